This design comes from an exercise in tuning for small area, a short achievable clock period and few clock cycles per item on the open sky130 flow, not from production work. At most, simulation tests tie the RTL to the original design; equivalence was not proved. The runs stand in the order in which they began. Some may have run side by side, so a run need not build on the results above it, and the first need not be the original design. Some runs may be left out. An edit can pass the tests and still lose a function that they never use. No functional check of the RTL was part of runs 3 and 8 to 10.

==> flow/design.v <==
`timescale 1ns/10ps
package rv_isa_pkg;
    typedef logic [31:0] xlen_t;      
    typedef logic [4:0]  reg_addr_t;
    typedef logic [11:0] csr_addr_t;
    typedef logic [3:0]  cause_t;     
    typedef logic [2:0]  funct3_t;
    localparam logic [1:0] SZ_BYTE = 2'b00;
    localparam logic [1:0] SZ_HALF = 2'b01;
    localparam logic [1:0] SZ_WORD = 2'b10;
    localparam csr_addr_t MTVEC    = 12'h305;
    localparam csr_addr_t MSCRATCH = 12'h340;
    localparam csr_addr_t MEPC     = 12'h341;
    localparam csr_addr_t MCAUSE   = 12'h342;
    localparam csr_addr_t MTVAL    = 12'h343;
    localparam xlen_t MTVEC_RESET = 32'h0000_0100;
    localparam logic [11:0] F12_ECALL  = 12'h000;
    localparam logic [11:0] F12_EBREAK = 12'h001;
    localparam logic [11:0] F12_MRET   = 12'h302;
    localparam cause_t E_ILLEGAL_INST              = 4'd2;
    localparam cause_t E_BREAKPOINT                = 4'd3;
    localparam cause_t E_LOAD_ADDR_MISALIGNED      = 4'd4;
    localparam cause_t E_LOAD_ACCESS_FAULT         = 4'd5;
    localparam cause_t E_STORE_AMO_ADDR_MISALIGNED = 4'd6;
    localparam cause_t E_STORE_AMO_ACCESS_FAULT    = 4'd7;
    localparam cause_t E_ECALL_FROM_M              = 4'd11;
endpackage
`timescale 1ns/10ps
package wb_pkg;
    typedef enum logic [1:0] {
        CSR_NONE  = 2'd0,
        CSR_WRITE = 2'd1,
        CSR_SET   = 2'd2,
        CSR_CLEAR = 2'd3
    } csr_cmd_e;
    typedef enum logic [1:0] {
        SEL_ALU = 2'd0,
        SEL_LSU = 2'd1,
        SEL_CSR = 2'd2,
        SEL_PC4 = 2'd3
    } wb_sel_e;
    typedef enum logic [1:0] {
        IDLE = 2'd0,
        EXEC = 2'd1,
        MEM  = 2'd2,
        DONE = 2'd3
    } seq_state_e;
    typedef struct packed {
        logic [31:0]  pc;
        logic [31:0]  instr;
        logic [31:0]  alu_result;    
        logic [31:0]  store_data;
        logic               rf_we;
        logic               mem_en;
        logic               mem_rw;        
        csr_cmd_e           csr_cmd;
        wb_sel_e            sel_wb;
        logic               ecall_break;   
        logic               ex_exception;
        logic [3:0] ex_xcause;
        logic [31:0]  ex_mtval;
    } wb_instr_t;
    typedef struct packed {
        logic                  rf_we;
        logic [4:0] rd;
        logic [31:0]     wdata;
        logic                  exception;
        logic [3:0]    xcause;
        logic [31:0]     mtval;
        logic                  redirect;
        logic [31:0]     redirect_pc;
    } wb_commit_t;
    typedef struct packed {
        logic [31:0] addr;
        logic [31:0] dat;
        logic [3:0]        sel;
        logic              cyc;
        logic              stb;
        logic              we;
    } dbus_req_t;
    typedef struct packed {
        logic [31:0] dat;
        logic              ack;
        logic              err;
    } dbus_rsp_t;
endpackage
`timescale 1ns/10ps
import rv_isa_pkg::*;
module wb_lsu (
    input  logic                clk_i,
    input  logic                rst_n_i,
    input  logic                start_i,
    input  logic [31:0]   addr_i,
    input  logic [31:0]   wdata_i,
    input  logic                store_i,
    input  logic [2:0] funct3_i,
    output logic [31:0]   rdata_o,
    output logic                done_o,
    output logic                misaligned_o,
    output logic                ld_err_o,
    output logic                st_err_o,
    output wb_pkg::dbus_req_t   dbus_o,
    input  wb_pkg::dbus_rsp_t   dbus_i
);
    logic       busy_q;
    logic       misaligned;
    logic [3:0] sel_d;
    logic [31:0]      dat_d;
    logic [31:0]      addr_q;
    logic [31:0]      dat_q;
    logic [3:0] sel_q;
    logic       we_q;
    logic [2:0]    f3_q;
    logic [31:0]      shifted;
    logic       bus_end;
    always_comb begin
        unique case (funct3_i[1:0])
            SZ_BYTE: begin
                misaligned = 1'b0;
                sel_d      = 4'b0001 << addr_i[1:0];
                dat_d      = {4{wdata_i[7:0]}};
            end
            SZ_HALF: begin
                misaligned = addr_i[0];
                sel_d      = 4'b0011 << addr_i[1:0];
                dat_d      = {2{wdata_i[15:0]}};
            end
            default: begin   
                misaligned = |addr_i[1:0];
                sel_d      = 4'b1111;
                dat_d      = wdata_i;
            end
        endcase
    end
    assign misaligned_o = start_i & misaligned;   
    assign bus_end      = busy_q & (dbus_i.ack | dbus_i.err);
    always_ff @(posedge clk_i or negedge rst_n_i) begin
        if (!rst_n_i) begin
            busy_q <= 1'b0;
        end else if (start_i && !misaligned) begin
            busy_q <= 1'b1;
        end else if (bus_end) begin
            busy_q <= 1'b0;                       
        end
    end
    always_ff @(posedge clk_i) begin
        if (start_i && !misaligned) begin
            addr_q <= addr_i;
            dat_q  <= dat_d;
            sel_q  <= sel_d;
            we_q   <= store_i;
            f3_q   <= funct3_i;
        end
    end
    assign dbus_o.addr = addr_q;
    assign dbus_o.dat  = dat_q;
    assign dbus_o.sel  = sel_q;
    assign dbus_o.cyc  = busy_q;
    assign dbus_o.stb  = busy_q;
    assign dbus_o.we   = we_q;
    assign done_o   = misaligned_o | bus_end;
    assign ld_err_o = busy_q & dbus_i.err & ~we_q;
    assign st_err_o = busy_q & dbus_i.err & we_q;
    always_comb begin
        shifted = dbus_i.dat >> {addr_q[1:0], 3'b000};
        unique case (f3_q[1:0])
            SZ_BYTE: rdata_o = {{24{shifted[7] & ~f3_q[2]}}, shifted[7:0]};
            SZ_HALF: rdata_o = {{16{shifted[15] & ~f3_q[2]}}, shifted[15:0]};
            default: rdata_o = shifted;
        endcase
    end
endmodule
`timescale 1ns/10ps
import rv_isa_pkg::*;
import wb_pkg::*;
module wb_csr_file (
    input  logic                  clk_i,
    input  logic                  rst_n_i,
    input  logic [11:0] addr_i,
    input  wb_pkg::csr_cmd_e      cmd_i,
    input  logic [31:0]     wdata_i,
    input  logic                  rs1_zero_i,
    input  logic                  commit_i,
    input  logic                  trap_i,
    input  logic [31:0]     trap_pc_i,
    input  logic [3:0]    trap_cause_i,
    input  logic [31:0]     trap_mtval_i,
    output logic [31:0]     rdata_o,
    output logic                  illegal_o,
    output logic [31:0]     mtvec_o,
    output logic [31:0]     mepc_o
);
    logic [31:0]  mtvec_q;
    logic [31:0]  mscratch_q;
    logic [31:0]  mepc_q;
    logic [3:0] mcause_q;
    logic [31:0]  mtval_q;
    logic   hit;
    logic   wr_en;
    logic [31:0]  new_val;
    assign mtvec_o = {mtvec_q[31:2], 2'b00};   
    assign mepc_o  = {mepc_q[31:2], 2'b00};
    always_comb begin
        hit = 1'b1;
        unique case (addr_i)
            MTVEC:    rdata_o = mtvec_o;
            MSCRATCH: rdata_o = mscratch_q;
            MEPC:     rdata_o = mepc_o;
            MCAUSE:   rdata_o = {28'b0, mcause_q};
            MTVAL:    rdata_o = mtval_q;
            default: begin
                hit     = 1'b0;
                rdata_o = '0;
            end
        endcase
    end
    assign illegal_o = (cmd_i != CSR_NONE) && !hit;
    always_comb begin
        unique case (cmd_i)
            CSR_SET:   new_val = rdata_o | wdata_i;
            CSR_CLEAR: new_val = rdata_o & ~wdata_i;
            default:   new_val = wdata_i;
        endcase
    end
    assign wr_en = commit_i && !trap_i && cmd_i != CSR_NONE
                   && !(cmd_i != CSR_WRITE && rs1_zero_i);
    always_ff @(posedge clk_i or negedge rst_n_i) begin
        if (!rst_n_i) begin
            mtvec_q    <= MTVEC_RESET;
            mscratch_q <= '0;
            mepc_q     <= '0;
            mcause_q   <= '0;
            mtval_q    <= '0;
        end else if (commit_i && trap_i) begin
            mepc_q   <= trap_pc_i;
            mcause_q <= trap_cause_i;
            mtval_q  <= trap_mtval_i;
        end else if (wr_en) begin
            unique case (addr_i)
                MTVEC:    mtvec_q    <= new_val;
                MSCRATCH: mscratch_q <= new_val;
                MEPC:     mepc_q     <= new_val;
                MCAUSE:   mcause_q   <= new_val[3:0];   
                MTVAL:    mtval_q    <= new_val;
                default:  ;
            endcase
        end
    end
endmodule
`timescale 1ns/10ps
import rv_isa_pkg::*;
module wb_trap_arbiter (
    input  wb_pkg::wb_instr_t  instr_i,
    input  logic               misaligned_i,
    input  logic               ld_err_i,
    input  logic               st_err_i,
    input  logic               csr_illegal_i,
    output logic               exception_o,
    output logic [3:0] xcause_o,
    output logic [31:0]  mtval_o,
    output logic               mret_o
);
    logic        ecall;
    logic        ebreak;
    logic [11:0] funct12;
    assign funct12 = instr_i.instr[31:20];
    assign ecall   = instr_i.ecall_break && funct12 == F12_ECALL;
    assign ebreak  = instr_i.ecall_break && funct12 == F12_EBREAK;
    assign mret_o  = instr_i.ecall_break && funct12 == F12_MRET;
    assign exception_o = |{instr_i.ex_exception, misaligned_i, ld_err_i, st_err_i,
                           csr_illegal_i, ecall, ebreak};
    always_comb begin
        if (instr_i.ex_exception) begin
            xcause_o = instr_i.ex_xcause;   
            mtval_o  = instr_i.ex_mtval;
        end else if (misaligned_i) begin
            xcause_o = instr_i.instr[5] ? E_STORE_AMO_ADDR_MISALIGNED
                                        : E_LOAD_ADDR_MISALIGNED;   
            mtval_o  = instr_i.alu_result;
        end else if (ld_err_i) begin
            xcause_o = E_LOAD_ACCESS_FAULT;
            mtval_o  = instr_i.alu_result;
        end else if (st_err_i) begin
            xcause_o = E_STORE_AMO_ACCESS_FAULT;
            mtval_o  = instr_i.alu_result;
        end else if (csr_illegal_i) begin
            xcause_o = E_ILLEGAL_INST;
            mtval_o  = instr_i.instr;       
        end else if (ecall) begin
            xcause_o = E_ECALL_FROM_M;
            mtval_o  = '0;
        end else if (ebreak) begin
            xcause_o = E_BREAKPOINT;
            mtval_o  = instr_i.pc;
        end else begin
            xcause_o = '0;
            mtval_o  = '0;
        end
    end
endmodule
`timescale 1ns/10ps
import rv_isa_pkg::*;
import wb_pkg::*;
module wb_stage (
    input  logic               clk_i,
    input  logic               rst_n_i,
    input  logic               in_req_i,
    input  wb_pkg::wb_instr_t  in_instr_i,
    output logic               in_ack_o,
    output wb_pkg::wb_commit_t commit_o,
    output wb_pkg::dbus_req_t  dbus_o,
    input  wb_pkg::dbus_rsp_t  dbus_i
);
    wb_pkg::seq_state_e state_q;
    wb_pkg::seq_state_e state_d;
    wb_pkg::wb_instr_t  rec_q;
    wb_pkg::wb_commit_t commit_d;
    logic       lsu_start;
    logic       lsu_done;
    logic       lsu_misaligned;
    logic       lsu_ld_err;
    logic       lsu_st_err;
    logic [31:0]      lsu_rdata;
    logic [31:0]      csr_rdata;
    logic [31:0]      csr_wdata;
    logic       csr_illegal;
    logic [31:0]      mtvec;
    logic [31:0]      mepc;
    logic       exception;
    logic [3:0]     xcause;
    logic [31:0]      mtval;
    logic       mret;
    logic       enter_done;
    logic [31:0]      wb_wdata;
    assign lsu_start  = state_q == EXEC && rec_q.mem_en && !rec_q.ex_exception;
    assign enter_done = (state_q == EXEC && (!lsu_start || lsu_done))
                        || (state_q == MEM && lsu_done);
    always_comb begin
        state_d = state_q;
        unique case (state_q)
            IDLE: if (in_req_i) state_d = EXEC;
            EXEC: state_d = (lsu_start && !lsu_done) ? MEM : DONE;
            MEM:  if (lsu_done) state_d = DONE;
            DONE: if (!in_req_i) state_d = IDLE;   
            default: state_d = IDLE;
        endcase
    end
    always_ff @(posedge clk_i or negedge rst_n_i) begin
        if (!rst_n_i) begin
            state_q <= IDLE;
        end else begin
            state_q <= state_d;
        end
    end
    always_ff @(posedge clk_i) begin
        if (state_q == IDLE && in_req_i) rec_q <= in_instr_i;
    end
    assign in_ack_o = state_q == DONE;
    wb_lsu u_lsu (
        .clk_i        (clk_i),
        .rst_n_i      (rst_n_i),
        .start_i      (lsu_start),
        .addr_i       (rec_q.alu_result),
        .wdata_i      (rec_q.store_data),
        .store_i      (rec_q.mem_rw),
        .funct3_i     (rec_q.instr[14:12]),
        .rdata_o      (lsu_rdata),
        .done_o       (lsu_done),
        .misaligned_o (lsu_misaligned),
        .ld_err_o     (lsu_ld_err),
        .st_err_o     (lsu_st_err),
        .dbus_o       (dbus_o),
        .dbus_i       (dbus_i)
    );
    assign csr_wdata = rec_q.instr[14] ? {27'b0, rec_q.instr[19:15]} : rec_q.alu_result;
    wb_csr_file u_csr (
        .clk_i        (clk_i),
        .rst_n_i      (rst_n_i),
        .addr_i       (rec_q.instr[31:20]),
        .cmd_i        (rec_q.csr_cmd),
        .wdata_i      (csr_wdata),
        .rs1_zero_i   (rec_q.instr[19:15] == 5'd0),
        .commit_i     (enter_done),
        .trap_i       (exception),
        .trap_pc_i    (rec_q.pc),
        .trap_cause_i (xcause),
        .trap_mtval_i (mtval),
        .rdata_o      (csr_rdata),
        .illegal_o    (csr_illegal),
        .mtvec_o      (mtvec),
        .mepc_o       (mepc)
    );
    wb_trap_arbiter u_arb (
        .instr_i       (rec_q),
        .misaligned_i  (lsu_misaligned),
        .ld_err_i      (lsu_ld_err),
        .st_err_i      (lsu_st_err),
        .csr_illegal_i (csr_illegal),
        .exception_o   (exception),
        .xcause_o      (xcause),
        .mtval_o       (mtval),
        .mret_o        (mret)
    );
    always_comb begin
        unique case (rec_q.sel_wb)
            SEL_ALU: wb_wdata = rec_q.alu_result;
            SEL_LSU: wb_wdata = lsu_rdata;
            SEL_CSR: wb_wdata = csr_rdata;   
            default: wb_wdata = rec_q.pc + 32'd4;
        endcase
    end
    assign commit_d.rf_we       = rec_q.rf_we && !exception;
    assign commit_d.rd          = rec_q.instr[11:7];
    assign commit_d.wdata       = wb_wdata;
    assign commit_d.exception   = exception;
    assign commit_d.xcause      = xcause;
    assign commit_d.mtval       = mtval;
    assign commit_d.redirect    = exception || mret;
    assign commit_d.redirect_pc = exception ? mtvec : mepc;
    always_ff @(posedge clk_i or negedge rst_n_i) begin
        if (!rst_n_i) begin
            commit_o <= '0;
        end else if (enter_done) begin
            commit_o <= commit_d;   
        end
    end
endmodule
`timescale 1ns/10ps
module wb_stage_top (
    input  logic        clk_i,
    input  logic        rst_n_i,
    input  logic        in_req_i,
    input  logic [31:0] in_pc_i,
    input  logic [31:0] in_instr_i,
    input  logic [31:0] in_alu_result_i,
    input  logic [31:0] in_store_data_i,
    input  logic        in_rf_we_i,
    input  logic        in_mem_en_i,
    input  logic        in_mem_rw_i,
    input  logic [1:0]  in_csr_cmd_i,
    input  logic [1:0]  in_sel_wb_i,
    input  logic        in_ecall_break_i,
    input  logic        in_ex_exception_i,
    input  logic [3:0]  in_ex_xcause_i,
    input  logic [31:0] in_ex_mtval_i,
    output logic        in_ack_o,
    output logic        commit_rf_we_o,
    output logic [4:0]  commit_rd_o,
    output logic [31:0] commit_wdata_o,
    output logic        commit_exception_o,
    output logic [3:0]  commit_xcause_o,
    output logic [31:0] commit_mtval_o,
    output logic        commit_redirect_o,
    output logic [31:0] commit_redirect_pc_o,
    output logic [31:0] dbus_adr_o,
    output logic [31:0] dbus_dat_o,
    output logic [3:0]  dbus_sel_o,
    output logic        dbus_cyc_o,
    output logic        dbus_stb_o,
    output logic        dbus_we_o,
    input  logic [31:0] dbus_dat_i,
    input  logic        dbus_ack_i,
    input  logic        dbus_err_i
);
    wb_pkg::wb_instr_t  in_instr;
    wb_pkg::wb_commit_t commit;
    wb_pkg::dbus_req_t  dbus_req;
    wb_pkg::dbus_rsp_t  dbus_rsp;
    assign in_instr.pc           = in_pc_i;
    assign in_instr.instr        = in_instr_i;
    assign in_instr.alu_result   = in_alu_result_i;
    assign in_instr.store_data   = in_store_data_i;
    assign in_instr.rf_we        = in_rf_we_i;
    assign in_instr.mem_en       = in_mem_en_i;
    assign in_instr.mem_rw       = in_mem_rw_i;
    assign in_instr.csr_cmd      = wb_pkg::csr_cmd_e'(in_csr_cmd_i);
    assign in_instr.sel_wb       = wb_pkg::wb_sel_e'(in_sel_wb_i);
    assign in_instr.ecall_break  = in_ecall_break_i;
    assign in_instr.ex_exception = in_ex_exception_i;
    assign in_instr.ex_xcause    = in_ex_xcause_i;
    assign in_instr.ex_mtval     = in_ex_mtval_i;
    assign dbus_rsp.dat = dbus_dat_i;
    assign dbus_rsp.ack = dbus_ack_i;
    assign dbus_rsp.err = dbus_err_i;
    wb_stage u_stage (
        .clk_i      (clk_i),
        .rst_n_i    (rst_n_i),
        .in_req_i   (in_req_i),
        .in_instr_i (in_instr),
        .in_ack_o   (in_ack_o),
        .commit_o   (commit),
        .dbus_o     (dbus_req),
        .dbus_i     (dbus_rsp)
    );
    assign commit_rf_we_o       = commit.rf_we;
    assign commit_rd_o          = commit.rd;
    assign commit_wdata_o       = commit.wdata;
    assign commit_exception_o   = commit.exception;
    assign commit_xcause_o      = commit.xcause;
    assign commit_mtval_o       = commit.mtval;
    assign commit_redirect_o    = commit.redirect;
    assign commit_redirect_pc_o = commit.redirect_pc;
    assign dbus_adr_o = dbus_req.addr;
    assign dbus_dat_o = dbus_req.dat;
    assign dbus_sel_o = dbus_req.sel;
    assign dbus_cyc_o = dbus_req.cyc;
    assign dbus_stb_o = dbus_req.stb;
    assign dbus_we_o  = dbus_req.we;
endmodule
==> flow/run.sh <==
#!/bin/bash
# synth_recipe.tcl (not shown) runs the flow's synth.tcl, then flattens the netlist and writes it again
# the make line also repeats each setting of config.mk as NAME=value (left out here)
make -C /OpenROAD-flow-scripts/flow DESIGN_CONFIG=/design/flow/config.mk WORK_HOME=/design/flow/orfs CLKGATE_MAP_FILE= SYNTH_SCRIPT=/design/flow/synth_recipe.tcl finish
==> flow/config.mk <==
export PLATFORM = sky130hd
export DESIGN_NAME = wb_stage_top
export DESIGN_NICKNAME = wb_stage_top
export VERILOG_FILES = /design/flow/design.v
export SDC_FILE = /design/flow/constraint.sdc
export NUM_CORES = 4
export LEC_CHECK = 0
export CAP_MARGIN = 20
export CORE_MARGIN = 2
export CORE_UTILIZATION = 40
export PLACE_DENSITY = 0.6
export SLEW_MARGIN = 20
==> flow/constraint.sdc <==
create_clock -name core_clock -period 4.5 [get_ports {clk_i}]
set_input_delay 0.9000 -clock core_clock [delete_from_list [all_inputs] [get_ports {clk_i}]]
set_output_delay 0.9000 -clock core_clock [all_outputs]
set_load 0.01 [all_outputs]
==> out/summary.json, run 1 <==
{
  "status": {"value": "no timing/DRC/antenna violations"},
  "grt_setup_unrepaired": {"value": "no"},
  "post_cts_hold_buffer_count": {"value": 0},
  "cts_resized": {"value": 0},
  "route.final.wire_length": {"value": 87.1, "unit": "mm"},
  "tightest_slew": {"value": 1.06, "unit": "ns"},
  "final_min_period": {"value": 3.49, "unit": "ns"},
  "gp_congestion": {"value": 0.952},
  "drv.max_cap_violation_count": {"value": 0},
  "post-cts-setup-buffer-count": {"value": 0},
  "antenna-diode-count": {"value": 0},
  "cts-buffers-inserted": {"value": 52},
  "io_pins": {"value": 390},
  "final_cell_mix": {"value": "sky130_fd_sc_hd__clkdlybuf4s50_1 (386), sky130_fd_sc_hd__nand2_1 (332), sky130_fd_sc_hd__edfxtp_1 (245)"},
  "detail_route.iter0.violations": {"value": 2172},
  "synth_area": {"value": 0.0216, "unit": "mm²"},
  "first_pass_iteration_count_of_the_detailed_router": {"value": 6},
  "clk_latency": {"value": 0.61, "unit": "ns"},
  "seqCellArea": {"value": 0.0133, "unit": "mm²"},
  "finalHoldViolCount": {"value": 0},
  "final_antenna_net_count": {"value": 0},
  "detailroute.via_count": {"value": 18300},
  "worstPathMaxFanout": {"value": 19},
  "post_synth.cell_area_avg": {"value": 11.2, "unit": "µm²"},
  "floorplan.core_area": {"value": 0.0536, "unit": "mm²"},
  "synth.ff_latch_count": {"value": 482},
  "h-tree-depth": {"value": 2},
  "port_buffers": {"value": 387},
  "finClkSkew": {"value": 0.0210, "unit": "ns"},
  "critPathCaptureType": {"value": "flop"},
  "fmax": {"value": 0.286, "unit": "GHz"},
  "synthDistinctLibCells": {"value": 73},
  "finalMaxSlewViolations": {"value": 0},
  "worstPathArrival": {"value": 3.93, "unit": "ns"},
  "post_syn_instances": {"value": 1935},
  "setup_tns": {"value": 0, "unit": "ns"},
  "post_route_cells_drive_above_1_share": {"value": 0.0920},
  "seq_area_frac_synth": {"value": 0.615},
  "filler_cell_count": {"value": 4723},
  "finalCritPeriodShare": {"value": 0.776},
  "cts_tree": {"value": "done"},
  "asyncSetResetFlopFracSynth": {"value": 0.492},
  "ys.flop_type": {"value": "sky130_fd_sc_hd__edfxtp_1"},
  "global_route.overflow_total": {"value": 0},
  "endpoints_failing_setup": {"value": 0},
  "initial_core_util": {"value": 0.403},
  "cp.required": {"value": 4.94, "unit": "ns"},
  "reg2reg_from": {"value": "u_stage.state_q[1]$_DFFE_PN0P_"},
  "max_slew_margin": {"value": 0.292},
  "finalNetCount": {"value": 2532},
  "grt_usage": {"value": 0.310},
  "clk_pin_slew_worst_paths": {"value": 0.06, "unit": "ns"},
  "fp.dieH": {"value": 236, "unit": "µm"},
  "critPathLaunchType": {"value": "flop"},
  "grt_start_max_net_pins": {"value": 108},
  "cts.root.buffer_cell": {"value": "sky130_fd_sc_hd__clkbuf_16"},
  "worstSetupStartpoint": {"value": "u_stage.state_q[1]$_DFFE_PN0P_"},
  "dieArea": {"value": 0.0559, "unit": "mm²"},
  "grt_antenna_before_repair": {"value": 8},
  "first_pass_grt_wire_length": {"value": 127, "unit": "mm"},
  "crit_type": {"value": "flop to flop"},
  "clock_sinks": {"value": 482},
  "wl_per_cell": {"value": 28.5, "unit": "µm"},
  "area_occupied_by_multi_input_gates": {"value": 0.00767, "unit": "mm²"},
  "detailed_place_hpwl": {"value": 63.1, "unit": "mm"},
  "holdCritPathClass": {"value": "primary input to async pin"},
  "synth_edf_count": {"value": 245},
  "drc_errors_left": {"value": 0},
  "first_global_vias": {"value": 18100},
  "die_x": {"value": 236, "unit": "µm"},
  "areaGrowthSynthToFinish": {"value": 30.4, "unit": "%"},
  "route.detailed.vias_per_inst": {"value": 6.00},
  "layout_commonest_cell": {"value": "sky130_fd_sc_hd__clkdlybuf4s50_1"},
  "clock_path_buffers": {"value": 3},
  "yosysWarnings": {"value": 4},
  "fp-row-count": {"value": 85},
  "r2r.worst_path.cells": {"value": 9}
}
[sequential cells by signal, indices dropped and copies added, names as in the netlist]
signal,flops
u_stage.u_csr.mtvec_q,30
u_stage.u_csr.mcause_q,4
u_stage.u_lsu.sel_q,4
u_stage.u_csr.mepc_q,30
u_stage.u_lsu.f3_q,3
u_stage.state_q,2
u_stage.u_csr.mtval_q,32
u_stage.commit_o,106
u_stage.u_lsu.we_q,1
u_stage.u_lsu.addr_q,32
u_stage.u_lsu.dat_q,32
u_stage.u_lsu.busy_q,1
u_stage.u_csr.mscratch_q,32
u_stage.rec_q,173
[synth_stat cells, types with 19 or more instances]
cell type / instances / area share
sky130_fd_sc_hd__a31oi_1: 28 / 0.0081
sky130_fd_sc_hd__inv_1: 40 / 0.0069
sky130_fd_sc_hd__a211oi_1: 26 / 0.0090
sky130_fd_sc_hd__a222oi_1: 31 / 0.014
sky130_fd_sc_hd__edfxtp_1: 245 / 0.34
sky130_fd_sc_hd__and2_1: 19 / 0.0055
sky130_fd_sc_hd__buf_2: 28 / 0.0065
sky130_fd_sc_hd__o211ai_1: 50 / 0.017
sky130_fd_sc_hd__mux2i_1: 50 / 0.023
sky130_fd_sc_hd__a22o_1: 36 / 0.015
sky130_fd_sc_hd__clkbuf_1: 91 / 0.016
sky130_fd_sc_hd__a22oi_1: 44 / 0.015
sky130_fd_sc_hd__nand2_1: 332 / 0.058
sky130_fd_sc_hd__dfrtp_1: 236 / 0.27
sky130_fd_sc_hd__o21ai_0: 173 / 0.040
sky130_fd_sc_hd__nor2_1: 116 / 0.020
sky130_fd_sc_hd__nand3_1: 40 / 0.0093
sky130_fd_sc_hd__a21oi_1: 105 / 0.024
sky130_fd_sc_hd__mux2_2: 30 / 0.016
[worst max-delay path, cell delays in order, from the launching register on]
cell and delay (ns):
sky130_fd_sc_hd__dfrtp_1 0.41, sky130_fd_sc_hd__inv_1 0.13, sky130_fd_sc_hd__ha_1 0.20, sky130_fd_sc_hd__nand3b_1 0.17, sky130_fd_sc_hd__o31ai_4 0.81, sky130_fd_sc_hd__buf_4 0.43, sky130_fd_sc_hd__nor3_1 0.11, sky130_fd_sc_hd__a221o_1 0.27
sky130_fd_sc_hd__o21ai_0 0.62, sky130_fd_sc_hd__o211ai_1 0.18
[worst paths after layout]
| kind | end | slack [ns] |
|---|---|---|
| setup / recovery | u_stage.u_csr.mtval_q[22]$_DFFE_PN0P_ | 1.01 |
| min in group core_clock | u_stage.u_lsu.we_q$_DFFE_PP_ | 0.45 |
| hold / removal | u_stage.commit_o[25]$_DFFE_PN0N_ | 0.40 |
| hold reg to reg | u_stage.u_lsu.we_q$_DFFE_PP_ | 0.45 |
| setup reg to reg | u_stage.u_csr.mtval_q[22]$_DFFE_PN0P_ | 1.01 |
| max in group asynchronous | u_stage.commit_o[61]$_DFFE_PN0N_ | 3.09 |
[layout make-up]
class                   count  area share
repair buffers            462       0.160
clock inverters            17     0.00515
multi-input cells        1276       0.272
clock buffers              80      0.0542
inverters                  42     0.00559
flip-flops and latches    482       0.472
well taps                 696      0.0309
[metal layers]
| metal | wire length [µm] | vias to the layer above | global-route usage |
|---|---|---|---|
| met5 | 88 | - | 0 |
| met4 | 2820 | 14 | 0.101 |
| met3 | 9400 | 168 | 0.0848 |
| met2 | 38500 | 1113 | 0.468 |
| met1 | 36400 | 9139 | 0.432 |
| li1 | - | 7899 | - |
[metrics by stage]
step / cells / hold slack [ns] / setup WS [ns] / instance area (µm²) / utilization
floorplan: 1936 / 0.400 / 1.02 / 21600 / -
global placement: 2958 / 0.404 / 0.826 / 26500 / 0.494
detailed placement: 2958 / 0.433 / 0.718 / 26500 / 0.494
CTS: 3055 / 0.415 / 1.04 / 28200 / 0.526
global route: 3055 / 0.445 / 0.878 / 28200 / 0.526
finish: 3055 / 0.403 / 1.01 / 28200 / 0.526
[cell families (layout without fill, tap and decap cells)]
kind of cell / Yosys count / in the layout / share of synthesized area
AOI/OAI and AO/OA: 574 / 574 / 0.175
xor gates and xnor gates: 25 / 25 / 0.0101
buffers and inverters: 178 / 601 / 0.0331
adders and majority gates: 6 / 6 / 0.00347
and+or+nand+nor: 582 / 582 / 0.117
muxes: 87 / 87 / 0.0461
DFF: 482 / 482 / 0.615
other: 1 / 2 / 0.000174
Testbench counts, summed over its fixed seeds: cycles 130,618, instructions 32,000.
Power of run 1 is not shown: the default activity estimate is doubtful for this run.
==> run 2, diff against run 1 <==
==> flow/design.v (replaced) <==
`timescale 1ns/10ps
package rv_isa_pkg;
    typedef logic [31:0] xlen_t;      
    typedef logic [4:0]  reg_addr_t;
    typedef logic [11:0] csr_addr_t;
    typedef logic [3:0]  cause_t;     
    typedef logic [2:0]  funct3_t;
    localparam logic [1:0] SZ_BYTE = 2'b00;
    localparam logic [1:0] SZ_HALF = 2'b01;
    localparam logic [1:0] SZ_WORD = 2'b10;
    localparam csr_addr_t MTVEC    = 12'h305;
    localparam csr_addr_t MSCRATCH = 12'h340;
    localparam csr_addr_t MEPC     = 12'h341;
    localparam csr_addr_t MCAUSE   = 12'h342;
    localparam csr_addr_t MTVAL    = 12'h343;
    localparam xlen_t MTVEC_RESET = 32'h0000_0100;
    localparam logic [11:0] F12_ECALL  = 12'h000;
    localparam logic [11:0] F12_EBREAK = 12'h001;
    localparam logic [11:0] F12_MRET   = 12'h302;
    localparam cause_t E_ILLEGAL_INST              = 4'd2;
    localparam cause_t E_BREAKPOINT                = 4'd3;
    localparam cause_t E_LOAD_ADDR_MISALIGNED      = 4'd4;
    localparam cause_t E_LOAD_ACCESS_FAULT         = 4'd5;
    localparam cause_t E_STORE_AMO_ADDR_MISALIGNED = 4'd6;
    localparam cause_t E_STORE_AMO_ACCESS_FAULT    = 4'd7;
    localparam cause_t E_ECALL_FROM_M              = 4'd11;
endpackage
`timescale 1ns/10ps
package wb_pkg;
    typedef enum logic [1:0] {
        CSR_NONE  = 2'd0,
        CSR_WRITE = 2'd1,
        CSR_SET   = 2'd2,
        CSR_CLEAR = 2'd3
    } csr_cmd_e;
    typedef enum logic [1:0] {
        SEL_ALU = 2'd0,
        SEL_LSU = 2'd1,
        SEL_CSR = 2'd2,
        SEL_PC4 = 2'd3
    } wb_sel_e;
endpackage
`timescale 1ns/10ps
module wb_lsu (
    input  logic        open_i,         
    input  logic        mem_en_i,
    input  logic        ex_exception_i,
    input  logic [2:0]  funct3_i,
    input  logic [31:0] addr_i,
    input  logic [31:0] wdata_i,
    input  logic [31:0] bus_dat_i,
    output logic        misaligned_o,   
    output logic        bus_o,          
    output logic        cyc_o,
    output logic [3:0]  sel_o,
    output logic [31:0] dat_o,
    output logic [31:0] rdata_o
);
    logic       is_byte;
    logic       is_word;
    logic       mis;
    logic [1:0] a;
    logic [7:0] lane;
    logic       sgn;
    assign a       = addr_i[1:0];
    assign is_byte = funct3_i[1:0] == 2'b00;
    assign is_word = funct3_i[1];
    assign mis          = (funct3_i[1:0] == 2'b01 && a[0]) || (is_word && a != 2'b00);
    assign misaligned_o = mem_en_i && !ex_exception_i && mis;
    assign bus_o        = mem_en_i && !ex_exception_i && !mis;
    assign cyc_o        = open_i && bus_o;
    assign sel_o[0] = is_word || (!a[1] && (funct3_i[0] || !a[0]));
    assign sel_o[1] = is_word || (!a[1] && (funct3_i[0] ||  a[0]));
    assign sel_o[2] = is_word || ( a[1] && (funct3_i[0] || !a[0]));
    assign sel_o[3] = is_word || ( a[1] && (funct3_i[0] ||  a[0]));
    assign dat_o[7:0]   = wdata_i[7:0];
    assign dat_o[15:8]  = is_byte ? wdata_i[7:0] : wdata_i[15:8];
    assign dat_o[23:16] = is_word ? wdata_i[23:16] : wdata_i[7:0];
    assign dat_o[31:24] = is_word ? wdata_i[31:24] : (is_byte ? wdata_i[7:0] : wdata_i[15:8]);
    always_comb begin
        unique case (a)
            2'd0:    lane = bus_dat_i[7:0];
            2'd1:    lane = bus_dat_i[15:8];
            2'd2:    lane = bus_dat_i[23:16];
            default: lane = bus_dat_i[31:24];
        endcase
    end
    assign sgn = !funct3_i[2] && (is_byte ? lane[7] : (a[1] ? bus_dat_i[31] : bus_dat_i[15]));
    assign rdata_o[7:0]   = lane;
    assign rdata_o[15:8]  = is_byte ? {8{sgn}} : (a[1] ? bus_dat_i[31:24] : bus_dat_i[15:8]);
    assign rdata_o[31:16] = is_word ? bus_dat_i[31:16] : {16{sgn}};
endmodule
`timescale 1ns/10ps
import rv_isa_pkg::*;
import wb_pkg::*;
module wb_csr_file (
    input  logic        clk_i,
    input  logic        rst_n_i,
    input  logic [11:0] addr_i,
    input  logic [1:0]  cmd_i,
    input  logic [31:0] wdata_i,
    input  logic        wr_i,           
    input  logic        trap_i,         
    input  logic [31:0] trap_pc_i,
    input  logic [3:0]  trap_cause_i,
    input  logic [31:0] trap_mtval_i,
    output logic [31:0] rdata_o,
    output logic        hit_o,
    output logic [31:0] mtvec_o,
    output logic [31:0] mepc_o
);
    logic [31:2] mtvec_q;
    logic [31:0] mscratch_q;
    logic [31:2] mepc_q;
    logic [3:0]  mcause_q;
    logic [31:0] mtval_q;
    logic        h_mtvec, h_mscratch, h_mepc, h_mcause, h_mtval;
    logic [31:0] new_val;
    assign mtvec_o = {mtvec_q, 2'b00};
    assign mepc_o  = {mepc_q, 2'b00};
    assign h_mtvec    = addr_i == MTVEC;
    assign h_mscratch = addr_i == MSCRATCH;
    assign h_mepc     = addr_i == MEPC;
    assign h_mcause   = addr_i == MCAUSE;
    assign h_mtval    = addr_i == MTVAL;
    assign hit_o      = h_mtvec | h_mscratch | h_mepc | h_mcause | h_mtval;
    assign rdata_o = ({32{h_mtvec}}    & mtvec_o)
                   | ({32{h_mscratch}} & mscratch_q)
                   | ({32{h_mepc}}     & mepc_o)
                   | ({32{h_mcause}}   & {28'b0, mcause_q})
                   | ({32{h_mtval}}    & mtval_q);
    always_comb begin
        unique case (cmd_i)
            CSR_SET:   new_val = rdata_o | wdata_i;
            CSR_CLEAR: new_val = rdata_o & ~wdata_i;
            default:   new_val = wdata_i;
        endcase
    end
    always_ff @(posedge clk_i or negedge rst_n_i) begin
        if (!rst_n_i) begin
            mtvec_q    <= MTVEC_RESET[31:2];
            mscratch_q <= '0;
            mepc_q     <= '0;
            mcause_q   <= '0;
            mtval_q    <= '0;
        end else if (trap_i) begin
            mepc_q   <= trap_pc_i[31:2];
            mcause_q <= trap_cause_i;
            mtval_q  <= trap_mtval_i;
        end else if (wr_i) begin
            if (h_mtvec)    mtvec_q    <= new_val[31:2];
            if (h_mscratch) mscratch_q <= new_val;
            if (h_mepc)     mepc_q     <= new_val[31:2];
            if (h_mcause)   mcause_q   <= new_val[3:0];   
            if (h_mtval)    mtval_q    <= new_val;
        end
    end
endmodule
`timescale 1ns/10ps
import rv_isa_pkg::*;
module wb_trap_arbiter (
    input  logic        ex_exception_i,
    input  logic [3:0]  ex_xcause_i,
    input  logic        ecall_break_i,
    input  logic [11:0] funct12_i,
    input  logic        instr5_i,
    input  logic        mem_rw_i,
    input  logic        misaligned_i,
    input  logic        bus_err_i,
    input  logic        csr_illegal_i,
    output logic        exception_o,
    output logic [3:0]  xcause_o,
    output logic [3:0]  mtval_sel_o,    
    output logic        mret_o
);
    logic ecall;
    logic ebreak;
    assign ecall  = ecall_break_i && funct12_i == F12_ECALL;
    assign ebreak = ecall_break_i && funct12_i == F12_EBREAK;
    assign mret_o = ecall_break_i && funct12_i == F12_MRET;
    assign exception_o = |{ex_exception_i, misaligned_i, bus_err_i, csr_illegal_i, ecall, ebreak};
    always_comb begin
        mtval_sel_o = 4'b0000;
        if (ex_exception_i) begin
            xcause_o       = ex_xcause_i;
            mtval_sel_o[0] = 1'b1;
        end else if (misaligned_i) begin
            xcause_o       = instr5_i ? E_STORE_AMO_ADDR_MISALIGNED : E_LOAD_ADDR_MISALIGNED;
            mtval_sel_o[1] = 1'b1;
        end else if (bus_err_i) begin
            xcause_o       = mem_rw_i ? E_STORE_AMO_ACCESS_FAULT : E_LOAD_ACCESS_FAULT;
            mtval_sel_o[1] = 1'b1;
        end else if (csr_illegal_i) begin
            xcause_o       = E_ILLEGAL_INST;
            mtval_sel_o[2] = 1'b1;
        end else if (ecall) begin
            xcause_o       = E_ECALL_FROM_M;
        end else if (ebreak) begin
            xcause_o       = E_BREAKPOINT;
            mtval_sel_o[3] = 1'b1;
        end else begin
            xcause_o       = 4'd0;
        end
    end
endmodule
`timescale 1ns/10ps
import rv_isa_pkg::*;
import wb_pkg::*;
module wb_stage (
    input  logic        clk_i,
    input  logic        rst_n_i,
    input  logic        in_req_i,
    input  logic [31:0] in_pc_i,
    input  logic [31:0] in_instr_i,
    input  logic [31:0] in_alu_result_i,
    input  logic [31:0] in_store_data_i,
    input  logic        in_rf_we_i,
    input  logic        in_mem_en_i,
    input  logic        in_mem_rw_i,
    input  logic [1:0]  in_csr_cmd_i,
    input  logic [1:0]  in_sel_wb_i,
    input  logic        in_ecall_break_i,
    input  logic        in_ex_exception_i,
    input  logic [3:0]  in_ex_xcause_i,
    input  logic [31:0] in_ex_mtval_i,
    output logic        in_ack_o,
    output logic        commit_rf_we_o,
    output logic [4:0]  commit_rd_o,
    output logic [31:0] commit_wdata_o,
    output logic        commit_exception_o,
    output logic [3:0]  commit_xcause_o,
    output logic [31:0] commit_mtval_o,
    output logic        commit_redirect_o,
    output logic [31:0] commit_redirect_pc_o,
    output logic [31:0] dbus_adr_o,
    output logic [31:0] dbus_dat_o,
    output logic [3:0]  dbus_sel_o,
    output logic        dbus_cyc_o,
    output logic        dbus_stb_o,
    output logic        dbus_we_o,
    input  logic [31:0] dbus_dat_i,
    input  logic        dbus_ack_i,
    input  logic        dbus_err_i
);
    logic        ack_q;
    logic        open;
    logic        bus;
    logic        cyc;
    logic        bus_end;
    logic        fire;
    logic        misaligned;
    logic        bus_err;
    logic [31:0] lsu_rdata;
    logic [31:0] csr_rdata;
    logic [31:0] csr_wdata;
    logic        csr_hit;
    logic        csr_illegal;
    logic        csr_wr;
    logic [31:0] mtvec;
    logic [31:0] mepc;
    logic        exception;
    logic [3:0]  xcause;
    logic [3:0]  mtval_sel;
    logic [31:0] mtval;
    logic        mret;
    logic [31:0] wb_wdata;
    logic        exc_q;
    logic [3:0]  xcause_q;
    logic [3:0]  mtval_sel_q;
    logic        redirect_q;
    logic [31:0] wdata_q;
    assign open    = in_req_i && !ack_q;
    assign bus_end = dbus_ack_i || dbus_err_i;
    assign fire    = open && (!bus || bus_end);
    always_ff @(posedge clk_i or negedge rst_n_i) begin
        if (!rst_n_i) begin
            ack_q <= 1'b0;
        end else begin
            ack_q <= in_req_i && (ack_q || !bus || bus_end);   
        end
    end
    assign in_ack_o = ack_q;
    wb_lsu u_lsu (
        .open_i         (open),
        .mem_en_i       (in_mem_en_i),
        .ex_exception_i (in_ex_exception_i),
        .funct3_i       (in_instr_i[14:12]),
        .addr_i         (in_alu_result_i),
        .wdata_i        (in_store_data_i),
        .bus_dat_i      (dbus_dat_i),
        .misaligned_o   (misaligned),
        .bus_o          (bus),
        .cyc_o          (cyc),
        .sel_o          (dbus_sel_o),
        .dat_o          (dbus_dat_o),
        .rdata_o        (lsu_rdata)
    );
    assign dbus_adr_o = in_alu_result_i;
    assign dbus_we_o  = in_mem_rw_i;
    assign dbus_cyc_o = cyc;
    assign dbus_stb_o = cyc;
    assign bus_err = bus && dbus_err_i;
    assign csr_wdata   = in_instr_i[14] ? {27'b0, in_instr_i[19:15]} : in_alu_result_i;
    assign csr_illegal = in_csr_cmd_i != CSR_NONE && !csr_hit;
    assign csr_wr      = fire && !exception && in_csr_cmd_i != CSR_NONE
                         && !(in_csr_cmd_i[1] && in_instr_i[19:15] == 5'd0);
    wb_trap_arbiter u_arb (
        .ex_exception_i (in_ex_exception_i),
        .ex_xcause_i    (in_ex_xcause_i),
        .ecall_break_i  (in_ecall_break_i),
        .funct12_i      (in_instr_i[31:20]),
        .instr5_i       (in_instr_i[5]),
        .mem_rw_i       (in_mem_rw_i),
        .misaligned_i   (misaligned),
        .bus_err_i      (bus_err),
        .csr_illegal_i  (csr_illegal),
        .exception_o    (exception),
        .xcause_o       (xcause),
        .mtval_sel_o    (mtval_sel),
        .mret_o         (mret)
    );
    assign mtval = ({32{mtval_sel[0]}} & in_ex_mtval_i)
                 | ({32{mtval_sel[1]}} & in_alu_result_i)
                 | ({32{mtval_sel[2]}} & in_instr_i)
                 | ({32{mtval_sel[3]}} & in_pc_i);
    wb_csr_file u_csr (
        .clk_i        (clk_i),
        .rst_n_i      (rst_n_i),
        .addr_i       (in_instr_i[31:20]),
        .cmd_i        (in_csr_cmd_i),
        .wdata_i      (csr_wdata),
        .wr_i         (csr_wr),
        .trap_i       (fire && exception),
        .trap_pc_i    (in_pc_i),
        .trap_cause_i (xcause),
        .trap_mtval_i (mtval),
        .rdata_o      (csr_rdata),
        .hit_o        (csr_hit),
        .mtvec_o      (mtvec),
        .mepc_o       (mepc)
    );
    always_comb begin
        unique case (in_sel_wb_i)
            SEL_ALU: wb_wdata = in_alu_result_i;
            SEL_LSU: wb_wdata = lsu_rdata;
            SEL_CSR: wb_wdata = csr_rdata;   
            default: wb_wdata = {in_pc_i[31:2] + 30'd1, in_pc_i[1:0]};
        endcase
    end
    always_ff @(posedge clk_i) begin
        if (!ack_q) begin
            exc_q       <= exception;
            xcause_q    <= xcause;
            mtval_sel_q <= mtval_sel;
            redirect_q  <= exception || mret;
            wdata_q     <= wb_wdata;
        end
    end
    assign commit_rf_we_o       = in_rf_we_i && !exc_q;
    assign commit_rd_o          = in_instr_i[11:7];
    assign commit_wdata_o       = wdata_q;
    assign commit_exception_o   = exc_q;
    assign commit_xcause_o      = xcause_q;
    assign commit_mtval_o       = ({32{mtval_sel_q[0]}} & in_ex_mtval_i)
                                | ({32{mtval_sel_q[1]}} & in_alu_result_i)
                                | ({32{mtval_sel_q[2]}} & in_instr_i)
                                | ({32{mtval_sel_q[3]}} & in_pc_i);
    assign commit_redirect_o    = redirect_q;
    assign commit_redirect_pc_o = exc_q ? mtvec : mepc;
endmodule
`timescale 1ns/10ps
module wb_stage_top (
    input  logic        clk_i,
    input  logic        rst_n_i,
    input  logic        in_req_i,
    input  logic [31:0] in_pc_i,
    input  logic [31:0] in_instr_i,
    input  logic [31:0] in_alu_result_i,
    input  logic [31:0] in_store_data_i,
    input  logic        in_rf_we_i,
    input  logic        in_mem_en_i,
    input  logic        in_mem_rw_i,
    input  logic [1:0]  in_csr_cmd_i,
    input  logic [1:0]  in_sel_wb_i,
    input  logic        in_ecall_break_i,
    input  logic        in_ex_exception_i,
    input  logic [3:0]  in_ex_xcause_i,
    input  logic [31:0] in_ex_mtval_i,
    output logic        in_ack_o,
    output logic        commit_rf_we_o,
    output logic [4:0]  commit_rd_o,
    output logic [31:0] commit_wdata_o,
    output logic        commit_exception_o,
    output logic [3:0]  commit_xcause_o,
    output logic [31:0] commit_mtval_o,
    output logic        commit_redirect_o,
    output logic [31:0] commit_redirect_pc_o,
    output logic [31:0] dbus_adr_o,
    output logic [31:0] dbus_dat_o,
    output logic [3:0]  dbus_sel_o,
    output logic        dbus_cyc_o,
    output logic        dbus_stb_o,
    output logic        dbus_we_o,
    input  logic [31:0] dbus_dat_i,
    input  logic        dbus_ack_i,
    input  logic        dbus_err_i
);
    wb_stage u_stage (
        .clk_i                (clk_i),
        .rst_n_i              (rst_n_i),
        .in_req_i             (in_req_i),
        .in_pc_i              (in_pc_i),
        .in_instr_i           (in_instr_i),
        .in_alu_result_i      (in_alu_result_i),
        .in_store_data_i      (in_store_data_i),
        .in_rf_we_i           (in_rf_we_i),
        .in_mem_en_i          (in_mem_en_i),
        .in_mem_rw_i          (in_mem_rw_i),
        .in_csr_cmd_i         (in_csr_cmd_i),
        .in_sel_wb_i          (in_sel_wb_i),
        .in_ecall_break_i     (in_ecall_break_i),
        .in_ex_exception_i    (in_ex_exception_i),
        .in_ex_xcause_i       (in_ex_xcause_i),
        .in_ex_mtval_i        (in_ex_mtval_i),
        .in_ack_o             (in_ack_o),
        .commit_rf_we_o       (commit_rf_we_o),
        .commit_rd_o          (commit_rd_o),
        .commit_wdata_o       (commit_wdata_o),
        .commit_exception_o   (commit_exception_o),
        .commit_xcause_o      (commit_xcause_o),
        .commit_mtval_o       (commit_mtval_o),
        .commit_redirect_o    (commit_redirect_o),
        .commit_redirect_pc_o (commit_redirect_pc_o),
        .dbus_adr_o           (dbus_adr_o),
        .dbus_dat_o           (dbus_dat_o),
        .dbus_sel_o           (dbus_sel_o),
        .dbus_cyc_o           (dbus_cyc_o),
        .dbus_stb_o           (dbus_stb_o),
        .dbus_we_o            (dbus_we_o),
        .dbus_dat_i           (dbus_dat_i),
        .dbus_ack_i           (dbus_ack_i),
        .dbus_err_i           (dbus_err_i)
    );
endmodule
==> run 2 against run 1 <==
Compared with the run above: non-clock buffer count rose by 26; sequential share of layout area fell by 23 points; critical path depth fell by 3; fmax fell by 12%.
==> out/summary.json, run 2 <==
{
  "worstPathArrival": {"value": 3.07, "unit": "ns", "change": "was 3.93 ns"},
  "reg2reg_setup_slack": {"value": 1.98, "unit": "ns", "change": "was 1.01 ns"},
  "fmax": {"value": 0.252, "unit": "GHz", "change": "was 0.286 GHz"},
  "reg2reg_from": {"value": "u_stage.ack_q$_DFF_PN0_", "change": "was u_stage.state_q[1]$_DFFE_PN0P_"},
  "synthDistinctLibCells": {"value": 75, "change": "was 73"},
  "post-synth-top-count-cell": {"value": "sky130_fd_sc_hd__nand2_1", "change": "unchanged"},
  "cts-buffers-inserted": {"value": 17, "change": "was 52"},
  "finalHoldViolCount": {"value": 0, "change": "unchanged"},
  "port_buffers": {"value": 387, "change": "unchanged"},
  "synth_edf_count": {"value": 42, "change": "was 245"},
  "filler_cell_count": {"value": 3086, "change": "was 4,723"},
  "yosysWarnings": {"value": 4, "change": "unchanged"},
  "global_route.overflow_total": {"value": 0, "change": "unchanged"},
  "route.detailed.vias_per_inst": {"value": 6.43, "change": "was 6.00"},
  "crit_slowest_cell": {"value": "sky130_fd_sc_hd__clkdlybuf4s50_1", "change": "was sky130_fd_sc_hd__o31ai_4"},
  "asyncSetResetFlopFracSynth": {"value": 0.754, "change": "was 0.492"},
  "hold_path.startpoint": {"value": "u_stage.u_csr.mscratch_q[28]$_DFFE_PN0P_"},
  "synth.ff_latch_count": {"value": 171, "change": "was 482"},
  "cts_tree": {"value": "done", "change": "unchanged"},
  "fp.dieH": {"value": 187, "unit": "µm", "change": "was 236 µm"},
  "critPathMaxStageDelay": {"value": 0.60, "unit": "ns", "change": "was 0.81 ns"},
  "h-tree-depth": {"value": 4, "change": "was 2"},
  "final_util": {"value": 0.558, "change": "was 0.526"},
  "die_x": {"value": 187, "unit": "µm", "change": "was 236 µm"},
  "crit_path_cell_trace": {"value": "clkdlybuf4s50_1, nor2_1, buf_4, mux2_2, mux2_2, clkdlybuf4s50_1", "change": "was inv_1, ha_1, nand3b_1, o31ai_4, buf_4, nor3_1, a221o_1, o21ai_0, o211ai_1"},
  "ys.flop_type": {"value": "sky130_fd_sc_hd__dfrtp_1", "change": "was sky130_fd_sc_hd__edfxtp_1"},
  "dieArea": {"value": 0.0349, "unit": "mm²", "change": "was 0.0559 mm²"},
  "drc_errors_left": {"value": 0, "change": "unchanged"},
  "seq_area_frac_synth": {"value": 0.336, "change": "was 0.615"},
  "layout_top_registers": {"value": "u_stage.u_csr.mscratch_q x32, u_stage.u_csr.mtval_q x32, u_stage.wdata_q x32", "change": "was u_stage.rec_q x173, u_stage.commit_o x106"},
  "r2r.worst_path.cells": {"value": 7, "change": "was 9"},
  "worstPathMaxFanout": {"value": 17, "change": "was 19"},
  "post_synth.cell_area_avg": {"value": 8.43, "unit": "µm²", "change": "was 11.2 µm²"},
  "regToRegEndpoint": {"value": "u_stage.u_csr.mepc_q[3]$_DFFE_PN0P_", "change": "was u_stage.u_csr.mtval_q[22]$_DFFE_PN0P_"},
  "antenna-diode-count": {"value": 0, "change": "unchanged"},
  "seqCellArea": {"value": 0.00449, "unit": "mm²", "change": "was 0.0133 mm²"},
  "min_path_cells": {"value": 2},
  "status": {"value": "no timing/DRC/antenna violations", "change": "unchanged"},
  "tightest_slew": {"value": 1.16, "unit": "ns", "change": "was 1.06 ns"},
  "finClkSkew": {"value": 0.00943, "unit": "ns", "change": "was 0.0210 ns"},
  "critical_path.top_delay_family": {"value": "buffers and inverters", "change": "was compound AO/OA/AOI/OAI gates"},
  "final_cell_mix": {"value": "sky130_fd_sc_hd__clkdlybuf4s50_1 (383), sky130_fd_sc_hd__nand2_1 (203), sky130_fd_sc_hd__o21ai_0 (141)", "change": "was sky130_fd_sc_hd__clkdlybuf4s50_1 (386), sky130_fd_sc_hd__nand2_1 (332), sky130_fd_sc_hd__edfxtp_1 (245)"},
  "netlist_top_cells_area": {"value": "sky130_fd_sc_hd__dfrtp_1 (24%), sky130_fd_sc_hd__edfxtp_1 (9.4%), sky130_fd_sc_hd__mux2_2 (6.0%)", "change": "was sky130_fd_sc_hd__edfxtp_1 (34%), sky130_fd_sc_hd__dfrtp_1 (27%), sky130_fd_sc_hd__nand2_1 (5.8%)"},
  "finalMaxSlewViolations": {"value": 0, "change": "unchanged"},
  "final_antenna_net_count": {"value": 0, "change": "unchanged"},
  "fp-row-count": {"value": 66, "change": "was 85"},
  "critPathLaunchType": {"value": "primary input", "change": "was flop"},
  "finalNetCount": {"value": 2117, "change": "was 2,532"},
  "first_pass_grt_wire_length": {"value": 99.7, "unit": "mm", "change": "was 127 mm"},
  "fraction_of_post_synthesis_cell_area_in_the_top_cell_type_by_area": {"value": 0.239, "change": "was 0.340"},
  "synth_area": {"value": 0.0134, "unit": "mm²", "change": "was 0.0216 mm²"},
  "post_cts_hold_buffer_count": {"value": 0, "change": "unchanged"},
  "drv.max_cap_violation_count": {"value": 0, "change": "unchanged"},
  "holdCritPathClass": {"value": "flop to flop", "change": "was primary input to async pin"},
  "route.final.wire_length": {"value": 69.0, "unit": "mm", "change": "was 87.1 mm"},
  "setup_tns": {"value": 0, "unit": "ns", "change": "unchanged"},
  "gp_congestion": {"value": 0.999, "change": "was 0.952"},
  "finalCritPeriodShare": {"value": 0.882, "change": "was 0.776"},
  "initial_core_util": {"value": 0.409, "change": "was 0.403"},
  "post_syn_instances": {"value": 1587, "change": "was 1,935"},
  "first_global_vias": {"value": 14500, "change": "was 18,100"},
  "netlist_top_cells_count": {"value": "sky130_fd_sc_hd__nand2_1 (203), sky130_fd_sc_hd__o21ai_0 (141), sky130_fd_sc_hd__dfrtp_1 (128)", "change": "was sky130_fd_sc_hd__nand2_1 (332), sky130_fd_sc_hd__edfxtp_1 (245), sky130_fd_sc_hd__dfrtp_1 (236)"},
  "min_to": {"value": "u_stage.u_csr.mscratch_q[28]$_DFFE_PN0P_"},
  "io_pins": {"value": 390, "change": "unchanged"},
  "first_pass_iteration_count_of_the_detailed_router": {"value": 6, "change": "unchanged"},
  "final_min_period": {"value": 3.97, "unit": "ns", "change": "was 3.49 ns"},
  "crit_type": {"value": "primary input to primary output", "change": "was flop to flop"},
  "numPlacedInstances": {"value": 2329, "change": "was 2,958"},
  "detailroute.via_count": {"value": 15200, "change": "was 18,300"},
  "wl_per_cell": {"value": 29.2, "unit": "µm", "change": "was 28.5 µm"},
  "clk_latency": {"value": 0.45, "unit": "ns", "change": "was 0.61 ns"},
  "detail_route.iter0.violations": {"value": 2246, "change": "was 2,172"},
  "grt_antenna_before_repair": {"value": 0, "change": "was 8"},
  "clock_sinks": {"value": 171, "change": "was 482"},
  "post_route_cells_drive_above_1_share": {"value": 0.129, "change": "was 0.0920"},
  "areaGrowthSynthToFinish": {"value": 36.5, "unit": "%", "change": "was 30.4%"},
  "cts_resized": {"value": 0, "change": "unchanged"},
  "critical_path.n_buffers_inverters": {"value": 3, "change": "was 2"},
  "cp.required": {"value": 3.60, "unit": "ns", "change": "was 4.94 ns"},
  "endpoints_failing_setup": {"value": 0, "change": "unchanged"},
  "grt_usage": {"value": 0.385, "change": "was 0.310"},
  "yosysTopAreaCell": {"value": "sky130_fd_sc_hd__dfrtp_1", "change": "was sky130_fd_sc_hd__edfxtp_1"},
  "clock_path_buffers": {"value": 2, "change": "was 3"},
  "layout_commonest_cell": {"value": "sky130_fd_sc_hd__clkdlybuf4s50_1", "change": "unchanged"},
  "floorplan.core_area": {"value": 0.0327, "unit": "mm²", "change": "was 0.0536 mm²"},
  "clk_pin_slew_worst_paths": {"value": 0.07, "unit": "ns", "change": "was 0.06 ns"},
  "finalNonFillerCells": {"value": 2361, "change": "was 3,055"},
  "max_slew_margin": {"value": 0.226, "change": "was 0.292"},
  "detailed_place_hpwl": {"value": 51.8, "unit": "mm", "change": "was 63.1 mm"},
  "area_occupied_by_multi_input_gates": {"value": 0.00789, "unit": "mm²", "change": "was 0.00767 mm²"},
  "grt_setup_unrepaired": {"value": "no", "change": "unchanged"},
  "critPathCaptureType": {"value": "primary output", "change": "was flop"},
  "grt_start_max_net_pins": {"value": 89, "change": "was 108"},
  "post-cts-setup-buffer-count": {"value": 0, "change": "unchanged"},
  "cts.root.buffer_cell": {"value": "sky130_fd_sc_hd__clkbuf_16", "change": "unchanged"}
}
## run 2: final cells by class
type / count / area share
tap: 442 / 0.0303
multi-input combinational: 1206 / 0.432
sequential: 171 / 0.246
clock buffer: 17 / 0.0233
clock inverter: 15 / 0.00877
timing repair buffer: 488 / 0.255
inverter: 22 / 0.00452
## run 2: worst max path at each step
stage                        start        endpoint  slack (ns)  depth (start not counted)
floorplan           in_instr_i[13]  dbus_dat_o[26]        1.16                          5
global placement    in_instr_i[13]  dbus_dat_o[28]        0.56                          6
detailed placement  in_instr_i[13]  dbus_dat_o[27]        0.56                          6
CTS                 in_instr_i[13]  dbus_dat_o[25]        0.55                          6
global route        in_instr_i[13]  dbus_dat_o[27]        0.42                          6
finish              in_instr_i[13]  dbus_dat_o[27]        0.53                          6
## run 2: cell families after synthesis
group,count (synthesis),synth area share
compound gates,578,0.289
xor+xnor,26,0.0170
fa+ha+maj,1,0.000935
buf+inv,211,0.0778
flops,171,0.336
mux,126,0.113
other cells,1,0.000280
simple gates,473,0.166
## run 2: through the flow
step | setup slack [ns] | hold slack [ns] | area, µm²
floorplan | 1.16 | 0.442 | 13400
global placement | 0.561 | 0.456 | 17700
detailed placement | 0.563 | 0.470 | 17700
CTS | 0.555 | 0.486 | 18300
global route | 0.423 | 0.513 | 18300
finish | 0.531 | 0.484 | 18300
## run 2: routing by layer
metal  part of all wire  vias up  GRT usage
met2               0.45     1135      0.593
li1                   -     6547          -
met3               0.11      178     0.0617
met5                  0        -          0
met1               0.39     7318      0.527
met4              0.053        0      0.186
## run 2: worst reg2reg max path: cells and delay by family (launching register included)
family | cells | cell delay, ns
flip-flops | 1 | 0.42
AND/OR/NAND/NOR | 3 | 1.04
AO/OA/AOI/OAI | 3 | 0.57
buffers and inverters | 1 | 0.37
Testbench counts for the RTL of run 2, summed over its fixed seeds: cycles 86,085, instructions 32,000.
Power of run 2 is not shown: the default activity estimate is doubtful for this run.
==> run 3, diff against run 2 <==
--- a/flow/design.v
+++ b/flow/design.v
@@ -109,2 +109,4 @@
     output logic [31:0] mtvec_o,
+    output logic [3:0]  mcause_o,
+    output logic [31:0] mtval_o,
     output logic [31:0] mepc_o
@@ -120,2 +122,4 @@
     assign mepc_o  = {mepc_q, 2'b00};
+    assign mcause_o = mcause_q;
+    assign mtval_o  = mtval_q;
     assign h_mtvec    = addr_i == MTVEC;
@@ -260,2 +264,4 @@
     logic [31:0] mepc;
+    logic [3:0]  mcause;
+    logic [31:0] mtval_csr;
     logic        exception;
@@ -267,4 +273,2 @@
     logic        exc_q;
-    logic [3:0]  xcause_q;
-    logic [3:0]  mtval_sel_q;
     logic        redirect_q;
@@ -339,2 +343,4 @@
         .mtvec_o      (mtvec),
+        .mcause_o     (mcause),
+        .mtval_o      (mtval_csr),
         .mepc_o       (mepc)
@@ -352,4 +358,2 @@
             exc_q       <= exception;
-            xcause_q    <= xcause;
-            mtval_sel_q <= mtval_sel;
             redirect_q  <= exception || mret;
@@ -362,7 +366,4 @@
     assign commit_exception_o   = exc_q;
-    assign commit_xcause_o      = xcause_q;
-    assign commit_mtval_o       = ({32{mtval_sel_q[0]}} & in_ex_mtval_i)
-                                | ({32{mtval_sel_q[1]}} & in_alu_result_i)
-                                | ({32{mtval_sel_q[2]}} & in_instr_i)
-                                | ({32{mtval_sel_q[3]}} & in_pc_i);
+    assign commit_xcause_o      = mcause;
+    assign commit_mtval_o       = mtval_csr;
     assign commit_redirect_o    = redirect_q;
--- a/flow/config.mk
+++ b/flow/config.mk
@@ -11,2 +11,3 @@
 export PLACE_DENSITY = 0.6
+export SETUP_SLACK_MARGIN = 2.0
 export SLEW_MARGIN = 20
==> run 3 against run 2 <==
Compared with the run above: non-clock buffer count increased by 150; sequential share of layout area shrank 4.2 points; utilization rose by 11 points; design area increased by 14%; die area shrank 4.8%; critical endpoint is now u_stage.u_csr.mscratch_q[21]$_DFFE_PN0P_; still clean on timing, DRC and antenna; final cell count decreased by 5.0%; fmax grew 37%; sequential cell count fell by 8.
==> out/summary.json, run 3 <==
{
  "clock_path_buffers": {"value": 2, "change": "unchanged"},
  "finalNetCount": {"value": 2037, "change": "was 2,117"},
  "clk_latency": {"value": 0.45, "unit": "ns", "change": "about the same"},
  "clk_pin_slew_worst_paths": {"value": 0.08, "unit": "ns", "change": "was 0.07 ns"},
  "fp.dieH": {"value": 182, "unit": "µm", "change": "was 187 µm"},
  "finalCritPeriodShare": {"value": 0.644, "change": "was 0.882"},
  "detail_route.iter0.violations": {"value": 1830, "change": "was 2,246"},
  "routed-wl-met2": {"value": 29.3, "unit": "mm", "change": "was 30.8 mm"},
  "met3_wirelength": {"value": 7.10, "unit": "mm", "change": "was 7.42 mm"},
  "reg2reg_setup_slack": {"value": 1.97, "unit": "ns", "change": "was 1.98 ns"},
  "synth_edf_count": {"value": 34, "change": "was 42"},
  "initial_core_util": {"value": 0.405, "change": "was 0.409"},
  "finalHoldViolCount": {"value": 0, "change": "unchanged"},
  "netlist_top_cells_area": {"value": "sky130_fd_sc_hd__dfrtp_1 (25%), sky130_fd_sc_hd__mux2i_1 (12%), sky130_fd_sc_hd__mux2_2 (11%)", "change": "was sky130_fd_sc_hd__dfrtp_1 (24%), sky130_fd_sc_hd__edfxtp_1 (9.4%), sky130_fd_sc_hd__mux2_2 (6.0%)"},
  "route.final.wire_length": {"value": 67.6, "unit": "mm", "change": "was 69.0 mm"},
  "areaGrowthSynthToFinish": {"value": 64.2, "unit": "%", "change": "was 36.5%"},
  "first_pass_iteration_count_of_the_detailed_router": {"value": 5, "change": "was 6"},
  "worstPathMaxFanout": {"value": 7, "change": "was 17"},
  "gp_congestion": {"value": 0.958, "change": "was 0.999"},
  "endpoints_failing_setup": {"value": 0, "change": "unchanged"},
  "critPathMaxStageDelay": {"value": 0.58, "unit": "ns", "change": "was 0.60 ns"},
  "synth.ff_latch_count": {"value": 163, "change": "was 171"},
  "detailroute.via_count": {"value": 14100, "change": "was 15,200"},
  "layout_top_registers": {"value": "u_stage.u_csr.mscratch_q x32, u_stage.u_csr.mtval_q x32, u_stage.wdata_q x32", "change": "unchanged"},
  "worstPathArrival": {"value": 3.22, "unit": "ns", "change": "was 3.07 ns"},
  "seq_area_frac_synth": {"value": 0.334, "change": "was 0.336"},
  "holdCritPathClass": {"value": "primary input to async pin", "change": "was flop to flop"},
  "global_route.overflow_total": {"value": 0, "change": "unchanged"},
  "cts.root.buffer_cell": {"value": "sky130_fd_sc_hd__clkbuf_16", "change": "unchanged"},
  "finalMaxSlewViolations": {"value": 0, "change": "unchanged"},
  "final_min_period": {"value": 2.90, "unit": "ns", "change": "was 3.97 ns"},
  "route.detailed.vias_per_inst": {"value": 6.31, "change": "was 6.43"},
  "grt_antenna_before_repair": {"value": 0, "change": "unchanged"},
  "tightest_slew": {"value": 0.729, "unit": "ns", "change": "was 1.16 ns"},
  "filler_cell_count": {"value": 2429, "change": "was 3,086"},
  "final_cell_mix": {"value": "sky130_fd_sc_hd__clkdlybuf4s50_1 (186), sky130_fd_sc_hd__mux2i_1 (150), sky130_fd_sc_hd__dfrtp_1 (128)", "change": "was sky130_fd_sc_hd__clkdlybuf4s50_1 (383), sky130_fd_sc_hd__nand2_1 (203), sky130_fd_sc_hd__o21ai_0 (141)"},
  "crit_slowest_cell": {"value": "sky130_fd_sc_hd__or4b_4", "change": "was sky130_fd_sc_hd__clkdlybuf4s50_1"},
  "status": {"value": "no timing/DRC/antenna violations", "change": "unchanged"},
  "first_pass_grt_wire_length": {"value": 94.4, "unit": "mm", "change": "was 99.7 mm"},
  "floorplan.core_area": {"value": 0.0314, "unit": "mm²", "change": "was 0.0327 mm²"},
  "cp.required": {"value": 4.82, "unit": "ns", "change": "was 3.60 ns"},
  "asyncSetResetFlopFracSynth": {"value": 0.791, "change": "was 0.754"},
  "first_global_vias": {"value": 13700, "change": "was 14,500"},
  "fraction_of_post_synthesis_cell_area_in_the_top_cell_type_by_area": {"value": 0.252, "change": "was 0.239"},
  "synthDistinctLibCells": {"value": 82, "change": "was 75"},
  "grt_usage": {"value": 0.390, "change": "was 0.385"},
  "netlist_top_cells_count": {"value": "sky130_fd_sc_hd__mux2i_1 (150), sky130_fd_sc_hd__nand2_1 (150), sky130_fd_sc_hd__dfrtp_1 (128), sky130_fd_sc_hd__mux2_2 (128), sky130_fd_sc_hd__o21ai_0 (71)", "change": "was sky130_fd_sc_hd__nand2_1 (203), sky130_fd_sc_hd__o21ai_0 (141), sky130_fd_sc_hd__dfrtp_1 (128)"},
  "max_slew_margin": {"value": 0.514, "change": "was 0.226"},
  "fp-row-count": {"value": 65, "change": "was 66"},
  "dieArea": {"value": 0.0332, "unit": "mm²", "change": "was 0.0349 mm²"},
  "yosysWarnings": {"value": 4, "change": "unchanged"},
  "wl_per_cell": {"value": 30.1, "unit": "µm", "change": "was 29.2 µm"},
  "critPathCaptureType": {"value": "flop", "change": "was primary output"},
  "drv.max_cap_violation_count": {"value": 0, "change": "unchanged"},
  "final_antenna_net_count": {"value": 0, "change": "unchanged"},
  "io_pins": {"value": 390, "change": "unchanged"},
  "grt_setup_unrepaired": {"value": "yes", "change": "was no"},
  "ys.flop_type": {"value": "sky130_fd_sc_hd__dfrtp_1", "change": "unchanged"},
  "cts-buffers-inserted": {"value": 17, "change": "unchanged"},
  "port_buffers": {"value": 387, "change": "unchanged"},
  "grt_start_max_net_pins": {"value": 76, "change": "was 89"},
  "highest_routed_layer": {"value": "met4", "change": "unchanged"},
  "crit_path_cell_trace": {"value": "buf_8, or4b_4, nor4_4, nor2_4, a21boi_4, buf_6, nand4_4, buf_6, buf_12, buf_16, mux2_2", "change": "was clkdlybuf4s50_1, nor2_1, buf_4, mux2_2, mux2_2, clkdlybuf4s50_1"},
  "finClkSkew": {"value": 0.0163, "unit": "ns", "change": "was 0.00943 ns"},
  "wl_met1": {"value": 26.7, "unit": "mm", "change": "was 27.2 mm"},
  "post_synth.cell_area_avg": {"value": 9.62, "unit": "µm²", "change": "was 8.43 µm²"},
  "setup_tns": {"value": 0, "unit": "ns", "change": "unchanged"},
  "clock_sinks": {"value": 163, "change": "was 171"},
  "layout_commonest_cell": {"value": "sky130_fd_sc_hd__clkdlybuf4s50_1", "change": "unchanged"},
  "post_syn_instances": {"value": 1322, "change": "was 1,587"},
  "critPathLaunchType": {"value": "primary input", "change": "unchanged"},
  "fmax": {"value": 0.345, "unit": "GHz", "change": "was 0.252 GHz"},
  "timing.critical_path.mode_cell": {"value": "sky130_fd_sc_hd__buf_6"},
  "h-tree-depth": {"value": 4, "change": "unchanged"},
  "detailed_place_hpwl": {"value": 46.0, "unit": "mm", "change": "was 51.8 mm"},
  "die_x": {"value": 182, "unit": "µm", "change": "was 187 µm"},
  "drc_errors_left": {"value": 0, "change": "unchanged"},
  "crit_type": {"value": "primary input to flop", "change": "was primary input to primary output"},
  "yosysTopAreaCell": {"value": "sky130_fd_sc_hd__dfrtp_1", "change": "unchanged"},
  "cts_tree": {"value": "done", "change": "unchanged"},
  "post_route_cells_drive_above_1_share": {"value": 0.392, "change": "was 0.129"},
  "synth_area": {"value": 0.0127, "unit": "mm²", "change": "was 0.0134 mm²"}
}
-- run 3: layout make-up --
type | instances | area (µm²) | share of cell area
antenna | 1 | 2.50 | 0.000120
clock buffer | 20 | 479 | 0.0230
clock inverter | 12 | 105 | 0.00503
inverter | 41 | 161 | 0.00773
multi-input combinational | 964 | 8530 | 0.409
sequential | 163 | 4250 | 0.204
tap | 402 | 503 | 0.0241
timing repair buffer | 638 | 6840 | 0.328
timing repair inverter | 1 | 7.51 | 0.000360
-- run 3: worst max-delay path: cells and delay by family --
kind	cells	cell delay, ns
compound gates	1	0.17
simple gates	4	1.19
buf+inv	5	0.67
mux	1	0.28
-- run 3: what timing repair did --
| item | in CTS | in global routing |
|---|---|---|
| hold buffers | 0 | 0 |
| setup endpoints to repair | 270 | 218 |
| cloned | 19 | 4 |
| pin swaps | 44 | 41 |
| setup buffers | 104 | 39 |
| resized for setup | 809 | 172 |
-- run 3: worst paths after layout --
path,cells after the start,startpoint,endpoint
max in group asynchronous,2,rst_n_i,u_stage.u_csr.mtval_q[26]$_DFFE_PN0P_
hold / removal,1,rst_n_i,u_stage.u_csr.mscratch_q[6]$_DFFE_PN0P_
setup reg to reg,11,u_stage.ack_q$_DFF_PN0_,u_stage.u_csr.mscratch_q[21]$_DFFE_PN0P_
setup / recovery,11,in_instr_i[25],u_stage.u_csr.mscratch_q[21]$_DFFE_PN0P_
hold reg to reg,1,u_stage.u_csr.mscratch_q[3]$_DFFE_PN0P_,u_stage.u_csr.mscratch_q[3]$_DFFE_PN0P_
min in group core_clock,1,u_stage.u_csr.mscratch_q[3]$_DFFE_PN0P_,u_stage.u_csr.mscratch_q[3]$_DFFE_PN0P_
-- run 3: kinds of logic (layout without fill, tap and decap cells) --
family,Yosys count,count (layout),synth area share
AO/OA/AOI/OAI,318,318,0.176
XOR/XNOR,25,25,0.0172
adder cells (fa/ha/maj),1,1,0.000984
buffers and inverters,196,712,0.0830
flip-flops,163,163,0.334
multiplexers,300,300,0.264
other,1,3,0.000295
AND/OR/NAND/NOR,318,318,0.124
-- run 3: layer usage --
layer | track usage | vias to the layer above
met5 | 0 | -
li1 | - | 5928
met1 | 0.525 | 6977
met2 | 0.586 | 1032
met4 | 0.210 | 0
met3 | 0.0816 | 202
-- run 3: through the flow --
step	util	std cells	hold slack [ns]	area, µm²	setup WS (ns)
global route	0.665	2241	0.513	20900	1.59
detailed placement	0.547	2043	0.493	17200	0.442
global placement	0.547	2043	0.484	17200	0.456
finish	0.665	2242	0.470	20900	1.60
floorplan	-	1323	0.475	13100	1.46
CTS	0.630	2198	0.494	19800	1.68
Power of run 3 is not shown: the default activity estimate is doubtful for this run.
==> run 4, diff against run 3 <==
--- a/flow/design.v
+++ b/flow/design.v
@@ -76,5 +76,5 @@
     assign dat_o[7:0]   = wdata_i[7:0];
-    assign dat_o[15:8]  = is_byte ? wdata_i[7:0] : wdata_i[15:8];
-    assign dat_o[23:16] = is_word ? wdata_i[23:16] : wdata_i[7:0];
-    assign dat_o[31:24] = is_word ? wdata_i[31:24] : (is_byte ? wdata_i[7:0] : wdata_i[15:8]);
+    assign dat_o[15:8]  = a[0] ? wdata_i[7:0] : wdata_i[15:8];
+    assign dat_o[23:16] = a[1] ? wdata_i[7:0] : wdata_i[23:16];
+    assign dat_o[31:24] = a[1] ? (a[0] ? wdata_i[7:0] : wdata_i[15:8]) : wdata_i[31:24];
     always_comb begin
@@ -105,3 +105,7 @@
     input  logic [3:0]  trap_cause_i,
-    input  logic [31:0] trap_mtval_i,
+    input  logic [3:0]  trap_mtval_sel_i,   
+    input  logic [31:0] ex_mtval_i,
+    input  logic [31:0] addr_val_i,
+    input  logic [31:0] instr_i,
+    input  logic        rd_en_i,        
     output logic [31:0] rdata_o,
@@ -109,5 +113,5 @@
     output logic [31:0] mtvec_o,
+    output logic [31:0] mepc_o,
     output logic [3:0]  mcause_o,
-    output logic [31:0] mtval_o,
-    output logic [31:0] mepc_o
+    output logic [31:0] mtval_o
 );
@@ -119,7 +123,7 @@
     logic        h_mtvec, h_mscratch, h_mepc, h_mcause, h_mtval;
-    logic [31:0] new_val;
-    assign mtvec_o = {mtvec_q, 2'b00};
-    assign mepc_o  = {mepc_q, 2'b00};
-    assign mcause_o = mcause_q;
-    assign mtval_o  = mtval_q;
+    logic        c_wr, c_set, c_clr;
+    assign mtvec_o    = {mtvec_q, 2'b00};
+    assign mepc_o     = {mepc_q, 2'b00};
+    assign mcause_o   = mcause_q;
+    assign mtval_o    = mtval_q;
     assign h_mtvec    = addr_i == MTVEC;
@@ -130,14 +134,19 @@
     assign hit_o      = h_mtvec | h_mscratch | h_mepc | h_mcause | h_mtval;
-    assign rdata_o = ({32{h_mtvec}}    & mtvec_o)
-                   | ({32{h_mscratch}} & mscratch_q)
-                   | ({32{h_mepc}}     & mepc_o)
-                   | ({32{h_mcause}}   & {28'b0, mcause_q})
-                   | ({32{h_mtval}}    & mtval_q);
-    always_comb begin
-        unique case (cmd_i)
-            CSR_SET:   new_val = rdata_o | wdata_i;
-            CSR_CLEAR: new_val = rdata_o & ~wdata_i;
-            default:   new_val = wdata_i;
-        endcase
-    end
+    assign rdata_o = ({32{rd_en_i && h_mtvec}}    & mtvec_o)
+                   | ({32{rd_en_i && h_mscratch}} & mscratch_q)
+                   | ({32{rd_en_i && h_mepc}}     & mepc_o)
+                   | ({32{rd_en_i && h_mcause}}   & {28'b0, mcause_q})
+                   | ({32{rd_en_i && h_mtval}}    & mtval_q);
+    assign c_wr  = wr_i && cmd_i == CSR_WRITE;
+    assign c_set = wr_i && cmd_i == CSR_SET;
+    assign c_clr = wr_i && cmd_i == CSR_CLEAR;
+    function automatic logic [31:0] upd(input logic [31:0] q, input logic [31:0] w,
+                                        input logic hit, input logic wr, input logic set,
+                                        input logic clr);
+        logic        k;
+        logic        s;
+        k = hit && wr;
+        s = hit && (wr || set);
+        upd = (q & ~({32{k}} | ({32{hit && clr}} & w))) | ({32{s}} & w);
+    endfunction
     always_ff @(posedge clk_i or negedge rst_n_i) begin
@@ -149,12 +158,17 @@
             mtval_q    <= '0;
-        end else if (trap_i) begin
-            mepc_q   <= trap_pc_i[31:2];
-            mcause_q <= trap_cause_i;
-            mtval_q  <= trap_mtval_i;
-        end else if (wr_i) begin
-            if (h_mtvec)    mtvec_q    <= new_val[31:2];
-            if (h_mscratch) mscratch_q <= new_val;
-            if (h_mepc)     mepc_q     <= new_val[31:2];
-            if (h_mcause)   mcause_q   <= new_val[3:0];   
-            if (h_mtval)    mtval_q    <= new_val;
+        end else begin
+            mtvec_q    <= upd(mtvec_o, wdata_i, h_mtvec, c_wr, c_set, c_clr) >> 2;
+            mscratch_q <= upd(mscratch_q, wdata_i, h_mscratch, c_wr, c_set, c_clr);
+            if (trap_i) begin
+                mepc_q   <= trap_pc_i[31:2];
+                mcause_q <= trap_cause_i;
+                mtval_q  <= ({32{trap_mtval_sel_i[0]}} & ex_mtval_i)
+                          | ({32{trap_mtval_sel_i[1]}} & addr_val_i)
+                          | ({32{trap_mtval_sel_i[2]}} & instr_i)
+                          | ({32{trap_mtval_sel_i[3]}} & trap_pc_i);
+            end else begin
+                mepc_q   <= upd(mepc_o, wdata_i, h_mepc, c_wr, c_set, c_clr) >> 2;
+                mcause_q <= upd({28'b0, mcause_q}, wdata_i, h_mcause, c_wr, c_set, c_clr);   
+                mtval_q  <= upd(mtval_q, wdata_i, h_mtval, c_wr, c_set, c_clr);
+            end
         end
@@ -175,2 +189,3 @@
     output logic        exception_o,
+    output logic        exc_other_o,    
     output logic [3:0]  xcause_o,
@@ -184,3 +199,4 @@
     assign mret_o = ecall_break_i && funct12_i == F12_MRET;
-    assign exception_o = |{ex_exception_i, misaligned_i, bus_err_i, csr_illegal_i, ecall, ebreak};
+    assign exc_other_o = |{ex_exception_i, misaligned_i, bus_err_i, ecall, ebreak};
+    assign exception_o = exc_other_o | csr_illegal_i;
     always_comb begin
@@ -267,5 +283,5 @@
     logic        exception;
+    logic        exc_other;
     logic [3:0]  xcause;
     logic [3:0]  mtval_sel;
-    logic [31:0] mtval;
     logic        mret;
@@ -308,3 +324,3 @@
     assign csr_illegal = in_csr_cmd_i != CSR_NONE && !csr_hit;
-    assign csr_wr      = fire && !exception && in_csr_cmd_i != CSR_NONE
+    assign csr_wr      = fire && !exc_other && in_csr_cmd_i != CSR_NONE
                          && !(in_csr_cmd_i[1] && in_instr_i[19:15] == 5'd0);
@@ -321,2 +337,3 @@
         .exception_o    (exception),
+        .exc_other_o    (exc_other),
         .xcause_o       (xcause),
@@ -325,6 +342,2 @@
     );
-    assign mtval = ({32{mtval_sel[0]}} & in_ex_mtval_i)
-                 | ({32{mtval_sel[1]}} & in_alu_result_i)
-                 | ({32{mtval_sel[2]}} & in_instr_i)
-                 | ({32{mtval_sel[3]}} & in_pc_i);
     wb_csr_file u_csr (
@@ -339,3 +352,7 @@
         .trap_cause_i (xcause),
-        .trap_mtval_i (mtval),
+        .trap_mtval_sel_i (mtval_sel),
+        .ex_mtval_i   (in_ex_mtval_i),
+        .addr_val_i   (in_alu_result_i),
+        .instr_i      (in_instr_i),
+        .rd_en_i      (in_sel_wb_i == SEL_CSR),
         .rdata_o      (csr_rdata),
@@ -347,10 +364,6 @@
     );
-    always_comb begin
-        unique case (in_sel_wb_i)
-            SEL_ALU: wb_wdata = in_alu_result_i;
-            SEL_LSU: wb_wdata = lsu_rdata;
-            SEL_CSR: wb_wdata = csr_rdata;   
-            default: wb_wdata = {in_pc_i[31:2] + 30'd1, in_pc_i[1:0]};
-        endcase
-    end
+    assign wb_wdata = ({32{in_sel_wb_i == SEL_ALU}} & in_alu_result_i)
+                    | ({32{in_sel_wb_i == SEL_LSU}} & lsu_rdata)
+                    | ({32{in_sel_wb_i == SEL_PC4}} & {in_pc_i[31:2] + 30'd1, in_pc_i[1:0]})
+                    | csr_rdata;
     always_ff @(posedge clk_i) begin
==> flow/flow/run.sh (new file) <==
#!/bin/bash
# Standard layout, with plain buffers on the ports instead of the delay buffers
# buffer_ports picks by default.
export BUFFER_PORTS_ARGS="-buffer_cell sky130_fd_sc_hd__buf_1"
bash standard.sh > standard.log 2>&1
==> flow/standard.sh (new file) <==
#!/bin/bash
# synth_recipe.tcl (not shown) runs the flow's synth.tcl, then flattens the netlist and writes it again
# the make line also repeats each setting of config.mk as NAME=value (left out here)
make -C /OpenROAD-flow-scripts/flow DESIGN_CONFIG=/design/flow/config.mk WORK_HOME=/design/flow/orfs CLKGATE_MAP_FILE= SYNTH_SCRIPT=/design/flow/synth_recipe.tcl "${@:-finish}"
--- a/flow/config.mk
+++ b/flow/config.mk
@@ -7,6 +7,8 @@
 export LEC_CHECK = 0
+export ABC_AREA = 1
 export CAP_MARGIN = 20
 export CORE_MARGIN = 2
-export CORE_UTILIZATION = 40
-export PLACE_DENSITY = 0.6
+export CORE_UTILIZATION = 55
+export CTS_BUF_LIST = sky130_fd_sc_hd__clkbuf_4 sky130_fd_sc_hd__clkbuf_8
+export PLACE_DENSITY = 0.7
 export SETUP_SLACK_MARGIN = 2.0
removed: flow/run.sh
==> run 4 against run 3 <==
Compared with the run above: utilization grew 3.8 points; fmax grew 9.2%; synthesized area rose by 5.7%; still clean; sequential share of layout area grew 4.7 points; setup slack better by 0.24 ns; clock-buffer cell count fell by 1; final cell count rose by 29%.
==> out/summary.json, run 4 <==
{
  "seq_area_frac_synth": {"value": 0.316, "change": "was 0.334"},
  "route.detailed.vias_per_inst": {"value": 6.24, "change": "was 6.31"},
  "worstPathArrival": {"value": 1.75, "unit": "ns", "change": "was 3.22 ns"},
  "fp-row-count": {"value": 57, "change": "was 65"},
  "netlist_top_cells_area": {"value": "sky130_fd_sc_hd__dfrtp_1 (24%), sky130_fd_sc_hd__nand2_1 (17%), sky130_fd_sc_hd__nor2_1 (13%)", "change": "was sky130_fd_sc_hd__dfrtp_1 (25%), sky130_fd_sc_hd__mux2i_1 (12%), sky130_fd_sc_hd__mux2_2 (11%)"},
  "grt_setup_unrepaired": {"value": "yes", "change": "unchanged"},
  "final_min_period": {"value": 2.65, "unit": "ns", "change": "was 2.90 ns"},
  "first_pass_iteration_count_of_the_detailed_router": {"value": 11, "change": "was 5"},
  "port_buffers": {"value": 387, "change": "unchanged"},
  "asyncSetResetFlopFracSynth": {"value": 0.791, "change": "unchanged"},
  "r2r.worst_path.cells": {"value": 13, "change": "was 11"},
  "synthDistinctLibCells": {"value": 38, "change": "was 82"},
  "detailed_place.area": {"value": 0.0148, "unit": "mm²", "change": "was 0.0172 mm²"},
  "post_synth.cell_area_avg": {"value": 6.08, "unit": "µm²", "change": "was 9.62 µm²"},
  "ys.flop_type": {"value": "sky130_fd_sc_hd__dfrtp_1", "change": "unchanged"},
  "netlist_top_cells_count": {"value": "sky130_fd_sc_hd__nand2_1 (611), sky130_fd_sc_hd__nor2_1 (457), sky130_fd_sc_hd__inv_1 (209)", "change": "was sky130_fd_sc_hd__mux2i_1 (150), sky130_fd_sc_hd__nand2_1 (150), sky130_fd_sc_hd__dfrtp_1 (128), sky130_fd_sc_hd__mux2_2 (128), sky130_fd_sc_hd__o21ai_0 (71)"},
  "final_antenna_net_count": {"value": 0, "change": "unchanged"},
  "cts-buffers-inserted": {"value": 17, "change": "unchanged"},
  "clock_sinks": {"value": 163, "change": "unchanged"},
  "critPathCaptureType": {"value": "primary output", "change": "was flop"},
  "finClkSkew": {"value": 0.0268, "unit": "ns", "change": "was 0.0163 ns"},
  "detailed_place_hpwl": {"value": 42.6, "unit": "mm", "change": "was 46.0 mm"},
  "largest_family_of_logic_cells_by_synthesized_area": {"value": "simple AND/OR/NAND/NOR gates", "change": "was multiplexers"},
  "synth_xor_xnor_area_share": {"value": 0, "change": "was 0.0172"},
  "setup_tns": {"value": 0, "unit": "ns", "change": "unchanged"},
  "yosysWarnings": {"value": 4, "change": "unchanged"},
  "post_syn_instances": {"value": 2210, "change": "was 1,322"},
  "drv.max_cap_violation_count": {"value": 0, "change": "unchanged"},
  "cp.required": {"value": 3.60, "unit": "ns", "change": "was 4.82 ns"},
  "cts.root.buffer_cell": {"value": "sky130_fd_sc_hd__clkbuf_8", "change": "was sky130_fd_sc_hd__clkbuf_16"},
  "reg2reg_setup_slack": {"value": 2.29, "unit": "ns", "change": "was 1.97 ns"},
  "worstPathMaxFanout": {"value": 6, "change": "was 7"},
  "synth_edf_count": {"value": 34, "change": "unchanged"},
  "global_route.overflow_total": {"value": 0, "change": "unchanged"},
  "worstSetupStartpoint": {"value": "in_alu_result_i[0]", "change": "was in_instr_i[25]"},
  "layout_commonest_cell": {"value": "sky130_fd_sc_hd__nand2_1", "change": "was sky130_fd_sc_hd__clkdlybuf4s50_1"},
  "detailroute.via_count": {"value": 18100, "change": "was 14,100"},
  "post-place-ws": {"value": 0.607, "unit": "ns", "change": "was 0.442 ns"},
  "h-tree-depth": {"value": 4, "change": "unchanged"},
  "post_route_cells_drive_above_1_share": {"value": 0.127, "change": "was 0.392"},
  "critPathLaunchType": {"value": "primary input", "change": "unchanged"},
  "final_instance_area": {"value": 0.0170, "unit": "mm²", "change": "was 0.0209 mm²"},
  "clk_pin_slew_worst_paths": {"value": 0.12, "unit": "ns", "change": "was 0.08 ns"},
  "die_x": {"value": 160, "unit": "µm", "change": "was 182 µm"},
  "grt_start_max_net_pins": {"value": 68, "change": "was 76"},
  "post-synth-top-count-cell": {"value": "sky130_fd_sc_hd__nand2_1"},
  "finalNetCount": {"value": 2767, "change": "was 2,037"},
  "grt_usage": {"value": 0.475, "change": "was 0.390"},
  "muxShareOfSynthArea": {"value": 0, "change": "was 0.264"},
  "initial_core_util": {"value": 0.556, "change": "was 0.405"},
  "tightest_slew": {"value": 0.877, "unit": "ns", "change": "was 0.729 ns"},
  "route.final.wire_length": {"value": 66.8, "unit": "mm", "change": "was 67.6 mm"},
  "synth_area": {"value": 0.0134, "unit": "mm²", "change": "was 0.0127 mm²"},
  "floorplan.core_area": {"value": 0.0242, "unit": "mm²", "change": "was 0.0314 mm²"},
  "max_slew_margin": {"value": 0.411, "change": "was 0.514"},
  "synth.ff_latch_count": {"value": 163, "change": "unchanged"},
  "first_pass_grt_wire_length": {"value": 92.7, "unit": "mm", "change": "was 94.4 mm"},
  "post_cts_hold_buffer_count": {"value": 0, "change": "unchanged"},
  "yosys.area_share.simple": {"value": 0.448, "change": "was 0.124"},
  "grt_antenna_before_repair": {"value": 3, "change": "was 0"},
  "final_cell_mix": {"value": "sky130_fd_sc_hd__nand2_1 (570), sky130_fd_sc_hd__nor2_1 (433), sky130_fd_sc_hd__buf_1 (341)", "change": "was sky130_fd_sc_hd__clkdlybuf4s50_1 (186), sky130_fd_sc_hd__mux2i_1 (150), sky130_fd_sc_hd__dfrtp_1 (128)"},
  "worst_setup_path_endpoint": {"value": "dbus_dat_o[26]", "change": "was u_stage.u_csr.mscratch_q[21]$_DFFE_PN0P_"},
  "dieArea": {"value": 0.0257, "unit": "mm²", "change": "was 0.0332 mm²"},
  "synth_compound_area_frac": {"value": 0.101, "change": "was 0.176"},
  "reg2reg_from": {"value": "u_stage.ack_q$_DFF_PN0_", "change": "unchanged"},
  "layout_setup_ws": {"value": 1.85, "unit": "ns", "change": "was 1.60 ns"},
  "finalHoldViolCount": {"value": 0, "change": "unchanged"},
  "synthAdderAreaFrac": {"value": 0.000931, "change": "was 0.000984"},
  "crit_type": {"value": "primary input to primary output", "change": "was primary input to flop"},
  "yosysTopAreaCell": {"value": "sky130_fd_sc_hd__dfrtp_1", "change": "unchanged"},
  "fraction_of_post_synthesis_cell_area_in_the_top_cell_type_by_area": {"value": 0.238, "change": "was 0.252"},
  "endpoints_failing_setup": {"value": 0, "change": "unchanged"},
  "first_global_vias": {"value": 15800, "change": "was 13,700"},
  "areaGrowthSynthToFinish": {"value": 26.4, "unit": "%", "change": "was 64.2%"},
  "fmax": {"value": 0.377, "unit": "GHz", "change": "was 0.345 GHz"},
  "wl_per_cell": {"value": 23.1, "unit": "µm", "change": "was 30.1 µm"},
  "finalCritPeriodShare": {"value": 0.590, "change": "was 0.644"},
  "layout_top_registers": {"value": "u_stage.u_csr.mscratch_q x32, u_stage.u_csr.mtval_q x32, u_stage.wdata_q x32", "change": "unchanged"},
  "drc_errors_left": {"value": 0, "change": "unchanged"},
  "finalMaxSlewViolations": {"value": 0, "change": "unchanged"},
  "io_pins": {"value": 390, "change": "unchanged"},
  "gp_congestion": {"value": 1.00, "change": "was 0.958"},
  "detail_route.iter0.violations": {"value": 2862, "change": "was 1,830"},
  "holdCritPathClass": {"value": "primary input to async pin", "change": "unchanged"},
  "clk_latency": {"value": 0.49, "unit": "ns", "change": "was 0.45 ns"},
  "clock_path_buffers": {"value": 2, "change": "unchanged"},
  "regToRegEndpoint": {"value": "u_stage.u_csr.mscratch_q[21]$_DFF_PN0_", "change": "was u_stage.u_csr.mscratch_q[21]$_DFFE_PN0P_"},
  "status": {"value": "no timing/DRC/antenna violations", "change": "unchanged"},
  "cts_tree": {"value": "done", "change": "unchanged"},
  "fp.dieH": {"value": 160, "unit": "µm", "change": "was 182 µm"}
}
[run 4: cell types whose count changed after synthesis, moves of 128 or more]
cell                      change
sky130_fd_sc_hd__mux2_2     -128
sky130_fd_sc_hd__inv_1      +169
sky130_fd_sc_hd__nand3_1    +140
sky130_fd_sc_hd__mux2i_1    -150
sky130_fd_sc_hd__nand2_1    +461
sky130_fd_sc_hd__nand4_1    +137
sky130_fd_sc_hd__nor2_1     +413
[run 4: how the worst min path moves through the flow]
stage	startpoint	endpoint	slack (ns)	depth (start not counted)
3_5_place_dp	u_stage.u_csr.mtvec_q[8]$_DFF_PN1_	u_stage.u_csr.mtvec_q[8]$_DFF_PN1_	0.48	2
5_1_grt	u_stage.u_csr.mscratch_q[27]$_DFF_PN0_	u_stage.u_csr.mscratch_q[27]$_DFF_PN0_	0.53	2
2_1_floorplan	u_stage.u_csr.mtvec_q[8]$_DFF_PN1_	u_stage.u_csr.mtvec_q[8]$_DFF_PN1_	0.47	2
6_report	rst_n_i	u_stage.u_csr.mscratch_q[27]$_DFF_PN0_	0.50	1
4_1_cts	u_stage.u_csr.mtvec_q[8]$_DFF_PN1_	u_stage.u_csr.mtvec_q[8]$_DFF_PN1_	0.50	2
3_3_place_gp	u_stage.u_csr.mtvec_q[8]$_DFF_PN1_	u_stage.u_csr.mtvec_q[8]$_DFF_PN1_	0.47	2
[run 4: kinds of logic after synthesis]
family,Yosys count
DFF,163
buffers and inverters,394
AOI/OAI and AO/OA,234
other,1
and+or+nand+nor,1417
adders and majority gates,1
[run 4: worst max-delay path, cell delays in order]
cell and delay (ns):
sky130_fd_sc_hd__buf_8 0.10, sky130_fd_sc_hd__clkinvlp_4 0.08, sky130_fd_sc_hd__buf_8 0.13, sky130_fd_sc_hd__buf_8 0.15, sky130_fd_sc_hd__nand2_4 0.07, sky130_fd_sc_hd__a31oi_4 0.17
sky130_fd_sc_hd__buf_2 0.15
[run 4: final cells by class]
cell class	instances	area (µm²)
Antenna cell	1	2.50
Clock buffer	19	249
Clock inverter	13	143
Fill cell	2157	7190
Inverter	214	823
Multi-Input combinational cell	1654	7960
Sequential cell	163	4250
Tap cell	324	405
Timing Repair Buffer	505	3150
Timing Repair inverter	1	5.00
[run 4: metrics by stage]
| stage | hold WS, ns | cells | util |
|---|---|---|---|
| after CTS | 0.498 | 2847 | 0.656 |
| after global placement | 0.473 | 2790 | 0.614 |
| after detailed placement | 0.485 | 2790 | 0.614 |
| after floorplan | 0.466 | 2211 | - |
| after global routing | 0.533 | 2893 | 0.703 |
| final | 0.504 | 2894 | 0.703 |
[run 4: what timing repair did]
item / CTS / global route
setup endpoints to repair: 191 / 198
resized for setup: 117 / 147
setup buffers: 19 / 32
gates cloned: 6 / 14
pin swaps: 10 / 21
[run 4: per-layer routing]
layer | up-vias | global-route usage | routed length [µm]
met5 | - | 0 | 27
met1 | 8057 | 0.627 | 23100
met2 | 1765 | 0.706 | 28000
met3 | 404 | 0.134 | 10800
li1 | 7825 | - | -
met4 | 4 | 0.261 | 4820
Testbench counts for the RTL of run 4, summed over its fixed seeds: cycles 86,085, instructions 32,000.
Power of run 4 is not shown: the default activity estimate is doubtful for this run.
==> run 5, diff against run 4 <==
--- a/flow/config.mk
+++ b/flow/config.mk
@@ -7,3 +7,2 @@
 export LEC_CHECK = 0
-export ABC_AREA = 1
 export CAP_MARGIN = 20
@@ -13,3 +12,3 @@
 export PLACE_DENSITY = 0.7
-export SETUP_SLACK_MARGIN = 2.0
+export SETUP_SLACK_MARGIN = 1.6
 export SLEW_MARGIN = 20
==> run 5 against run 4 <==
Compared with the run above: die area shrank 12%; via count shrank 24%; still clean on timing, DRC and antenna; highest routed layer unchanged; worst hold slack lost 0.0077 ns; clock skew shrank 0.0025 ns.
==> out/summary.json, run 5 <==
{
  "clk_pin_slew_worst_paths": {"value": 0.10, "unit": "ns", "change": "was 0.12 ns"},
  "initial_core_util": {"value": 0.561, "change": "was 0.556"},
  "clock_sinks": {"value": 163, "change": "unchanged"},
  "post_synth.cell_area_avg": {"value": 8.80, "unit": "µm²", "change": "was 6.08 µm²"},
  "max_slew_margin": {"value": 0.310, "change": "was 0.411"},
  "cts-buffers-inserted": {"value": 17, "change": "unchanged"},
  "drc_errors_left": {"value": 0, "change": "unchanged"},
  "numPlacedInstances": {"value": 1904, "change": "was 2,790"},
  "detailed_place_hpwl": {"value": 40.2, "unit": "mm", "change": "was 42.6 mm"},
  "detail_route.iter0.violations": {"value": 2008, "change": "was 2,862"},
  "crit_path_cell_trace": {"value": "buf_1, nand4_1, nor4_4, buf_4, nand3_1, xnor2_1, nand2_1, nand4_1", "change": "was buf_8, clkinvlp_4, buf_8, buf_8, nand2_4, a31oi_4, buf_2"},
  "gp_congestion": {"value": 1.07, "change": "was 1.00"},
  "detailroute.via_count": {"value": 13700, "change": "was 18,100"},
  "tightest_slew": {"value": 1.03, "unit": "ns", "change": "was 0.877 ns"},
  "seq_area_frac_synth": {"value": 0.360, "change": "was 0.316"},
  "dieArea": {"value": 0.0226, "unit": "mm²", "change": "was 0.0257 mm²"},
  "finalHoldViolCount": {"value": 0, "change": "unchanged"},
  "post-place-ws": {"value": 0.819, "unit": "ns", "change": "was 0.607 ns"},
  "ys.flop_type": {"value": "sky130_fd_sc_hd__dfrtp_1", "change": "unchanged"},
  "yosysWarnings": {"value": 4, "change": "unchanged"},
  "netlist_top_cells_area": {"value": "sky130_fd_sc_hd__dfrtp_1 (27%), sky130_fd_sc_hd__edfxtp_1 (8.7%), sky130_fd_sc_hd__o21ai_0 (6.4%)", "change": "was sky130_fd_sc_hd__dfrtp_1 (24%), sky130_fd_sc_hd__nand2_1 (17%), sky130_fd_sc_hd__nor2_1 (13%)"},
  "critPathMaxStageDelay": {"value": 0.76, "unit": "ns", "change": "was 0.17 ns"},
  "worstPathMaxFanout": {"value": 6, "change": "unchanged"},
  "fraction_of_post_synthesis_cell_area_in_the_top_cell_type_by_area": {"value": 0.272, "change": "was 0.238"},
  "finalMaxSlewViolations": {"value": 0, "change": "unchanged"},
  "grt_antenna_before_repair": {"value": 6, "change": "was 3"},
  "filler_cell_count": {"value": 1859, "change": "was 2,157"},
  "post_syn_instances": {"value": 1341, "change": "was 2,210"},
  "clock_path_buffers": {"value": 2, "change": "unchanged"},
  "port_buffers": {"value": 387, "change": "unchanged"},
  "drv.max_cap_violation_count": {"value": 0, "change": "unchanged"},
  "status": {"value": "no timing/DRC/antenna violations", "change": "unchanged"},
  "cts.root.buffer_cell": {"value": "sky130_fd_sc_hd__clkbuf_8", "change": "unchanged"},
  "finClkSkew": {"value": 0.0243, "unit": "ns", "change": "was 0.0268 ns"},
  "critical_path.n_buffers_inverters": {"value": 2, "change": "was 5"},
  "clk_latency": {"value": 0.50, "unit": "ns", "change": "was 0.49 ns"},
  "layout_top_registers": {"value": "u_stage.u_csr.mscratch_q x32, u_stage.u_csr.mtval_q x32, u_stage.wdata_q x32", "change": "unchanged"},
  "synth_area": {"value": 0.0118, "unit": "mm²", "change": "was 0.0134 mm²"},
  "synthDistinctLibCells": {"value": 73, "change": "was 38"},
  "route.final.wire_length": {"value": 55.8, "unit": "mm", "change": "was 66.8 mm"},
  "critPathLaunchType": {"value": "primary input", "change": "unchanged"},
  "final_antenna_net_count": {"value": 0, "change": "unchanged"},
  "crit_type": {"value": "primary input to flop", "change": "was primary input to primary output"},
  "wl_per_cell": {"value": 28.6, "unit": "µm", "change": "was 23.1 µm"},
  "areaGrowthSynthToFinish": {"value": 17.4, "unit": "%", "change": "was 26.4%"},
  "finalNonFillerCells": {"value": 1950, "change": "was 2,894"},
  "worstPathArrival": {"value": 3.13, "unit": "ns", "change": "was 1.75 ns"},
  "holdCritPathClass": {"value": "primary input to async pin", "change": "unchanged"},
  "setup_tns": {"value": 0, "unit": "ns", "change": "unchanged"},
  "endpoints_failing_setup": {"value": 0, "change": "unchanged"},
  "grt_setup_unrepaired": {"value": "yes", "change": "unchanged"},
  "grt_start_max_net_pins": {"value": 55, "change": "was 68"},
  "synth.ff_latch_count": {"value": 163, "change": "unchanged"},
  "fp.dieH": {"value": 150, "unit": "µm", "change": "was 160 µm"},
  "layout_setup_ws": {"value": 1.57, "unit": "ns", "change": "was 1.85 ns"},
  "crit_slowest_cell": {"value": "sky130_fd_sc_hd__nor4_4", "change": "was sky130_fd_sc_hd__a31oi_4"},
  "timing.critical_path.mode_cell": {"value": "sky130_fd_sc_hd__nand4_1", "change": "was sky130_fd_sc_hd__buf_8"},
  "fmax": {"value": 0.341, "unit": "GHz", "change": "was 0.377 GHz"},
  "first_global_vias": {"value": 13000, "change": "was 15,800"},
  "floorplan.core_area": {"value": 0.0210, "unit": "mm²", "change": "was 0.0242 mm²"},
  "cts_tree": {"value": "done", "change": "unchanged"},
  "finalCritPeriodShare": {"value": 0.652, "change": "was 0.590"},
  "global_route.overflow_total": {"value": 0, "change": "unchanged"},
  "final_cell_mix": {"value": "sky130_fd_sc_hd__buf_1 (381), sky130_fd_sc_hd__o21ai_0 (146), sky130_fd_sc_hd__dfrtp_1 (128)", "change": "was sky130_fd_sc_hd__nand2_1 (570), sky130_fd_sc_hd__nor2_1 (433), sky130_fd_sc_hd__buf_1 (341)"},
  "first_pass_iteration_count_of_the_detailed_router": {"value": 9, "change": "was 11"},
  "first_pass_grt_wire_length": {"value": 79.6, "unit": "mm", "change": "was 92.7 mm"},
  "cp.required": {"value": 4.69, "unit": "ns", "change": "was 3.60 ns"},
  "die_x": {"value": 150, "unit": "µm", "change": "was 160 µm"},
  "post-synth-top-count-cell": {"value": "sky130_fd_sc_hd__o21ai_0", "change": "was sky130_fd_sc_hd__nand2_1"},
  "asyncSetResetFlopFracSynth": {"value": 0.791, "change": "unchanged"},
  "netlist_top_cells_count": {"value": "sky130_fd_sc_hd__o21ai_0 (150), sky130_fd_sc_hd__dfrtp_1 (128), sky130_fd_sc_hd__nor2_1 (118)", "change": "was sky130_fd_sc_hd__nand2_1 (611), sky130_fd_sc_hd__nor2_1 (457), sky130_fd_sc_hd__inv_1 (209)"},
  "h-tree-depth": {"value": 4, "change": "unchanged"},
  "post_route_cells_drive_above_1_share": {"value": 0.130, "change": "was 0.127"},
  "route.detailed.vias_per_inst": {"value": 7.03, "change": "was 6.24"},
  "grt_usage": {"value": 0.481, "change": "was 0.475"},
  "synth_edf_count": {"value": 34, "change": "unchanged"},
  "io_pins": {"value": 390, "change": "unchanged"},
  "layout_commonest_cell": {"value": "sky130_fd_sc_hd__buf_1", "change": "was sky130_fd_sc_hd__nand2_1"},
  "worst_hold_slack": {"value": 0.496, "unit": "ns", "change": "was 0.504 ns"},
  "finalNetCount": {"value": 1870, "change": "was 2,767"},
  "yosysTopAreaCell": {"value": "sky130_fd_sc_hd__dfrtp_1", "change": "unchanged"},
  "critPathCaptureType": {"value": "flop", "change": "was primary output"},
  "critical_path.top_delay_family": {"value": "simple AND/OR/NAND/NOR gates", "change": "was buffers and inverters"},
  "fp-row-count": {"value": 53, "change": "was 57"},
  "final_min_period": {"value": 2.93, "unit": "ns", "change": "was 2.65 ns"}
}
run 5: cell count changes after synthesis, sizes merged, moves of 31 or more:
cell	change
nand2b	+32
inv	-202
a21oi	+68
nand4	-122
nor2b	+31
nor2	-347
nand3	-138
a221oi	+42
nand2	-536
a21o	+32
o21ai	+42
mux2	+60
run 5: final timing paths:
path / startpoint / endpoint / slack (ns) / cells past startpoint
max in group asynchronous: rst_n_i / u_stage.u_csr.mtvec_q[8]$_DFF_PN1_ / 3.06 / 2
setup reg to reg: u_stage.ack_q$_DFF_PN0_ / u_stage.u_csr.mscratch_q[8]$_DFF_PN0_ / 1.94 / 8
setup / recovery: in_pc_i[11] / u_stage.wdata_q[15]$_DFFE_PN_ / 1.57 / 8
hold reg to reg: u_stage.u_csr.mscratch_q[31]$_DFF_PN0_ / u_stage.u_csr.mscratch_q[31]$_DFF_PN0_ / 0.53 / 2
hold / removal: rst_n_i / u_stage.u_csr.mepc_q[14]$_DFF_PN0_ / 0.50 / 1
min in group core_clock: u_stage.u_csr.mscratch_q[31]$_DFF_PN0_ / u_stage.u_csr.mscratch_q[31]$_DFF_PN0_ / 0.53 / 2
run 5: layout make-up:
cell class,instances,area [µm²],share of cell area
antenna,3,7.51,0.000542
timing repair buffer,455,2090,0.151
multi-input combinational,1010,6720,0.485
tap,275,344,0.0249
inverter,12,47.5,0.00343
clock inverter,14,146,0.0106
sequential,163,4250,0.307
clock buffer,18,241,0.0174
run 5: worst register-to-register path: cells and delay by family, from the launching register on:
| kind | cells | cell delay (ns) |
|---|---|---|
| AND/OR/NAND/NOR | 4 | 0.96 |
| AO/OA/AOI/OAI | 2 | 0.54 |
| buffers and inverters | 2 | 0.50 |
| flip-flops | 1 | 0.45 |
run 5: logic make-up (layout without fill, tap and decap cells):
kind of cell / Yosys count / in the layout / synth area share
AOI/OAI and AO/OA: 526 / 526 / 0.291
xor gates and xnor gates: 33 / 33 / 0.0245
adders and majority gates: 1 / 1 / 0.00106
buffers and inverters: 170 / 499 / 0.0820
DFF: 163 / 163 / 0.360
muxes: 82 / 82 / 0.0823
other: 1 / 5 / 0.000318
and+or+nand+nor: 365 / 366 / 0.158
run 5: what timing repair did:
| item | CTS | global route |
|---|---|---|
| setup buffers | 2 | 7 |
| hold buffers | 0 | 0 |
| setup endpoints to repair | 155 | 112 |
| pin swaps | 1 | 2 |
| resized for setup | 18 | 17 |
| gates cloned | 1 | 1 |
run 5: per-layer routing:
layer / vias up / share of wire / track usage
li1: 5691 / - / -
met1: 6390 / 0.34 / 0.583
met2: 1312 / 0.44 / 0.722
met3: 306 / 0.15 / 0.170
met4: 2 / 0.073 / 0.320
met5: - / 0.00075 / 0
run 5: through the flow:
| step | util | area [µm²] |
|---|---|---|
| 6_report | 0.659 | 13800 |
| 5_1_grt | 0.659 | 13800 |
| 4_1_cts | 0.652 | 13700 |
| 3_5_place_dp | 0.628 | 13200 |
| 3_3_place_gp | 0.628 | 13200 |
| 2_1_floorplan | - | 11800 |
Power of run 5 is not shown: the default activity estimate is doubtful for this run.
==> run 6, diff against run 5 <==
--- a/flow/config.mk
+++ b/flow/config.mk
@@ -9,6 +9,6 @@
 export CORE_MARGIN = 2
-export CORE_UTILIZATION = 55
+export CORE_UTILIZATION = 65
 export CTS_BUF_LIST = sky130_fd_sc_hd__clkbuf_4 sky130_fd_sc_hd__clkbuf_8
-export PLACE_DENSITY = 0.7
-export SETUP_SLACK_MARGIN = 1.6
+export PLACE_DENSITY = 0.8
+export SETUP_SLACK_MARGIN = 1.8
 export SLEW_MARGIN = 20
==> run 6 against run 5 <==
Compared with the run above: register-to-register slack gained 0.19 ns; utilization up 13 points; sequential share of layout area shrank 0.51 points; synthesized cell count is the same; non-clock buffer count rose by 6; die area fell by 15%; critical path depth stayed put; fmax is 6.6% higher; wire length rose by 0.49%; worst hold slack got worse by 0.26 ns; still clean on timing, DRC and antenna; synthesized area unchanged.
==> out/summary.json, run 6 <==
{
  "cts.root.buffer_cell": {"value": "sky130_fd_sc_hd__clkbuf_8", "change": "unchanged"},
  "crit_path_cell_trace": {"value": "buf_1, nor3b_1, a31o_2, buf_4, a21oi_2, buf_4, a221oi_1, nor2_1", "change": "was buf_1, nand4_1, nor4_4, buf_4, nand3_1, xnor2_1, nand2_1, nand4_1"},
  "crit_type": {"value": "primary input to flop", "change": "unchanged"},
  "critPathLaunchType": {"value": "primary input", "change": "unchanged"},
  "layout_top_registers": {"value": "u_stage.u_csr.mscratch_q x32, u_stage.u_csr.mtval_q x32, u_stage.wdata_q x32", "change": "unchanged"},
  "synth_area": {"value": 0.0118, "unit": "mm²", "change": "unchanged"},
  "first_global_vias": {"value": 13700, "change": "was 13,000"},
  "detailroute.via_count": {"value": 14500, "change": "was 13,700"},
  "final_util": {"value": 0.786, "change": "was 0.659"},
  "cts_tree": {"value": "done", "change": "unchanged"},
  "critical_path.n_buffers_inverters": {"value": 3, "change": "was 2"},
  "global_route.overflow_total": {"value": 0, "change": "unchanged"},
  "finalHoldViolCount": {"value": 0, "change": "unchanged"},
  "final_cell_mix": {"value": "sky130_fd_sc_hd__buf_1 (372), sky130_fd_sc_hd__o21ai_0 (144), sky130_fd_sc_hd__dfrtp_1 (128)", "change": "was sky130_fd_sc_hd__buf_1 (381), sky130_fd_sc_hd__o21ai_0 (146), sky130_fd_sc_hd__dfrtp_1 (128)"},
  "initial_core_util": {"value": 0.659, "change": "was 0.561"},
  "grt_setup_unrepaired": {"value": "yes", "change": "unchanged"},
  "seq_area_frac_synth": {"value": 0.360, "change": "unchanged"},
  "final_antenna_net_count": {"value": 0, "change": "unchanged"},
  "final_min_period": {"value": 2.75, "unit": "ns", "change": "was 2.93 ns"},
  "regToRegEndpoint": {"value": "u_stage.u_csr.mtvec_q[6]$_DFF_PN0_", "change": "was u_stage.u_csr.mscratch_q[8]$_DFF_PN0_"},
  "fraction_of_post_synthesis_cell_area_in_the_top_cell_type_by_area": {"value": 0.272, "change": "unchanged"},
  "netlist_top_cells_count": {"value": "sky130_fd_sc_hd__o21ai_0 (150), sky130_fd_sc_hd__dfrtp_1 (128), sky130_fd_sc_hd__nor2_1 (118)", "change": "unchanged"},
  "seqCellArea": {"value": 0.00425, "unit": "mm²", "change": "unchanged"},
  "die_x": {"value": 139, "unit": "µm", "change": "was 150 µm"},
  "asyncSetResetFlopFracSynth": {"value": 0.791, "change": "unchanged"},
  "endpoints_failing_setup": {"value": 0, "change": "unchanged"},
  "timing.critical_path.mode_cell": {"value": "sky130_fd_sc_hd__buf_4", "change": "was sky130_fd_sc_hd__nand4_1"},
  "reg2reg_from": {"value": "u_stage.ack_q$_DFF_PN0_", "change": "unchanged"},
  "post_route_cells_drive_above_1_share": {"value": 0.147, "change": "was 0.130"},
  "grt_start_max_net_pins": {"value": 124, "change": "was 55"},
  "layout_setup_ws": {"value": 1.75, "unit": "ns", "change": "was 1.57 ns"},
  "synth_edf_count": {"value": 34, "change": "unchanged"},
  "port_buffers": {"value": 387, "change": "unchanged"},
  "netlist_top_cells_area": {"value": "sky130_fd_sc_hd__dfrtp_1 (27%), sky130_fd_sc_hd__edfxtp_1 (8.7%), sky130_fd_sc_hd__o21ai_0 (6.4%)", "change": "unchanged"},
  "wl_per_cell": {"value": 29.3, "unit": "µm", "change": "was 28.6 µm"},
  "worstPathMaxFanout": {"value": 31, "change": "was 6"},
  "areaGrowthSynthToFinish": {"value": 19.3, "unit": "%", "change": "was 17.4%"},
  "h-tree-depth": {"value": 4, "change": "unchanged"},
  "finalNetCount": {"value": 1878, "change": "was 1,870"},
  "detailed_place.area": {"value": 0.0131, "unit": "mm²", "change": "was 0.0132 mm²"},
  "synthDistinctLibCells": {"value": 73, "change": "unchanged"},
  "reg2reg_setup_slack": {"value": 2.13, "unit": "ns", "change": "was 1.94 ns"},
  "tightest_slew": {"value": 0.971, "unit": "ns", "change": "was 1.03 ns"},
  "clock_sinks": {"value": 163, "change": "unchanged"},
  "grt_usage": {"value": 0.553, "change": "was 0.481"},
  "holdCritPathClass": {"value": "primary input to async pin", "change": "unchanged"},
  "setup_tns": {"value": 0, "unit": "ns", "change": "unchanged"},
  "critical_path.top_delay_family": {"value": "buffers and inverters", "change": "was simple AND/OR/NAND/NOR gates"},
  "yosysWarnings": {"value": 4, "change": "unchanged"},
  "ys.flop_type": {"value": "sky130_fd_sc_hd__dfrtp_1", "change": "unchanged"},
  "finalMaxSlewViolations": {"value": 0, "change": "unchanged"},
  "r2r.worst_path.cells": {"value": 7, "change": "was 8"},
  "post_synth.cell_area_avg": {"value": 8.80, "unit": "µm²", "change": "unchanged"},
  "max_slew_margin": {"value": 0.352, "change": "was 0.310"},
  "synth.ff_latch_count": {"value": 163, "change": "unchanged"},
  "first_pass_iteration_count_of_the_detailed_router": {"value": 13, "change": "was 9"},
  "drv.max_cap_violation_count": {"value": 0, "change": "unchanged"},
  "layout_commonest_cell": {"value": "sky130_fd_sc_hd__buf_1", "change": "unchanged"},
  "cts-buffers-inserted": {"value": 17, "change": "unchanged"},
  "first_pass_grt_wire_length": {"value": 81.3, "unit": "mm", "change": "was 79.6 mm"},
  "post-place-ws": {"value": 0.820, "unit": "ns", "change": "was 0.819 ns"},
  "area_occupied_by_multi_input_gates": {"value": 0.00681, "unit": "mm²", "change": "was 0.00672 mm²"},
  "grt_antenna_before_repair": {"value": 2, "change": "was 6"},
  "fmax": {"value": 0.363, "unit": "GHz", "change": "was 0.341 GHz"},
  "drc_errors_left": {"value": 0, "change": "unchanged"},
  "post_syn_instances": {"value": 1341, "change": "unchanged"},
  "io_pins": {"value": 390, "change": "unchanged"},
  "critPathCaptureType": {"value": "flop", "change": "unchanged"},
  "fp.dieH": {"value": 139, "unit": "µm", "change": "was 150 µm"},
  "route.final.wire_length": {"value": 56.1, "unit": "mm", "change": "was 55.8 mm"},
  "floorplan.core_area": {"value": 0.0179, "unit": "mm²", "change": "was 0.0210 mm²"},
  "finalCritPeriodShare": {"value": 0.612, "change": "was 0.652"},
  "cp.required": {"value": 4.88, "unit": "ns", "change": "was 4.69 ns"},
  "clock_path_buffers": {"value": 2, "change": "unchanged"},
  "fp-row-count": {"value": 49, "change": "was 53"},
  "detail_route.iter0.violations": {"value": 2861, "change": "was 2,008"},
  "crit_cells": {"value": 8, "change": "unchanged"},
  "final_instance_area": {"value": 0.0141, "unit": "mm²", "change": "was 0.0138 mm²"},
  "dieArea": {"value": 0.0192, "unit": "mm²", "change": "was 0.0226 mm²"},
  "status": {"value": "no timing/DRC/antenna violations", "change": "unchanged"},
  "post-synth-top-count-cell": {"value": "sky130_fd_sc_hd__o21ai_0", "change": "unchanged"},
  "clk_pin_slew_worst_paths": {"value": 0.10, "unit": "ns", "change": "about the same"},
  "yosysTopAreaCell": {"value": "sky130_fd_sc_hd__dfrtp_1", "change": "unchanged"},
  "worstPathArrival": {"value": 3.13, "unit": "ns", "change": "about the same"},
  "route.detailed.vias_per_inst": {"value": 7.59, "change": "was 7.03"},
  "filler_cell_count": {"value": 1323, "change": "was 1,859"},
  "finClkSkew": {"value": 0.0136, "unit": "ns", "change": "was 0.0243 ns"},
  "gp_congestion": {"value": 1.03, "change": "was 1.07"},
  "crit_slowest_cell": {"value": "sky130_fd_sc_hd__nor3b_1", "change": "was sky130_fd_sc_hd__nor4_4"},
  "detailed_place_hpwl": {"value": 36.7, "unit": "mm", "change": "was 40.2 mm"},
  "critPathMaxStageDelay": {"value": 0.51, "unit": "ns", "change": "was 0.76 ns"},
  "clk_latency": {"value": 0.49, "unit": "ns", "change": "was 0.50 ns"}
}
[run 6: cell counts after synthesis]
Identical to the previous run, type by type.
[run 6: area by class of cell]
| cell class | count | area share |
|---|---|---|
| Sequential cell | 163 | 0.302 |
| Antenna cell | 4 | 0.000711 |
| Timing Repair Buffer | 461 | 0.161 |
| Inverter | 12 | 0.00382 |
| Tap cell | 229 | 0.0204 |
| Multi-Input combinational cell | 1012 | 0.484 |
| Clock inverter | 10 | 0.00880 |
| Clock buffer | 21 | 0.0192 |
[run 6: logic make-up (layout without fill, tap and decap cells)]
logic type,after synthesis,count (layout),share of synthesized area
mux,82,82,0.0823
flops,163,163,0.360
buf+inv,170,504,0.0820
compound gates,526,528,0.291
other cells,1,6,0.000318
xor+xnor,33,33,0.0245
simple gates,365,366,0.158
fa+ha+maj,1,1,0.00106
[run 6: layer usage]
metal	track usage	part of all wire	up-vias	wire, µm
met1	0.662	0.31	6497	17200
met5	0	0	-	0
li1	-	-	5711	-
met4	0.410	0.10	0	5760
met3	0.228	0.18	562	10000
met2	0.801	0.41	1737	23100
[run 6: metrics by stage]
step / std cells / hold WS (ns)
2_1_floorplan: 1342 / 0.473
3_3_place_gp: 1853 / 0.491
3_5_place_dp: 1853 / 0.500
4_1_cts: 1900 / 0.246
5_1_grt: 1910 / 0.236
6_report: 1912 / 0.239
[run 6: what timing repair did]
action	CTS	global route
gates cloned	3	2
setup buffers	13	6
hold buffers	0	0
endpoints found under the setup margin	200	92
pin swaps	7	6
resized for setup	40	37
[run 6: worst max path at each step]
stage,startpoint,end,slack (ns)
2_1_floorplan,in_alu_result_i[0],dbus_dat_o[27],1.76
3_3_place_gp,in_instr_i[23],u_stage.u_csr.mtval_q[14]$_DFF_PN0_,0.90
3_5_place_dp,in_instr_i[23],u_stage.u_csr.mtval_q[14]$_DFF_PN0_,0.82
4_1_cts,in_instr_i[25],u_stage.u_csr.mtval_q[10]$_DFF_PN0_,1.70
5_1_grt,in_mem_en_i,u_stage.u_csr.mtval_q[1]$_DFF_PN0_,1.75
6_report,in_mem_en_i,u_stage.u_csr.mtval_q[1]$_DFF_PN0_,1.75
Power of run 6 is not shown: the default activity estimate is doubtful for this run.
==> run 7, diff against run 6 <==
--- a/flow/config.mk
+++ b/flow/config.mk
@@ -9,5 +9,5 @@
 export CORE_MARGIN = 2
-export CORE_UTILIZATION = 65
+export CORE_UTILIZATION = 55
 export CTS_BUF_LIST = sky130_fd_sc_hd__clkbuf_4 sky130_fd_sc_hd__clkbuf_8
-export PLACE_DENSITY = 0.8
+export PLACE_DENSITY = 0.7
 export SETUP_SLACK_MARGIN = 1.8
==> run 7 against run 6 <==
Compared with the run above: register-to-register slack worse by 0.07 ns; fmax up 1.0%; synthesized cell count unchanged; die area up 18%; worst hold slack better by 0.23 ns; synthesized area unchanged; final cell count up 3.1%; largest cell class unchanged.
==> out/summary.json, run 7 <==
{
  "first_pass_iteration_count_of_the_detailed_router": {"value": 8, "change": "was 13"},
  "synth_area": {"value": 0.0118, "unit": "mm²", "change": "unchanged"},
  "fp-row-count": {"value": 53, "change": "was 49"},
  "tightest_slew": {"value": 1.04, "unit": "ns", "change": "was 0.971 ns"},
  "detailroute.via_count": {"value": 14100, "change": "was 14,500"},
  "route.detailed.vias_per_inst": {"value": 7.16, "change": "was 7.59"},
  "worstPathArrival": {"value": 3.12, "unit": "ns", "change": "was 3.13 ns"},
  "asyncSetResetFlopFracSynth": {"value": 0.791, "change": "unchanged"},
  "numPlacedInstances": {"value": 1903, "change": "was 1,853"},
  "detailed_place_hpwl": {"value": 38.1, "unit": "mm", "change": "was 36.7 mm"},
  "critPathCaptureType": {"value": "flop", "change": "unchanged"},
  "ys.flop_type": {"value": "sky130_fd_sc_hd__dfrtp_1", "change": "unchanged"},
  "clk_latency": {"value": 0.49, "unit": "ns", "change": "about the same"},
  "reg2reg_setup_slack": {"value": 2.06, "unit": "ns", "change": "was 2.13 ns"},
  "fmax": {"value": 0.367, "unit": "GHz", "change": "was 0.363 GHz"},
  "grt_start_max_net_pins": {"value": 62, "change": "was 124"},
  "r2r.worst_path.cells": {"value": 7, "change": "unchanged"},
  "floorplan.core_area": {"value": 0.0210, "unit": "mm²", "change": "was 0.0179 mm²"},
  "crit_type": {"value": "primary input to flop", "change": "unchanged"},
  "fp.dieH": {"value": 150, "unit": "µm", "change": "was 139 µm"},
  "grt_antenna_before_repair": {"value": 4, "change": "was 2"},
  "gp_congestion": {"value": 1.07, "change": "was 1.03"},
  "drv.max_cap_violation_count": {"value": 0, "change": "unchanged"},
  "cp.required": {"value": 4.90, "unit": "ns", "change": "was 4.88 ns"},
  "seq_area_frac_synth": {"value": 0.360, "change": "unchanged"},
  "finalHoldViolCount": {"value": 0, "change": "unchanged"},
  "endpoints_failing_setup": {"value": 0, "change": "unchanged"},
  "cts-buffers-inserted": {"value": 17, "change": "unchanged"},
  "grt_usage": {"value": 0.484, "change": "was 0.553"},
  "synth.ff_latch_count": {"value": 163, "change": "unchanged"},
  "final_min_period": {"value": 2.72, "unit": "ns", "change": "was 2.75 ns"},
  "layout_commonest_cell": {"value": "sky130_fd_sc_hd__buf_1", "change": "unchanged"},
  "areaGrowthSynthToFinish": {"value": 21.8, "unit": "%", "change": "was 19.3%"},
  "post_cts_hold_buffer_count": {"value": 0, "change": "unchanged"},
  "finalMaxSlewViolations": {"value": 0, "change": "unchanged"},
  "first_global_vias": {"value": 13200, "change": "was 13,700"},
  "worstPathMaxFanout": {"value": 19, "change": "was 31"},
  "finalNetCount": {"value": 1892, "change": "was 1,878"},
  "final_cell_mix": {"value": "sky130_fd_sc_hd__buf_1 (375), sky130_fd_sc_hd__o21ai_0 (146), sky130_fd_sc_hd__dfrtp_1 (128)", "change": "was sky130_fd_sc_hd__buf_1 (372), sky130_fd_sc_hd__o21ai_0 (144), sky130_fd_sc_hd__dfrtp_1 (128)"},
  "cts_tree": {"value": "done", "change": "unchanged"},
  "synthDistinctLibCells": {"value": 73, "change": "unchanged"},
  "regToRegEndpoint": {"value": "u_stage.u_csr.mtvec_q[14]$_DFF_PN0_", "change": "was u_stage.u_csr.mtvec_q[6]$_DFF_PN0_"},
  "route.final.wire_length": {"value": 56.8, "unit": "mm", "change": "was 56.1 mm"},
  "post_synth.cell_area_avg": {"value": 8.80, "unit": "µm²", "change": "unchanged"},
  "area_occupied_by_multi_input_gates": {"value": 0.00689, "unit": "mm²", "change": "was 0.00681 mm²"},
  "grt_setup_unrepaired": {"value": "yes", "change": "unchanged"},
  "seqCellArea": {"value": 0.00425, "unit": "mm²", "change": "unchanged"},
  "yosysTopAreaCell": {"value": "sky130_fd_sc_hd__dfrtp_1", "change": "unchanged"},
  "final_antenna_net_count": {"value": 0, "change": "unchanged"},
  "detail_route.iter0.violations": {"value": 2661, "change": "was 2,861"},
  "critPathLaunchType": {"value": "primary input", "change": "unchanged"},
  "finalNonFillerCells": {"value": 1972, "change": "was 1,912"},
  "reg2reg_from": {"value": "u_stage.ack_q$_DFF_PN0_", "change": "unchanged"},
  "holdCritPathClass": {"value": "primary input to async pin", "change": "unchanged"},
  "first_pass_grt_wire_length": {"value": 80.2, "unit": "mm", "change": "was 81.3 mm"},
  "synth_edf_count": {"value": 34, "change": "unchanged"},
  "final_util": {"value": 0.684, "change": "was 0.786"},
  "netlist_top_cells_area": {"value": "sky130_fd_sc_hd__dfrtp_1 (27%), sky130_fd_sc_hd__edfxtp_1 (8.7%), sky130_fd_sc_hd__o21ai_0 (6.4%)", "change": "unchanged"},
  "fraction_of_post_synthesis_cell_area_in_the_top_cell_type_by_area": {"value": 0.272, "change": "unchanged"},
  "post-synth-top-count-cell": {"value": "sky130_fd_sc_hd__o21ai_0", "change": "unchanged"},
  "clock_path_buffers": {"value": 2, "change": "unchanged"},
  "filler_cell_count": {"value": 1802, "change": "was 1,323"},
  "drc_errors_left": {"value": 0, "change": "unchanged"},
  "global_route.overflow_total": {"value": 0, "change": "unchanged"},
  "die_x": {"value": 150, "unit": "µm", "change": "was 139 µm"},
  "io_pins": {"value": 390, "change": "unchanged"},
  "netlist_top_cells_count": {"value": "sky130_fd_sc_hd__o21ai_0 (150), sky130_fd_sc_hd__dfrtp_1 (128), sky130_fd_sc_hd__nor2_1 (118)", "change": "unchanged"},
  "clock_sinks": {"value": 163, "change": "unchanged"},
  "initial_core_util": {"value": 0.561, "change": "was 0.659"},
  "finClkSkew": {"value": 0.0153, "unit": "ns", "change": "was 0.0136 ns"},
  "dieArea": {"value": 0.0226, "unit": "mm²", "change": "was 0.0192 mm²"},
  "yosysWarnings": {"value": 4, "change": "unchanged"},
  "post_syn_instances": {"value": 1341, "change": "unchanged"},
  "post_route_cells_drive_above_1_share": {"value": 0.155, "change": "was 0.147"},
  "clk_pin_slew_worst_paths": {"value": 0.10, "unit": "ns", "change": "about the same"},
  "port_buffers": {"value": 387, "change": "unchanged"},
  "status": {"value": "no timing/DRC/antenna violations", "change": "unchanged"},
  "setup_tns": {"value": 0, "unit": "ns", "change": "unchanged"},
  "cts.root.buffer_cell": {"value": "sky130_fd_sc_hd__clkbuf_8", "change": "unchanged"},
  "layout_top_registers": {"value": "u_stage.u_csr.mscratch_q x32, u_stage.u_csr.mtval_q x32, u_stage.wdata_q x32", "change": "unchanged"},
  "finalCritPeriodShare": {"value": 0.606, "change": "was 0.612"},
  "h-tree-depth": {"value": 4, "change": "unchanged"},
  "max_slew_margin": {"value": 0.308, "change": "was 0.352"},
  "wl_per_cell": {"value": 28.8, "unit": "µm", "change": "was 29.3 µm"}
}
[run 7: how the worst max path moves through the flow]
stage	startpoint	to	slack, ns	cells after the start
4_1_cts	in_instr_i[31]	u_stage.u_csr.mtval_q[21]$_DFF_PN0_	1.80	9
5_1_grt	in_mem_en_i	u_stage.u_csr.mepc_q[3]$_DFF_PN0_	1.74	8
6_report	in_instr_i[21]	u_stage.u_csr.mtval_q[21]$_DFF_PN0_	1.78	8
3_5_place_dp	in_instr_i[25]	u_stage.u_csr.mtval_q[21]$_DFF_PN0_	0.68	8
3_3_place_gp	in_instr_i[25]	u_stage.u_csr.mtval_q[17]$_DFF_PN0_	0.80	8
2_1_floorplan	in_alu_result_i[0]	dbus_dat_o[27]	1.76	6
[run 7: logic make-up (layout without fill, tap and decap cells)]
| kind of cell | after synthesis | count (layout) | synth area share |
|---|---|---|---|
| compound gates | 526 | 528 | 0.291 |
| simple gates | 365 | 365 | 0.158 |
| buf+inv | 170 | 520 | 0.0820 |
| flops | 163 | 163 | 0.360 |
| mux | 82 | 82 | 0.0823 |
| xor+xnor | 33 | 33 | 0.0245 |
| fa+ha+maj | 1 | 1 | 0.00106 |
| other cells | 1 | 5 | 0.000318 |
[run 7: through the flow]
stage / area, µm² / hold WS, ns / setup WS, ns
floorplan: 11900 / 0.473 / 1.76
global placement: 13200 / 0.488 / 0.802
detailed placement: 13200 / 0.497 / 0.678
CTS: 14000 / 0.482 / 1.80
global route: 14400 / 0.501 / 1.74
finish: 14400 / 0.466 / 1.78
[run 7: final cells by class]
cell class	count	area share
diodes	3	0.000522
clock buffers	19	0.0173
clock inverters	13	0.0127
inverters	12	0.00374
multi-input cells	1011	0.479
flip-flops and latches	163	0.296
well taps	275	0.0239
repair buffers	476	0.167
[run 7: what timing repair did]
item,4_1_cts,5_1_grt
setup buffers,16,13
cloned,3,2
endpoints found under the setup margin,175,131
resized for setup,45,40
pin swaps,8,7
[run 7: routing by layer]
| metal | routed length (µm) | vias to the layer above | part of all wire | GRT usage |
|---|---|---|---|---|
| met5 | 12 | - | 0.00021 | 0 |
| met4 | 4770 | 2 | 0.084 | 0.339 |
| met3 | 9360 | 375 | 0.16 | 0.167 |
| met2 | 24100 | 1487 | 0.42 | 0.705 |
| met1 | 18600 | 6512 | 0.33 | 0.601 |
| li1 | - | 5740 | - | - |
[run 7: critical path, stage by stage]
cell,delay [ns]
sky130_fd_sc_hd__buf_1,0.43
sky130_fd_sc_hd__nand4bb_1,0.36
sky130_fd_sc_hd__o22ai_4,0.16
sky130_fd_sc_hd__a41o_4,0.27
sky130_fd_sc_hd__nor2_4,0.41
sky130_fd_sc_hd__buf_8,0.30
sky130_fd_sc_hd__a221oi_2,0.11
sky130_fd_sc_hd__a21oi_1,0.16
Power of run 7 is not shown: the default activity estimate is doubtful for this run.
==> run 8, diff against run 7 <==
--- a/flow/design.v
+++ b/flow/design.v
@@ -110,2 +110,4 @@
     input  logic        rd_en_i,        
+    input  logic        commit_i,       
+    input  logic        exc_i,          
     output logic [31:0] rdata_o,
@@ -124,2 +126,3 @@
     logic        c_wr, c_set, c_clr;
+    logic        s_mtvec, s_mscratch, s_mepc, s_mcause, s_mtval;
     assign mtvec_o    = {mtvec_q, 2'b00};
@@ -134,7 +137,12 @@
     assign hit_o      = h_mtvec | h_mscratch | h_mepc | h_mcause | h_mtval;
-    assign rdata_o = ({32{rd_en_i && h_mtvec}}    & mtvec_o)
-                   | ({32{rd_en_i && h_mscratch}} & mscratch_q)
-                   | ({32{rd_en_i && h_mepc}}     & mepc_o)
-                   | ({32{rd_en_i && h_mcause}}   & {28'b0, mcause_q})
-                   | ({32{rd_en_i && h_mtval}}    & mtval_q);
+    assign s_mtvec    = commit_i ? exc_i  : rd_en_i && h_mtvec;
+    assign s_mepc     = commit_i ? !exc_i : rd_en_i && h_mepc;
+    assign s_mscratch = !commit_i && rd_en_i && h_mscratch;
+    assign s_mcause   = !commit_i && rd_en_i && h_mcause;
+    assign s_mtval    = !commit_i && rd_en_i && h_mtval;
+    assign rdata_o = ({32{s_mtvec}}    & mtvec_o)
+                   | ({32{s_mscratch}} & mscratch_q)
+                   | ({32{s_mepc}}     & mepc_o)
+                   | ({32{s_mcause}}   & {28'b0, mcause_q})
+                   | ({32{s_mtval}}    & mtval_q);
     assign c_wr  = wr_i && cmd_i == CSR_WRITE;
@@ -357,2 +365,4 @@
         .rd_en_i      (in_sel_wb_i == SEL_CSR),
+        .commit_i     (ack_q),
+        .exc_i        (exc_q),
         .rdata_o      (csr_rdata),
@@ -382,3 +392,3 @@
     assign commit_redirect_o    = redirect_q;
-    assign commit_redirect_pc_o = exc_q ? mtvec : mepc;
+    assign commit_redirect_pc_o = csr_rdata;
 endmodule
==> run 8 against run 7 <==
Compared with the run above: still clean on timing, DRC and antenna; clock skew grew 0.0030 ns; register-to-register slack lost 0.17 ns; wire length grew 5.6%; setup slack lost 0.89 ns; highest routed layer unchanged.
==> out/summary.json, run 8 <==
{
  "synth.ff_latch_count": {"value": 163, "change": "unchanged"},
  "clock_path_buffers": {"value": 2, "change": "unchanged"},
  "areaGrowthSynthToFinish": {"value": 35.8, "unit": "%", "change": "was 21.8%"},
  "route.final.wire_length": {"value": 60.0, "unit": "mm", "change": "was 56.8 mm"},
  "detail_route.iter0.violations": {"value": 3119, "change": "was 2,661"},
  "gp_congestion": {"value": 0.959, "change": "was 1.07"},
  "finalNetCount": {"value": 1919, "change": "was 1,892"},
  "dieArea": {"value": 0.0222, "unit": "mm²", "change": "was 0.0226 mm²"},
  "cts_tree": {"value": "done", "change": "unchanged"},
  "endpoints_failing_setup": {"value": 0, "change": "unchanged"},
  "worstSetupStartpoint": {"value": "in_instr_i[22]", "change": "was in_instr_i[21]"},
  "critPathMaxStageDelay": {"value": 0.57, "unit": "ns", "change": "was 0.43 ns"},
  "netlist_top_cells_count": {"value": "sky130_fd_sc_hd__nand2_1 (154), sky130_fd_sc_hd__dfrtp_1 (128), sky130_fd_sc_hd__o211ai_1 (125)", "change": "was sky130_fd_sc_hd__o21ai_0 (150), sky130_fd_sc_hd__dfrtp_1 (128), sky130_fd_sc_hd__nor2_1 (118)"},
  "port_buffers": {"value": 389, "change": "was 387"},
  "route.detailed.vias_per_inst": {"value": 7.38, "change": "was 7.16"},
  "seq_area_frac_synth": {"value": 0.368, "change": "was 0.360"},
  "layout_commonest_cell": {"value": "sky130_fd_sc_hd__buf_1", "change": "unchanged"},
  "crit_path_cell_trace": {"value": "buf_12, or4_4, nor4_4, buf_6, buf_12, a22o_1, a221o_1, buf_2", "change": "was buf_1, nand4bb_1, o22ai_4, a41o_4, nor2_4, buf_8, a221oi_2, a21oi_1"},
  "finalNonFillerCells": {"value": 1997, "change": "was 1,972"},
  "cp.required": {"value": 3.60, "unit": "ns", "change": "was 4.90 ns"},
  "finalCritPeriodShare": {"value": 0.803, "change": "was 0.606"},
  "yosysWarnings": {"value": 4, "change": "unchanged"},
  "crit_slowest_cell": {"value": "sky130_fd_sc_hd__or4_4", "change": "was sky130_fd_sc_hd__buf_1"},
  "holdCritPathClass": {"value": "flop to flop", "change": "was primary input to async pin"},
  "fraction_of_post_synthesis_cell_area_in_the_top_cell_type_by_area": {"value": 0.277, "change": "was 0.272"},
  "post_cts_hold_buffer_count": {"value": 0, "change": "unchanged"},
  "critPathLaunchType": {"value": "primary input", "change": "unchanged"},
  "min_path_cells": {"value": 2},
  "max_slew_margin": {"value": 0.289, "change": "was 0.308"},
  "detailroute.via_count": {"value": 14700, "change": "was 14,100"},
  "floorplan.core_area": {"value": 0.0208, "unit": "mm²", "change": "was 0.0210 mm²"},
  "layout_top_registers": {"value": "u_stage.u_csr.mscratch_q x32, u_stage.u_csr.mtval_q x32, u_stage.wdata_q x32", "change": "unchanged"},
  "grt_setup_unrepaired": {"value": "yes", "change": "unchanged"},
  "numPlacedInstances": {"value": 1853, "change": "was 1,903"},
  "finClkSkew": {"value": 0.0182, "unit": "ns", "change": "was 0.0153 ns"},
  "die_x": {"value": 149, "unit": "µm", "change": "was 150 µm"},
  "cts-buffers-inserted": {"value": 17, "change": "unchanged"},
  "global_route.overflow_total": {"value": 0, "change": "unchanged"},
  "clk_latency": {"value": 0.48, "unit": "ns", "change": "was 0.49 ns"},
  "finalMaxSlewViolations": {"value": 0, "change": "unchanged"},
  "final_cell_mix": {"value": "sky130_fd_sc_hd__buf_1 (327), sky130_fd_sc_hd__nand2_1 (143), sky130_fd_sc_hd__dfrtp_1 (127)", "change": "was sky130_fd_sc_hd__buf_1 (375), sky130_fd_sc_hd__o21ai_0 (146), sky130_fd_sc_hd__dfrtp_1 (128)"},
  "synthDistinctLibCells": {"value": 78, "change": "was 73"},
  "fmax": {"value": 0.277, "unit": "GHz", "change": "was 0.367 GHz"},
  "drv.max_cap_violation_count": {"value": 0, "change": "unchanged"},
  "first_pass_iteration_count_of_the_detailed_router": {"value": 10, "change": "was 8"},
  "clock_sinks": {"value": 163, "change": "unchanged"},
  "status": {"value": "no timing/DRC/antenna violations", "change": "unchanged"},
  "finalHoldViolCount": {"value": 0, "change": "unchanged"},
  "yosysTopAreaCell": {"value": "sky130_fd_sc_hd__dfrtp_1", "change": "unchanged"},
  "fp.dieH": {"value": 149, "unit": "µm", "change": "was 150 µm"},
  "wl_per_cell": {"value": 30.0, "unit": "µm", "change": "was 28.8 µm"},
  "synth_edf_count": {"value": 34, "change": "unchanged"},
  "post_route_cells_drive_above_1_share": {"value": 0.225, "change": "was 0.155"},
  "post-place-ws": {"value": 0.615, "unit": "ns", "change": "was 0.678 ns"},
  "r2r.worst_path.cells": {"value": 7, "change": "unchanged"},
  "initial_core_util": {"value": 0.555, "change": "was 0.561"},
  "first_pass_grt_wire_length": {"value": 80.4, "unit": "mm", "change": "was 80.2 mm"},
  "synth_area": {"value": 0.0116, "unit": "mm²", "change": "was 0.0118 mm²"},
  "asyncSetResetFlopFracSynth": {"value": 0.791, "change": "unchanged"},
  "filler_cell_count": {"value": 1520, "change": "was 1,802"},
  "setup_tns": {"value": 0, "unit": "ns", "change": "unchanged"},
  "post_synth.cell_area_avg": {"value": 8.93, "unit": "µm²", "change": "was 8.80 µm²"},
  "layout_setup_ws": {"value": 0.885, "unit": "ns", "change": "was 1.78 ns"},
  "worstPathMaxFanout": {"value": 13, "change": "was 19"},
  "ys.flop_type": {"value": "sky130_fd_sc_hd__dfrtp_1", "change": "unchanged"},
  "worstPathArrival": {"value": 2.71, "unit": "ns", "change": "was 3.12 ns"},
  "timing.critical_path.mode_cell": {"value": "sky130_fd_sc_hd__buf_12"},
  "final_util": {"value": 0.753, "change": "was 0.684"},
  "crit_type": {"value": "primary input to primary output", "change": "was primary input to flop"},
  "tightest_slew": {"value": 1.07, "unit": "ns", "change": "was 1.04 ns"},
  "final_min_period": {"value": 3.61, "unit": "ns", "change": "was 2.72 ns"},
  "h-tree-depth": {"value": 4, "change": "unchanged"},
  "netlist_top_cells_area": {"value": "sky130_fd_sc_hd__dfrtp_1 (28%), sky130_fd_sc_hd__edfxtp_1 (8.8%), sky130_fd_sc_hd__o211ai_1 (8.1%)", "change": "was sky130_fd_sc_hd__dfrtp_1 (27%), sky130_fd_sc_hd__edfxtp_1 (8.7%), sky130_fd_sc_hd__o21ai_0 (6.4%)"},
  "io_pins": {"value": 390, "change": "unchanged"},
  "cts.root.buffer_cell": {"value": "sky130_fd_sc_hd__clkbuf_8", "change": "unchanged"},
  "detailed_place_hpwl": {"value": 36.6, "unit": "mm", "change": "was 38.1 mm"},
  "critPathCaptureType": {"value": "primary output", "change": "was flop"},
  "grt_usage": {"value": 0.486, "change": "was 0.484"},
  "drc_errors_left": {"value": 0, "change": "unchanged"},
  "grt_antenna_before_repair": {"value": 3, "change": "was 4"},
  "grt_start_max_net_pins": {"value": 84, "change": "was 62"},
  "final_antenna_net_count": {"value": 0, "change": "unchanged"},
  "post_syn_instances": {"value": 1294, "change": "was 1,341"},
  "post-synth-top-count-cell": {"value": "sky130_fd_sc_hd__nand2_1", "change": "was sky130_fd_sc_hd__o21ai_0"},
  "hold_path.startpoint": {"value": "u_stage.u_csr.mtvec_q[8]$_DFF_PN1_"},
  "clk_pin_slew_worst_paths": {"value": 0.09, "unit": "ns", "change": "was 0.10 ns"},
  "fp-row-count": {"value": 53, "change": "unchanged"},
  "reg2reg_from": {"value": "u_stage.ack_q$_DFF_PN0_", "change": "unchanged"},
  "first_global_vias": {"value": 13200, "change": "about the same"}
}
run 8: cell types whose count changed after synthesis, sizes merged, moves of 27 or more:
cell,previous run,this run
nand2,80,154
a31oi,40,67
a21o,32,2
o211ai,36,126
a221oi,47,8
and3,7,36
mux2,60,27
nor2,122,81
a211oi,1,39
a21oi,84,10
o21ai,184,94
run 8: metrics by stage:
stage / hold slack, ns / instance area [µm²]
after floorplan: 0.487 / 11800
after global placement: 0.503 / 13100
after detailed placement: 0.511 / 13100
after CTS: 0.526 / 14700
after global routing: 0.552 / 15700
final: 0.526 / 15700
run 8: cell type report:
| type | instances | area [µm²] | area share |
|---|---|---|---|
| Clock inverter | 14 | 141 | 0.00901 |
| Sequential cell | 163 | 4250 | 0.271 |
| Timing Repair Buffer | 555 | 3800 | 0.242 |
| Clock buffer | 18 | 248 | 0.0158 |
| Antenna cell | 1 | 2.50 | 0.000160 |
| Inverter | 10 | 42.5 | 0.00271 |
| Tap cell | 275 | 344 | 0.0219 |
| Multi-Input combinational cell | 961 | 6860 | 0.437 |
run 8: cell families (layout without fill, tap and decap cells):
kind of cell,Yosys count,in the layout,synth area share
AO/OA/AOI/OAI,466,466,0.296
AND/OR/NAND/NOR,424,424,0.189
buffers and inverters,170,597,0.0809
flip-flops,163,163,0.368
multiplexers,43,43,0.0456
XOR/XNOR,27,27,0.0205
adder cells (fa/ha/maj),1,1,0.00108
other,0,1,0
run 8: critical path: cells and delay by family:
family	cells	cell delay (ns)
buffers and inverters	4	0.62
AOI/OAI and AO/OA	2	0.30
and+or+nand+nor	2	0.89
run 8: repair_timing:
action                                 4_1_cts  5_1_grt
endpoints found under the hold margin        0        0
setup buffers                               55       34
setup endpoints to repair                  211      178
cloned                                       9       13
gates resized for setup                    184      125
pin swaps                                   22       40
run 8: final timing paths:
check,to,slack (ns)
min reg2reg,u_stage.u_csr.mtvec_q[8]$_DFF_PN1_,0.53
min in group asynchronous,u_stage.u_csr.mepc_q[13]$_DFF_PN0_,0.55
max in group asynchronous,u_stage.u_csr.mtval_q[22]$_DFF_PN0_,3.02
max,commit_redirect_pc_o[29],0.89
max reg2reg,u_stage.u_csr.mepc_q[31]$_DFF_PN0_,1.89
min,u_stage.u_csr.mtvec_q[8]$_DFF_PN1_,0.53
run 8: per-layer routing:
| metal | share of wire | track usage |
|---|---|---|
| met5 | 0.00095 | 0 |
| met4 | 0.087 | 0.303 |
| met3 | 0.18 | 0.163 |
| met2 | 0.42 | 0.724 |
| met1 | 0.32 | 0.607 |
Power of run 8 is not shown: the default activity estimate is doubtful for this run.
==> run 9, diff against run 8 <==
--- a/flow/design.v
+++ b/flow/design.v
@@ -77,4 +77,4 @@
     assign dat_o[15:8]  = a[0] ? wdata_i[7:0] : wdata_i[15:8];
-    assign dat_o[23:16] = a[1] ? wdata_i[7:0] : wdata_i[23:16];
-    assign dat_o[31:24] = a[1] ? (a[0] ? wdata_i[7:0] : wdata_i[15:8]) : wdata_i[31:24];
+    assign dat_o[23:16] = is_word ? wdata_i[23:16] : wdata_i[7:0];
+    assign dat_o[31:24] = is_word ? wdata_i[31:24] : (a[0] ? wdata_i[7:0] : wdata_i[15:8]);
     always_comb begin
@@ -110,4 +110,2 @@
     input  logic        rd_en_i,        
-    input  logic        commit_i,       
-    input  logic        exc_i,          
     output logic [31:0] rdata_o,
@@ -126,3 +124,2 @@
     logic        c_wr, c_set, c_clr;
-    logic        s_mtvec, s_mscratch, s_mepc, s_mcause, s_mtval;
     assign mtvec_o    = {mtvec_q, 2'b00};
@@ -137,12 +134,7 @@
     assign hit_o      = h_mtvec | h_mscratch | h_mepc | h_mcause | h_mtval;
-    assign s_mtvec    = commit_i ? exc_i  : rd_en_i && h_mtvec;
-    assign s_mepc     = commit_i ? !exc_i : rd_en_i && h_mepc;
-    assign s_mscratch = !commit_i && rd_en_i && h_mscratch;
-    assign s_mcause   = !commit_i && rd_en_i && h_mcause;
-    assign s_mtval    = !commit_i && rd_en_i && h_mtval;
-    assign rdata_o = ({32{s_mtvec}}    & mtvec_o)
-                   | ({32{s_mscratch}} & mscratch_q)
-                   | ({32{s_mepc}}     & mepc_o)
-                   | ({32{s_mcause}}   & {28'b0, mcause_q})
-                   | ({32{s_mtval}}    & mtval_q);
+    assign rdata_o = ({32{rd_en_i && h_mtvec}}    & mtvec_o)
+                   | ({32{rd_en_i && h_mscratch}} & mscratch_q)
+                   | ({32{rd_en_i && h_mepc}}     & mepc_o)
+                   | ({32{rd_en_i && h_mcause}}   & {28'b0, mcause_q})
+                   | ({32{rd_en_i && h_mtval}}    & mtval_q);
     assign c_wr  = wr_i && cmd_i == CSR_WRITE;
@@ -365,4 +357,2 @@
         .rd_en_i      (in_sel_wb_i == SEL_CSR),
-        .commit_i     (ack_q),
-        .exc_i        (exc_q),
         .rdata_o      (csr_rdata),
@@ -392,3 +382,3 @@
     assign commit_redirect_o    = redirect_q;
-    assign commit_redirect_pc_o = csr_rdata;
+    assign commit_redirect_pc_o = exc_q ? mtvec : mepc;
 endmodule
==> run 9 against run 8 <==
Compared with the run above: still clean; sequential share of layout area increased by 2.4 points; wire length decreased by 4.8%; clock skew increased by 0.0044 ns; via count decreased by 5.7%; fmax increased by 29%; synthesized area increased by 2.1%; non-clock buffer count decreased by 71; worst hold slack got worse by 0.035 ns; setup slack improved by 0.81 ns; final cell count decreased by 1.6%; register-to-register slack improved by 0.27 ns; clock-buffer cell count unchanged.
==> out/summary.json, run 9 <==
{
  "status": {"value": "no timing/DRC/antenna violations", "change": "unchanged"},
  "layout_top_registers": {"value": "u_stage.u_csr.mscratch_q x32, u_stage.u_csr.mtval_q x32, u_stage.wdata_q x32", "change": "unchanged"},
  "final_antenna_net_count": {"value": 0, "change": "unchanged"},
  "reg2reg_from": {"value": "u_stage.ack_q$_DFF_PN0_", "change": "unchanged"},
  "detailed_place_hpwl": {"value": 38.8, "unit": "mm", "change": "was 36.6 mm"},
  "endpoints_failing_setup": {"value": 0, "change": "unchanged"},
  "die_x": {"value": 150, "unit": "µm", "change": "was 149 µm"},
  "final_cell_mix": {"value": "sky130_fd_sc_hd__buf_1 (363), sky130_fd_sc_hd__o21ai_0 (147), sky130_fd_sc_hd__dfrtp_1 (128)", "change": "was sky130_fd_sc_hd__buf_1 (327), sky130_fd_sc_hd__nand2_1 (143), sky130_fd_sc_hd__dfrtp_1 (127)"},
  "reg2reg_setup_slack": {"value": 2.16, "unit": "ns", "change": "was 1.89 ns"},
  "cts_tree": {"value": "done", "change": "unchanged"},
  "clock_path_buffers": {"value": 2, "change": "unchanged"},
  "synthDistinctLibCells": {"value": 74, "change": "was 78"},
  "worstPathArrival": {"value": 1.90, "unit": "ns", "change": "was 2.71 ns"},
  "areaGrowthSynthToFinish": {"value": 22.3, "unit": "%", "change": "was 35.8%"},
  "route.detailed.vias_per_inst": {"value": 7.07, "change": "was 7.38"},
  "route.final.wire_length": {"value": 57.1, "unit": "mm", "change": "was 60.0 mm"},
  "netlist_top_cells_area": {"value": "sky130_fd_sc_hd__dfrtp_1 (27%), sky130_fd_sc_hd__edfxtp_1 (8.7%), sky130_fd_sc_hd__mux2_2 (6.4%)", "change": "was sky130_fd_sc_hd__dfrtp_1 (28%), sky130_fd_sc_hd__edfxtp_1 (8.8%), sky130_fd_sc_hd__o211ai_1 (8.1%)"},
  "asyncSetResetFlopFracSynth": {"value": 0.791, "change": "unchanged"},
  "cts-buffers-inserted": {"value": 17, "change": "unchanged"},
  "seq_area_frac_synth": {"value": 0.360, "change": "was 0.368"},
  "crit_type": {"value": "primary input to primary output", "change": "unchanged"},
  "drv.max_cap_violation_count": {"value": 0, "change": "unchanged"},
  "fmax": {"value": 0.357, "unit": "GHz", "change": "was 0.277 GHz"},
  "finalMaxSlewViolations": {"value": 0, "change": "unchanged"},
  "synth_edf_count": {"value": 34, "change": "unchanged"},
  "fraction_of_post_synthesis_cell_area_in_the_top_cell_type_by_area": {"value": 0.272, "change": "was 0.277"},
  "io_pins": {"value": 390, "change": "unchanged"},
  "worst_setup_path_endpoint": {"value": "dbus_dat_o[25]", "change": "was commit_redirect_pc_o[29]"},
  "max_slew_margin": {"value": 0.239, "change": "was 0.289"},
  "grt_usage": {"value": 0.493, "change": "was 0.486"},
  "yosysWarnings": {"value": 4, "change": "unchanged"},
  "port_buffers": {"value": 387, "change": "was 389"},
  "clk_latency": {"value": 0.50, "unit": "ns", "change": "was 0.48 ns"},
  "finClkSkew": {"value": 0.0226, "unit": "ns", "change": "was 0.0182 ns"},
  "grt_start_max_net_pins": {"value": 61, "change": "was 84"},
  "cp.required": {"value": 3.60, "unit": "ns", "change": "about the same"},
  "cts.root.buffer_cell": {"value": "sky130_fd_sc_hd__clkbuf_8", "change": "unchanged"},
  "post_synth.cell_area_avg": {"value": 8.89, "unit": "µm²", "change": "was 8.93 µm²"},
  "worstSetupStartpoint": {"value": "in_alu_result_i[0]", "change": "was in_instr_i[22]"},
  "worstPathMaxFanout": {"value": 8, "change": "was 13"},
  "fp.dieH": {"value": 150, "unit": "µm", "change": "was 149 µm"},
  "finalNetCount": {"value": 1886, "change": "was 1,919"},
  "first_pass_grt_wire_length": {"value": 80.9, "unit": "mm", "change": "was 80.4 mm"},
  "floorplan.core_area": {"value": 0.0210, "unit": "mm²", "change": "was 0.0208 mm²"},
  "first_pass_iteration_count_of_the_detailed_router": {"value": 8, "change": "was 10"},
  "netlist_top_cells_count": {"value": "sky130_fd_sc_hd__o21ai_0 (148), sky130_fd_sc_hd__dfrtp_1 (128), sky130_fd_sc_hd__nor2_1 (97)", "change": "was sky130_fd_sc_hd__nand2_1 (154), sky130_fd_sc_hd__dfrtp_1 (128), sky130_fd_sc_hd__o211ai_1 (125)"},
  "setup_tns": {"value": 0, "unit": "ns", "change": "unchanged"},
  "post-synth-top-count-cell": {"value": "sky130_fd_sc_hd__o21ai_0", "change": "was sky130_fd_sc_hd__nand2_1"},
  "finalHoldViolCount": {"value": 0, "change": "unchanged"},
  "grt_antenna_before_repair": {"value": 3, "change": "unchanged"},
  "holdCritPathClass": {"value": "primary input to async pin", "change": "was flop to flop"},
  "drc_errors_left": {"value": 0, "change": "unchanged"},
  "fp-row-count": {"value": 53, "change": "unchanged"},
  "detailroute.via_count": {"value": 13900, "change": "was 14,700"},
  "ys.flop_type": {"value": "sky130_fd_sc_hd__dfrtp_1", "change": "unchanged"},
  "h-tree-depth": {"value": 4, "change": "unchanged"},
  "gp_congestion": {"value": 1.04, "change": "was 0.959"},
  "dieArea": {"value": 0.0226, "unit": "mm²", "change": "was 0.0222 mm²"},
  "first_global_vias": {"value": 12900, "change": "was 13,200"},
  "synth.ff_latch_count": {"value": 163, "change": "unchanged"},
  "wl_per_cell": {"value": 29.0, "unit": "µm", "change": "was 30.0 µm"},
  "detail_route.iter0.violations": {"value": 2276, "change": "was 3,119"},
  "grt_setup_unrepaired": {"value": "yes", "change": "unchanged"},
  "critPathLaunchType": {"value": "primary input", "change": "unchanged"},
  "post_syn_instances": {"value": 1327, "change": "was 1,294"},
  "yosysTopAreaCell": {"value": "sky130_fd_sc_hd__dfrtp_1", "change": "unchanged"},
  "critPathCaptureType": {"value": "primary output", "change": "unchanged"},
  "initial_core_util": {"value": 0.561, "change": "was 0.555"},
  "clock_sinks": {"value": 163, "change": "unchanged"},
  "post_route_cells_drive_above_1_share": {"value": 0.165, "change": "was 0.225"},
  "global_route.overflow_total": {"value": 0, "change": "unchanged"},
  "regToRegEndpoint": {"value": "u_stage.u_csr.mscratch_q[22]$_DFF_PN0_", "change": "was u_stage.u_csr.mepc_q[31]$_DFF_PN0_"},
  "r2r.worst_path.cells": {"value": 8, "change": "was 7"},
  "finalCritPeriodShare": {"value": 0.623, "change": "was 0.803"},
  "final_min_period": {"value": 2.80, "unit": "ns", "change": "was 3.61 ns"},
  "layout_commonest_cell": {"value": "sky130_fd_sc_hd__buf_1", "change": "unchanged"},
  "clk_pin_slew_worst_paths": {"value": 0.11, "unit": "ns", "change": "was 0.09 ns"},
  "synth_area": {"value": 0.0118, "unit": "mm²", "change": "was 0.0116 mm²"},
  "tightest_slew": {"value": 1.14, "unit": "ns", "change": "was 1.07 ns"}
}
==> run 9: area by class of cell <==
class                           count  area [µm²]
Antenna cell                        3        7.51
Clock buffer                       18         241
Clock inverter                     14         143
Fill cell                        1800        6600
Inverter                           12        61.3
Multi-Input combinational cell    996        6860
Sequential cell                   163        4250
Tap cell                          275         344
Timing Repair Buffer              484        2500
Timing Repair inverter              1        8.76
==> run 9: cell families (layout without fill, tap and decap cells) <==
group	count (synthesis)	in the layout	share of synthesized area
simple gates	344	344	0.152
mux	89	89	0.0890
buf+inv	170	529	0.0815
other cells	1	5	0.000318
xor+xnor	33	33	0.0245
compound gates	526	527	0.291
flops	163	163	0.360
fa+ha+maj	1	1	0.00106
==> run 9: what timing repair did <==
action                                  CTS  global route
pin swaps                                 5             8
endpoints found under the setup margin  174           130
hold buffers                              0             0
setup buffers                            14            12
gates resized for setup                  72            46
cloned                                    3             1
==> run 9: metal layers <==
metal | vias up | routed length [µm] | track usage
li1 | 5737 | - | -
met1 | 6471 | 18900 | 0.607
met2 | 1374 | 24600 | 0.711
met3 | 313 | 9450 | 0.210
met4 | 2 | 4210 | 0.309
met5 | - | 16 | 0
==> run 9: worst min-delay path by stage <==
stage,from,endpoint,slack (ns),cells after the start
final,rst_n_i,u_stage.u_csr.mtval_q[19]$_DFF_PN0_,0.49,1
after global routing,rst_n_i,u_stage.u_csr.mscratch_q[19]$_DFF_PN0_,0.55,1
after global placement,u_stage.u_csr.mscratch_q[17]$_DFF_PN0_,u_stage.u_csr.mscratch_q[17]$_DFF_PN0_,0.49,2
after detailed placement,u_stage.u_csr.mscratch_q[17]$_DFF_PN0_,u_stage.u_csr.mscratch_q[17]$_DFF_PN0_,0.50,2
after floorplan,u_stage.u_csr.mscratch_q[31]$_DFF_PN0_,u_stage.u_csr.mscratch_q[31]$_DFF_PN0_,0.47,2
after CTS,u_stage.u_csr.mscratch_q[12]$_DFF_PN0_,u_stage.u_csr.mscratch_q[12]$_DFF_PN0_,0.52,2
==> run 9: per-stage QoR <==
| step | cells | setup WS (ns) | utilization | instance area (µm²) | hold WS [ns] |
|---|---|---|---|---|---|
| 6_report | 1966 | 1.70 | 0.686 | 14400 | 0.490 |
| 5_1_grt | 1963 | 1.68 | 0.686 | 14400 | 0.550 |
| 4_1_cts | 1950 | 1.69 | 0.672 | 14100 | 0.521 |
| 3_5_place_dp | 1901 | 0.811 | 0.632 | 13300 | 0.499 |
| 3_3_place_gp | 1901 | 0.913 | 0.632 | 13300 | 0.494 |
| 2_1_floorplan | 1328 | 1.71 | - | 11900 | 0.473 |
==> run 9: worst max-delay path, cell delays in order <==
cell and delay (ns):
sky130_fd_sc_hd__clkbuf_16 0.13, sky130_fd_sc_hd__buf_12 0.14, sky130_fd_sc_hd__mux2_4 0.30, sky130_fd_sc_hd__mux2_4 0.29, sky130_fd_sc_hd__buf_6 0.13
Power of run 9 is not shown: the default activity estimate is doubtful for this run.
==> run 10, diff against run 9 <==
--- a/flow/design.v
+++ b/flow/design.v
@@ -77,4 +77,4 @@
     assign dat_o[15:8]  = a[0] ? wdata_i[7:0] : wdata_i[15:8];
-    assign dat_o[23:16] = is_word ? wdata_i[23:16] : wdata_i[7:0];
-    assign dat_o[31:24] = is_word ? wdata_i[31:24] : (a[0] ? wdata_i[7:0] : wdata_i[15:8]);
+    assign dat_o[23:16] = a[1] ? wdata_i[7:0] : wdata_i[23:16];
+    assign dat_o[31:24] = a[1] ? (a[0] ? wdata_i[7:0] : wdata_i[15:8]) : wdata_i[31:24];
     always_comb begin
@@ -370,5 +370,12 @@
         if (!ack_q) begin
-            exc_q       <= exception;
-            redirect_q  <= exception || mret;
-            wdata_q     <= wb_wdata;
+            wdata_q <= wb_wdata;
+        end
+    end
+    always_ff @(posedge clk_i or negedge rst_n_i) begin
+        if (!rst_n_i) begin
+            exc_q      <= 1'b0;
+            redirect_q <= 1'b0;
+        end else if (!ack_q) begin
+            exc_q      <= exception;
+            redirect_q <= exception || mret;
         end
==> run 10 against run 9 <==
Compared with the run above: still clean on timing, DRC and antenna; setup slack worse by 0.16 ns; non-clock buffer count up 68; synthesized cell count up 15%; critical path depth up 2; design area increased by 19%; sequential share of layout area decreased by 4.7 points; via count is 17% higher.
==> out/summary.json, run 10 <==
{
  "status": {"value": "no timing/DRC/antenna violations", "change": "unchanged"},
  "synthAdderAreaFrac": {"value": 0.000967, "change": "was 0.00106"},
  "first_pass_grt_wire_length": {"value": 91.5, "unit": "mm", "change": "was 80.9 mm"},
  "critical_path.n_buffers_inverters": {"value": 1, "change": "was 3"},
  "critPathLaunchType": {"value": "primary input", "change": "unchanged"},
  "worstPathArrival": {"value": 3.40, "unit": "ns", "change": "was 1.90 ns"},
  "post_route_cells_drive_above_1_share": {"value": 0.222, "change": "was 0.165"},
  "endpoints_failing_setup": {"value": 0, "change": "unchanged"},
  "netlist_top_cells_count": {"value": "sky130_fd_sc_hd__nand2_1 (133), sky130_fd_sc_hd__dfrtp_1 (130), sky130_fd_sc_hd__a21oi_1 (125)", "change": "was sky130_fd_sc_hd__o21ai_0 (148), sky130_fd_sc_hd__dfrtp_1 (128), sky130_fd_sc_hd__nor2_1 (97)"},
  "grt_setup_unrepaired": {"value": "yes", "change": "unchanged"},
  "synth_edf_count": {"value": 32, "change": "was 34"},
  "first_global_vias": {"value": 14900, "change": "was 12,900"},
  "synth_xor_xnor_area_share": {"value": 0.0190, "change": "was 0.0245"},
  "dieArea": {"value": 0.0248, "unit": "mm²", "change": "was 0.0226 mm²"},
  "final_antenna_net_count": {"value": 0, "change": "unchanged"},
  "finalNetCount": {"value": 2130, "change": "was 1,886"},
  "finalMaxSlewViolations": {"value": 0, "change": "unchanged"},
  "setup_tns": {"value": 0, "unit": "ns", "change": "unchanged"},
  "gp_congestion": {"value": 0.991, "change": "was 1.04"},
  "port_buffers": {"value": 387, "change": "unchanged"},
  "layout_top_registers": {"value": "u_stage.u_csr.mscratch_q x32, u_stage.u_csr.mtval_q x32, u_stage.wdata_q x32", "change": "unchanged"},
  "post_synth.cell_area_avg": {"value": 8.45, "unit": "µm²", "change": "was 8.89 µm²"},
  "detailed_place_hpwl": {"value": 41.1, "unit": "mm", "change": "was 38.8 mm"},
  "grt_antenna_before_repair": {"value": 0, "change": "was 3"},
  "io_pins": {"value": 390, "change": "unchanged"},
  "wl_per_cell": {"value": 29.1, "unit": "µm", "change": "was 29.0 µm"},
  "route.detailed.vias_per_inst": {"value": 7.20, "change": "was 7.07"},
  "asyncSetResetFlopFracSynth": {"value": 0.804, "change": "was 0.791"},
  "fp.dieH": {"value": 157, "unit": "µm", "change": "was 150 µm"},
  "cp.required": {"value": 4.94, "unit": "ns", "change": "was 3.60 ns"},
  "holdCritPathClass": {"value": "primary input to async pin", "change": "unchanged"},
  "post_syn_instances": {"value": 1531, "change": "was 1,327"},
  "grt_usage": {"value": 0.498, "change": "was 0.493"},
  "route.final.wire_length": {"value": 65.4, "unit": "mm", "change": "was 57.1 mm"},
  "fmax": {"value": 0.338, "unit": "GHz", "change": "was 0.357 GHz"},
  "finalHoldViolCount": {"value": 0, "change": "unchanged"},
  "detail_route.iter0.violations": {"value": 3066, "change": "was 2,276"},
  "seq_area_frac_synth": {"value": 0.328, "change": "was 0.360"},
  "critical_path.top_delay_family": {"value": "simple AND/OR/NAND/NOR gates", "change": "was multiplexers"},
  "max_slew_margin": {"value": 0.361, "change": "was 0.239"},
  "drc_errors_left": {"value": 0, "change": "unchanged"},
  "die_x": {"value": 157, "unit": "µm", "change": "was 150 µm"},
  "post_cts_hold_buffer_count": {"value": 0, "change": "unchanged"},
  "synth_area": {"value": 0.0129, "unit": "mm²", "change": "was 0.0118 mm²"},
  "cts.root.buffer_cell": {"value": "sky130_fd_sc_hd__clkbuf_8", "change": "unchanged"},
  "finalCritPeriodShare": {"value": 0.658, "change": "was 0.623"},
  "synth_compound_area_frac": {"value": 0.314, "change": "was 0.291"},
  "filler_cell_count": {"value": 1833, "change": "was 1,800"},
  "final_min_period": {"value": 2.96, "unit": "ns", "change": "was 2.80 ns"},
  "clk_latency": {"value": 0.50, "unit": "ns", "change": "about the same"},
  "clock_sinks": {"value": 163, "change": "unchanged"},
  "synth.ff_latch_count": {"value": 163, "change": "unchanged"},
  "fp-row-count": {"value": 56, "change": "was 53"},
  "synthDistinctLibCells": {"value": 77, "change": "was 74"},
  "crit_type": {"value": "primary input to flop", "change": "was primary input to primary output"},
  "cts_tree": {"value": "done", "change": "unchanged"},
  "critPathCaptureType": {"value": "flop", "change": "was primary output"},
  "yosysTopAreaCell": {"value": "sky130_fd_sc_hd__dfrtp_1", "change": "unchanged"},
  "ys.flop_type": {"value": "sky130_fd_sc_hd__dfrtp_1", "change": "unchanged"},
  "initial_core_util": {"value": 0.556, "change": "was 0.561"},
  "detailroute.via_count": {"value": 16200, "change": "was 13,900"},
  "crit_slowest_cell": {"value": "sky130_fd_sc_hd__or4_4", "change": "was sky130_fd_sc_hd__mux2_4"},
  "fraction_of_post_synthesis_cell_area_in_the_top_cell_type_by_area": {"value": 0.251, "change": "was 0.272"},
  "finClkSkew": {"value": 0.0155, "unit": "ns", "change": "was 0.0226 ns"},
  "tightest_slew": {"value": 0.932, "unit": "ns", "change": "was 1.14 ns"},
  "areaGrowthSynthToFinish": {"value": 32.6, "unit": "%", "change": "was 22.3%"},
  "area_occupied_by_multi_input_gates": {"value": 0.00830, "unit": "mm²", "change": "was 0.00686 mm²"},
  "cts-buffers-inserted": {"value": 17, "change": "unchanged"},
  "floorplan.core_area": {"value": 0.0233, "unit": "mm²", "change": "was 0.0210 mm²"},
  "clock_path_buffers": {"value": 2, "change": "unchanged"},
  "post-synth-top-count-cell": {"value": "sky130_fd_sc_hd__nand2_1", "change": "was sky130_fd_sc_hd__o21ai_0"},
  "antenna-diode-count": {"value": 0, "change": "was 3"},
  "seqCellArea": {"value": 0.00424, "unit": "mm²", "change": "was 0.00425 mm²"},
  "worstPathMaxFanout": {"value": 16, "change": "was 8"},
  "grt_start_max_net_pins": {"value": 54, "change": "was 61"},
  "netlist_top_cells_area": {"value": "sky130_fd_sc_hd__dfrtp_1 (25%), sky130_fd_sc_hd__edfxtp_1 (7.4%), sky130_fd_sc_hd__a221o_1 (5.0%)", "change": "was sky130_fd_sc_hd__dfrtp_1 (27%), sky130_fd_sc_hd__edfxtp_1 (8.7%), sky130_fd_sc_hd__mux2_2 (6.4%)"},
  "first_pass_iteration_count_of_the_detailed_router": {"value": 8, "change": "unchanged"},
  "crit_path_cell_trace": {"value": "buf_6, or4_4, or3_4, nor3_2, nand3_4, nor2_1, a221o_1", "change": "was clkbuf_16, buf_12, mux2_4, mux2_4, buf_6"},
  "global_route.overflow_total": {"value": 0, "change": "unchanged"},
  "clk_pin_slew_worst_paths": {"value": 0.11, "unit": "ns", "change": "about the same"},
  "muxShareOfSynthArea": {"value": 0.0683, "change": "was 0.0890"},
  "layout_commonest_cell": {"value": "sky130_fd_sc_hd__buf_1", "change": "unchanged"},
  "final_cell_mix": {"value": "sky130_fd_sc_hd__buf_1 (358), sky130_fd_sc_hd__nand2_1 (132), sky130_fd_sc_hd__dfrtp_1 (129)", "change": "was sky130_fd_sc_hd__buf_1 (363), sky130_fd_sc_hd__o21ai_0 (147), sky130_fd_sc_hd__dfrtp_1 (128)"},
  "largest_family_of_logic_cells_by_synthesized_area": {"value": "compound AO/OA/AOI/OAI gates", "change": "unchanged"},
  "drv.max_cap_violation_count": {"value": 0, "change": "unchanged"},
  "yosysWarnings": {"value": 4, "change": "unchanged"},
  "yosys.area_share.simple": {"value": 0.187, "change": "was 0.152"},
  "h-tree-depth": {"value": 4, "change": "unchanged"},
  "critPathMaxStageDelay": {"value": 0.58, "unit": "ns", "change": "was 0.30 ns"}
}
-- run 10: changes by cell type in the layout (fill, tap and decap cells not counted), moves of 18 or more --
cell and delta:
sky130_fd_sc_hd__nand3_1 +89, sky130_fd_sc_hd__o21ai_0 -82, sky130_fd_sc_hd__nand2_1 +53, sky130_fd_sc_hd__a21oi_1 +42
sky130_fd_sc_hd__a221oi_1 -39, sky130_fd_sc_hd__a22oi_2 +37, sky130_fd_sc_hd__a221o_1 +35, sky130_fd_sc_hd__a21o_1 -28
sky130_fd_sc_hd__a2bb2oi_1 +27, sky130_fd_sc_hd__a31oi_1 -27, sky130_fd_sc_hd__o21ai_1 -27, sky130_fd_sc_hd__buf_12 +26
sky130_fd_sc_hd__nand2b_1 -23, sky130_fd_sc_hd__o211ai_2 +18
-- run 10: logic make-up after synthesis --
family,after synthesis
buf+inv,217
simple gates,501
other cells,1
fa+ha+maj,1
mux,77
flops,163
compound gates,543
xor+xnor,28
-- run 10: routing by layer --
layer | GRT usage | wire, µm | part of all wire | vias up
met3 | 0.159 | 11200 | 0.17 | 432
met5 | 0 | 0 | 0 | -
met2 | 0.713 | 26900 | 0.41 | 1691
met4 | 0.355 | 5610 | 0.086 | 0
li1 | - | - | - | 6593
met1 | 0.633 | 21800 | 0.33 | 7480
-- run 10: layout make-up --
cell class	instances	share of cell area
timing repair buffer	552	0.214
clock inverter	14	0.00978
clock buffer	18	0.0141
sequential	163	0.248
tap	319	0.0233
inverter	31	0.00752
multi-input combinational	1154	0.484
-- run 10: worst paths after layout --
kind,slack [ns],end,cells after the start,startpoint
setup / recovery,1.54,u_stage.u_csr.mscratch_q[30]$_DFF_PN0_,7,in_instr_i[27]
max in group asynchronous,3.08,u_stage.u_csr.mepc_q[22]$_DFF_PN0_,2,rst_n_i
min in group core_clock,0.54,u_stage.u_csr.mtvec_q[8]$_DFF_PN1_,2,u_stage.u_csr.mtvec_q[8]$_DFF_PN1_
hold reg to reg,0.54,u_stage.u_csr.mtvec_q[8]$_DFF_PN1_,2,u_stage.u_csr.mtvec_q[8]$_DFF_PN1_
setup reg to reg,1.95,u_stage.u_csr.mtval_q[0]$_DFF_PN0_,10,u_stage.ack_q$_DFF_PN0_
hold / removal,0.50,u_stage.u_csr.mtval_q[7]$_DFF_PN0_,1,rst_n_i
-- run 10: metrics by stage --
| step | hold WS [ns] | instances | instance area (µm²) | util | setup WS (ns) |
|---|---|---|---|---|---|
| floorplan | 0.491 | 1532 | 13400 | - | 1.25 |
| global placement | 0.511 | 2117 | 14700 | 0.632 | 0.811 |
| detailed placement | 0.521 | 2118 | 14700 | 0.632 | 0.770 |
| CTS | 0.519 | 2205 | 16200 | 0.697 | 1.65 |
| global route | 0.544 | 2251 | 17100 | 0.737 | 1.58 |
| finish | 0.502 | 2251 | 17100 | 0.737 | 1.54 |
-- run 10: worst reg2reg max path: cells and delay by family (launching register included) --
| kind | cells | cell delay [ns] |
|---|---|---|
| buf+inv | 5 | 0.87 |
| compound gates | 3 | 0.58 |
| simple gates | 2 | 0.56 |
| flops | 1 | 0.44 |
-- run 10: repair_timing --
item	in CTS	in global routing
gates resized for setup	109	120
pin swaps	22	49
setup buffers	44	38
setup endpoints to repair	217	154
cloned	11	8
Power of run 10 is not shown: the default activity estimate is doubtful for this run.
==> run 11, diff against run 10 <==
--- a/flow/design.v
+++ b/flow/design.v
@@ -370,12 +370,5 @@
         if (!ack_q) begin
-            wdata_q <= wb_wdata;
-        end
-    end
-    always_ff @(posedge clk_i or negedge rst_n_i) begin
-        if (!rst_n_i) begin
-            exc_q      <= 1'b0;
-            redirect_q <= 1'b0;
-        end else if (!ack_q) begin
-            exc_q      <= exception;
-            redirect_q <= exception || mret;
+            exc_q       <= exception;
+            redirect_q  <= exception || mret;
+            wdata_q     <= wb_wdata;
         end
--- a/flow/config.mk
+++ b/flow/config.mk
@@ -12,3 +12,4 @@
 export PLACE_DENSITY = 0.7
-export SETUP_SLACK_MARGIN = 1.8
+export SETUP_SLACK_MARGIN = 2.0
 export SLEW_MARGIN = 20
+export TNS_END_PERCENT = 5
==> run 11 against run 10 <==
Compared with the run above: clock-buffer cell count rose by 1; via count fell by 12%; critical path depth rose by 2; synthesized cell count fell by 12%; worst hold slack got worse by 0.049 ns; sequential share of layout area rose by 4.0 points; design area fell by 14%; final cell count fell by 12%; die area fell by 8.6%.
==> out/summary.json, run 11 <==
{
  "final_antenna_net_count": {"value": 0, "change": "unchanged"},
  "clock_sinks": {"value": 163, "change": "unchanged"},
  "critPathCaptureType": {"value": "flop", "change": "unchanged"},
  "seq_area_frac_synth": {"value": 0.360, "change": "was 0.328"},
  "post_syn_instances": {"value": 1341, "change": "was 1,531"},
  "finClkSkew": {"value": 0.0131, "unit": "ns", "change": "was 0.0155 ns"},
  "finalHoldViolCount": {"value": 0, "change": "unchanged"},
  "dieArea": {"value": 0.0226, "unit": "mm²", "change": "was 0.0248 mm²"},
  "first_pass_grt_wire_length": {"value": 81.3, "unit": "mm", "change": "was 91.5 mm"},
  "finalMaxSlewViolations": {"value": 0, "change": "unchanged"},
  "cts.root.buffer_cell": {"value": "sky130_fd_sc_hd__clkbuf_8", "change": "unchanged"},
  "area_occupied_by_multi_input_gates": {"value": 0.00696, "unit": "mm²", "change": "was 0.00830 mm²"},
  "global_route.overflow_total": {"value": 0, "change": "unchanged"},
  "wl_per_cell": {"value": 29.2, "unit": "µm", "change": "was 29.1 µm"},
  "fp-row-count": {"value": 53, "change": "was 56"},
  "initial_core_util": {"value": 0.561, "change": "was 0.556"},
  "gp_congestion": {"value": 0.985, "change": "was 0.991"},
  "finalCritPeriodShare": {"value": 0.588, "change": "was 0.658"},
  "post_synth.cell_area_avg": {"value": 8.80, "unit": "µm²", "change": "was 8.45 µm²"},
  "yosysWarnings": {"value": 4, "change": "unchanged"},
  "synth_edf_count": {"value": 34, "change": "was 32"},
  "cts_tree": {"value": "done", "change": "unchanged"},
  "grt_antenna_before_repair": {"value": 2, "change": "was 0"},
  "netlist_top_cells_area": {"value": "sky130_fd_sc_hd__dfrtp_1 (27%), sky130_fd_sc_hd__edfxtp_1 (8.7%), sky130_fd_sc_hd__o21ai_0 (6.4%)", "change": "was sky130_fd_sc_hd__dfrtp_1 (25%), sky130_fd_sc_hd__edfxtp_1 (7.4%), sky130_fd_sc_hd__a221o_1 (5.0%)"},
  "detailed_place_hpwl": {"value": 38.1, "unit": "mm", "change": "was 41.1 mm"},
  "critPathLaunchType": {"value": "primary input", "change": "unchanged"},
  "port_buffers": {"value": 387, "change": "unchanged"},
  "ys.flop_type": {"value": "sky130_fd_sc_hd__dfrtp_1", "change": "unchanged"},
  "route.detailed.vias_per_inst": {"value": 7.19, "change": "was 7.20"},
  "yosysTopAreaCell": {"value": "sky130_fd_sc_hd__dfrtp_1", "change": "unchanged"},
  "fmax": {"value": 0.378, "unit": "GHz", "change": "was 0.338 GHz"},
  "status": {"value": "no timing/DRC/antenna violations", "change": "unchanged"},
  "finalNetCount": {"value": 1913, "change": "was 2,130"},
  "first_pass_iteration_count_of_the_detailed_router": {"value": 12, "change": "was 8"},
  "seqCellArea": {"value": 0.00425, "unit": "mm²", "change": "was 0.00424 mm²"},
  "drc_errors_left": {"value": 0, "change": "unchanged"},
  "grt_usage": {"value": 0.491, "change": "was 0.498"},
  "setup_tns": {"value": 0, "unit": "ns", "change": "unchanged"},
  "cp.required": {"value": 4.90, "unit": "ns", "change": "was 4.94 ns"},
  "r2r.worst_path.cells": {"value": 7, "change": "was 10"},
  "route.final.wire_length": {"value": 58.2, "unit": "mm", "change": "was 65.4 mm"},
  "synth.ff_latch_count": {"value": 163, "change": "unchanged"},
  "h-tree-depth": {"value": 4, "change": "unchanged"},
  "reg2reg_setup_slack": {"value": 2.19, "unit": "ns", "change": "was 1.95 ns"},
  "grt_setup_unrepaired": {"value": "yes", "change": "unchanged"},
  "floorplan.core_area": {"value": 0.0210, "unit": "mm²", "change": "was 0.0233 mm²"},
  "netlist_top_cells_count": {"value": "sky130_fd_sc_hd__o21ai_0 (150), sky130_fd_sc_hd__dfrtp_1 (128), sky130_fd_sc_hd__nor2_1 (118)", "change": "was sky130_fd_sc_hd__nand2_1 (133), sky130_fd_sc_hd__dfrtp_1 (130), sky130_fd_sc_hd__a21oi_1 (125)"},
  "post_cts_hold_buffer_count": {"value": 0, "change": "unchanged"},
  "clk_pin_slew_worst_paths": {"value": 0.10, "unit": "ns", "change": "was 0.11 ns"},
  "filler_cell_count": {"value": 1753, "change": "was 1,833"},
  "grt_start_max_net_pins": {"value": 54, "change": "unchanged"},
  "post_route_cells_drive_above_1_share": {"value": 0.177, "change": "was 0.222"},
  "cts-buffers-inserted": {"value": 17, "change": "unchanged"},
  "final_min_period": {"value": 2.65, "unit": "ns", "change": "was 2.96 ns"},
  "synthDistinctLibCells": {"value": 73, "change": "was 77"},
  "max_slew_margin": {"value": 0.469, "change": "was 0.361"},
  "die_x": {"value": 150, "unit": "µm", "change": "was 157 µm"},
  "post-synth-top-count-cell": {"value": "sky130_fd_sc_hd__o21ai_0", "change": "was sky130_fd_sc_hd__nand2_1"},
  "worstPathArrival": {"value": 3.05, "unit": "ns", "change": "was 3.40 ns"},
  "fp.dieH": {"value": 150, "unit": "µm", "change": "was 157 µm"},
  "layout_top_registers": {"value": "u_stage.u_csr.mscratch_q x32, u_stage.u_csr.mtval_q x32, u_stage.wdata_q x32", "change": "unchanged"},
  "regToRegEndpoint": {"value": "u_stage.u_csr.mtval_q[2]$_DFF_PN0_", "change": "was u_stage.u_csr.mtval_q[0]$_DFF_PN0_"},
  "io_pins": {"value": 390, "change": "unchanged"},
  "crit_type": {"value": "primary input to flop", "change": "unchanged"},
  "worstPathMaxFanout": {"value": 16, "change": "unchanged"},
  "first_global_vias": {"value": 13200, "change": "was 14,900"},
  "fraction_of_post_synthesis_cell_area_in_the_top_cell_type_by_area": {"value": 0.272, "change": "was 0.251"},
  "clk_latency": {"value": 0.50, "unit": "ns", "change": "about the same"},
  "detailroute.via_count": {"value": 14300, "change": "was 16,200"},
  "tightest_slew": {"value": 0.788, "unit": "ns", "change": "was 0.932 ns"},
  "layout_commonest_cell": {"value": "sky130_fd_sc_hd__buf_1", "change": "unchanged"},
  "final_cell_mix": {"value": "sky130_fd_sc_hd__buf_1 (365), sky130_fd_sc_hd__o21ai_0 (145), sky130_fd_sc_hd__dfrtp_1 (128)", "change": "was sky130_fd_sc_hd__buf_1 (358), sky130_fd_sc_hd__nand2_1 (132), sky130_fd_sc_hd__dfrtp_1 (129)"},
  "detail_route.iter0.violations": {"value": 2476, "change": "was 3,066"},
  "areaGrowthSynthToFinish": {"value": 25.2, "unit": "%", "change": "was 32.6%"},
  "synth_area": {"value": 0.0118, "unit": "mm²", "change": "was 0.0129 mm²"},
  "holdCritPathClass": {"value": "primary input to async pin", "change": "unchanged"},
  "asyncSetResetFlopFracSynth": {"value": 0.791, "change": "was 0.804"},
  "reg2reg_from": {"value": "u_stage.ack_q$_DFF_PN0_", "change": "unchanged"},
  "clock_path_buffers": {"value": 2, "change": "unchanged"},
  "endpoints_failing_setup": {"value": 0, "change": "unchanged"},
  "drv.max_cap_violation_count": {"value": 0, "change": "unchanged"}
}
-- run 11: changes by cell type in the layout (fill, tap and decap cells not counted), moves of 34 or more --
cell and delta:
sky130_fd_sc_hd__a21oi_1 -42, sky130_fd_sc_hd__nand2_1 -53, sky130_fd_sc_hd__nand3_1 -88, sky130_fd_sc_hd__a22oi_2 -37, sky130_fd_sc_hd__a221o_1 -35, sky130_fd_sc_hd__a221oi_1 +34, sky130_fd_sc_hd__o21ai_0 +80
-- run 11: area by class of cell --
class | count | area share
diodes | 2 | 0.000339
flip-flops and latches | 163 | 0.288
clock buffers | 19 | 0.0169
repair buffers | 498 | 0.189
well taps | 275 | 0.0233
clock inverters | 13 | 0.00830
inverters | 12 | 0.00364
multi-input cells | 1010 | 0.471
-- run 11: worst max path at each step --
| stage | from | end |
|---|---|---|
| floorplan | in_alu_result_i[0] | dbus_dat_o[27] |
| global placement | in_instr_i[25] | u_stage.u_csr.mtval_q[18]$_DFF_PN0_ |
| detailed placement | in_instr_i[25] | u_stage.u_csr.mtval_q[18]$_DFF_PN0_ |
| CTS | in_alu_result_i[0] | dbus_dat_o[31] |
| global route | in_instr_i[26] | u_stage.u_csr.mepc_q[23]$_DFF_PN0_ |
| finish | in_instr_i[16] | u_stage.u_csr.mepc_q[23]$_DFF_PN0_ |
-- run 11: through the flow --
stage	instance area, µm²	setup WS, ns	hold slack [ns]	cells	util
2_1_floorplan	12000	1.80	0.473	1342	-
4_1_cts	14300	1.86	0.476	1967	0.680
3_5_place_dp	13300	0.768	0.501	1904	0.631
6_report	14800	1.85	0.453	1992	0.703
5_1_grt	14800	1.79	0.491	1991	0.702
3_3_place_gp	13300	0.817	0.488	1904	0.631
-- run 11: what timing repair did --
action,CTS,global route
setup endpoints to repair,217,205
hold endpoints to repair,0,0
pin swaps,14,12
cloned,6,3
setup buffers,25,20
resized for setup,71,62
-- run 11: logic make-up after synthesis --
| kind of cell | count (synthesis) | share of synthesized area |
|---|---|---|
| simple gates | 365 | 0.158 |
| buf+inv | 170 | 0.0820 |
| flops | 163 | 0.360 |
| fa+ha+maj | 1 | 0.00106 |
| other cells | 1 | 0.000318 |
| xor+xnor | 33 | 0.0245 |
| compound gates | 526 | 0.291 |
| mux | 82 | 0.0823 |
-- run 11: worst max-delay path, cell delays in order --
cell and delay (ns):
sky130_fd_sc_hd__buf_1 0.15, sky130_fd_sc_hd__nor4_1 0.51, sky130_fd_sc_hd__a31oi_1 0.16, sky130_fd_sc_hd__buf_4 0.18, sky130_fd_sc_hd__and4_2 0.33, sky130_fd_sc_hd__nand3_1 0.16
sky130_fd_sc_hd__buf_4 0.32, sky130_fd_sc_hd__o21ai_0 0.14, sky130_fd_sc_hd__a31oi_1 0.20
-- run 11: routing by layer --
metal	global-route usage	vias up	part of all wire
met1	0.611	6564	0.32
li1	-	5781	-
met4	0.349	2	0.093
met5	0	-	0.00021
met2	0.716	1535	0.41
met3	0.164	443	0.17
Testbench counts for the RTL of run 11, summed over its fixed seeds: cycles 86,085, instructions 32,000.
Power of run 11 is not shown: the default activity estimate is doubtful for this run.
==> run 12, diff against run 11 <==
--- a/flow/config.mk
+++ b/flow/config.mk
@@ -12,3 +12,3 @@
 export PLACE_DENSITY = 0.7
-export SETUP_SLACK_MARGIN = 2.0
+export SETUP_SLACK_MARGIN = 1.8
 export SLEW_MARGIN = 20
==> run 12 against run 11 <==
Compared with the run above: still clean on timing, DRC and antenna; first-iteration DRC count decreased by 8.5%; synthesized cell count unchanged; global-route usage decreased by 1.9 points; sequential cell count unchanged; largest cell class unchanged.
==> out/summary.json, run 12 <==
{
  "final_antenna_net_count": {"value": 0, "change": "unchanged"},
  "final_cell_mix": {"value": "sky130_fd_sc_hd__buf_1 (377), sky130_fd_sc_hd__o21ai_0 (150), sky130_fd_sc_hd__dfrtp_1 (128)", "change": "was sky130_fd_sc_hd__buf_1 (365), sky130_fd_sc_hd__o21ai_0 (145), sky130_fd_sc_hd__dfrtp_1 (128)"},
  "post_cts_hold_buffer_count": {"value": 0, "change": "unchanged"},
  "areaGrowthSynthToFinish": {"value": 19.6, "unit": "%", "change": "was 25.2%"},
  "final_instance_area": {"value": 0.0141, "unit": "mm²", "change": "was 0.0148 mm²"},
  "ys.flop_type": {"value": "sky130_fd_sc_hd__dfrtp_1", "change": "unchanged"},
  "critPathMaxStageDelay": {"value": 0.42, "unit": "ns", "change": "was 0.51 ns"},
  "post_synth.cell_area_avg": {"value": 8.80, "unit": "µm²", "change": "unchanged"},
  "fmax": {"value": 0.343, "unit": "GHz", "change": "was 0.378 GHz"},
  "final_min_period": {"value": 2.92, "unit": "ns", "change": "was 2.65 ns"},
  "first_pass_grt_wire_length": {"value": 78.3, "unit": "mm", "change": "was 81.3 mm"},
  "detail_route.iter0.violations": {"value": 2266, "change": "was 2,476"},
  "fp-row-count": {"value": 53, "change": "unchanged"},
  "seq_area_frac_synth": {"value": 0.360, "change": "unchanged"},
  "global_route.overflow_total": {"value": 0, "change": "unchanged"},
  "finalCritPeriodShare": {"value": 0.649, "change": "was 0.588"},
  "finalMaxSlewViolations": {"value": 0, "change": "unchanged"},
  "die_x": {"value": 150, "unit": "µm", "change": "unchanged"},
  "grt_setup_unrepaired": {"value": "yes", "change": "unchanged"},
  "finalNetCount": {"value": 1886, "change": "was 1,913"},
  "worstPathArrival": {"value": 3.27, "unit": "ns", "change": "was 3.05 ns"},
  "fp.dieH": {"value": 150, "unit": "µm", "change": "unchanged"},
  "yosysTopAreaCell": {"value": "sky130_fd_sc_hd__dfrtp_1", "change": "unchanged"},
  "clk_pin_slew_worst_paths": {"value": 0.09, "unit": "ns", "change": "was 0.10 ns"},
  "post-synth-top-count-cell": {"value": "sky130_fd_sc_hd__o21ai_0", "change": "unchanged"},
  "worstPathMaxFanout": {"value": 20, "change": "was 16"},
  "initial_core_util": {"value": 0.561, "change": "unchanged"},
  "layout_commonest_cell": {"value": "sky130_fd_sc_hd__buf_1", "change": "unchanged"},
  "dieArea": {"value": 0.0226, "unit": "mm²", "change": "unchanged"},
  "crit_type": {"value": "primary input to flop", "change": "unchanged"},
  "post_syn_instances": {"value": 1341, "change": "unchanged"},
  "critPathCaptureType": {"value": "flop", "change": "unchanged"},
  "tightest_slew": {"value": 1.09, "unit": "ns", "change": "was 0.788 ns"},
  "endpoints_failing_setup": {"value": 0, "change": "unchanged"},
  "routed-wl-met2": {"value": 24.2, "unit": "mm", "change": "was 24.1 mm"},
  "max_slew_margin": {"value": 0.272, "change": "was 0.469"},
  "cts_tree": {"value": "done", "change": "unchanged"},
  "first_pass_iteration_count_of_the_detailed_router": {"value": 10, "change": "was 12"},
  "cp.required": {"value": 4.85, "unit": "ns", "change": "was 4.90 ns"},
  "floorplan.core_area": {"value": 0.0210, "unit": "mm²", "change": "unchanged"},
  "drv.max_cap_violation_count": {"value": 0, "change": "unchanged"},
  "post_route_cells_drive_above_1_share": {"value": 0.140, "change": "was 0.177"},
  "first_global_vias": {"value": 12800, "change": "was 13,200"},
  "critPathLaunchType": {"value": "primary input", "change": "unchanged"},
  "gp_congestion": {"value": 1.04, "change": "was 0.985"},
  "grt_usage": {"value": 0.472, "change": "was 0.491"},
  "synth_edf_count": {"value": 34, "change": "unchanged"},
  "synth.ff_latch_count": {"value": 163, "change": "unchanged"},
  "clk_latency": {"value": 0.49, "unit": "ns", "change": "was 0.50 ns"},
  "port_buffers": {"value": 387, "change": "unchanged"},
  "holdCritPathClass": {"value": "primary input to async pin", "change": "unchanged"},
  "met3_wirelength": {"value": 8.64, "unit": "mm", "change": "was 9.83 mm"},
  "netlist_top_cells_area": {"value": "sky130_fd_sc_hd__dfrtp_1 (27%), sky130_fd_sc_hd__edfxtp_1 (8.7%), sky130_fd_sc_hd__o21ai_0 (6.4%)", "change": "unchanged"},
  "detailed_place.area": {"value": 0.0132, "unit": "mm²", "change": "was 0.0133 mm²"},
  "synthDistinctLibCells": {"value": 73, "change": "unchanged"},
  "crit_slowest_cell": {"value": "sky130_fd_sc_hd__a31oi_1", "change": "was sky130_fd_sc_hd__nor4_1"},
  "netlist_top_cells_count": {"value": "sky130_fd_sc_hd__o21ai_0 (150), sky130_fd_sc_hd__dfrtp_1 (128), sky130_fd_sc_hd__nor2_1 (118)", "change": "unchanged"},
  "clock_path_buffers": {"value": 2, "change": "unchanged"},
  "drc_errors_left": {"value": 0, "change": "unchanged"},
  "detailroute.via_count": {"value": 13900, "change": "was 14,300"},
  "finalHoldViolCount": {"value": 0, "change": "unchanged"},
  "detailed_place_hpwl": {"value": 38.7, "unit": "mm", "change": "was 38.1 mm"},
  "grt_start_max_net_pins": {"value": 76, "change": "was 54"},
  "crit_path_cell_trace": {"value": "buf_2, a21oi_1, a31oi_1, and4_4, nand3_2, buf_4, o21ai_0, a31oi_1", "change": "was buf_1, nor4_1, a31oi_1, buf_4, and4_2, nand3_1, buf_4, o21ai_0, a31oi_1"},
  "h-tree-depth": {"value": 4, "change": "unchanged"},
  "clock_sinks": {"value": 163, "change": "unchanged"},
  "fraction_of_post_synthesis_cell_area_in_the_top_cell_type_by_area": {"value": 0.272, "change": "unchanged"},
  "wl_per_cell": {"value": 28.3, "unit": "µm", "change": "was 29.2 µm"},
  "finClkSkew": {"value": 0.0162, "unit": "ns", "change": "was 0.0131 ns"},
  "io_pins": {"value": 390, "change": "unchanged"},
  "asyncSetResetFlopFracSynth": {"value": 0.791, "change": "unchanged"},
  "highest_routed_layer": {"value": "met5", "change": "unchanged"},
  "yosysWarnings": {"value": 4, "change": "unchanged"},
  "cts-buffers-inserted": {"value": 17, "change": "unchanged"},
  "status": {"value": "no timing/DRC/antenna violations", "change": "unchanged"},
  "wl_met1": {"value": 18.4, "unit": "mm", "change": "was 18.8 mm"},
  "synth_area": {"value": 0.0118, "unit": "mm²", "change": "unchanged"},
  "route.final.wire_length": {"value": 55.7, "unit": "mm", "change": "was 58.2 mm"},
  "cts.root.buffer_cell": {"value": "sky130_fd_sc_hd__clkbuf_8", "change": "unchanged"},
  "route.detailed.vias_per_inst": {"value": 7.06, "change": "was 7.19"},
  "layout_top_registers": {"value": "u_stage.u_csr.mscratch_q x32, u_stage.u_csr.mtval_q x32, u_stage.wdata_q x32", "change": "unchanged"},
  "timing.critical_path.mode_cell": {"value": "sky130_fd_sc_hd__a31oi_1"},
  "grt_antenna_before_repair": {"value": 9, "change": "was 2"},
  "setup_tns": {"value": 0, "unit": "ns", "change": "unchanged"}
}
run 12: through the flow:
step | hold WS, ns | worst slack (ns) | std cells | utilization
after floorplan | 0.473 | 1.72 | 1342 | -
after global placement | 0.491 | 0.935 | 1904 | 0.627
after detailed placement | 0.502 | 0.802 | 1904 | 0.627
after CTS | 0.522 | 1.36 | 1939 | 0.649
after global routing | 0.559 | 1.61 | 1968 | 0.671
final | 0.510 | 1.58 | 1969 | 0.671
run 12: repair_timing:
item,CTS,global route
gates cloned,1,3
setup buffers,2,21
pin swaps,0,12
gates resized for setup,14,32
endpoints found under the setup margin,209,190
run 12: worst paths after layout:
kind,start,endpoint,depth (start not counted),slack [ns]
setup / recovery,in_instr_i[13],u_stage.u_csr.mepc_q[28]$_DFF_PN0_,8,1.58
hold / removal,rst_n_i,u_stage.u_csr.mscratch_q[19]$_DFF_PN0_,1,0.51
setup reg to reg,u_stage.ack_q$_DFF_PN0_,u_stage.u_csr.mepc_q[28]$_DFF_PN0_,7,1.87
hold reg to reg,u_stage.u_csr.mscratch_q[6]$_DFF_PN0_,u_stage.u_csr.mscratch_q[6]$_DFF_PN0_,2,0.52
max in group asynchronous,rst_n_i,u_stage.ack_q$_DFF_PN0_,2,3.05
min in group core_clock,u_stage.u_csr.mscratch_q[6]$_DFF_PN0_,u_stage.u_csr.mscratch_q[6]$_DFF_PN0_,2,0.52
run 12: worst max-delay path, delay by kind of cell:
kind                   cells  cell delay, ns
AO/OA/AOI/OAI              4            1.00
AND/OR/NAND/NOR            2            0.74
buffers and inverters      2            0.62
run 12: logic make-up after synthesis:
family | after synthesis | synth area share
AO/OA/AOI/OAI | 526 | 0.291
AND/OR/NAND/NOR | 365 | 0.158
buffers and inverters | 170 | 0.0820
flip-flops | 163 | 0.360
multiplexers | 82 | 0.0823
XOR/XNOR | 33 | 0.0245
adder cells (fa/ha/maj) | 1 | 0.00106
other | 1 | 0.000318
run 12: cell type report:
cell class,instances,area [µm²]
Tap cell,275,344
Timing Repair Buffer,470,2290
Clock buffer,18,241
Multi-Input combinational cell,1011,6780
Antenna cell,6,15.0
Clock inverter,14,130
Inverter,12,53.8
Sequential cell,163,4250
Fill cell,1828,6910
run 12: routing by layer:
metal | track usage | vias up
li1 | - | 5737
met1 | 0.583 | 6426
met2 | 0.701 | 1377
met3 | 0.164 | 361
met4 | 0.308 | 6
met5 | 0 | -
Power of run 12 is not shown: the default activity estimate is doubtful for this run.
==> run 13, diff against run 12 <==
--- a/flow/config.mk
+++ b/flow/config.mk
@@ -10,3 +10,5 @@
 export CORE_UTILIZATION = 55
-export CTS_BUF_LIST = sky130_fd_sc_hd__clkbuf_4 sky130_fd_sc_hd__clkbuf_8
+export CTS_BUF_LIST = sky130_fd_sc_hd__clkbuf_8
+export CTS_CLUSTER_DIAMETER = 100
+export CTS_CLUSTER_SIZE = 30
 export PLACE_DENSITY = 0.7
@@ -14,2 +16 @@
 export SLEW_MARGIN = 20
-export TNS_END_PERCENT = 5
==> run 13 against run 12 <==
Compared with the run above: still clean; setup slack better by 0.16 ns; final cell count is 0.20% higher; via count rose by 2.0%; critical path type unchanged; critical endpoint is now u_stage.u_csr.mtval_q[1]$_DFF_PN0_; highest routed layer is now met4.
==> out/summary.json, run 13 <==
{
  "synth.ff_latch_count": {"value": 163, "change": "unchanged"},
  "crit_type": {"value": "primary input to flop", "change": "unchanged"},
  "detail_route.iter0.violations": {"value": 2627, "change": "was 2,266"},
  "ys.flop_type": {"value": "sky130_fd_sc_hd__dfrtp_1", "change": "unchanged"},
  "clk_latency": {"value": 0.48, "unit": "ns", "change": "was 0.49 ns"},
  "netlist_top_cells_area": {"value": "sky130_fd_sc_hd__dfrtp_1 (27%), sky130_fd_sc_hd__edfxtp_1 (8.7%), sky130_fd_sc_hd__o21ai_0 (6.4%)", "change": "unchanged"},
  "dieArea": {"value": 0.0226, "unit": "mm²", "change": "unchanged"},
  "h-tree-depth": {"value": 4, "change": "unchanged"},
  "reg2reg_from": {"value": "u_stage.ack_q$_DFF_PN0_", "change": "unchanged"},
  "fmax": {"value": 0.362, "unit": "GHz", "change": "was 0.343 GHz"},
  "final_antenna_net_count": {"value": 0, "change": "unchanged"},
  "seq_area_frac_synth": {"value": 0.360, "change": "unchanged"},
  "cts-buffers-inserted": {"value": 17, "change": "unchanged"},
  "first_pass_grt_wire_length": {"value": 80.1, "unit": "mm", "change": "was 78.3 mm"},
  "worst_hold_slack": {"value": 0.469, "unit": "ns", "change": "was 0.510 ns"},
  "post_cts_hold_buffer_count": {"value": 0, "change": "unchanged"},
  "clock_path_buffers": {"value": 2, "change": "unchanged"},
  "synth_area": {"value": 0.0118, "unit": "mm²", "change": "unchanged"},
  "wl_per_cell": {"value": 28.8, "unit": "µm", "change": "was 28.3 µm"},
  "areaGrowthSynthToFinish": {"value": 21.7, "unit": "%", "change": "was 19.6%"},
  "synth_edf_count": {"value": 34, "change": "unchanged"},
  "endpoints_failing_setup": {"value": 0, "change": "unchanged"},
  "io_pins": {"value": 390, "change": "unchanged"},
  "critPathLaunchType": {"value": "primary input", "change": "unchanged"},
  "detailed_place.area": {"value": 0.0132, "unit": "mm²", "change": "about the same"},
  "global_route.overflow_total": {"value": 0, "change": "unchanged"},
  "layout_commonest_cell": {"value": "sky130_fd_sc_hd__buf_1", "change": "unchanged"},
  "grt_start_max_net_pins": {"value": 62, "change": "was 76"},
  "die_x": {"value": 150, "unit": "µm", "change": "unchanged"},
  "worst_setup_path_endpoint": {"value": "u_stage.u_csr.mtval_q[1]$_DFF_PN0_", "change": "was u_stage.u_csr.mepc_q[28]$_DFF_PN0_"},
  "route.detailed.vias_per_inst": {"value": 7.19, "change": "was 7.06"},
  "final_min_period": {"value": 2.76, "unit": "ns", "change": "was 2.92 ns"},
  "setup_tns": {"value": 0, "unit": "ns", "change": "unchanged"},
  "route.final.wire_length": {"value": 56.9, "unit": "mm", "change": "was 55.7 mm"},
  "floorplan.core_area": {"value": 0.0210, "unit": "mm²", "change": "unchanged"},
  "synthDistinctLibCells": {"value": 73, "change": "unchanged"},
  "cts.root.buffer_cell": {"value": "sky130_fd_sc_hd__clkbuf_8", "change": "unchanged"},
  "final_cell_mix": {"value": "sky130_fd_sc_hd__buf_1 (375), sky130_fd_sc_hd__o21ai_0 (148), sky130_fd_sc_hd__dfrtp_1 (128)", "change": "was sky130_fd_sc_hd__buf_1 (377), sky130_fd_sc_hd__o21ai_0 (150), sky130_fd_sc_hd__dfrtp_1 (128)"},
  "grt_usage": {"value": 0.484, "change": "was 0.472"},
  "worstSetupStartpoint": {"value": "in_instr_i[25]", "change": "was in_instr_i[13]"},
  "fraction_of_post_synthesis_cell_area_in_the_top_cell_type_by_area": {"value": 0.272, "change": "unchanged"},
  "post_syn_instances": {"value": 1341, "change": "unchanged"},
  "grt_antenna_before_repair": {"value": 4, "change": "was 9"},
  "r2r.worst_path.cells": {"value": 7, "change": "unchanged"},
  "yosysWarnings": {"value": 4, "change": "unchanged"},
  "detailed_place_hpwl": {"value": 38.1, "unit": "mm", "change": "was 38.7 mm"},
  "cts_tree": {"value": "done", "change": "unchanged"},
  "finalMaxSlewViolations": {"value": 0, "change": "unchanged"},
  "first_global_vias": {"value": 13200, "change": "was 12,800"},
  "netlist_top_cells_count": {"value": "sky130_fd_sc_hd__o21ai_0 (150), sky130_fd_sc_hd__dfrtp_1 (128), sky130_fd_sc_hd__nor2_1 (118)", "change": "unchanged"},
  "layout_top_registers": {"value": "u_stage.u_csr.mscratch_q x32, u_stage.u_csr.mtval_q x32, u_stage.wdata_q x32", "change": "unchanged"},
  "post_synth.cell_area_avg": {"value": 8.80, "unit": "µm²", "change": "unchanged"},
  "worstPathArrival": {"value": 3.11, "unit": "ns", "change": "was 3.27 ns"},
  "post-synth-top-count-cell": {"value": "sky130_fd_sc_hd__o21ai_0", "change": "unchanged"},
  "max_slew_margin": {"value": 0.302, "change": "was 0.272"},
  "detailroute.via_count": {"value": 14200, "change": "was 13,900"},
  "clock_sinks": {"value": 163, "change": "unchanged"},
  "reg2reg_setup_slack": {"value": 2.11, "unit": "ns", "change": "was 1.87 ns"},
  "holdCritPathClass": {"value": "primary input to async pin", "change": "unchanged"},
  "port_buffers": {"value": 387, "change": "unchanged"},
  "yosysTopAreaCell": {"value": "sky130_fd_sc_hd__dfrtp_1", "change": "unchanged"},
  "drc_errors_left": {"value": 0, "change": "unchanged"},
  "initial_core_util": {"value": 0.561, "change": "unchanged"},
  "final_instance_area": {"value": 0.0144, "unit": "mm²", "change": "was 0.0141 mm²"},
  "regToRegEndpoint": {"value": "u_stage.u_csr.mtvec_q[14]$_DFF_PN0_", "change": "was u_stage.u_csr.mepc_q[28]$_DFF_PN0_"},
  "finClkSkew": {"value": 0.0124, "unit": "ns", "change": "was 0.0162 ns"},
  "status": {"value": "no timing/DRC/antenna violations", "change": "unchanged"},
  "asyncSetResetFlopFracSynth": {"value": 0.791, "change": "unchanged"},
  "critPathCaptureType": {"value": "flop", "change": "unchanged"},
  "clk_pin_slew_worst_paths": {"value": 0.10, "unit": "ns", "change": "was 0.09 ns"},
  "fp-row-count": {"value": 53, "change": "unchanged"},
  "post_route_cells_drive_above_1_share": {"value": 0.154, "change": "was 0.140"},
  "tightest_slew": {"value": 1.05, "unit": "ns", "change": "was 1.09 ns"},
  "drv.max_cap_violation_count": {"value": 0, "change": "unchanged"},
  "first_pass_iteration_count_of_the_detailed_router": {"value": 8, "change": "was 10"},
  "gp_congestion": {"value": 1.07, "change": "was 1.04"},
  "finalNetCount": {"value": 1892, "change": "was 1,886"},
  "finalHoldViolCount": {"value": 0, "change": "unchanged"},
  "grt_setup_unrepaired": {"value": "yes", "change": "unchanged"},
  "cp.required": {"value": 4.85, "unit": "ns", "change": "about the same"},
  "finalCritPeriodShare": {"value": 0.614, "change": "was 0.649"},
  "worstPathMaxFanout": {"value": 8, "change": "was 20"},
  "fp.dieH": {"value": 150, "unit": "µm", "change": "unchanged"}
}
==> run 13: cell count changes in the layout (fill, tap and decap cells not counted), sizes merged, moves of 2 or more <==
cell and change:
buf +5, bufinv +3, clkinvlp -2, diode -2
==> run 13: how the worst min path moves through the flow <==
stage,start,end,cells past startpoint
3_3_place_gp,u_stage.u_csr.mscratch_q[6]$_DFF_PN0_,u_stage.u_csr.mscratch_q[6]$_DFF_PN0_,2
2_1_floorplan,u_stage.u_csr.mscratch_q[31]$_DFF_PN0_,u_stage.u_csr.mscratch_q[31]$_DFF_PN0_,2
4_1_cts,rst_n_i,u_stage.u_csr.mtval_q[18]$_DFF_PN0_,1
6_report,rst_n_i,u_stage.u_csr.mtvec_q[18]$_DFF_PN0_,1
5_1_grt,rst_n_i,u_stage.u_csr.mtval_q[18]$_DFF_PN0_,1
3_5_place_dp,u_stage.u_csr.mscratch_q[5]$_DFF_PN0_,u_stage.u_csr.mscratch_q[5]$_DFF_PN0_,2
==> run 13: metrics by stage <==
step                       util  setup slack [ns]  std cells
after floorplan               -              1.76       1342
after global placement    0.628             0.802       1902
after detailed placement  0.630             0.678       1903
after CTS                 0.668              1.80       1954
after global routing      0.683              1.76       1971
final                     0.683              1.74       1973
==> run 13: final cells by class <==
class | instances | area (µm²)
Fill cell | 1803 | 6670
Timing Repair Buffer | 476 | 2400
Tap cell | 275 | 344
Clock buffer | 17 | 234
Inverter | 12 | 53.8
Multi-Input combinational cell | 1011 | 6880
Antenna cell | 4 | 10.0
Sequential cell | 163 | 4250
Clock inverter | 15 | 190
==> run 13: metal layers <==
metal	wire length [µm]	GRT usage	up-vias
met5	0	0	-
met4	4820	0.341	0
li1	-	-	5753
met1	18500	0.602	6500
met2	24000	0.704	1529
met3	9530	0.164	399
==> run 13: critical path, cell delays in order <==
cell,delay [ns]
sky130_fd_sc_hd__buf_1,0.14
sky130_fd_sc_hd__or4b_4,0.63
sky130_fd_sc_hd__o22ai_4,0.27
sky130_fd_sc_hd__a41o_4,0.30
sky130_fd_sc_hd__buf_4,0.22
sky130_fd_sc_hd__a21oi_4,0.09
sky130_fd_sc_hd__buf_4,0.15
sky130_fd_sc_hd__a221oi_1,0.30
sky130_fd_sc_hd__nor2_1,0.11
==> run 13: logic make-up (layout without fill, tap and decap cells) <==
logic type	after synthesis	in the layout	synth area share
AO/OA/AOI/OAI	526	528	0.291
XOR/XNOR	33	33	0.0245
adder cells (fa/ha/maj)	1	1	0.00106
buffers and inverters	170	520	0.0820
flip-flops	163	163	0.360
multiplexers	82	82	0.0823
other	1	6	0.000318
AND/OR/NAND/NOR	365	365	0.158
==> run 13: what timing repair did <==
item / 4_1_cts / 5_1_grt
cloned: 3 / 2
setup endpoints to repair: 175 / 130
gates resized for setup: 45 / 37
setup buffers: 16 / 13
pin swaps: 8 / 7
Power of run 13 is not shown: the default activity estimate is doubtful for this run.
==> run 14, diff against run 13 <==
--- a/flow/config.mk
+++ b/flow/config.mk
@@ -10,7 +10,5 @@
 export CORE_UTILIZATION = 55
-export CTS_BUF_LIST = sky130_fd_sc_hd__clkbuf_8
-export CTS_CLUSTER_DIAMETER = 100
-export CTS_CLUSTER_SIZE = 30
+export CTS_BUF_LIST = sky130_fd_sc_hd__clkbuf_4 sky130_fd_sc_hd__clkbuf_8
 export PLACE_DENSITY = 0.7
-export SETUP_SLACK_MARGIN = 1.8
+export SETUP_SLACK_MARGIN = 1.9
 export SLEW_MARGIN = 20
==> run 14 against run 13 <==
Compared with the run above: register-to-register slack improved by 0.12 ns; design area rose by 5.2%; fmax rose by 2.8%; setup slack improved by 0.076 ns; highest routed layer unchanged; final cell count rose by 2.2%; non-clock buffer count rose by 47; synthesized cell count did not move.
==> out/summary.json, run 14 <==
{
  "status": {"value": "no timing/DRC/antenna violations", "change": "unchanged"},
  "final_cell_mix": {"value": "sky130_fd_sc_hd__buf_1 (367), sky130_fd_sc_hd__o21ai_0 (147), sky130_fd_sc_hd__dfrtp_1 (128)", "change": "was sky130_fd_sc_hd__buf_1 (375), sky130_fd_sc_hd__o21ai_0 (148), sky130_fd_sc_hd__dfrtp_1 (128)"},
  "muxShareOfSynthArea": {"value": 0.0823, "change": "unchanged"},
  "finalHoldViolCount": {"value": 0, "change": "unchanged"},
  "grt_antenna_before_repair": {"value": 0, "change": "was 4"},
  "finClkSkew": {"value": 0.0184, "unit": "ns", "change": "was 0.0124 ns"},
  "synth_edf_count": {"value": 34, "change": "unchanged"},
  "asyncSetResetFlopFracSynth": {"value": 0.791, "change": "unchanged"},
  "worstPathMaxFanout": {"value": 6, "change": "was 8"},
  "critical_path.top_delay_family": {"value": "simple AND/OR/NAND/NOR gates", "change": "was compound AO/OA/AOI/OAI gates"},
  "first_pass_iteration_count_of_the_detailed_router": {"value": 10, "change": "was 8"},
  "wl_per_cell": {"value": 29.3, "unit": "µm", "change": "was 28.8 µm"},
  "yosysTopAreaCell": {"value": "sky130_fd_sc_hd__dfrtp_1", "change": "unchanged"},
  "filler_cell_count": {"value": 1716, "change": "was 1,803"},
  "synth_compound_area_frac": {"value": 0.291, "change": "unchanged"},
  "cp.required": {"value": 3.60, "unit": "ns", "change": "was 4.85 ns"},
  "grt_start_max_net_pins": {"value": 102, "change": "was 62"},
  "finalMaxSlewViolations": {"value": 0, "change": "unchanged"},
  "route.final.wire_length": {"value": 59.1, "unit": "mm", "change": "was 56.9 mm"},
  "setup_tns": {"value": 0, "unit": "ns", "change": "unchanged"},
  "timing.critical_path.mode_cell": {"value": "sky130_fd_sc_hd__buf_6", "change": "was sky130_fd_sc_hd__buf_4"},
  "detail_route.iter0.violations": {"value": 2609, "change": "was 2,627"},
  "synth_xor_xnor_area_share": {"value": 0.0245, "change": "unchanged"},
  "clk_latency": {"value": 0.48, "unit": "ns", "change": "about the same"},
  "antenna-diode-count": {"value": 0, "change": "was 4"},
  "areaGrowthSynthToFinish": {"value": 28.0, "unit": "%", "change": "was 21.7%"},
  "netlist_top_cells_area": {"value": "sky130_fd_sc_hd__dfrtp_1 (27%), sky130_fd_sc_hd__edfxtp_1 (8.7%), sky130_fd_sc_hd__o21ai_0 (6.4%)", "change": "unchanged"},
  "first_global_vias": {"value": 13300, "change": "was 13,200"},
  "fp.dieH": {"value": 150, "unit": "µm", "change": "unchanged"},
  "crit_path_cell_trace": {"value": "buf_6, buf_6, nor2_4, nor2_4, nor3_4, buf_6", "change": "was buf_1, or4b_4, o22ai_4, a41o_4, buf_4, a21oi_4, buf_4, a221oi_1, nor2_1"},
  "largest_family_of_logic_cells_by_synthesized_area": {"value": "compound AO/OA/AOI/OAI gates", "change": "unchanged"},
  "crit_type": {"value": "primary input to primary output", "change": "was primary input to flop"},
  "clock_path_buffers": {"value": 2, "change": "unchanged"},
  "tightest_slew": {"value": 0.848, "unit": "ns", "change": "was 1.05 ns"},
  "clk_pin_slew_worst_paths": {"value": 0.11, "unit": "ns", "change": "was 0.10 ns"},
  "io_pins": {"value": 390, "change": "unchanged"},
  "yosysWarnings": {"value": 4, "change": "unchanged"},
  "ys.flop_type": {"value": "sky130_fd_sc_hd__dfrtp_1", "change": "unchanged"},
  "post_cts_hold_buffer_count": {"value": 0, "change": "unchanged"},
  "final_antenna_net_count": {"value": 0, "change": "unchanged"},
  "port_buffers": {"value": 387, "change": "unchanged"},
  "grt_setup_unrepaired": {"value": "yes", "change": "unchanged"},
  "fmax": {"value": 0.372, "unit": "GHz", "change": "was 0.362 GHz"},
  "numPlacedInstances": {"value": 1908, "change": "was 1,903"},
  "endpoints_failing_setup": {"value": 0, "change": "unchanged"},
  "netlist_top_cells_count": {"value": "sky130_fd_sc_hd__o21ai_0 (150), sky130_fd_sc_hd__dfrtp_1 (128), sky130_fd_sc_hd__nor2_1 (118)", "change": "unchanged"},
  "global_route.overflow_total": {"value": 0, "change": "unchanged"},
  "layout_commonest_cell": {"value": "sky130_fd_sc_hd__buf_1", "change": "unchanged"},
  "drv.max_cap_violation_count": {"value": 0, "change": "unchanged"},
  "clock_sinks": {"value": 163, "change": "unchanged"},
  "post-synth-top-count-cell": {"value": "sky130_fd_sc_hd__o21ai_0", "change": "unchanged"},
  "yosys.area_share.simple": {"value": 0.158, "change": "unchanged"},
  "drc_errors_left": {"value": 0, "change": "unchanged"},
  "detailroute.via_count": {"value": 14500, "change": "was 14,200"},
  "final_util": {"value": 0.718, "change": "was 0.683"},
  "finalNetCount": {"value": 1939, "change": "was 1,892"},
  "cts.root.buffer_cell": {"value": "sky130_fd_sc_hd__clkbuf_8", "change": "unchanged"},
  "fraction_of_post_synthesis_cell_area_in_the_top_cell_type_by_area": {"value": 0.272, "change": "unchanged"},
  "synthAdderAreaFrac": {"value": 0.00106, "change": "unchanged"},
  "fp-row-count": {"value": 53, "change": "unchanged"},
  "post_synth.cell_area_avg": {"value": 8.80, "unit": "µm²", "change": "unchanged"},
  "max_slew_margin": {"value": 0.435, "change": "was 0.302"},
  "final_min_period": {"value": 2.69, "unit": "ns", "change": "was 2.76 ns"},
  "gp_congestion": {"value": 0.969, "change": "was 1.07"},
  "first_pass_grt_wire_length": {"value": 82.0, "unit": "mm", "change": "was 80.1 mm"},
  "initial_core_util": {"value": 0.561, "change": "unchanged"},
  "cts_tree": {"value": "done", "change": "unchanged"},
  "finalCritPeriodShare": {"value": 0.597, "change": "was 0.614"},
  "worst_hold_slack": {"value": 0.377, "unit": "ns", "change": "was 0.469 ns"},
  "synth_area": {"value": 0.0118, "unit": "mm²", "change": "unchanged"},
  "synth.ff_latch_count": {"value": 163, "change": "unchanged"},
  "seq_area_frac_synth": {"value": 0.360, "change": "unchanged"},
  "dieArea": {"value": 0.0226, "unit": "mm²", "change": "unchanged"},
  "detailed_place_hpwl": {"value": 37.7, "unit": "mm", "change": "was 38.1 mm"},
  "synthDistinctLibCells": {"value": 73, "change": "unchanged"},
  "h-tree-depth": {"value": 4, "change": "unchanged"},
  "cts-buffers-inserted": {"value": 17, "change": "unchanged"},
  "grt_usage": {"value": 0.497, "change": "was 0.484"},
  "reg2reg_setup_slack": {"value": 2.23, "unit": "ns", "change": "was 2.11 ns"},
  "floorplan.core_area": {"value": 0.0210, "unit": "mm²", "change": "unchanged"},
  "critPathCaptureType": {"value": "primary output", "change": "was flop"},
  "holdCritPathClass": {"value": "primary input to async pin", "change": "unchanged"},
  "die_x": {"value": 150, "unit": "µm", "change": "unchanged"},
  "critPathLaunchType": {"value": "primary input", "change": "unchanged"},
  "post_route_cells_drive_above_1_share": {"value": 0.195, "change": "was 0.154"},
  "critPathMaxStageDelay": {"value": 0.21, "unit": "ns", "change": "was 0.63 ns"},
  "worstPathArrival": {"value": 1.79, "unit": "ns", "change": "was 3.11 ns"},
  "crit_slowest_cell": {"value": "sky130_fd_sc_hd__nor3_4", "change": "was sky130_fd_sc_hd__or4b_4"},
  "layout_top_registers": {"value": "u_stage.u_csr.mscratch_q x32, u_stage.u_csr.mtval_q x32, u_stage.wdata_q x32", "change": "unchanged"},
  "critical_path.n_buffers_inverters": {"value": 3, "change": "unchanged"},
  "route.detailed.vias_per_inst": {"value": 7.20, "change": "was 7.19"},
  "post_syn_instances": {"value": 1341, "change": "unchanged"},
  "finalNonFillerCells": {"value": 2016, "change": "was 1,973"}
}
-- run 14: cell count changes in the layout (fill, tap and decap cells not counted), moves of 5 or more --
cell                       previous run  this run
sky130_fd_sc_hd__buf_12               7        14
sky130_fd_sc_hd__clkbuf_2             3        10
sky130_fd_sc_hd__buf_8                5         0
sky130_fd_sc_hd__buf_6                6        22
sky130_fd_sc_hd__buf_1              375       367
sky130_fd_sc_hd__a221oi_1            43        35
sky130_fd_sc_hd__nor2_1             105        99
sky130_fd_sc_hd__a221oi_2             4        12
sky130_fd_sc_hd__buf_4               69        97
-- run 14: final timing paths --
path,start,endpoint,depth (start not counted)
setup reg to reg,u_stage.ack_q$_DFF_PN0_,u_stage.u_csr.mtval_q[25]$_DFF_PN0_,8
hold reg to reg,u_stage.u_csr.mscratch_q[12]$_DFF_PN0_,u_stage.u_csr.mscratch_q[12]$_DFF_PN0_,2
min in group core_clock,u_stage.u_csr.mscratch_q[12]$_DFF_PN0_,u_stage.u_csr.mscratch_q[12]$_DFF_PN0_,2
hold / removal,rst_n_i,u_stage.u_csr.mepc_q[20]$_DFF_PN0_,1
max in group asynchronous,rst_n_i,u_stage.u_csr.mcause_q[1]$_DFF_PN0_,2
setup / recovery,in_instr_i[13],dbus_stb_o,6
-- run 14: what timing repair did --
| item | 4_1_cts | 5_1_grt |
|---|---|---|
| resized for setup | 67 | 77 |
| setup buffers | 31 | 31 |
| cloned | 6 | 8 |
| endpoints found under the setup margin | 212 | 182 |
| pin swaps | 12 | 15 |
-- run 14: kinds of logic (layout without fill, tap and decap cells) --
kind of cell	count (synthesis)	in the layout
other	1	2
AOI/OAI and AO/OA	526	527
muxes	82	82
DFF	163	163
xor gates and xnor gates	33	33
and+or+nand+nor	365	366
adders and majority gates	1	1
buffers and inverters	170	567
-- run 14: per-layer routing --
layer,wire length (µm),global-route usage,share of wire
met1,19500,0.614,0.33
met2,24700,0.711,0.42
met3,9910,0.191,0.17
met4,5010,0.353,0.085
met5,0,0,0
-- run 14: cell type report --
class                   instances  area, µm²  area share
inverters                      12       53.8     0.00356
well taps                     275        344      0.0228
flip-flops and latches        163       4250       0.281
multi-input cells            1011       7040       0.466
repair buffers                523       2980       0.198
clock buffers                  18        241      0.0160
clock inverters                14        190      0.0126
-- run 14: stage by stage --
step / instance area (µm²) / worst slack [ns]
after floorplan: 12000 / 1.80
after global placement: 13300 / 0.723
after detailed placement: 13300 / 0.633
after CTS: 14400 / 1.85
after global routing: 15100 / 1.82
final: 15100 / 1.81
Power of run 14 is not shown: the default activity estimate is doubtful for this run.

## port drivers added, routing unchanged
The results above use ideal ports. As a check the final layouts listed here were re-extracted and re-timed, cells and wires unchanged.
Step 1, drivers: a clkbuf_16 drives clk_i and a buf_2 each remaining input, both assumed.
Step 2 adds t to the input delays and takes it off the output delays; t is the mean of the earliest and latest rising clock arrival at the registers after step 1. Input paths then give back, and output paths get back, about the clock's delay inside the block.
a / b / c = ideal ports / drivers / drivers and shift; a / b = the first two.
run | shift t [ns] | slack for setup (ns) | hold WS [ns] | worst setup path after step 2 | latest minus earliest clock arrival (ns)
run 1 | 0.665 | 1.008 / 1.008 / 0.700 | 0.403 / 0.392 / 0.448 | input to register | 0.021 / 0.021
run 2 | 0.504 | 0.531 / 0.488 / 0.488 | 0.484 / 0.484 / 0.484 | input to output | 0.012 / 0.012
run 3 | 0.489 | 1.601 / 1.572 / 1.125 | 0.470 / 0.448 / 0.511 | input to register | 0.017 / 0.018
run 4 | 0.532 | 1.845 / 1.807 / 1.384 | 0.504 / 0.477 / 0.518 | input to register | 0.028 / 0.027
run 5 | 0.523 | 1.565 / 1.583 / 1.060 | 0.496 / 0.476 / 0.526 | input to register | 0.030 / 0.030
run 6 | 0.522 | 1.747 / 1.710 / 1.188 | 0.239 / 0.226 / 0.521 | input to register | 0.017 / 0.018
run 7 | 0.524 | 1.775 / 1.739 / 1.271 | 0.466 / 0.444 / 0.517 | input to register | 0.016 / 0.016
run 8 | 0.523 | 0.885 / 0.835 / 0.409 | 0.526 / 0.520 / 0.526 | input to register | 0.019 / 0.020
run 9 | 0.540 | 1.698 / 1.654 / 1.270 | 0.490 / 0.466 / 0.526 | input to register | 0.024 / 0.023
run 10 | 0.534 | 1.540 / 1.551 / 1.017 | 0.502 / 0.485 / 0.536 | input to register | 0.024 / 0.024
run 11 | 0.536 | 1.853 / 1.765 / 1.339 | 0.453 / 0.430 / 0.518 | input to register | 0.017 / 0.017
run 12 | 0.532 | 1.582 / 1.537 / 1.006 | 0.510 / 0.486 / 0.521 | input to register | 0.017 / 0.017
run 13 | 0.514 | 1.738 / 1.741 / 1.245 | 0.469 / 0.446 / 0.518 | input to register | 0.015 / 0.015
run 14 | 0.514 | 1.815 / 1.737 / 1.335 | 0.377 / 0.355 / 0.524 | input to register | 0.023 / 0.023
After both steps setup and hold are still met in every run listed. The setup slack of run 12, which loses most, moves by -0.045 ns with the drivers and by -0.576 ns with both steps.
